Source: an optimization exercise on an open RTL-to-GDS flow (aim: small area, a short achievable clock period and few clock cycles). Production flows keep margins and buffers that such runs may drop.
At most, simulation tests tie the RTL to the original design; equivalence was not proved.
Runs are listed by start time; runs that overlapped did not see each other's results, and the first one shown may already differ from the original design.
Some runs may be left out. An edit can pass the tests and still lose a function that they never use.
No functional check of the RTL was part of runs 2, 5 and 8.
Power figures rest on the tool's default switching activity, not on a simulated workload.

--- design.v ---
package ssp_pkg;
	localparam int STEP_W  = 10;
	localparam int CAP_W   = 16;
	localparam int K_W     = 12;
	localparam int PROD_W  = STEP_W + K_W;
	localparam int CNT16_W = 16;
	localparam int ACC_W   = 17;
	localparam int SLOT_W  = 32;
	localparam int PEND_W  = 5;
	localparam int DIVC_W  = $clog2(PROD_W + 1);
	localparam int IN_W    = 80;
	localparam int OUT_W   = 72;
	localparam int APB_AW  = 3;
	localparam logic [1:0] OP_TICK  = 2'd0;
	localparam logic [1:0] OP_RAISE = 2'd1;
	localparam logic [1:0] OP_SKIP  = 2'd2;
	localparam logic [1:0] OP_NOP   = 2'd3;
	localparam logic REG_STEP_MS  = 1'b0;
	localparam logic REG_DIFF_CAP = 1'b1;
	localparam logic [STEP_W-1:0] STEP_MS_RST  = 10'd120;
	localparam logic [CAP_W-1:0]  DIFF_CAP_RST = 16'd60000;
	typedef struct packed {
		logic push;
		logic pop;
		logic clear;
	} ssp_qcmd_t;
	function automatic logic [K_W-1:0] tier_k(input logic [CNT16_W-1:0] count);
		if (count <= 16'd1500)      tier_k = 12'd1000;
		else if (count <= 16'd2500) tier_k = 12'd1500;
		else if (count <= 16'd2750) tier_k = 12'd2000;
		else if (count <= 16'd3000) tier_k = 12'd3000;
		else if (count <= 16'd3250) tier_k = 12'd3500;
		else                        tier_k = 12'd4000;
	endfunction
endpackage
module ssp_div (
	input  logic                            clk,
	input  logic                            arst_n,
	input  logic                            start,
	input  logic [ssp_pkg::PROD_W-1:0]      dividend,
	input  logic [ssp_pkg::CNT16_W-1:0]     divisor,
	output logic                            done,
	output logic [ssp_pkg::PROD_W-1:0]      quotient
);
	logic                           busy_q;
	logic                           done_q;
	logic [ssp_pkg::DIVC_W-1:0]     cnt_q;
	logic [ssp_pkg::CNT16_W-1:0]    rem_q;
	logic [ssp_pkg::PROD_W-1:0]     quo_q;
	logic [ssp_pkg::CNT16_W:0]      shifted;
	logic                           fits;
	assign shifted = {rem_q, quo_q[ssp_pkg::PROD_W-1]};
	assign fits    = shifted >= {1'b0, divisor};
	always_ff @(posedge clk or negedge arst_n) begin
		if (!arst_n) begin
			busy_q <= 1'b0;
			done_q <= 1'b0;
			cnt_q  <= '0;
		end else begin
			done_q <= 1'b0;
			if (start) begin
				busy_q <= 1'b1;
				cnt_q  <= ssp_pkg::DIVC_W'(ssp_pkg::PROD_W);
			end else if (busy_q) begin
				cnt_q <= cnt_q - 1'b1;
				if (cnt_q == ssp_pkg::DIVC_W'(1)) begin
					busy_q <= 1'b0;
					done_q <= 1'b1;
				end
			end
		end
	end
	always_ff @(posedge clk) begin
		if (start) begin
			rem_q <= '0;
			quo_q <= dividend;
		end else if (busy_q) begin
			rem_q <= fits ? ssp_pkg::CNT16_W'(shifted - {1'b0, divisor})
			              : shifted[ssp_pkg::CNT16_W-1:0];
			quo_q <= {quo_q[ssp_pkg::PROD_W-2:0], fits};
		end
	end
	assign done     = done_q;
	assign quotient = quo_q;
endmodule
module ssp_queue #(
	parameter int DEPTH = 16
) (
	input  logic                          clk,
	input  logic                          arst_n,
	input  ssp_pkg::ssp_qcmd_t            cmd,
	input  logic [ssp_pkg::SLOT_W-1:0]    push_data,
	output logic [ssp_pkg::SLOT_W-1:0]    head_data,
	output logic [$clog2(DEPTH+1)-1:0]    count
);
	localparam int IDX_W = $clog2(DEPTH);
	localparam int CNT_W = $clog2(DEPTH + 1);
	localparam int SUM_W = IDX_W + 1;
	logic [ssp_pkg::SLOT_W-1:0] mem_q [DEPTH];
	logic [ssp_pkg::SLOT_W-1:0] rd_q;
	logic [IDX_W-1:0]           head_q;
	logic [CNT_W-1:0]           count_q;
	logic [SUM_W-1:0]           tail_sum;
	logic [SUM_W-1:0]           tail_wrap;
	logic [IDX_W-1:0]           tail;
	assign tail_sum  = SUM_W'(head_q) + SUM_W'(count_q);
	assign tail_wrap = (tail_sum >= SUM_W'(DEPTH)) ? tail_sum - SUM_W'(DEPTH) : tail_sum;
	assign tail      = tail_wrap[IDX_W-1:0];
	always_ff @(posedge clk or negedge arst_n) begin
		if (!arst_n) begin
			head_q  <= '0;
			count_q <= '0;
		end else if (cmd.clear) begin
			head_q  <= '0;
			count_q <= '0;
		end else if (cmd.push) begin
			count_q <= count_q + 1'b1;
		end else if (cmd.pop) begin
			head_q  <= (head_q == IDX_W'(DEPTH - 1)) ? '0 : head_q + 1'b1;
			count_q <= count_q - 1'b1;
		end
	end
	always_ff @(posedge clk) begin
		if (cmd.push) begin
			mem_q[tail] <= push_data;
		end
		rd_q <= mem_q[head_q];
	end
	assign head_data = rd_q;
	assign count     = count_q;
endmodule
module save_slot_pacer_top #(
	parameter int SKIP_DEPTH = 16
) (
	input  logic                         clk,
	input  logic                         arst_n,
	input  logic                         psel,
	input  logic                         penable,
	input  logic                         pwrite,
	input  logic [ssp_pkg::APB_AW-1:0]   paddr,
	input  logic [31:0]                  pwdata,
	output logic [31:0]                  prdata,
	output logic                         pready,
	input  logic                         s_tvalid,
	output logic                         s_tready,
	input  logic [ssp_pkg::IN_W-1:0]     s_tdata,
	input  logic [1:0]                   s_tuser,
	output logic                         m_tvalid,
	input  logic                         m_tready,
	output logic [ssp_pkg::OUT_W-1:0]    m_tdata
);
	localparam int CNT_W  = $clog2(SKIP_DEPTH + 1);
	localparam int SLOT_W = ssp_pkg::SLOT_W;
	localparam int ACC_W  = ssp_pkg::ACC_W;
	localparam int PROD_W = ssp_pkg::PROD_W;
	localparam logic [3:0] ST_IDLE   = 4'd0;
	localparam logic [3:0] ST_EXEC   = 4'd1;   
	localparam logic [3:0] ST_T1     = 4'd2;   
	localparam logic [3:0] ST_DSTART = 4'd3;
	localparam logic [3:0] ST_DIV    = 4'd4;
	localparam logic [3:0] ST_TEST   = 4'd5;   
	localparam logic [3:0] ST_ADV    = 4'd6;   
	localparam logic [3:0] ST_CHK    = 4'd7;   
	localparam logic [3:0] ST_RD     = 4'd8;   
	localparam logic [3:0] ST_UPD    = 4'd9;   
	localparam logic [3:0] ST_OUT    = 4'd10;
	logic [3:0]                    state_q;
	logic [ssp_pkg::STEP_W-1:0]    step_ms_q;
	logic [ssp_pkg::CAP_W-1:0]     diff_cap_q;
	logic                          cfg_wr;
	logic [1:0]                    op_q;
	logic [15:0]                   elapsed_q;
	logic [ssp_pkg::CNT16_W-1:0]   clients_q;
	logic [15:0]                   amount_q;
	logic [SLOT_W-1:0]             skip_val_q;
	logic [SLOT_W-1:0]             ctr_q;
	logic [SLOT_W-1:0]             ceil_q;
	logic [ACC_W-1:0]              acc_q;
	logic                          gt_q;
	logic [SLOT_W-1:0]             diff_q;
	logic [PROD_W-1:0]             prod_q;
	logic [PROD_W-1:0]             interval_q;
	logic                          dropped_q;
	logic                          m_tvalid_q;
	logic [ssp_pkg::OUT_W-1:0]     m_tdata_q;
	logic                          in_acc;
	logic                          out_load;
	logic [ACC_W:0]                acc_sum;
	logic [ACC_W-1:0]              acc_sat;
	logic [SLOT_W-1:0]             addend;
	logic [ACC_W-1:0]              acc_sub;
	logic [ACC_W-1:0]              acc_capped;
	logic                          head_le;
	logic                          skip_full;
	logic                          div_done;
	logic [PROD_W-1:0]             div_q;
	ssp_pkg::ssp_qcmd_t            qcmd;
	logic [SLOT_W-1:0]             head_data;
	logic [CNT_W-1:0]              skip_cnt;
	assign pready = 1'b1;
	assign cfg_wr = psel & penable & pwrite & pready;
	always_comb begin
		case (paddr[2])
			ssp_pkg::REG_STEP_MS:  prdata = 32'(step_ms_q);
			ssp_pkg::REG_DIFF_CAP: prdata = 32'(diff_cap_q);
			default:               prdata = '0;
		endcase
	end
	always_ff @(posedge clk or negedge arst_n) begin
		if (!arst_n) begin
			step_ms_q  <= ssp_pkg::STEP_MS_RST;
			diff_cap_q <= ssp_pkg::DIFF_CAP_RST;
		end else if (cfg_wr) begin
			case (paddr[2])
				ssp_pkg::REG_STEP_MS:  step_ms_q  <= pwdata[ssp_pkg::STEP_W-1:0];
				ssp_pkg::REG_DIFF_CAP: diff_cap_q <= pwdata[ssp_pkg::CAP_W-1:0];
				default: ;
			endcase
		end
	end
	assign s_tready = (state_q == ST_IDLE);
	assign in_acc   = s_tvalid & s_tready;
	assign out_load = (state_q == ST_OUT) && (!m_tvalid_q || m_tready);
	assign acc_sum    = {1'b0, acc_q} + (ACC_W + 1)'(elapsed_q);
	assign acc_sat    = acc_sum[ACC_W] ? '1 : acc_sum[ACC_W-1:0];
	assign addend     = SLOT_W'(clients_q) + SLOT_W'(skip_cnt);
	assign acc_sub    = acc_q - interval_q[ACC_W-1:0];
	assign acc_capped = (acc_sub > ACC_W'(diff_cap_q)) ? ACC_W'(diff_cap_q) : acc_sub;
	assign head_le    = (skip_cnt != '0) && (head_data <= ctr_q);
	assign skip_full  = (skip_cnt == CNT_W'(SKIP_DEPTH));
	always_comb begin
		qcmd.push  = (state_q == ST_EXEC) && (op_q == ssp_pkg::OP_SKIP) && !skip_full;
		qcmd.pop   = (state_q == ST_CHK) && head_le;
		qcmd.clear = (state_q == ST_T1) && gt_q && (clients_q == '0);
	end
	ssp_div u_div (
		.clk      (clk),
		.arst_n   (arst_n),
		.start    (state_q == ST_DSTART),
		.dividend (prod_q),
		.divisor  (clients_q),
		.done     (div_done),
		.quotient (div_q)
	);
	ssp_queue #(
		.DEPTH (SKIP_DEPTH)
	) u_queue (
		.clk       (clk),
		.arst_n    (arst_n),
		.cmd       (qcmd),
		.push_data (skip_val_q),
		.head_data (head_data),
		.count     (skip_cnt)
	);
	always_ff @(posedge clk or negedge arst_n) begin
		if (!arst_n) begin
			state_q    <= ST_IDLE;
			ctr_q      <= '0;
			ceil_q     <= '0;
			acc_q      <= '0;
			m_tvalid_q <= 1'b0;
		end else begin
			if (out_load) begin
				m_tvalid_q <= 1'b1;
			end else if (m_tready) begin
				m_tvalid_q <= 1'b0;
			end
			case (state_q)
				ST_IDLE: begin
					if (in_acc) begin
						state_q <= ST_EXEC;
					end
				end
				ST_EXEC: begin
					if (op_q == ssp_pkg::OP_TICK) begin
						state_q <= ST_T1;
					end else begin
						if (op_q == ssp_pkg::OP_RAISE) begin
							ceil_q <= ceil_q + SLOT_W'(amount_q);
						end
						state_q <= ST_OUT;
					end
				end
				ST_T1: begin
					if (!gt_q) begin
						state_q <= ST_OUT;
					end else if (clients_q == '0) begin
						ctr_q   <= '0;
						ceil_q  <= '0;
						acc_q   <= '0;
						state_q <= ST_OUT;
					end else begin
						if (diff_q > addend) begin
							ceil_q <= ctr_q + addend;
						end
						acc_q   <= acc_sat;
						state_q <= ST_DSTART;
					end
				end
				ST_DSTART: begin
					state_q <= ST_DIV;
				end
				ST_DIV: begin
					if (div_done) begin
						state_q <= ST_TEST;
					end
				end
				ST_TEST: begin
					state_q <= (PROD_W'(acc_q) >= interval_q) ? ST_ADV : ST_OUT;
				end
				ST_ADV: begin
					ctr_q   <= ctr_q + 1'b1;
					state_q <= ST_CHK;
				end
				ST_CHK: begin
					if (head_le) begin
						ctr_q   <= ctr_q + 1'b1;
						state_q <= ST_RD;
					end else begin
						state_q <= ST_UPD;
					end
				end
				ST_RD: begin
					state_q <= ST_CHK;
				end
				ST_UPD: begin
					if (ctr_q > ceil_q) begin
						acc_q   <= '0;
						state_q <= ST_OUT;
					end else begin
						acc_q   <= acc_capped;
						state_q <= ST_TEST;
					end
				end
				ST_OUT: begin
					if (out_load) begin
						state_q <= ST_IDLE;
					end
				end
				default: begin
					state_q <= ST_IDLE;
				end
			endcase
		end
	end
	always_ff @(posedge clk) begin
		if (in_acc) begin
			op_q       <= s_tuser;
			elapsed_q  <= s_tdata[15:0];
			clients_q  <= s_tdata[31:16];
			amount_q   <= s_tdata[47:32];
			skip_val_q <= s_tdata[79:48];
			dropped_q  <= 1'b0;
		end
		if (state_q == ST_EXEC) begin
			gt_q   <= ceil_q > ctr_q;
			diff_q <= ceil_q - ctr_q;
			if ((op_q == ssp_pkg::OP_SKIP) && skip_full) begin
				dropped_q <= 1'b1;
			end
		end
		if (state_q == ST_T1) begin
			prod_q <= PROD_W'(step_ms_q) * PROD_W'(ssp_pkg::tier_k(clients_q));
		end
		if ((state_q == ST_DIV) && div_done) begin
			interval_q <= (div_q == '0) ? PROD_W'(1) : div_q;
		end
		if (out_load) begin
			m_tdata_q <= {2'b00, dropped_q, ssp_pkg::PEND_W'(skip_cnt), ceil_q, ctr_q};
		end
	end
	assign m_tvalid = m_tvalid_q;
	assign m_tdata  = m_tdata_q;
endmodule
--- config.mk ---
export PLATFORM = sky130hd
export DESIGN_NAME = save_slot_pacer_top
export DESIGN_NICKNAME = save_slot_pacer_top
export VERILOG_FILES = /design/flow/design.v
export SDC_FILE = /design/flow/constraint.sdc
export NUM_CORES = 4
export LEC_CHECK = 0
export CAP_MARGIN = 20
export CORE_MARGIN = 2
export CORE_UTILIZATION = 40
export SLEW_MARGIN = 20
--- constraint.sdc ---
create_clock -name core_clock -period 8.0 [get_ports {clk}]
set_input_delay 1.6000 -clock core_clock [delete_from_list [all_inputs] [get_ports {clk}]]
set_output_delay 1.6000 -clock core_clock [all_outputs]
set_load 0.01 [all_outputs]
--- run.sh ---
#!/bin/bash
# synth_recipe.tcl (not shown) runs the flow's synth.tcl, then flattens the netlist and writes it again
# the make line also repeats each setting of config.mk as NAME=value (left out here)
make -C /OpenROAD-flow-scripts/flow DESIGN_CONFIG=/design/flow/config.mk WORK_HOME=/design/flow/orfs CLKGATE_MAP_FILE= SYNTH_SCRIPT=/design/flow/synth_recipe.tcl finish
==> results.json, run 1 <==
{
  "fmax_mhz": 139,
  "synth_comb_area_leader": "compound AO/OA/AOI/OAI gates",
  "postSynthCellCount": 3652,
  "cts_setup_buffers": 0,
  "slowest_stage": "or4_4",
  "setup_viol": 0,
  "relSlewSlack_pct": 31.2,
  "totalWireLength_mm": 119,
  "status": "timing/DRC/antenna clean",
  "powerDensity_nw_per_um2": 373,
  "maxCapViolCount": 0,
  "first_iter_violations": 2383,
  "tightest_slew_ns": 1.03,
  "required_ns": 8.45,
  "io_pins": 231,
  "ff_latch_area_um2": 27100,
  "hold-worst-slack_ns": 0.433,
  "drcViolationCount": 0,
  "grtUsageTotal_pct": 19.6,
  "path_delay_family": "adder cells",
  "vias_per_cell": 5.49,
  "synth.top_cell.area_share_pct": 48.9,
  "synth-compound-area-share_pct": 10.2,
  "endpoint_kind": "register",
  "instances_no_fill": 5464,
  "clkSinkCount": 938,
  "ys_async_sr_fraction_pct": 13.6,
  "skew_ns": 0.0494,
  "rows": 125,
  "clk_pin_slew_ns": 0.07,
  "crit_buf_inv": 5,
  "cts_tree": "built",
  "yosysWarnings": 3,
  "drtPass1Iterations": 5,
  "coreArea_um2": 116000,
  "start_util_pct": 40.3,
  "period_needed_ns": 7.21,
  "fill_cells": 10300,
  "place_hpwl_mm": 80.1,
  "syn_to_final_growth_pct": 15.4,
  "synth_area_leaders": "edfxtp_1 (49%), ha_1 (6.7%), dfrtp_1 (6.3%)",
  "insertion_delay_ns": 0.71,
  "synth_flop_cell": "edfxtp_1",
  "critPathKind": "reg -> reg",
  "cts_resized": 0,
  "io_buffers": 193,
  "fin_nets": 4295,
  "worstPathMaxFanout": 12,
  "crit_top_cell": "fa_1",
  "die_height_um": 346,
  "syn_area_per_cell_um2": 12.8,
  "grt_pass1_wl_mm": 180,
  "grt_overflow": 0,
  "crit_path_start_kind": "register",
  "ant_nets": 0,
  "synthSimpleGateAreaFrac_pct": 8.84,
  "drive_gt1_share_pct": 9.85,
  "worstPathArrival_ns": 7.66,
  "synthAdderAreaFrac_pct": 9.70,
  "antenna_found_initial": 6,
  "yosys-top-cells-count": "edfxtp_1 (761), nand2_1 (306), ha_1 (249)",
  "numCtsBuffers": 101,
  "synthMuxAreaShare_pct": 7.39,
  "grt_pass1_vias": 29200,
  "rsz0062_at_grt": "no",
  "synth_area_um2": 46800,
  "max_stage_delay_ns": 0.55,
  "hold_path_class": "reg -> reg",
  "clk_path_buf_depth": 3,
  "gp_congestion": 0.912,
  "power.leakage_nw": 20.2,
  "hold_buffers": 0,
  "synth_area_leader_cell": "edfxtp_1",
  "h-tree-depth": 3,
  "drv_slew": 0,
  "fin_crit_sh_pct": 90.1,
  "grt_max_degree": 70,
  "wire_per_inst_um": 21.8,
  "synth-seq-cells": 938,
  "synthXorXnorAreaFrac_pct": 2.77,
  "die_width_um": 346,
  "dieArea_um2": 120000,
  "vdd_drop_max_mv": 0.362,
  "ys_types": 82,
  "tns_ns": 0,
  "cts-root-buf": "clkbuf_16",
  "dp_cells": 5271,
  "hold_violations": 0,
  "multi_input_area_um2": 18400,
  "vias": 30000,
  "synth_seq_area_share_pct": 57.9,
  "yosys.cell_count.top_type": "edfxtp_1",
  "synth_edf_count": 761
}
[flip-flops by register name, indices dropped and copies added, names as in the netlist, 2 cells and up]
register         count
u_div.quo_q         22
elapsed_q           16
u_div.rem_q         16
clients_q           16
m_tdata_q           70
u_queue.head_q       4
diff_cap_q          16
skip_val_q          32
interval_q          22
u_queue.count_q      5
u_div.cnt_q          5
prod_q              20
acc_q               17
u_queue.mem_q      512
ctr_q               32
step_ms_q           10
u_queue.rd_q        32
diff_q              32
state_q              4
op_q                 2
ceil_q              32
amount_q            16
[worst register-to-register path: cells and delay by family, from the launching register on]
| kind | cells | cell delay [ns] |
|---|---|---|
| buffers and inverters | 5 | 0.50 |
| and+or+nand+nor | 5 | 1.50 |
| AOI/OAI and AO/OA | 9 | 1.66 |
| xor gates and xnor gates | 1 | 0.14 |
| DFF | 1 | 0.45 |
| adders and majority gates | 6 | 2.70 |
[power breakdown]
part / leakage, nW / switching, mW / internal [mW]
sequential: 8.97 / 0.657 / 6.33
combinational: 9.53 / 4.70 / 3.65
clock: 1.66 / 2.02 / 2.74
[placed cells by master, fill, tap and decap left out, types with 32 or more instances in the layout]
master,count
a21o_1,58
a21oi_1,208
a221oi_1,34
a22oi_1,41
and3_1,32
buf_4,50
clkbuf_16,101
clkdlybuf4s50_1,192
dfrtp_1,114
dfxtp_1,49
edfxtp_1,761
fa_1,71
ha_1,249
inv_1,217
mux2_2,48
mux2i_1,147
mux4_2,64
nand2_1,306
nand2b_1,33
nand3_1,57
nand4_1,43
nor2_1,170
nor3_1,55
nor4_1,33
o211ai_1,36
o21ai_0,164
xnor2_1,108
xor2_1,40
[worst paths after layout]
check	from	to	slack, ns	cells after the start
max	clients_q[13]	prod_q[21]	0.79	26
min	dropped_q	m_tdata_q[69]	0.43	0
max reg2reg	clients_q[13]	prod_q[21]	0.79	26
min reg2reg	dropped_q	m_tdata_q[69]	0.43	0
max in group asynchronous	arst_n	ctr_q[30]	6.07	2
min in group asynchronous	arst_n	m_tvalid_q	0.82	1
[cells by family after synthesis]
kind of cell | count (synthesis)
other | 2
buffers and inverters | 383
AO/OA/AOI/OAI | 737
multiplexers | 259
flip-flops | 938
XOR/XNOR | 148
AND/OR/NAND/NOR | 865
adder cells (fa/ha/maj) | 320
[area by class of cell]
cell class	instances	share of cell area, %
antenna	1	0.00464
multi-input combinational	2348	34.1
sequential	938	50.2
timing repair buffer	244	4.31
tap	1524	3.53
inverter	218	1.52
clock inverter	65	1.36
clock buffer	126	4.99
[metrics by stage]
| step | utilization [%] | power [mW] | cell area (um2) | setup slack (ns) |
|---|---|---|---|---|
| floorplan | - | 13.2 | 46800 | 1.19 |
| global placement | 43.5 | 15.3 | 50500 | 0.801 |
| detailed placement | 43.5 | 15.4 | 50500 | 0.770 |
| CTS | 46.5 | 20.3 | 53900 | 0.789 |
| global route | 46.5 | 21.6 | 53900 | 0.307 |
| finish | 46.5 | 20.1 | 53900 | 0.793 |
[layer usage]
layer  GRT usage [%]  wire (um)  vias up  part of all wire (%)
met5               0          0        -                     0
met4            5.24       2750        0                   2.3
met3            2.66       6480      154                   5.5
met2            31.1      54700      859                    46
met1            28.4      55000    14900                    46
li1                -          -    14100                     -
Testbench counts, summed over its fixed seeds: cycles 128,740.
==> run 2, diff against run 1 <==
==> design.v (replaced) <==
package ssp_pkg;
	localparam int STEP_W  = 10;
	localparam int CAP_W   = 16;
	localparam int CNT16_W = 16;
	localparam int ACC_W   = 17;
	localparam int SLOT_W  = 32;
	localparam int PEND_W  = 5;
	localparam int X_W     = 13;    
	localparam int P_W     = 22;    
	localparam int Q_W     = 18;    
	localparam int DV_W    = 18;    
	localparam int L_W     = 17;    
	localparam int J_N     = 17;    
	localparam int IN_W    = 80;
	localparam int OUT_W   = 72;
	localparam int APB_AW  = 3;
	localparam logic [1:0] OP_TICK  = 2'd0;
	localparam logic [1:0] OP_RAISE = 2'd1;
	localparam logic [1:0] OP_SKIP  = 2'd2;
	localparam logic [1:0] OP_NOP   = 2'd3;
	localparam logic REG_STEP_MS  = 1'b0;
	localparam logic REG_DIFF_CAP = 1'b1;
	localparam logic [STEP_W-1:0] STEP_MS_RST  = 10'd120;
	localparam logic [CAP_W-1:0]  DIFF_CAP_RST = 16'd60000;
	function automatic logic [3:0] tier_m(input logic [CNT16_W-1:0] count);
		if (count <= 16'd1500)      tier_m = 4'd2;
		else if (count <= 16'd2500) tier_m = 4'd3;
		else if (count <= 16'd2750) tier_m = 4'd4;
		else if (count <= 16'd3000) tier_m = 4'd6;
		else if (count <= 16'd3250) tier_m = 4'd7;
		else                        tier_m = 4'd8;
	endfunction
	function automatic logic [4:0] bit_len22(input logic [21:0] v);
		bit_len22 = 5'd0;
		for (int i = 0; i < 22; i++) begin
			if (v[i]) bit_len22 = 5'(i + 1);
		end
	endfunction
endpackage
module ssp_div (
	input  logic [ssp_pkg::CNT16_W-1:0]     rem_in,
	input  logic [1:0]                      bits,
	input  logic [ssp_pkg::CNT16_W-1:0]     divisor,
	input  logic [ssp_pkg::CNT16_W+1:0]     divisor3,
	output logic [1:0]                      digit,
	output logic [ssp_pkg::CNT16_W-1:0]     rem_out
);
	localparam int W = ssp_pkg::CNT16_W;
	logic [W+1:0] sh;
	logic [W+2:0] d1, d2, d3;
	assign sh = {rem_in, bits};
	assign d1 = {1'b0, sh} - {3'b000, divisor};
	assign d2 = {1'b0, sh} - {2'b00, divisor, 1'b0};
	assign d3 = {1'b0, sh} - {1'b0, divisor3};
	always_comb begin
		if (!d3[W+2]) begin
			digit   = 2'd3;
			rem_out = d3[W-1:0];
		end else if (!d2[W+2]) begin
			digit   = 2'd2;
			rem_out = d2[W-1:0];
		end else if (!d1[W+2]) begin
			digit   = 2'd1;
			rem_out = d1[W-1:0];
		end else begin
			digit   = 2'd0;
			rem_out = sh[W-1:0];
		end
	end
endmodule
module ssp_queue #(
	parameter int DEPTH = 16
) (
	input  logic                          clk,
	input  logic                          arst_n,
	input  logic                          push,
	input  logic                          pop,
	input  logic                          clear,
	input  logic [ssp_pkg::SLOT_W-1:0]    push_data,
	output logic [ssp_pkg::SLOT_W-1:0]    head_data,
	output logic [$clog2(DEPTH+1)-1:0]    count,
	output logic                          empty,
	output logic                          full
);
	localparam int IDX_W = $clog2(DEPTH);
	localparam int CNT_W = $clog2(DEPTH + 1);
	logic [ssp_pkg::SLOT_W-1:0] mem_q [DEPTH];
	logic [IDX_W-1:0]           head_q;
	logic [CNT_W-1:0]           count_q;
	logic [IDX_W-1:0]           tail;
	assign tail = head_q + count_q[IDX_W-1:0];
	always_ff @(posedge clk or negedge arst_n) begin
		if (!arst_n) begin
			head_q  <= '0;
			count_q <= '0;
		end else if (clear) begin
			head_q  <= '0;
			count_q <= '0;
		end else if (push) begin
			count_q <= count_q + 1'b1;
		end else if (pop) begin
			head_q  <= head_q + 1'b1;
			count_q <= count_q - 1'b1;
		end
	end
	always_ff @(posedge clk) begin
		if (push) begin
			mem_q[tail] <= push_data;
		end
	end
	assign head_data = mem_q[head_q];
	assign count     = count_q;
	assign empty     = (count_q == '0);
	assign full      = count_q[CNT_W-1];
endmodule
module save_slot_pacer_top #(
	parameter int SKIP_DEPTH = 16
) (
	input  logic                         clk,
	input  logic                         arst_n,
	input  logic                         psel,
	input  logic                         penable,
	input  logic                         pwrite,
	input  logic [ssp_pkg::APB_AW-1:0]   paddr,
	input  logic [31:0]                  pwdata,
	output logic [31:0]                  prdata,
	output logic                         pready,
	input  logic                         s_tvalid,
	output logic                         s_tready,
	input  logic [ssp_pkg::IN_W-1:0]     s_tdata,
	input  logic [1:0]                   s_tuser,
	output logic                         m_tvalid,
	input  logic                         m_tready,
	output logic [ssp_pkg::OUT_W-1:0]    m_tdata
);
	localparam int CNT_W  = $clog2(SKIP_DEPTH + 1);
	localparam int SLOT_W = ssp_pkg::SLOT_W;
	localparam int ACC_W  = ssp_pkg::ACC_W;
	localparam int CW     = ssp_pkg::CNT16_W;
	localparam int X_W    = ssp_pkg::X_W;
	localparam int P_W    = ssp_pkg::P_W;
	localparam int L_W    = ssp_pkg::L_W;
	localparam int J_N    = ssp_pkg::J_N;
	localparam int QW     = 20;                
	localparam logic [2:0] ST_IDLE  = 3'd0;
	localparam logic [2:0] ST_SETUP = 3'd1;
	localparam logic [2:0] ST_DIV   = 3'd2;
	localparam logic [2:0] ST_LOOP  = 3'd3;
	localparam logic [2:0] ST_CHECK = 3'd4;
	localparam logic [2:0] ST_FIN   = 3'd5;
	logic [2:0]                    st_q;
	logic [ssp_pkg::STEP_W-1:0]    step_ms_q;
	logic [ssp_pkg::CAP_W-1:0]     diff_cap_q;
	logic [SLOT_W-1:0]             ctr_q;
	logic [SLOT_W-1:0]             ceil_q;
	logic [ACC_W-1:0]              acc_q;
	logic                          mv_q;
	logic                          dropped_q;
	logic [CW-1:0]                 cl_q;       
	logic [CW+1:0]                 cl3_q;      
	logic [QW-1:0]                 dv_q;       
	logic [CW-1:0]                 rem_q;      
	logic [QW-1:0]                 quo_q;      
	logic [3:0]                    k_q;        
	logic [L_W-1:0]                lc_q;       
	logic [L_W-1:0]                lh_q;       
	logic                          first_q;    
	logic cfg_wr;
	assign pready = 1'b1;
	assign cfg_wr = psel & penable & pwrite;
	always_comb begin
		case (paddr[2])
			ssp_pkg::REG_STEP_MS:  prdata = 32'(step_ms_q);
			ssp_pkg::REG_DIFF_CAP: prdata = 32'(diff_cap_q);
			default:               prdata = '0;
		endcase
	end
	always_ff @(posedge clk or negedge arst_n) begin
		if (!arst_n) begin
			step_ms_q  <= ssp_pkg::STEP_MS_RST;
			diff_cap_q <= ssp_pkg::DIFF_CAP_RST;
		end else if (cfg_wr) begin
			case (paddr[2])
				ssp_pkg::REG_STEP_MS:  step_ms_q  <= pwdata[ssp_pkg::STEP_W-1:0];
				ssp_pkg::REG_DIFF_CAP: diff_cap_q <= pwdata[ssp_pkg::CAP_W-1:0];
				default: ;
			endcase
		end
	end
	logic              q_push, q_pop, q_clear, q_empty, q_full;
	logic [SLOT_W-1:0] head;
	logic [CNT_W-1:0]  q_cnt;
	ssp_queue #(
		.DEPTH (SKIP_DEPTH)
	) u_queue (
		.clk       (clk),
		.arst_n    (arst_n),
		.push      (q_push),
		.pop       (q_pop),
		.clear     (q_clear),
		.push_data (s_tdata[79:48]),
		.head_data (head),
		.count     (q_cnt),
		.empty     (q_empty),
		.full      (q_full)
	);
	logic [1:0]        op;
	logic [15:0]       in_el, in_cl, in_amt;
	logic              gt, fire, fin_now, is_tick, t_clear, t_long;
	logic [ACC_W:0]    acc_sum;
	logic [X_W-1:0]    x_in;
	logic [X_W-1:0]    step3, step7;
	assign op     = s_tuser;
	assign in_el  = s_tdata[15:0];
	assign in_cl  = s_tdata[31:16];
	assign in_amt = s_tdata[47:32];
	assign gt      = ceil_q > ctr_q;
	assign is_tick = (op == ssp_pkg::OP_TICK);
	assign t_clear = is_tick & gt & (in_cl == '0);
	assign t_long  = is_tick & gt & (in_cl != '0);
	assign s_tready = ((st_q == ST_IDLE) & (~mv_q | m_tready)) | (fin_now & m_tready);
	assign fire     = s_tvalid & s_tready;
	assign m_tvalid = mv_q | fin_now;
	assign q_push  = fire & (op == ssp_pkg::OP_SKIP) & ~q_full;
	assign q_clear = fire & t_clear;
	assign acc_sum = {1'b0, acc_q} + (ACC_W + 1)'(in_el);
	assign step3 = X_W'(step_ms_q) + X_W'({step_ms_q, 1'b0});
	assign step7 = X_W'({step_ms_q, 3'b000}) - X_W'(step_ms_q);
	always_comb begin
		case (ssp_pkg::tier_m(in_cl))
			4'd2:    x_in = X_W'({step_ms_q, 1'b0});
			4'd3:    x_in = step3;
			4'd4:    x_in = X_W'({step_ms_q, 2'b00});
			4'd6:    x_in = X_W'({step3, 1'b0});
			4'd7:    x_in = step7;
			default: x_in = X_W'({step_ms_q, 3'b000});
		endcase
	end
	logic [SLOT_W-1:0] diff;         
	logic [CW:0]       allow;
	logic              clamp;
	logic [P_W-1:0]    prod;
	logic [4:0]        len_x, len_c, len_a;
	logic signed [6:0] e_ub;
	logic              skip_div;
	logic [3:0]        steps;
	logic [CW-1:0]     rem0;
	logic [QW-1:0]     dv0;
	logic [SLOT_W:0]   head_gap;     
	logic              head_le;      
	logic [L_W-1:0]    lh_new, lc_chk;
	assign diff  = ceil_q - ctr_q;
	assign allow = (CW + 1)'(cl_q) + (CW + 1)'(q_cnt);
	assign clamp = diff > SLOT_W'(allow);
	assign prod  = P_W'(dv_q[X_W-1:0]) * P_W'(500);
	assign len_x = ssp_pkg::bit_len22(22'(dv_q[X_W-1:0]));
	assign len_c = ssp_pkg::bit_len22(22'(cl_q));
	assign len_a = ssp_pkg::bit_len22(22'(acc_q));
	assign e_ub     = 7'(len_x) - 7'(len_c) + 7'sd10;
	assign skip_div = (len_x != '0) && (e_ub - 7'sd3 >= $signed({2'b00, len_a}));
	assign steps    = (e_ub <= 7'sd0) ? 4'd0 : 4'((e_ub + 7'sd1) >>> 1);
	always_comb begin
		rem0 = '0;
		dv0  = '0;
		for (int s = 0; s <= 10; s++) begin
			if (steps == 4'(s)) begin
				rem0 = CW'(prod >> (2 * s));
				dv0  = QW'({prod, 20'b0} >> (2 * s));
			end
		end
	end
	assign head_gap = {1'b0, head} - {1'b0, ctr_q} - 33'd1;
	assign head_le  = head <= ctr_q;
	assign lh_new   = q_empty ? '1 :
	                  head_le ? '0 :
	                  (|head_gap[SLOT_W:L_W]) ? '1 : head_gap[L_W-1:0];
	assign lc_chk   = (|diff[SLOT_W-1:L_W]) ? '1 : diff[L_W-1:0];
	logic [1:0]    digit;
	logic [CW-1:0] rem_nx;
	logic [QW-1:0] quo_nx;
	ssp_div u_div (
		.rem_in   (rem_q),
		.bits     (dv_q[QW-1:QW-2]),
		.divisor  (cl_q),
		.divisor3 (cl3_q),
		.digit    (digit),
		.rem_out  (rem_nx)
	);
	always_comb begin
		quo_nx = {quo_q[QW-3:0], digit};
		if ((k_q == 4'd1) && (quo_q[QW-3:0] == '0) && (digit[1] == 1'b0)) begin
			quo_nx[0] = 1'b1;
		end
	end
	logic              i_big;
	logic [J_N-1:0]    ge, lim, ok, oh;
	logic [ACC_W:0]    dj [J_N];
	logic [ACC_W-1:0]  chunk_acc;
	logic [ACC_W-1:0]  one_acc;      
	logic [J_N-1:0]    n_adv;
	logic              single;
	assign i_big = |quo_q[QW-1:ACC_W];
	always_comb begin
		for (int j = 0; j < J_N; j++) begin
			logic [2*ACC_W-1:0] ish;
			ish   = (2 * ACC_W)'(quo_q[ACC_W-1:0]) << j;
			dj[j] = {1'b0, acc_q} - {1'b0, ish[ACC_W-1:0]};
			ge[j] = ~i_big & ~(|ish[2*ACC_W-1:ACC_W]) & ~dj[j][ACC_W];
			lim[j] = (|(lc_q >> j)) & (|(lh_q >> j));
		end
	end
	assign ok = ge & lim;
	assign oh = ok & ~(ok >> 1);
	always_comb begin
		chunk_acc = '0;
		for (int j = 0; j < J_N; j++) begin
			chunk_acc = chunk_acc | ({ACC_W{oh[j]}} & dj[j][ACC_W-1:0]);
		end
	end
	assign one_acc = (first_q && (dj[0][ACC_W-1:0] > ACC_W'(diff_cap_q))) ? ACC_W'(diff_cap_q)
	                                                                    : dj[0][ACC_W-1:0];
	assign single  = first_q | ~lim[0];
	assign n_adv   = single ? J_N'(1) : oh;
	logic pop_c, stop_c;
	assign pop_c  = ~q_empty & head_le;
	assign stop_c = ctr_q > ceil_q;
	assign q_pop  = (st_q == ST_CHECK) & pop_c;
	assign fin_now = ((st_q == ST_LOOP) & ~ge[0]) | (st_q == ST_FIN);
	always_ff @(posedge clk or negedge arst_n) begin
		if (!arst_n) begin
			st_q   <= ST_IDLE;
			ctr_q  <= '0;
			ceil_q <= '0;
			acc_q  <= '0;
			mv_q   <= 1'b0;
		end else begin
			mv_q <= fire ? ~t_long : (mv_q & ~m_tready);
			if (fire) begin
				st_q <= t_long ? ST_SETUP : ST_IDLE;
				if (op == ssp_pkg::OP_RAISE) begin
					ceil_q <= ceil_q + SLOT_W'(in_amt);
				end
				if (t_clear) begin
					ctr_q  <= '0;
					ceil_q <= '0;
					acc_q  <= '0;
				end
				if (t_long) begin
					acc_q <= acc_sum[ACC_W] ? '1 : acc_sum[ACC_W-1:0];
				end
			end else if (fin_now) begin
				if (m_tready) begin
					st_q <= ST_IDLE;
				end
			end else begin
				case (st_q)
					ST_SETUP: begin
						if (clamp) begin
							ceil_q <= ctr_q + SLOT_W'(allow);
						end
						st_q <= (skip_div || steps == 4'd0) ? ST_LOOP : ST_DIV;
					end
					ST_DIV: begin
						if (k_q == 4'd1) begin
							st_q <= ST_LOOP;
						end
					end
					ST_LOOP: begin
						ctr_q <= ctr_q + SLOT_W'(n_adv);
						acc_q <= single ? one_acc : chunk_acc;
						if (!lim[0]) begin
							st_q <= ST_CHECK;
						end
					end
					ST_CHECK: begin
						if (pop_c) begin
							ctr_q <= ctr_q + 1'b1;
						end else if (stop_c) begin
							acc_q <= '0;
							st_q  <= ST_FIN;
						end else begin
							st_q <= ST_LOOP;
						end
					end
					default: begin
						st_q <= ST_IDLE;
					end
				endcase
			end
		end
	end
	always_ff @(posedge clk) begin
		if (fire) begin
			dropped_q <= (op == ssp_pkg::OP_SKIP) & q_full;
			cl_q      <= in_cl;
			dv_q      <= QW'(x_in);
		end else if (!fin_now) begin
			case (st_q)
				ST_SETUP: begin
					cl3_q   <= (CW + 2)'(cl_q) + (CW + 2)'({cl_q, 1'b0});
					rem_q   <= rem0;
					dv_q    <= dv0;
					k_q     <= steps;
					quo_q   <= skip_div ? '1 : (steps == 4'd0) ? QW'(1) : '0;
					first_q <= 1'b1;
					lc_q    <= clamp ? L_W'(allow) : diff[L_W-1:0];
					lh_q    <= lh_new;
				end
				ST_DIV: begin
					rem_q <= rem_nx;
					dv_q  <= {dv_q[QW-3:0], 2'b00};
					quo_q <= quo_nx;
					k_q   <= k_q - 1'b1;
				end
				ST_LOOP: begin
					first_q <= 1'b0;
					lc_q    <= lc_q - L_W'(n_adv);
					lh_q    <= lh_q - L_W'(n_adv);
				end
				ST_CHECK: begin
					lc_q <= lc_chk;
					lh_q <= lh_new;
				end
				default: ;
			endcase
		end
	end
	assign m_tdata = {2'b00, dropped_q, ssp_pkg::PEND_W'(q_cnt), ceil_q, ctr_q};
endmodule
==> run 2 against run 1 <==
First-iteration DRC count is 71% higher. Highest routed layer is now met5. Final cell count grew 46%. Sequential cell count shrank 176. Critical path depth is 2 lower. Still clean on timing, DRC and antenna. Clock skew rose by 0.046 ns.
==> results.json, run 2 <==
{
  "status": "timing/DRC/antenna clean",
  "clkSinkCount": 762,
  "synth_area_leaders": "edfxtp_1 (33%), ha_1 (11%), dfrtp_1 (4.7%)",
  "worstReg2RegStart": "quo_q[0]",
  "io_buffers": 193,
  "postSynthCellCount": 5805,
  "gp_congestion": 0.968,
  "synth_area_leader_cell": "edfxtp_1",
  "synthAdderAreaFrac_pct": 13.7,
  "r2r_cells": 24,
  "ys_types": 111,
  "setup_viol": 0,
  "vias": 48200,
  "cts-root-buf": "clkbuf_16",
  "hold_buffers": 0,
  "rows": 140,
  "cts_resized": 0,
  "synth-compound-area-share_pct": 20.5,
  "place_hpwl_mm": 143,
  "insertion_delay_ns": 0.76,
  "regMostFlops": "u_queue.mem_q",
  "fmax_mhz": 137,
  "synth.top_cell.area_share_pct": 32.7,
  "endpoint_kind": "register",
  "clk_pin_slew_ns": 0.06,
  "yosysWarnings": 4,
  "maxCapViolCount": 0,
  "numCtsBuffers": 84,
  "synth_seq_area_share_pct": 38.1,
  "r2r-end": "ctr_q[31]",
  "wire_per_inst_um": 23.8,
  "period_needed_ns": 7.33,
  "worstPathMaxFanout": 13,
  "synthMuxAreaShare_pct": 6.02,
  "tightest_slew_ns": 1.13,
  "drv_slew": 0,
  "ys_async_sr_fraction_pct": 15.7,
  "synth_edf_count": 635,
  "totalWireLength_mm": 190,
  "cts_tree": "built",
  "largestRegisters": "u_queue.mem_q: 512 flops, ceil_q: 32 flops, ctr_q: 32 flops",
  "synthSimpleGateAreaFrac_pct": 12.5,
  "min_from": "dv_q[15]",
  "layout_commonest_cell": "edfxtp_1",
  "crit_path_start_kind": "register",
  "syn_area_per_cell_um2": 10.0,
  "die_width_um": 386,
  "hold_end": "dv_q[15]",
  "io_pins": 231,
  "tns_ns": 0,
  "required_ns": 8.61,
  "first_iter_violations": 4068,
  "rsz0062_at_grt": "no",
  "h-tree-depth": 3,
  "relSlewSlack_pct": 23.9,
  "yosys.cell_count.top_type": "edfxtp_1",
  "holdPathStages": 2,
  "vias_per_cell": 6.04,
  "rrSetupSlack_ns": 0.67,
  "skew_ns": 0.0950,
  "ant_nets": 0,
  "fill_cells": 13600,
  "drcViolationCount": 0,
  "worstPathArrival_ns": 7.94,
  "fin_nets": 6712,
  "dieArea_um2": 149000,
  "start_util_pct": 40.2,
  "antenna_found_initial": 6,
  "die_height_um": 386,
  "cts_setup_buffers": 0,
  "yosys-top-cells-count": "edfxtp_1 (635), ha_1 (517), nor2_1 (409)",
  "coreArea_um2": 145000,
  "grt_pass1_wl_mm": 287,
  "synthXorXnorAreaFrac_pct": 5.27,
  "grtUsageTotal_pct": 25.1,
  "synth-seq-cells": 762,
  "syn_to_final_growth_pct": 12.7,
  "largest_register_ffs": 512,
  "clk_path_buf_depth": 3,
  "drtPass1Iterations": 6,
  "critPathKind": "reg -> reg",
  "grt_overflow": 0,
  "hold_path_class": "reg -> reg",
  "drive_gt1_share_pct": 8.03,
  "fin_crit_sh_pct": 91.6,
  "synth_comb_area_leader": "compound AO/OA/AOI/OAI gates",
  "final_cell_mix": "edfxtp_1 (635), ha_1 (517), a21oi_1 (393)",
  "grt_max_degree": 67,
  "hold_violations": 0,
  "grt_pass1_vias": 46800,
  "synth_area_um2": 58300,
  "synth_flop_cell": "edfxtp_1"
}
==> run 2: worst max path at each step <==
| stage | end | slack (ns) | depth (start not counted) | startpoint |
|---|---|---|---|---|
| detailed placement | ctr_q[31] | 0.97 | 24 | quo_q[0] |
| global route | ctr_q[23] | 0.21 | 24 | quo_q[0] |
| finish | ctr_q[31] | 0.67 | 24 | quo_q[0] |
| floorplan | ctr_q[19] | 1.71 | 24 | quo_q[1] |
| global placement | ctr_q[19] | 1.05 | 24 | quo_q[0] |
| CTS | ctr_q[31] | 0.93 | 24 | quo_q[0] |
==> run 2: logic make-up (layout without fill, tap and decap cells) <==
family                     count (synthesis)  in the layout
AOI/OAI and AO/OA                       1782           1782
xor gates and xnor gates                 348            348
adders and majority gates                592            592
buffers and inverters                    562            805
DFF                                      762            762
muxes                                    261            261
other                                      2             22
and+or+nand+nor                         1496           1496
==> run 2: cell type report <==
class                   instances  area [um2]  share of cell area [%]
diodes                          3        7.51                  0.0114
inverters                     347        1300                    1.98
well taps                    1917        2400                    3.65
repair buffers                303        2780                    4.24
clock inverters                55         747                    1.14
clock buffers                 100        2170                    3.31
multi-input cells            4498       34000                    51.8
flip-flops and latches        762       22200                    33.9
==> run 2: worst max-delay path, stage by stage, from the launching register on <==
cell       delay [ns]
edfxtp_1         0.77
ha_1             0.41
inv_1            0.09
fa_1             0.23
a211oi_1         0.11
o21ai_0          0.30
a2111oi_0        0.15
a211o_1          0.31
o311a_1          0.38
a31o_2           0.25
nor2_1           0.35
nand2_1          0.32
nor2_1           0.33
ha_1             0.28
a21o_1           0.18
a21oi_1          0.25
o21ai_0          0.18
o41ai_1          0.75
o21bai_1         0.21
o21a_1           0.26
a211oi_1         0.29
a21oi_1          0.21
o21ai_1          0.33
o21ai_0          0.16
a21oi_1          0.14
==> run 2: routing by layer <==
metal | wire length, um | vias up | track usage [%] | part of all wire, %
met2 | 91900 | 1659 | 42.9 | 48
met4 | 6310 | 8 | 8.18 | 3.3
met3 | 12100 | 355 | 4.07 | 6.3
met5 | 67 | - | 0 | 0.035
met1 | 80000 | 23700 | 32.4 | 42
li1 | - | 22500 | - | -
==> run 2: per-stage QoR <==
step / util [%] / setup WS, ns / area, um2 / instances / hold slack (ns)
2_1_floorplan: - / 1.71 / 58300 / 5822 / 0.426
6_report: 45.3 / 0.674 / 65700 / 7985 / 0.483
5_1_grt: 45.3 / 0.207 / 65700 / 7982 / 0.512
4_1_cts: 45.3 / 0.929 / 65700 / 7982 / 0.484
3_3_place_gp: 43.2 / 1.05 / 62700 / 7827 / 0.471
3_5_place_dp: 43.3 / 0.970 / 62700 / 7827 / 0.477
Power of run 2 is left out: the tool's default activity adds up to more than one toggle a clock period on the data nets, which glitch-free logic cannot reach.
==> run 3, diff against run 2 <==
--- a/design.v
+++ b/design.v
@@ -7,10 +7,9 @@
 	localparam int PEND_W  = 5;
 	localparam int X_W     = 13;    
 	localparam int P_W     = 22;    
-	localparam int Q_W     = 18;    
-	localparam int DV_W    = 18;    
-	localparam int L_W     = 17;    
-	localparam int J_N     = 17;    
+	localparam int DQ_W    = 20;    
+	localparam int L_W     = 8;     
+	localparam int J_N     = 7;     
 	localparam int IN_W    = 80;
 	localparam int OUT_W   = 72;
 	localparam int APB_AW  = 3;
@@ -104,11 +103,21 @@
 		end
 	end
 	always_ff @(posedge clk) begin
-		if (push) begin
+		if (!count_q[CNT_W-1]) begin
 			mem_q[tail] <= push_data;
 		end
 	end
-	assign head_data = mem_q[head_q];
+	logic [ssp_pkg::SLOT_W-1:0] head_rd_q;
+	logic [IDX_W-1:0]           head_nx;
+	assign head_nx = head_q + 1'b1;
+	always_ff @(posedge clk) begin
+		if (push && (count_q == '0)) begin
+			head_rd_q <= push_data;
+		end else if (pop) begin
+			head_rd_q <= mem_q[head_nx];
+		end
+	end
+	assign head_data = head_rd_q;
 	assign count     = count_q;
 	assign empty     = (count_q == '0);
 	assign full      = count_q[CNT_W-1];
@@ -139,9 +148,9 @@
 	localparam int CW     = ssp_pkg::CNT16_W;
 	localparam int X_W    = ssp_pkg::X_W;
 	localparam int P_W    = ssp_pkg::P_W;
+	localparam int QW     = ssp_pkg::DQ_W;
 	localparam int L_W    = ssp_pkg::L_W;
 	localparam int J_N    = ssp_pkg::J_N;
-	localparam int QW     = 20;                
 	localparam logic [2:0] ST_IDLE  = 3'd0;
 	localparam logic [2:0] ST_SETUP = 3'd1;
 	localparam logic [2:0] ST_DIV   = 3'd2;
@@ -158,9 +167,8 @@
 	logic                          dropped_q;
 	logic [CW-1:0]                 cl_q;       
 	logic [CW+1:0]                 cl3_q;      
-	logic [QW-1:0]                 dv_q;       
+	logic [QW-1:0]                 dq_q;       
 	logic [CW-1:0]                 rem_q;      
-	logic [QW-1:0]                 quo_q;      
 	logic [3:0]                    k_q;        
 	logic [L_W-1:0]                lc_q;       
 	logic [L_W-1:0]                lh_q;       
@@ -206,15 +214,23 @@
 	);
 	logic [1:0]        op;
 	logic [15:0]       in_el, in_cl, in_amt;
-	logic              gt, fire, fin_now, is_tick, t_clear, t_long;
+	logic [SLOT_W:0]   diff_w;       
+	logic [SLOT_W-1:0] diff;
+	logic              gt, stop_c;
+	logic              fire, fin_now, ge0, is_tick, t_clear, t_long;
 	logic [ACC_W:0]    acc_sum;
 	logic [X_W-1:0]    x_in;
+	logic [X_W+1:0]    x3_in;
 	logic [X_W-1:0]    step3, step7;
+	logic [X_W+1:0]    step9, step21;
 	assign op     = s_tuser;
 	assign in_el  = s_tdata[15:0];
 	assign in_cl  = s_tdata[31:16];
 	assign in_amt = s_tdata[47:32];
-	assign gt      = ceil_q > ctr_q;
+	assign diff_w = {1'b0, ceil_q} - {1'b0, ctr_q};
+	assign diff   = diff_w[SLOT_W-1:0];
+	assign stop_c = diff_w[SLOT_W];                   
+	assign gt     = ~diff_w[SLOT_W] & (|diff);        
 	assign is_tick = (op == ssp_pkg::OP_TICK);
 	assign t_clear = is_tick & gt & (in_cl == '0);
 	assign t_long  = is_tick & gt & (in_cl != '0);
@@ -224,72 +240,94 @@
 	assign q_push  = fire & (op == ssp_pkg::OP_SKIP) & ~q_full;
 	assign q_clear = fire & t_clear;
 	assign acc_sum = {1'b0, acc_q} + (ACC_W + 1)'(in_el);
-	assign step3 = X_W'(step_ms_q) + X_W'({step_ms_q, 1'b0});
-	assign step7 = X_W'({step_ms_q, 3'b000}) - X_W'(step_ms_q);
+	assign step3  = X_W'(step_ms_q) + X_W'({step_ms_q, 1'b0});
+	assign step7  = X_W'({step_ms_q, 3'b000}) - X_W'(step_ms_q);
+	assign step9  = (X_W + 2)'({step_ms_q, 3'b000}) + (X_W + 2)'(step_ms_q);
+	assign step21 = (X_W + 2)'(step7) + (X_W + 2)'({step7, 1'b0});
 	always_comb begin
 		case (ssp_pkg::tier_m(in_cl))
-			4'd2:    x_in = X_W'({step_ms_q, 1'b0});
-			4'd3:    x_in = step3;
-			4'd4:    x_in = X_W'({step_ms_q, 2'b00});
-			4'd6:    x_in = X_W'({step3, 1'b0});
-			4'd7:    x_in = step7;
-			default: x_in = X_W'({step_ms_q, 3'b000});
+			4'd2: begin
+				x_in  = X_W'({step_ms_q, 1'b0});
+				x3_in = (X_W + 2)'({step3, 1'b0});
+			end
+			4'd3: begin
+				x_in  = step3;
+				x3_in = step9;
+			end
+			4'd4: begin
+				x_in  = X_W'({step_ms_q, 2'b00});
+				x3_in = (X_W + 2)'({step3, 2'b00});
+			end
+			4'd6: begin
+				x_in  = X_W'({step3, 1'b0});
+				x3_in = (X_W + 2)'({step9, 1'b0});
+			end
+			4'd7: begin
+				x_in  = step7;
+				x3_in = step21;
+			end
+			default: begin
+				x_in  = X_W'({step_ms_q, 3'b000});
+				x3_in = (X_W + 2)'({step3, 3'b000});
+			end
 		endcase
 	end
-	logic [SLOT_W-1:0] diff;         
 	logic [CW:0]       allow;
 	logic              clamp;
 	logic [P_W-1:0]    prod;
 	logic [4:0]        len_x, len_c, len_a;
-	logic signed [6:0] e_ub;
+	logic signed [6:0] e_ub, len_a_s;
 	logic              skip_div;
 	logic [3:0]        steps;
 	logic [CW-1:0]     rem0;
 	logic [QW-1:0]     dv0;
 	logic [SLOT_W:0]   head_gap;     
 	logic              head_le;      
-	logic [L_W-1:0]    lh_new, lc_chk;
-	assign diff  = ceil_q - ctr_q;
+	logic [L_W-1:0]    lh_new, lc_chk, lc_setup;
+	logic [SLOT_W-1:0] lc_src;
 	assign allow = (CW + 1)'(cl_q) + (CW + 1)'(q_cnt);
 	assign clamp = diff > SLOT_W'(allow);
-	assign prod  = P_W'(dv_q[X_W-1:0]) * P_W'(500);
-	assign len_x = ssp_pkg::bit_len22(22'(dv_q[X_W-1:0]));
+	assign prod  = P_W'({dq_q[X_W-1:0], 9'b0}) - P_W'({rem_q[X_W+1:0], 2'b00});
+	assign len_x = ssp_pkg::bit_len22(22'(dq_q[X_W-1:0]));
 	assign len_c = ssp_pkg::bit_len22(22'(cl_q));
 	assign len_a = ssp_pkg::bit_len22(22'(acc_q));
 	assign e_ub     = 7'(len_x) - 7'(len_c) + 7'sd10;
-	assign skip_div = (len_x != '0) && (e_ub - 7'sd3 >= $signed({2'b00, len_a}));
+	assign len_a_s  = 7'(len_a);
+	assign skip_div = (len_x != '0) && (e_ub - 7'sd3 >= len_a_s);
 	assign steps    = (e_ub <= 7'sd0) ? 4'd0 : 4'((e_ub + 7'sd1) >>> 1);
 	always_comb begin
 		rem0 = '0;
 		dv0  = '0;
-		for (int s = 0; s <= 10; s++) begin
+		for (int s = 0; s <= QW / 2; s++) begin
 			if (steps == 4'(s)) begin
 				rem0 = CW'(prod >> (2 * s));
-				dv0  = QW'({prod, 20'b0} >> (2 * s));
+				dv0  = QW'({prod, QW'(0)} >> (2 * s));
 			end
 		end
 	end
 	assign head_gap = {1'b0, head} - {1'b0, ctr_q} - 33'd1;
-	assign head_le  = head <= ctr_q;
+	assign head_le  = head_gap[SLOT_W];
 	assign lh_new   = q_empty ? '1 :
 	                  head_le ? '0 :
-	                  (|head_gap[SLOT_W:L_W]) ? '1 : head_gap[L_W-1:0];
+	                  (|head_gap[SLOT_W-1:L_W]) ? '1 : head_gap[L_W-1:0];
+	assign lc_src   = clamp ? SLOT_W'(allow) : diff;
+	assign lc_setup = (|lc_src[SLOT_W-1:L_W]) ? '1 : lc_src[L_W-1:0];
 	assign lc_chk   = (|diff[SLOT_W-1:L_W]) ? '1 : diff[L_W-1:0];
 	logic [1:0]    digit;
 	logic [CW-1:0] rem_nx;
-	logic [QW-1:0] quo_nx;
+	logic [QW-1:0] dq_nx;
 	ssp_div u_div (
 		.rem_in   (rem_q),
-		.bits     (dv_q[QW-1:QW-2]),
+		.bits     (dq_q[QW-1:QW-2]),
 		.divisor  (cl_q),
 		.divisor3 (cl3_q),
 		.digit    (digit),
 		.rem_out  (rem_nx)
 	);
 	always_comb begin
-		quo_nx = {quo_q[QW-3:0], digit};
-		if ((k_q == 4'd1) && (quo_q[QW-3:0] == '0) && (digit[1] == 1'b0)) begin
-			quo_nx[0] = 1'b1;
+		dq_nx = {dq_q[QW-3:0], digit};
+		if ((k_q == 4'd1) && (dq_q[QW-3:0] == '0) && (digit[1] == 1'b0)) begin
+			dq_nx[0] = 1'b1;
 		end
 	end
 	logic              i_big;
@@ -299,13 +337,14 @@
 	logic [ACC_W-1:0]  one_acc;      
 	logic [J_N-1:0]    n_adv;
 	logic              single;
-	assign i_big = |quo_q[QW-1:ACC_W];
+	assign i_big = |dq_q[QW-1:ACC_W];
+	assign ge0   = ~i_big & (dq_q[ACC_W-1:0] <= acc_q);
 	always_comb begin
 		for (int j = 0; j < J_N; j++) begin
 			logic [2*ACC_W-1:0] ish;
-			ish   = (2 * ACC_W)'(quo_q[ACC_W-1:0]) << j;
-			dj[j] = {1'b0, acc_q} - {1'b0, ish[ACC_W-1:0]};
-			ge[j] = ~i_big & ~(|ish[2*ACC_W-1:ACC_W]) & ~dj[j][ACC_W];
+			ish    = (2 * ACC_W)'(dq_q[ACC_W-1:0]) << j;
+			dj[j]  = {1'b0, acc_q} - {1'b0, ish[ACC_W-1:0]};
+			ge[j]  = ~i_big & ~(|ish[2*ACC_W-1:ACC_W]) & ~dj[j][ACC_W];
 			lim[j] = (|(lc_q >> j)) & (|(lh_q >> j));
 		end
 	end
@@ -319,13 +358,19 @@
 	end
 	assign one_acc = (first_q && (dj[0][ACC_W-1:0] > ACC_W'(diff_cap_q))) ? ACC_W'(diff_cap_q)
 	                                                                    : dj[0][ACC_W-1:0];
-	assign single  = first_q | ~lim[0];
+	assign single  = first_q | ~lim[0] | (st_q != ST_LOOP);
 	assign n_adv   = single ? J_N'(1) : oh;
-	logic pop_c, stop_c;
+	logic [J_N:0]          ctr_lo;
+	logic [SLOT_W-J_N-1:0] ctr_hi_inc;
+	logic [SLOT_W-1:0]     ctr_adv, ceil_clamp;
+	assign ctr_lo     = {1'b0, ctr_q[J_N-1:0]} + {1'b0, n_adv};
+	assign ctr_hi_inc = ctr_q[SLOT_W-1:J_N] + 1'b1;
+	assign ctr_adv    = {ctr_lo[J_N] ? ctr_hi_inc : ctr_q[SLOT_W-1:J_N], ctr_lo[J_N-1:0]};
+	assign ceil_clamp = ctr_q + SLOT_W'(allow);
+	logic pop_c;
 	assign pop_c  = ~q_empty & head_le;
-	assign stop_c = ctr_q > ceil_q;
 	assign q_pop  = (st_q == ST_CHECK) & pop_c;
-	assign fin_now = ((st_q == ST_LOOP) & ~ge[0]) | (st_q == ST_FIN);
+	assign fin_now = ((st_q == ST_LOOP) & ~ge0) | (st_q == ST_FIN);
 	always_ff @(posedge clk or negedge arst_n) begin
 		if (!arst_n) begin
 			st_q   <= ST_IDLE;
@@ -356,7 +401,7 @@
 				case (st_q)
 					ST_SETUP: begin
 						if (clamp) begin
-							ceil_q <= ctr_q + SLOT_W'(allow);
+							ceil_q <= ceil_clamp;
 						end
 						st_q <= (skip_div || steps == 4'd0) ? ST_LOOP : ST_DIV;
 					end
@@ -366,7 +411,7 @@
 						end
 					end
 					ST_LOOP: begin
-						ctr_q <= ctr_q + SLOT_W'(n_adv);
+						ctr_q <= ctr_adv;
 						acc_q <= single ? one_acc : chunk_acc;
 						if (!lim[0]) begin
 							st_q <= ST_CHECK;
@@ -374,7 +419,7 @@
 					end
 					ST_CHECK: begin
 						if (pop_c) begin
-							ctr_q <= ctr_q + 1'b1;
+							ctr_q <= ctr_adv;
 						end else if (stop_c) begin
 							acc_q <= '0;
 							st_q  <= ST_FIN;
@@ -393,23 +438,22 @@
 		if (fire) begin
 			dropped_q <= (op == ssp_pkg::OP_SKIP) & q_full;
 			cl_q      <= in_cl;
-			dv_q      <= QW'(x_in);
+			dq_q      <= QW'(x_in);
+			rem_q     <= CW'(x3_in);
 		end else if (!fin_now) begin
 			case (st_q)
 				ST_SETUP: begin
 					cl3_q   <= (CW + 2)'(cl_q) + (CW + 2)'({cl_q, 1'b0});
 					rem_q   <= rem0;
-					dv_q    <= dv0;
+					dq_q    <= skip_div ? '1 : (steps == 4'd0) ? QW'(1) : dv0;
 					k_q     <= steps;
-					quo_q   <= skip_div ? '1 : (steps == 4'd0) ? QW'(1) : '0;
 					first_q <= 1'b1;
-					lc_q    <= clamp ? L_W'(allow) : diff[L_W-1:0];
+					lc_q    <= lc_setup;
 					lh_q    <= lh_new;
 				end
 				ST_DIV: begin
 					rem_q <= rem_nx;
-					dv_q  <= {dv_q[QW-3:0], 2'b00};
-					quo_q <= quo_nx;
+					dq_q  <= dq_nx;
 					k_q   <= k_q - 1'b1;
 				end
 				ST_LOOP: begin
==> run 3 against run 2 <==
Still clean on timing, DRC and antenna. Utilization up 0.38 points. Clock-buffer cell count down 1. Design area down 8.9%. Final cell count down 13%. Register-to-register slack better by 0.32 ns. Worst hold slack better by 0.052 ns.
==> results.json, run 3 <==
{
  "status": "timing/DRC/antenna clean",
  "regMostFlops": "u_queue.mem_q",
  "cts_resized": 0,
  "fill_cells": 12200,
  "start_util_pct": 40.2,
  "coreArea_um2": 131000,
  "synth_area_um2": 52600,
  "insertion_delay_ns": 0.72,
  "drive_gt1_share_pct": 10.1,
  "maxCapViolCount": 0,
  "setup_viol": 0,
  "hold-worst-slack_ns": 0.535,
  "grt_pass1_wl_mm": 262,
  "io_buffers": 193,
  "drv_slew": 0,
  "synth_flop_cell": "edfxtp_1",
  "crit_path_start_kind": "register",
  "vias": 42200,
  "hold_path_class": "reg -> reg",
  "first_iter_violations": 4532,
  "clk_pin_slew_ns": 0.06,
  "rows": 133,
  "endpoint_kind": "register",
  "synth_seq_area_share_pct": 41.9,
  "die_height_um": 367,
  "io_pins": 231,
  "clkSinkCount": 756,
  "synth_area_leaders": "edfxtp_1 (36%), ha_1 (9.9%), mux4_2 (6.9%)",
  "largest_register_ffs": 512,
  "grtUsageTotal_pct": 25.5,
  "cts_setup_buffers": 0,
  "die_width_um": 367,
  "ys_async_sr_fraction_pct": 15.9,
  "ant_nets": 0,
  "dp_slack_ns": 1.13,
  "worst_slack_ns": 0.996,
  "synthAdderAreaFrac_pct": 10.8,
  "postSynthCellCount": 4916,
  "fmax_mhz": 143,
  "slowest_stage": "or4b_2",
  "synthSimpleGateAreaFrac_pct": 11.5,
  "gp_congestion": 0.987,
  "layout_commonest_cell": "edfxtp_1",
  "worstPathMaxFanout": 17,
  "h-tree-depth": 3,
  "drtPass1Iterations": 6,
  "vias_per_cell": 6.07,
  "place_hpwl_mm": 127,
  "relSlewSlack_pct": 19.3,
  "fin_crit_sh_pct": 87.5,
  "yosys-top-cells-count": "edfxtp_1 (628), ha_1 (415), a21oi_1 (350)",
  "ys_types": 91,
  "cts-root-buf": "clkbuf_16",
  "max_stage_delay_ns": 0.81,
  "synth.top_cell.area_share_pct": 35.9,
  "rsz0062_at_grt": "no",
  "synth_comb_area_leader": "compound AO/OA/AOI/OAI gates",
  "syn_area_per_cell_um2": 10.7,
  "synth-compound-area-share_pct": 18.2,
  "dieArea_um2": 134000,
  "yosys.cell_count.top_type": "edfxtp_1",
  "critPathKind": "reg -> reg",
  "hold_violations": 0,
  "final_cell_mix": "edfxtp_1 (628), ha_1 (414), a21oi_1 (349)",
  "required_ns": 8.64,
  "antenna_found_initial": 8,
  "grt_max_degree": 130,
  "synthXorXnorAreaFrac_pct": 5.48,
  "multi_input_area_um2": 29000,
  "synth_edf_count": 628,
  "hold_buffers": 0,
  "synthMuxAreaShare_pct": 8.66,
  "cts_tree": "built",
  "synth-seq-cells": 756,
  "totalWireLength_mm": 176,
  "clk_path_buf_depth": 3,
  "grt_pass1_vias": 40700,
  "wire_per_inst_um": 25.4,
  "period_needed_ns": 7.00,
  "synth_area_leader_cell": "edfxtp_1",
  "tns_ns": 0,
  "ff_latch_area_um2": 22000,
  "tightest_slew_ns": 1.21,
  "numCtsBuffers": 82,
  "fin_nets": 5681,
  "skew_ns": 0.0628,
  "grt_overflow": 0,
  "worstPathArrival_ns": 7.64,
  "yosysWarnings": 4,
  "syn_to_final_growth_pct": 13.7,
  "drcViolationCount": 0
}
## run 3: layout make-up
type,count,share of cell area (%)
clock buffer,99,3.59
sequential,756,36.8
multi-input combinational,3722,48.5
timing repair buffer,285,4.44
tap,1755,3.67
inverter,270,1.69
clock inverter,54,1.22
antenna,3,0.0126
## run 3: worst paths after layout
check | from | endpoint | slack (ns) | cells past startpoint
max in group asynchronous | arst_n | u_queue.head_q[0] | 5.62 | 2
min in group asynchronous | arst_n | ctr_q[5] | 0.93 | 1
worst max register to register | acc_q[1] | ctr_q[31] | 1.0 | 25
worst min register to register | diff_cap_q[4] | diff_cap_q[4] | 0.53 | 1
worst min-delay path | diff_cap_q[4] | diff_cap_q[4] | 0.53 | 1
worst max-delay path | acc_q[1] | ctr_q[31] | 1.0 | 25
## run 3: kinds of logic after synthesis
logic type | Yosys count
fa+ha+maj | 440
xor+xnor | 326
mux | 247
buf+inv | 455
flops | 756
compound gates | 1444
simple gates | 1246
other cells | 2
## run 3: critical path, delay by kind of cell (launching register included)
family | cells | cell delay [ns]
AOI/OAI and AO/OA | 14 | 3.28
adders and majority gates | 3 | 0.84
buffers and inverters | 3 | 0.58
DFF | 1 | 0.52
and+or+nand+nor | 5 | 1.71
## run 3: through the flow
stage / area (um2) / utilization (%) / cells
after floorplan: 52600 / - / 4933
after global placement: 56900 / 43.5 / 6787
after detailed placement: 56900 / 43.5 / 6787
after CTS: 59800 / 45.7 / 6940
after global routing: 59800 / 45.7 / 6941
final: 59800 / 45.7 / 6944
## run 3: layer usage
layer  vias to the layer above  GRT usage [%]  wire length, um
met4                         4           8.26             5580
met5                         -              0               26
met1                     20800           35.4            76400
met3                       311           4.79            14100
li1                      19300              -                -
met2                      1720           40.3            80200
Testbench counts for the RTL of run 3, summed over its fixed seeds: cycles 21,914.
Power of run 3 is not shown: the default activity estimate is doubtful for this run.
==> run 4, diff against run 3 <==
--- a/config.mk
+++ b/config.mk
@@ -7,5 +7,6 @@
 export LEC_CHECK = 0
 export CAP_MARGIN = 20
 export CORE_MARGIN = 2
-export CORE_UTILIZATION = 40
+export CORE_UTILIZATION = 55
+export SETUP_SLACK_MARGIN = 3.0
 export SLEW_MARGIN = 20
==> run 4 against run 3 <==
Worst hold slack worse by 0.00054 ns. Design area is 4.9% higher. Critical path type unchanged. Synthesized cell count stayed put. Still clean.
==> results.json, run 4 <==
{
  "cts-root-buf": "clkbuf_16",
  "status": "timing/DRC/antenna clean",
  "layout_commonest_cell": "edfxtp_1",
  "coreArea_um2": 94900,
  "clk_pin_slew_ns": 0.06,
  "regMostFlops": "u_queue.mem_q",
  "start_util_pct": 55.4,
  "drtPass1Iterations": 6,
  "hold_path_class": "reg -> reg",
  "yosysWarnings": 4,
  "synth-compound-area-share_pct": 18.2,
  "r2r_cells": 22,
  "fin_crit_sh_pct": 66.9,
  "io_pins": 231,
  "die_width_um": 313,
  "gp_congestion": 1.01,
  "place_hpwl_mm": 123,
  "rows": 113,
  "worstPathArrival_ns": 5.78,
  "hold_violations": 0,
  "syn_to_final_growth_pct": 19.3,
  "fmax_mhz": 187,
  "rrSetupSlack_ns": 2.64,
  "synth_area_um2": 52600,
  "r2r-end": "rem_q[10]",
  "synth_flop_cell": "edfxtp_1",
  "critPathKind": "reg -> reg",
  "fill_cells": 7433,
  "required_ns": 8.43,
  "tightest_slew_ns": 1.21,
  "clkSinkCount": 756,
  "synth.top_cell.area_share_pct": 35.9,
  "tns_ns": 0,
  "drive_gt1_share_pct": 18.8,
  "ant_nets": 0,
  "yosys-top-cells-count": "edfxtp_1 (628), ha_1 (415), a21oi_1 (350)",
  "first_iter_violations": 4662,
  "min_from": "diff_cap_q[12]",
  "postSynthCellCount": 4916,
  "antenna_found_initial": 2,
  "ys_async_sr_fraction_pct": 15.9,
  "crit_path_start_kind": "register",
  "die_height_um": 313,
  "dieArea_um2": 98100,
  "grt_overflow": 0,
  "cts_tree": "built",
  "synth_area_leaders": "edfxtp_1 (36%), ha_1 (9.9%), mux4_2 (6.9%)",
  "synth-seq-cells": 756,
  "grtUsageTotal_pct": 35.1,
  "drcViolationCount": 0,
  "numCtsBuffers": 85,
  "drv_slew": 0,
  "wire_per_inst_um": 26.6,
  "synthXorXnorAreaFrac_pct": 5.48,
  "rsz0062_at_grt": "yes",
  "vias_per_cell": 6.57,
  "ys_types": 91,
  "period_needed_ns": 5.36,
  "setup_viol": 0,
  "worstReg2RegStart": "cl_q[0]",
  "synthSimpleGateAreaFrac_pct": 11.5,
  "largest_register_ffs": 512,
  "synth_area_leader_cell": "edfxtp_1",
  "vias": 43600,
  "grt_pass1_vias": 41700,
  "h-tree-depth": 3,
  "totalWireLength_mm": 176,
  "grt_pass1_wl_mm": 262,
  "fin_nets": 5857,
  "maxCapViolCount": 0,
  "synthAdderAreaFrac_pct": 10.8,
  "synth_edf_count": 628,
  "syn_area_per_cell_um2": 10.7,
  "io_buffers": 193,
  "synth_comb_area_leader": "compound AO/OA/AOI/OAI gates",
  "skew_ns": 0.0334,
  "hold_end": "diff_cap_q[12]",
  "insertion_delay_ns": 0.69,
  "yosys.cell_count.top_type": "edfxtp_1",
  "endpoint_kind": "register",
  "grt_max_degree": 95,
  "holdPathStages": 1,
  "synth_seq_area_share_pct": 41.9,
  "final_cell_mix": "edfxtp_1 (628), ha_1 (390), a21oi_1 (303)",
  "clk_path_buf_depth": 3,
  "worstPathMaxFanout": 4,
  "synthMuxAreaShare_pct": 8.66,
  "relSlewSlack_pct": 18.6
}
==> run 4: kinds of logic (layout without fill, tap and decap cells) <==
family | Yosys count | in the layout
AND/OR/NAND/NOR | 1246 | 1248
AO/OA/AOI/OAI | 1444 | 1445
buffers and inverters | 455 | 884
XOR/XNOR | 326 | 326
adder cells (fa/ha/maj) | 440 | 440
multiplexers | 247 | 247
flip-flops | 756 | 756
other | 2 | 20
==> run 4: area by class of cell <==
type	instances	area [um2]	area share, %
Antenna cell	1	2.50	0.00399
Clock buffer	97	2180	3.48
Tap cell	1265	1580	2.52
Multi-Input combinational cell	3725	30900	49.3
Inverter	270	1070	1.70
Timing Repair Buffer	455	4210	6.71
Clock inverter	62	711	1.13
Sequential cell	756	22100	35.2
==> run 4: how the worst max path moves through the flow <==
| stage | start | to | slack, ns | cells past startpoint |
|---|---|---|---|---|
| after floorplan | cl_q[1] | dq_q[10] | 2.85 | 31 |
| after global placement | cl_q[0] | ceil_q[17] | 1.62 | 19 |
| after detailed placement | dq_q[1] | ctr_q[23] | 1.56 | 26 |
| after CTS | cl_q[0] | rem_q[10] | 2.76 | 22 |
| after global routing | cl_q[0] | dq_q[12] | 2.49 | 28 |
| final | cl_q[0] | rem_q[10] | 2.64 | 22 |
==> run 4: through the flow <==
stage	setup WS [ns]	area (um2)	util (%)	hold slack (ns)	instances
4_1_cts	2.76	61400	64.7	0.536	6558
6_report	2.64	62800	66.1	0.534	6631
3_3_place_gp	1.62	56400	59.5	0.513	6286
5_1_grt	2.49	62700	66.1	0.557	6630
3_5_place_dp	1.56	56400	59.5	0.523	6286
2_1_floorplan	2.85	52900	-	0.494	4933
==> run 4: metal layers <==
layer  wire, um  vias to the layer above  global-route usage, %
li1           -                    19700                      -
met1      71300                    21600                   46.4
met2      84100                     1881                   58.1
met3      13100                      412                   5.81
met4       7800                        2                   13.5
met5         16                        -                      0
==> run 4: what timing repair did <==
action / CTS / global route
setup buffers: 109 / 71
pin swaps: 109 / 91
endpoints found under the setup margin: 261 / 139
hold buffers: 0 / 0
cloned: 4 / 1
gates resized for setup: 291 / 158
==> run 4: worst max-delay path, cell delays in order, from the launching register on <==
cell and delay [ns]:
edfxtp_1 0.42, buf_12 0.16, ha_4 0.15, nor2_4 0.11, o21ai_2 0.06, a21oi_2 0.20
o21ai_1 0.08, a21oi_1 0.14, nor2_1 0.05, o21ai_1 0.18, a21oi_2 0.10, ha_2 0.24
fa_2 0.66, inv_4 0.08, ha_4 0.17, or3_1 0.30, a31o_2 0.21, and3_4 0.19
a221o_4 0.46, a222oi_1 0.34, o221ai_1 0.21, a31o_2 0.28, a221o_1 0.30
Power of run 4 is not shown: the default activity estimate is doubtful for this run.
==> run 5, diff against run 4 <==
==> design.v (replaced) <==
package ssp_pkg;
	localparam int STEP_W  = 10;
	localparam int CAP_W   = 16;
	localparam int CNT16_W = 16;
	localparam int ACC_W   = 17;
	localparam int SLOT_W  = 32;
	localparam int PEND_W  = 5;
	localparam int X_W     = 13;    
	localparam int P_W     = 22;    
	localparam int DQ_W    = 21;    
	localparam int L_W     = 8;     
	localparam int DIVI_W  = 17;    
	localparam int SH_W    = 20;    
	localparam int IN_W    = 80;
	localparam int OUT_W   = 72;
	localparam int APB_AW  = 3;
	localparam logic [1:0] OP_TICK  = 2'd0;
	localparam logic [1:0] OP_RAISE = 2'd1;
	localparam logic [1:0] OP_SKIP  = 2'd2;
	localparam logic [1:0] OP_NOP   = 2'd3;
	localparam logic REG_STEP_MS  = 1'b0;
	localparam logic REG_DIFF_CAP = 1'b1;
	localparam logic [STEP_W-1:0] STEP_MS_RST  = 10'd120;
	localparam logic [CAP_W-1:0]  DIFF_CAP_RST = 16'd60000;
	function automatic logic [3:0] tier_m(input logic [CNT16_W-1:0] count);
		if (count <= 16'd1500)      tier_m = 4'd2;
		else if (count <= 16'd2500) tier_m = 4'd3;
		else if (count <= 16'd2750) tier_m = 4'd4;
		else if (count <= 16'd3000) tier_m = 4'd6;
		else if (count <= 16'd3250) tier_m = 4'd7;
		else                        tier_m = 4'd8;
	endfunction
	function automatic logic [3:0] bit_len10(input logic [9:0] v);
		bit_len10 = 4'd0;
		for (int i = 0; i < 10; i++) begin
			if (v[i]) bit_len10 = 4'(i + 1);
		end
	endfunction
	function automatic logic [3:0] bit_len13(input logic [12:0] v);
		bit_len13 = 4'd0;
		for (int i = 0; i < 13; i++) begin
			if (v[i]) bit_len13 = 4'(i + 1);
		end
	endfunction
	function automatic logic [4:0] bit_len22(input logic [21:0] v);
		bit_len22 = 5'd0;
		for (int i = 0; i < 22; i++) begin
			if (v[i]) bit_len22 = 5'(i + 1);
		end
	endfunction
	function automatic logic [3:0] div_steps(input logic [3:0] len_x, input logic [4:0] len_c);
		int e;
		e = int'(len_x) - int'(len_c) + 10;
		div_steps = 4'd0;
		for (int s = 1; s <= 7; s++) begin
			if (e > 3 * (s - 1)) div_steps = 4'(s);
		end
	endfunction
	function automatic logic [5:0] skip_bound(input logic [3:0] len_x, input logic [4:0] len_c,
		input logic big);
		int e;
		e = int'(len_x) - int'(len_c) + (big ? 8 : 7);
		if (e < 0)       skip_bound = 6'd0;
		else if (e > 17) skip_bound = {1'b1, 5'd17};
		else             skip_bound = {1'b1, 5'(e)};
	endfunction
endpackage
module ssp_div (
	input  logic [ssp_pkg::SH_W-1:0]        sh,
	input  logic [2:0]                      kmax,
	input  logic [ssp_pkg::DIVI_W-1:0]      divisor,
	input  logic [ssp_pkg::DIVI_W+1:0]      divisor3,
	input  logic [ssp_pkg::DIVI_W+2:0]      divisor5,
	input  logic [ssp_pkg::DIVI_W+2:0]      divisor7,
	output logic [2:0]                      digit,
	output logic [ssp_pkg::ACC_W-1:0]       rem_out,
	output logic [ssp_pkg::ACC_W-1:0]       rem_one     
);
	localparam int W = ssp_pkg::SH_W;
	logic [W:0]   d [8];
	logic [7:1]   fit;
	assign d[0] = {1'b0, sh};
	assign d[1] = {1'b0, sh} - (W + 1)'(divisor);
	assign d[2] = {1'b0, sh} - (W + 1)'({divisor, 1'b0});
	assign d[3] = {1'b0, sh} - (W + 1)'(divisor3);
	assign d[4] = {1'b0, sh} - (W + 1)'({divisor, 2'b00});
	assign d[5] = {1'b0, sh} - (W + 1)'(divisor5);
	assign d[6] = {1'b0, sh} - (W + 1)'({divisor3, 1'b0});
	assign d[7] = {1'b0, sh} - (W + 1)'(divisor7);
	assign rem_one = d[1][ssp_pkg::ACC_W-1:0];
	always_comb begin
		for (int k = 1; k < 8; k++) begin
			fit[k] = ~d[k][W] & (3'(k) <= kmax);
		end
		digit   = 3'd0;
		rem_out = sh[ssp_pkg::ACC_W-1:0];
		for (int k = 1; k < 8; k++) begin
			if (fit[k]) begin
				digit   = 3'(k);
				rem_out = d[k][ssp_pkg::ACC_W-1:0];
			end
		end
	end
endmodule
module ssp_queue #(
	parameter int DEPTH = 16
) (
	input  logic                          clk,
	input  logic                          arst_n,
	input  logic                          push,
	input  logic                          pop,
	input  logic                          clear,
	input  logic [ssp_pkg::SLOT_W-1:0]    push_data,
	output logic [ssp_pkg::SLOT_W-1:0]    head_data,
	output logic [$clog2(DEPTH+1)-1:0]    count,
	output logic                          empty,
	output logic                          full
);
	localparam int IDX_W = $clog2(DEPTH);
	localparam int CNT_W = $clog2(DEPTH + 1);
	logic [ssp_pkg::SLOT_W-1:0] mem_q [DEPTH];
	logic [IDX_W-1:0]           head_q;
	logic [CNT_W-1:0]           count_q;
	logic [IDX_W-1:0]           tail;
	assign tail = head_q + count_q[IDX_W-1:0];
	always_ff @(posedge clk or negedge arst_n) begin
		if (!arst_n) begin
			head_q  <= '0;
			count_q <= '0;
		end else if (clear) begin
			head_q  <= '0;
			count_q <= '0;
		end else if (push) begin
			count_q <= count_q + 1'b1;
		end else if (pop) begin
			head_q  <= head_q + 1'b1;
			count_q <= count_q - 1'b1;
		end
	end
	always_ff @(posedge clk) begin
		if (!count_q[CNT_W-1]) begin
			mem_q[tail] <= push_data;
		end
	end
	logic [ssp_pkg::SLOT_W-1:0] head_rd_q;
	logic [IDX_W-1:0]           head_nx;
	assign head_nx = head_q + 1'b1;
	always_ff @(posedge clk) begin
		if (push && (count_q == '0)) begin
			head_rd_q <= push_data;
		end else if (pop) begin
			head_rd_q <= mem_q[head_nx];
		end
	end
	assign head_data = head_rd_q;
	assign count     = count_q;
	assign empty     = (count_q == '0);
	assign full      = count_q[CNT_W-1];
endmodule
module save_slot_pacer_top #(
	parameter int SKIP_DEPTH = 16
) (
	input  logic                         clk,
	input  logic                         arst_n,
	input  logic                         psel,
	input  logic                         penable,
	input  logic                         pwrite,
	input  logic [ssp_pkg::APB_AW-1:0]   paddr,
	input  logic [31:0]                  pwdata,
	output logic [31:0]                  prdata,
	output logic                         pready,
	input  logic                         s_tvalid,
	output logic                         s_tready,
	input  logic [ssp_pkg::IN_W-1:0]     s_tdata,
	input  logic [1:0]                   s_tuser,
	output logic                         m_tvalid,
	input  logic                         m_tready,
	output logic [ssp_pkg::OUT_W-1:0]    m_tdata
);
	localparam int CNT_W  = $clog2(SKIP_DEPTH + 1);
	localparam int SLOT_W = ssp_pkg::SLOT_W;
	localparam int ACC_W  = ssp_pkg::ACC_W;
	localparam int CW     = ssp_pkg::CNT16_W;
	localparam int X_W    = ssp_pkg::X_W;
	localparam int P_W    = ssp_pkg::P_W;
	localparam int QW     = ssp_pkg::DQ_W;
	localparam int L_W    = ssp_pkg::L_W;
	localparam int DW     = ssp_pkg::DIVI_W;
	localparam int SH_W   = ssp_pkg::SH_W;
	localparam int S_IDLE  = 0;
	localparam int S_SETUP = 1;
	localparam int S_DIV   = 2;
	localparam int S_LOOP  = 3;
	localparam int S_CHECK = 4;
	localparam int S_FIN   = 5;
	localparam int S_N     = 6;
	logic [S_N-1:0]                st_q;
	logic [ssp_pkg::STEP_W-1:0]    step_ms_q;
	logic [ssp_pkg::CAP_W-1:0]     diff_cap_q;
	logic [SLOT_W-1:0]             ctr_q;      
	logic [2:0]                    adv_q;      
	logic [SLOT_W-1:0]             ctr;        
	logic [SLOT_W-1:0]             ceil_q;
	logic [ACC_W-1:0]              acc_q;
	logic                          mv_q;
	logic                          dropped_q;
	logic [DW-1:0]                 cl_q;       
	logic [DW+1:0]                 cl3_q;      
	logic [DW+2:0]                 cl5_q;      
	logic [DW+2:0]                 cl7_q;      
	logic [4:0]                    lenc_q;     
	logic [3:0]                    lenx_q;     
	logic [QW-1:0]                 dq_q;       
	logic [QW-1:0]                 qo_q;       
	logic [SH_W-1:0]               sh_q;       
	logic [3:0]                    k_q;        
	logic [L_W-1:0]                lc_q;       
	logic [L_W-1:0]                lh_q;       
	logic                          first_q;    
	logic cfg_wr;
	assign pready = 1'b1;
	assign cfg_wr = psel & penable & pwrite;
	always_comb begin
		case (paddr[2])
			ssp_pkg::REG_STEP_MS:  prdata = 32'(step_ms_q);
			ssp_pkg::REG_DIFF_CAP: prdata = 32'(diff_cap_q);
			default:               prdata = '0;
		endcase
	end
	always_ff @(posedge clk or negedge arst_n) begin
		if (!arst_n) begin
			step_ms_q  <= ssp_pkg::STEP_MS_RST;
			diff_cap_q <= ssp_pkg::DIFF_CAP_RST;
		end else if (cfg_wr) begin
			case (paddr[2])
				ssp_pkg::REG_STEP_MS:  step_ms_q  <= pwdata[ssp_pkg::STEP_W-1:0];
				ssp_pkg::REG_DIFF_CAP: diff_cap_q <= pwdata[ssp_pkg::CAP_W-1:0];
				default: ;
			endcase
		end
	end
	logic              q_push, q_pop, q_clear, q_empty, q_full;
	logic [SLOT_W-1:0] head;
	logic [CNT_W-1:0]  q_cnt;
	ssp_queue #(
		.DEPTH (SKIP_DEPTH)
	) u_queue (
		.clk       (clk),
		.arst_n    (arst_n),
		.push      (q_push),
		.pop       (q_pop),
		.clear     (q_clear),
		.push_data (s_tdata[79:48]),
		.head_data (head),
		.count     (q_cnt),
		.empty     (q_empty),
		.full      (q_full)
	);
	logic [1:0]        op;
	logic [15:0]       in_el, in_cl, in_amt;
	logic [SLOT_W:0]   diff_w;       
	logic [SLOT_W-1:0] diff;
	logic              gt, stop_c;
	logic              fire, fin_now, ge0, is_tick, t_clear, t_long;
	logic [ACC_W:0]    acc_sum;
	logic [X_W-1:0]    x_in;
	logic [X_W+1:0]    x3_in;
	logic [X_W-1:0]    step3, step7;
	logic [X_W+1:0]    step9, step21;
	assign op     = s_tuser;
	assign in_el  = s_tdata[15:0];
	assign in_cl  = s_tdata[31:16];
	assign in_amt = s_tdata[47:32];
	assign ctr    = ctr_q + SLOT_W'(adv_q);
	assign diff_w = {1'b0, ceil_q} - {1'b0, ctr};
	assign diff   = diff_w[SLOT_W-1:0];
	assign stop_c = diff_w[SLOT_W];                   
	assign gt     = ~diff_w[SLOT_W] & (|diff);        
	assign is_tick = (op == ssp_pkg::OP_TICK);
	assign t_clear = is_tick & gt & (in_cl == '0);
	assign t_long  = is_tick & gt & (in_cl != '0);
	assign s_tready = (st_q[S_IDLE] & (~mv_q | m_tready)) | (fin_now & m_tready);
	assign fire     = s_tvalid & s_tready;
	assign m_tvalid = mv_q | fin_now;
	assign q_push  = fire & (op == ssp_pkg::OP_SKIP) & ~q_full;
	assign q_clear = fire & t_clear;
	assign acc_sum = {1'b0, acc_q} + (ACC_W + 1)'(in_el);
	assign step3  = X_W'(step_ms_q) + X_W'({step_ms_q, 1'b0});
	assign step7  = X_W'({step_ms_q, 3'b000}) - X_W'(step_ms_q);
	assign step9  = (X_W + 2)'({step_ms_q, 3'b000}) + (X_W + 2)'(step_ms_q);
	assign step21 = (X_W + 2)'(step7) + (X_W + 2)'({step7, 1'b0});
	logic [3:0]                 len_s, len_s3, len_s7, lenx_in;
	logic [ssp_pkg::STEP_W-1:0] step_nx;
	logic [X_W-1:0]             step3_nx, step7_nx;
	assign step_nx  = (cfg_wr && paddr[2] == ssp_pkg::REG_STEP_MS) ? pwdata[ssp_pkg::STEP_W-1:0]
	                                                             : step_ms_q;
	assign step3_nx = X_W'(step_nx) + X_W'({step_nx, 1'b0});
	assign step7_nx = X_W'({step_nx, 3'b000}) - X_W'(step_nx);
	always_ff @(posedge clk or negedge arst_n) begin
		if (!arst_n) begin
			len_s  <= ssp_pkg::bit_len10(ssp_pkg::STEP_MS_RST);
			len_s3 <= ssp_pkg::bit_len13(13'(ssp_pkg::STEP_MS_RST) * 13'd3);
			len_s7 <= ssp_pkg::bit_len13(13'(ssp_pkg::STEP_MS_RST) * 13'd7);
		end else begin
			len_s  <= ssp_pkg::bit_len10(step_nx);
			len_s3 <= ssp_pkg::bit_len13(step3_nx);
			len_s7 <= ssp_pkg::bit_len13(step7_nx);
		end
	end
	always_comb begin
		case (ssp_pkg::tier_m(in_cl))
			4'd2:    lenx_in = (len_s == '0) ? 4'd0 : len_s + 4'd1;
			4'd3:    lenx_in = len_s3;
			4'd4:    lenx_in = (len_s == '0) ? 4'd0 : len_s + 4'd2;
			4'd6:    lenx_in = (len_s3 == '0) ? 4'd0 : len_s3 + 4'd1;
			4'd7:    lenx_in = len_s7;
			default: lenx_in = (len_s == '0) ? 4'd0 : len_s + 4'd3;
		endcase
	end
	always_comb begin
		case (ssp_pkg::tier_m(in_cl))
			4'd2: begin
				x_in  = X_W'({step_ms_q, 1'b0});
				x3_in = (X_W + 2)'({step3, 1'b0});
			end
			4'd3: begin
				x_in  = step3;
				x3_in = step9;
			end
			4'd4: begin
				x_in  = X_W'({step_ms_q, 2'b00});
				x3_in = (X_W + 2)'({step3, 2'b00});
			end
			4'd6: begin
				x_in  = X_W'({step3, 1'b0});
				x3_in = (X_W + 2)'({step9, 1'b0});
			end
			4'd7: begin
				x_in  = step7;
				x3_in = step21;
			end
			default: begin
				x_in  = X_W'({step_ms_q, 3'b000});
				x3_in = (X_W + 2)'({step3, 3'b000});
			end
		endcase
	end
	logic [CW:0]       allow;
	logic              clamp;
	logic [P_W-1:0]    prod;
	logic [4:0]        len_x;
	logic              skip_div;
	logic [3:0]        steps;
	logic [CW-1:0]     rem0;
	logic [QW-1:0]     dv0;
	logic [SLOT_W:0]   head_gap;     
	logic              head_le;      
	logic [L_W-1:0]    lh_new, lc_chk, lc_setup;
	logic [SLOT_W-1:0] lc_src;
	assign allow = (CW + 1)'(cl_q[CW-1:0]) + (CW + 1)'(q_cnt);
	assign clamp = diff > SLOT_W'(allow);
	logic       big_x;
	assign prod  = P_W'({dq_q[X_W-1:0], 9'b0}) - P_W'({sh_q[X_W+1:0], 2'b00});
	assign len_x = 5'(lenx_q);
	always_comb begin
		big_x = 1'b0;
		for (int i = 0; i < X_W - 1; i++) begin
			if ((5'(i) + 5'd2 <= len_x) && (5'(i) + 5'd6 >= len_x) && dq_q[i]) begin
				big_x = 1'b1;
			end
		end
	end
	logic [5:0]  skip_b, skip_n;    
	logic [4:0]  skip_e;
	logic [16:0] a_hi;
	always_comb begin
		steps  = ssp_pkg::div_steps(lenx_q, lenc_q);
		skip_b = ssp_pkg::skip_bound(lenx_q, lenc_q, 1'b1);
		skip_n = ssp_pkg::skip_bound(lenx_q, lenc_q, 1'b0);
	end
	assign skip_e = big_x ? skip_b[4:0] : skip_n[4:0];
	always_comb begin
		for (int i = 0; i < ACC_W; i++) begin
			a_hi[i] = acc_q[i] & (5'(i) >= skip_e);
		end
	end
	assign skip_div = (len_x != '0) && (big_x ? skip_b[5] : skip_n[5]) && (a_hi == '0);
	always_comb begin
		rem0 = '0;
		dv0  = '0;
		for (int s = 0; s <= QW / 3; s++) begin
			if (steps == 4'(s)) begin
				rem0 = CW'(prod >> (3 * s));
				dv0  = QW'({prod, QW'(0)} >> (3 * s));
			end
		end
	end
	assign head_gap = {1'b0, head} - {1'b0, ctr} - 33'd1;
	assign head_le  = head_gap[SLOT_W];
	assign lh_new   = q_empty ? '1 :
	                  head_le ? '0 :
	                  (|head_gap[SLOT_W-1:L_W]) ? '1 : head_gap[L_W-1:0];
	assign lc_src   = clamp ? SLOT_W'(allow) : diff;
	assign lc_setup = (|lc_src[SLOT_W-1:L_W]) ? '1 : lc_src[L_W-1:0];
	assign lc_chk   = (|diff[SLOT_W-1:L_W]) ? '1 : diff[L_W-1:0];
	logic              in_loop;
	logic [2:0]        kmax, digit;
	logic [ACC_W-1:0]  rem_nx, rem_one;
	logic              i_big, lim1, single;
	logic [ACC_W-1:0]  one_acc;      
	logic [L_W-1:0]    lmin;
	assign in_loop = st_q[S_LOOP];
	assign i_big   = |qo_q[QW-1:ACC_W];
	assign lim1    = (lc_q != '0) & (lh_q != '0);
	assign single  = first_q | ~lim1;
	assign lmin    = (lc_q < lh_q) ? lc_q : lh_q;
	always_comb begin
		if (in_loop) begin
			kmax = single ? 3'd1 : (lmin >= L_W'(7)) ? 3'd7 : lmin[2:0];
		end else begin
			kmax = 3'd7;
		end
	end
	ssp_div u_div (
		.sh       (sh_q),
		.kmax     (kmax),
		.divisor  (cl_q),
		.divisor3 (cl3_q),
		.divisor5 (cl5_q),
		.divisor7 (cl7_q),
		.digit    (digit),
		.rem_out  (rem_nx),
		.rem_one  (rem_one)
	);
	logic [QW-1:0] qo_nx;
	always_comb begin
		qo_nx = qo_q;
		for (int s = 1; s <= QW / 3; s++) begin
			if (k_q == 4'(s)) begin
				qo_nx[3 * (s - 1) +: 3] = digit;
			end
		end
		if ((k_q == 4'd1) && (qo_q == '0) && (digit[2:1] == 2'b00)) begin
			qo_nx[0] = 1'b1;
		end
	end
	logic div_out;
	assign div_out = st_q[S_DIV] & (qo_q > QW'(acc_q));
	assign ge0 = in_loop & ~i_big & (acc_q >= cl_q);
	assign one_acc = (rem_one > ACC_W'(diff_cap_q)) ? ACC_W'(diff_cap_q) : rem_one;
	logic [2:0]        n_adv;
	logic [SLOT_W-1:0] ceil_clamp;
	assign n_adv      = in_loop ? digit : 3'd1;
	assign ceil_clamp = ctr + SLOT_W'(allow);
	logic pop_c;
	assign pop_c  = ~q_empty & head_le;
	assign q_pop  = st_q[S_CHECK] & pop_c;
	assign fin_now = (in_loop & ~ge0) | div_out | st_q[S_FIN];
	logic [DW+1:0] cl3_nx;
	logic [DW+2:0] cl5_nx, cl7_nx;
	assign cl3_nx = (DW + 2)'(cl_q) + (DW + 2)'({cl_q, 1'b0});
	assign cl5_nx = (DW + 3)'(cl_q) + (DW + 3)'({cl_q, 2'b00});
	assign cl7_nx = (DW + 3)'({cl_q, 3'b000}) - (DW + 3)'(cl_q);
	always_ff @(posedge clk or negedge arst_n) begin
		if (!arst_n) begin
			st_q   <= S_N'(1) << S_IDLE;
			ctr_q  <= '0;
			adv_q  <= '0;
			ceil_q <= '0;
			acc_q  <= '0;
			mv_q   <= 1'b0;
		end else begin
			ctr_q <= ctr;
			adv_q <= '0;
			mv_q <= fire ? ~t_long : (mv_q & ~m_tready);
			if (fire) begin
				st_q <= t_long ? (S_N'(1) << S_SETUP) : (S_N'(1) << S_IDLE);
				if (op == ssp_pkg::OP_RAISE) begin
					ceil_q <= ceil_q + SLOT_W'(in_amt);
				end
				if (t_clear) begin
					ctr_q  <= '0;
					adv_q  <= '0;
					ceil_q <= '0;
					acc_q  <= '0;
				end
				if (t_long) begin
					acc_q <= acc_sum[ACC_W] ? '1 : acc_sum[ACC_W-1:0];
				end
			end else if (fin_now) begin
				if (m_tready) begin
					st_q <= S_N'(1) << S_IDLE;
				end
			end else begin
				if (st_q[S_SETUP]) begin
					if (clamp) begin
						ceil_q <= ceil_clamp;
					end
					st_q <= (skip_div || steps == 4'd0) ? (S_N'(1) << S_LOOP) : (S_N'(1) << S_DIV);
				end
				if (st_q[S_DIV]) begin
					if (k_q == 4'd1) begin
						st_q <= S_N'(1) << S_LOOP;
					end
				end
				if (st_q[S_LOOP]) begin
					adv_q <= n_adv;
					acc_q <= first_q ? one_acc : rem_nx;
					if (!lim1) begin
						st_q <= S_N'(1) << S_CHECK;
					end
				end
				if (st_q[S_CHECK]) begin
					if (pop_c) begin
						adv_q <= n_adv;
					end else if (stop_c) begin
						acc_q <= '0;
						st_q  <= S_N'(1) << S_FIN;
					end else begin
						st_q <= S_N'(1) << S_LOOP;
					end
				end
			end
		end
	end
	always_ff @(posedge clk) begin
		if (fire) begin
			dropped_q <= (op == ssp_pkg::OP_SKIP) & q_full;
			cl_q      <= DW'(in_cl);
			lenc_q    <= ssp_pkg::bit_len22(22'(in_cl));
			lenx_q    <= lenx_in;
			dq_q      <= QW'(x_in);
			sh_q      <= SH_W'(x3_in);
		end else if (!fin_now) begin
			if (st_q[S_SETUP]) begin
				cl3_q   <= cl3_nx;
				cl5_q   <= cl5_nx;
				cl7_q   <= cl7_nx;
				if (steps == 4'd0) begin
					cl_q <= DW'(1);
				end
				if (skip_div || steps == 4'd0) begin
					sh_q <= SH_W'(acc_q);
				end else begin
					sh_q <= {1'b0, rem0, dv0[QW-1:QW-3]};
				end
				dq_q    <= {dv0[QW-4:0], 3'b000};
				qo_q    <= skip_div ? '1 : (steps == 4'd0) ? QW'(1) : '0;
				k_q     <= steps;
				first_q <= 1'b1;
				lc_q    <= lc_setup;
				lh_q    <= lh_new;
			end
			if (st_q[S_DIV]) begin
				if (k_q == 4'd1) begin
					sh_q <= SH_W'(acc_q);
				end else begin
					sh_q <= {1'b0, rem_nx[CW-1:0], dq_q[QW-1:QW-3]};
				end
				dq_q  <= {dq_q[QW-4:0], 3'b000};
				qo_q  <= qo_nx;
				k_q   <= k_q - 1'b1;
				if (k_q == 4'd1) begin
					cl_q <= qo_nx[DW-1:0];
				end
			end
			if (st_q[S_LOOP]) begin
				first_q <= 1'b0;
				sh_q    <= SH_W'(first_q ? one_acc : rem_nx);
				if (first_q) begin
					cl3_q <= cl3_nx;
					cl5_q <= cl5_nx;
					cl7_q <= cl7_nx;
				end
				lc_q    <= lc_q - L_W'(n_adv);
				lh_q    <= lh_q - L_W'(n_adv);
			end
			if (st_q[S_CHECK]) begin
				lc_q <= lc_chk;
				lh_q <= lh_new;
			end
		end
	end
	assign m_tdata = {2'b00, dropped_q, ssp_pkg::PEND_W'(q_cnt), ceil_q, ctr};
endmodule
--- a/config.mk
+++ b/config.mk
@@ -7,6 +7,7 @@
 export LEC_CHECK = 0
 export CAP_MARGIN = 20
 export CORE_MARGIN = 2
-export CORE_UTILIZATION = 55
+export CORE_UTILIZATION = 40
 export SETUP_SLACK_MARGIN = 3.0
 export SLEW_MARGIN = 20
+export TNS_END_PERCENT = 5
==> run 5 against run 4 <==
Wire length increased by 19%. Area after synthesis up 15%. Worst hold slack worse by 0.072 ns. Utilization down 18 points. First-iteration DRC count grew 1.8%. Clock skew increased by 0.031 ns.
==> results.json, run 5 <==
{
  "die_width_um": 393,
  "grt_pass1_vias": 48100,
  "critPathKind": "reg -> reg",
  "drcViolationCount": 0,
  "grtUsageTotal_pct": 26.4,
  "synthSimpleGateAreaFrac_pct": 12.6,
  "synth_area_leaders": "edfxtp_1 (35%), ha_1 (10%), mux4_2 (6.0%)",
  "final_core_util_pct": 48.1,
  "wl_met3_mm": 14.1,
  "final_cell_mix": "edfxtp_1 (699), ha_1 (458), nor2_1 (453)",
  "clk_path_buf_depth": 3,
  "vdd_drop_max_mv": 0.267,
  "insertion_delay_ns": 0.77,
  "worstPathArrival_ns": 6.11,
  "dieArea_um2": 154000,
  "clkSinkCount": 850,
  "io_pins": 231,
  "tns_ns": 0,
  "status": "timing/DRC/antenna clean",
  "cts_tree": "built",
  "drive_gt1_share_pct": 17.9,
  "skew_ns": 0.0643,
  "gp_congestion": 0.957,
  "clk_pin_slew_ns": 0.06,
  "rows": 142,
  "synth_comb_area_leader": "compound AO/OA/AOI/OAI gates",
  "maxCapViolCount": 0,
  "ant_nets": 0,
  "hold_path_class": "reg -> reg",
  "drv_slew": 0,
  "grt_overflow": 0,
  "endpoint_kind": "register",
  "postSynthCellCount": 5845,
  "antenna_found_initial": 6,
  "crit_path_start_kind": "register",
  "ys_async_sr_fraction_pct": 16.2,
  "wire_per_inst_um": 25.2,
  "drtPass1Iterations": 6,
  "synth_edf_count": 699,
  "place_hpwl_mm": 148,
  "wl_met1_mm": 86.7,
  "synth_area_um2": 60500,
  "h-tree-depth": 3,
  "numCtsBuffers": 97,
  "synth_seq_area_share_pct": 40.9,
  "power.leakage_nw": 27.6,
  "synth-compound-area-share_pct": 18.1,
  "rrSetupSlack_ns": 2.47,
  "tightest_slew_ns": 1.07,
  "first_iter_violations": 4748,
  "die_height_um": 393,
  "yosys-top-cells-count": "edfxtp_1 (699), ha_1 (501), nor2_1 (487)",
  "synthMuxAreaShare_pct": 8.24,
  "largest_register_ffs": 512,
  "vias": 50300,
  "fmax_mhz": 181,
  "place_area_um2": 65200,
  "period_needed_ns": 5.53,
  "synth.top_cell.area_share_pct": 34.7,
  "grt_max_degree": 129,
  "synth-seq-cells": 850,
  "synth_flop_cell": "edfxtp_1",
  "totalWireLength_mm": 210,
  "yosys.cell_count.top_type": "edfxtp_1",
  "grt_pass1_wl_mm": 309,
  "required_ns": 8.58,
  "syn_area_per_cell_um2": 10.3,
  "fin_nets": 6878,
  "wl_met2_mm": 98.8,
  "start_util_pct": 40.3,
  "hold_buffers": 0,
  "coreArea_um2": 150000,
  "synth_area_leader_cell": "edfxtp_1",
  "syn_to_final_growth_pct": 19.2,
  "layout_commonest_cell": "edfxtp_1",
  "top_layer": "met5",
  "ys_types": 119,
  "setup_viol": 0,
  "rsz0062_at_grt": "yes",
  "fin_area_um2": 72100,
  "relSlewSlack_pct": 28.4,
  "vias_per_cell": 6.04,
  "powerDensity_nw_per_um2": 372,
  "regMostFlops": "u_queue.mem_q",
  "synthAdderAreaFrac_pct": 11.2,
  "yosysWarnings": 4,
  "fin_crit_sh_pct": 69.1,
  "io_buffers": 193,
  "worstPathMaxFanout": 6,
  "hold_violations": 0,
  "synthXorXnorAreaFrac_pct": 4.94,
  "cts-root-buf": "clkbuf_16"
}
-- run 5: cell count changes after synthesis, moves of 22 or more --
cell	previous run	this run
edfxtp_1	628	699
a21oi_1	350	430
and3_1	30	60
a31oi_1	40	70
o21a_1	47	70
a21o_1	129	106
ha_1	415	501
mux2i_1	24	57
nand2_1	315	405
o31ai_1	17	39
nor2_1	319	487
inv_1	267	379
-- run 5: final cells by class --
class | instances | area [um2]
Multi-Input combinational cell | 4399 | 35700
Sequential cell | 850 | 24700
Inverter | 388 | 1540
Timing Repair Buffer | 493 | 4460
Tap cell | 2016 | 2520
Clock inverter | 49 | 528
Clock buffer | 128 | 2620
Fill cell | 13800 | 77800
Antenna cell | 1 | 2.50
-- run 5: stage by stage --
| stage | hold WS [ns] | setup slack [ns] | power (mW) | std cells |
|---|---|---|---|---|
| detailed placement | 0.448 | 1.17 | 20.7 | 7954 |
| global placement | 0.430 | 1.26 | 20.6 | 7954 |
| finish | 0.463 | 2.47 | 26.9 | 8324 |
| floorplan | 0.417 | 2.69 | 16.2 | 5862 |
| CTS | 0.465 | 2.58 | 26.1 | 8254 |
| global route | 0.494 | 2.29 | 28.4 | 8324 |
-- run 5: path summary, 6_finish.rpt --
kind                       cells past startpoint      from      endpoint
hold reg to reg                                2  dq_q[17]      dq_q[17]
min in group asynchronous                      1    arst_n  step_ms_q[1]
setup reg to reg                              23  ctr_q[1]     acc_q[16]
setup / recovery                              23  ctr_q[1]     acc_q[16]
max in group asynchronous                      3    arst_n      ctr_q[7]
hold / removal                                 2  dq_q[17]      dq_q[17]
-- run 5: what timing repair did --
action                     in CTS  in global routing
gates cloned                    5                  3
resized for setup             288                205
setup buffers                 118                 66
setup endpoints to repair     398                421
pin swaps                      65                 74
-- run 5: critical path, stage by stage (launching register included) --
cell and delay, ns:
dfrtp_1 0.41, ha_1 0.31, a21o_1 0.19, a21oi_4 0.25, nor2_4 0.08, and3_4 0.19, xnor2_2 0.13, buf_4 0.16
ha_4 0.27, a211oi_4 0.22, and3b_2 0.25, or4_4 0.47, o21ai_4 0.18, buf_6 0.12, mux2i_1 0.24, nor4_2 0.08
and4b_1 0.20, nand4_1 0.08, buf_6 0.12, buf_6 0.09, and4bb_4 0.28, o31ai_4 0.49, nand2_4 0.16, a221o_1 0.39
-- run 5: layer usage --
| layer | up-vias | global-route usage, % |
|---|---|---|
| li1 | 22900 | - |
| met1 | 25000 | 34.8 |
| met2 | 2021 | 43.3 |
| met3 | 427 | 3.71 |
| met4 | 4 | 11.6 |
| met5 | - | 0 |
-- run 5: cells by family (layout without fill, tap and decap cells) --
logic type / after synthesis / in the layout
fa+ha+maj: 525 / 525
buf+inv: 617 / 1058
compound gates: 1641 / 1641
mux: 289 / 289
simple gates: 1583 / 1587
flops: 850 / 850
other cells: 2 / 20
xor+xnor: 338 / 338
-- run 5: power breakdown --
part / internal (mW) / total (mW) / leakage [nW] / switching [mW]
clock: 2.46 / 4.41 / 1.51 / 1.96
sequential: 5.36 / 6.03 / 8.05 / 0.673
combinational: 7.02 / 16.4 / 18.1 / 9.39
==> run 6, diff against run 5 <==
--- a/design.v
+++ b/design.v
@@ -258,9 +258,11 @@
 	);
 	logic [1:0]        op;
 	logic [15:0]       in_el, in_cl, in_amt;
-	logic [SLOT_W:0]   diff_w;       
-	logic [SLOT_W-1:0] diff;
+	logic [SLOT_W+1:0] diff_w;       
+	logic [SLOT_W-1:0] diff;         
 	logic              gt, stop_c;
+	logic [3:0]        ctr_lo;       
+	logic              ctr_wrap;     
 	logic              fire, fin_now, ge0, is_tick, t_clear, t_long;
 	logic [ACC_W:0]    acc_sum;
 	logic [X_W-1:0]    x_in;
@@ -271,11 +273,21 @@
 	assign in_el  = s_tdata[15:0];
 	assign in_cl  = s_tdata[31:16];
 	assign in_amt = s_tdata[47:32];
-	assign ctr    = ctr_q + SLOT_W'(adv_q);
-	assign diff_w = {1'b0, ceil_q} - {1'b0, ctr};
+	assign ctr      = ctr_q + SLOT_W'(adv_q);
+	assign ctr_lo   = {1'b0, ctr_q[2:0]} + {1'b0, adv_q};
+	assign ctr_wrap = (&ctr_q[SLOT_W-1:3]) & ctr_lo[3];
+	logic [SLOT_W+1:0] cs_s, cs_c;
+	logic [SLOT_W+1:0] cs_a, cs_b, cs_d;
+	assign cs_a = {2'b00, ceil_q};
+	assign cs_b = ~{2'b00, ctr_q};
+	assign cs_d = ~{31'd0, adv_q};
+	assign cs_s = cs_a ^ cs_b ^ cs_d;
+	assign cs_c = (cs_a & cs_b) | (cs_a & cs_d) | (cs_b & cs_d);
+	assign diff_w = cs_s + {cs_c[SLOT_W:0], 1'b1} + 34'd1;
 	assign diff   = diff_w[SLOT_W-1:0];
-	assign stop_c = diff_w[SLOT_W];                   
-	assign gt     = ~diff_w[SLOT_W] & (|diff);        
+	assign stop_c = ctr_wrap ? ((ceil_q[SLOT_W-1:3] == '0) && (ceil_q[2:0] < ctr_lo[2:0]))
+	                         : diff_w[SLOT_W+1];
+	assign gt     = ~stop_c & (|diff);        
 	assign is_tick = (op == ssp_pkg::OP_TICK);
 	assign t_clear = is_tick & gt & (in_cl == '0);
 	assign t_long  = is_tick & gt & (in_cl != '0);
@@ -353,7 +365,7 @@
 	logic [3:0]        steps;
 	logic [CW-1:0]     rem0;
 	logic [QW-1:0]     dv0;
-	logic [SLOT_W:0]   head_gap;     
+	logic [SLOT_W+1:0] head_gap;     
 	logic              head_le;      
 	logic [L_W-1:0]    lh_new, lc_chk, lc_setup;
 	logic [SLOT_W-1:0] lc_src;
@@ -395,8 +407,16 @@
 			end
 		end
 	end
-	assign head_gap = {1'b0, head} - {1'b0, ctr} - 33'd1;
-	assign head_le  = head_gap[SLOT_W];
+	logic [SLOT_W+1:0] hs_s, hs_c;
+	logic [SLOT_W+1:0] hs_a, hs_b, hs_d;
+	assign hs_a = {2'b00, head};
+	assign hs_b = ~{2'b00, ctr_q};
+	assign hs_d = ~{31'd0, adv_q};
+	assign hs_s = hs_a ^ hs_b ^ hs_d;
+	assign hs_c = (hs_a & hs_b) | (hs_a & hs_d) | (hs_b & hs_d);
+	assign head_gap = hs_s + {hs_c[SLOT_W:0], 1'b1};
+	assign head_le  = ctr_wrap ? ((head[SLOT_W-1:3] == '0) && (head[2:0] <= ctr_lo[2:0]))
+	                           : head_gap[SLOT_W+1];
 	assign lh_new   = q_empty ? '1 :
 	                  head_le ? '0 :
 	                  (|head_gap[SLOT_W-1:L_W]) ? '1 : head_gap[L_W-1:0];
@@ -496,7 +516,8 @@
 					if (clamp) begin
 						ceil_q <= ceil_clamp;
 					end
-					st_q <= (skip_div || steps == 4'd0) ? (S_N'(1) << S_LOOP) : (S_N'(1) << S_DIV);
+					st_q <= skip_div ? (S_N'(1) << S_FIN) :
+					        (steps == 4'd0) ? (S_N'(1) << S_LOOP) : (S_N'(1) << S_DIV);
 				end
 				if (st_q[S_DIV]) begin
 					if (k_q == 4'd1) begin
@@ -539,13 +560,13 @@
 				if (steps == 4'd0) begin
 					cl_q <= DW'(1);
 				end
-				if (skip_div || steps == 4'd0) begin
+				if (steps == 4'd0) begin
 					sh_q <= SH_W'(acc_q);
 				end else begin
 					sh_q <= {1'b0, rem0, dv0[QW-1:QW-3]};
 				end
 				dq_q    <= {dv0[QW-4:0], 3'b000};
-				qo_q    <= skip_div ? '1 : (steps == 4'd0) ? QW'(1) : '0;
+				qo_q    <= (steps == 4'd0) ? QW'(1) : '0;
 				k_q     <= steps;
 				first_q <= 1'b1;
 				lc_q    <= lc_setup;
==> run 6 against run 5 <==
Register-to-register slack gained 0.35 ns. Maximum frequency rose by 6.8%. Still clean. Design area up 2.5%. Area after synthesis rose by 3.4%.
==> results.json, run 6 <==
{
  "status": "timing/DRC/antenna clean",
  "path_delay_family": "compound AO/OA/AOI/OAI gates",
  "synthSimpleGateAreaFrac_pct": 12.6,
  "vias_per_cell": 6.03,
  "rrSetupSlack_ns": 2.83,
  "gp_congestion": 1.01,
  "insertion_delay_ns": 0.78,
  "coreArea_um2": 156000,
  "hold_path_class": "reg -> reg",
  "synthXorXnorAreaFrac_pct": 4.86,
  "wire_per_inst_um": 25.4,
  "crit_path_cell_trace": "ha_1, nor2_1, a21oi_4, a31o_4, clkinv_4, ha_2, a41oi_2, ha_1, nor4bb_4, nand3_2, nor3_2, mux2_4, a21oi_4, buf_8, nand2b_1, o22ai_1, a2111oi_1, o21ai_0, a21oi_1, a21oi_1",
  "yosysWarnings": 4,
  "grt_pass1_wl_mm": 321,
  "synthMuxAreaShare_pct": 8.25,
  "rsz0062_at_grt": "yes",
  "cts_tree": "built",
  "synth_area_leader_cell": "edfxtp_1",
  "skew_ns": 0.0916,
  "fin_crit_sh_pct": 64.7,
  "drive_gt1_share_pct": 15.7,
  "setup_viol": 0,
  "clk_path_buf_depth": 3,
  "synth-seq-cells": 850,
  "fmax_mhz": 193,
  "hold_buffers": 0,
  "wl_met1_mm": 94.2,
  "grtUsageTotal_pct": 26.8,
  "hold_violations": 0,
  "worstReg2RegStart": "lenx_q[2]",
  "die_height_um": 399,
  "worstSetupStartpoint": "lenx_q[2]",
  "period_needed_ns": 5.17,
  "ys_async_sr_fraction_pct": 16.2,
  "cts-root-buf": "clkbuf_16",
  "antenna_found_initial": 21,
  "worstPathArrival_ns": 5.68,
  "synth_flop_cell": "edfxtp_1",
  "crit_path_start_kind": "register",
  "hold-worst-slack_ns": 0.456,
  "endpoint_kind": "register",
  "postSynthCellCount": 6139,
  "rows": 145,
  "drtPass1Iterations": 7,
  "synth_area_um2": 62600,
  "first_iter_violations": 4796,
  "final_cell_mix": "edfxtp_1 (699), ha_1 (547), inv_1 (508)",
  "totalWireLength_mm": 220,
  "grt_max_degree": 87,
  "max_stage_delay_ns": 0.52,
  "synth_edf_count": 699,
  "syn_area_per_cell_um2": 10.2,
  "top_layer": "met5",
  "synth-compound-area-share_pct": 17.8,
  "synth.top_cell.area_share_pct": 33.6,
  "place_hpwl_mm": 157,
  "dieArea_um2": 160000,
  "synth_comb_area_leader": "compound AO/OA/AOI/OAI gates",
  "wl_met3_mm": 16.7,
  "synth_area_leaders": "edfxtp_1 (34%), ha_1 (11%), mux4_2 (5.8%)",
  "slowest_stage": "edfxtp_1",
  "fin_nets": 7229,
  "clkSinkCount": 850,
  "required_ns": 8.50,
  "clk_pin_slew_ns": 0.06,
  "layout_commonest_cell": "edfxtp_1",
  "grt_overflow": 0,
  "tns_ns": 0,
  "critPathKind": "reg -> reg",
  "ys_types": 110,
  "regMostFlops": "u_queue.mem_q",
  "yosys-top-cells-count": "edfxtp_1 (699), ha_1 (564), inv_1 (529)",
  "drcViolationCount": 0,
  "numCtsBuffers": 97,
  "vias": 52200,
  "synthAdderAreaFrac_pct": 12.3,
  "yosys.cell_count.top_type": "edfxtp_1",
  "maxCapViolCount": 0,
  "synth_seq_area_share_pct": 39.5,
  "ant_nets": 0,
  "largest_register_ffs": 512,
  "relSlewSlack_pct": 30.8,
  "worstPathMaxFanout": 22,
  "min_from": "dq_q[14]",
  "grt_pass1_vias": 49300,
  "io_pins": 231,
  "die_width_um": 399,
  "wl_met2_mm": 99.2,
  "tightest_slew_ns": 1.03,
  "drv_slew": 0,
  "h-tree-depth": 3,
  "io_buffers": 193,
  "syn_to_final_growth_pct": 18.1,
  "crit_buf_inv": 2,
  "start_util_pct": 40.1
}
[run 6: layout make-up]
type	count	area (um2)
fillers	14300	82000
multi-input cells	4552	36700
flip-flops and latches	850	24700
repair buffers	474	4270
well taps	2058	2570
clock buffers	118	2540
inverters	535	2060
clock inverters	65	973
diodes	7	17.5
[run 6: cell families (layout without fill, tap and decap cells)]
family / after synthesis / count (layout)
compound gates: 1664 / 1665
fa+ha+maj: 595 / 595
simple gates: 1628 / 1628
other cells: 2 / 26
mux: 302 / 302
buf+inv: 755 / 1192
xor+xnor: 343 / 343
flops: 850 / 850
[run 6: metrics by stage]
step | cell area, um2 | setup slack (ns) | utilization [%] | cells
6_report | 73900 | 2.83 | 47.4 | 8659
5_1_grt | 73900 | 2.70 | 47.4 | 8655
4_1_cts | 72500 | 2.83 | 46.5 | 8582
3_5_place_dp | 67300 | 1.43 | 43.2 | 8296
3_3_place_gp | 67300 | 1.55 | 43.2 | 8295
2_1_floorplan | 62600 | 2.96 | - | 6156
[run 6: worst paths after layout]
kind                            cells after the start             end
min in group asynchronous                           1  diff_cap_q[10]
max in group asynchronous                           2       ceil_q[1]
worst min register to register                      2        dq_q[14]
worst min-delay path                                2        dq_q[14]
worst max-delay path                               20         sh_q[0]
worst max register to register                     20         sh_q[0]
[run 6: timing repair]
| item | CTS | global route |
|---|---|---|
| setup endpoints to repair | 222 | 213 |
| setup buffers | 100 | 70 |
| gates cloned | 3 | 0 |
| pin swaps | 38 | 84 |
| gates resized for setup | 185 | 175 |
[run 6: worst min-delay path: cells and delay by family (launching register included)]
kind / cells / cell delay, ns
DFF: 1 / 0.32
and+or+nand+nor: 1 / 0.05
AOI/OAI and AO/OA: 1 / 0.05
[run 6: per-layer routing]
layer / GRT usage (%) / up-vias
li1: - / 23900
met1: 36.8 / 25800
met2: 42.2 / 2098
met3: 4.50 / 424
met4: 10.7 / 22
met5: 0 / -
Testbench counts for the RTL of run 6, summed over its fixed seeds: cycles 19,164.
Power of run 6 is not shown: the default activity estimate is doubtful for this run.
==> run 7, diff against run 6 <==
--- a/config.mk
+++ b/config.mk
@@ -8,6 +8,6 @@
 export CAP_MARGIN = 20
 export CORE_MARGIN = 2
 export CORE_UTILIZATION = 40
-export SETUP_SLACK_MARGIN = 3.0
+export SETUP_SLACK_MARGIN = 3.6
 export SLEW_MARGIN = 20
 export TNS_END_PERCENT = 5
==> run 7 against run 6 <==
Clock skew is 0.0068 ns lower. Global-route usage is 0.26 points higher. Area after synthesis stayed put.
==> results.json, run 7 <==
{
  "status": "timing/DRC/antenna clean",
  "worstSetupStartpoint": "cl_q[9]",
  "h-tree-depth": 3,
  "tightest_slew_ns": 1.11,
  "wire_per_inst_um": 25.5,
  "fin_nets": 7338,
  "synth.top_cell.area_share_pct": 33.6,
  "numCtsBuffers": 96,
  "coreArea_um2": 156000,
  "clkSinkCount": 850,
  "yosysWarnings": 4,
  "grtUsageTotal_pct": 27.1,
  "io_buffers": 193,
  "worstReg2RegStart": "ceil_q[2]",
  "largest_register_ffs": 512,
  "syn_to_final_growth_pct": 21.7,
  "r2r_cells": 23,
  "io_pins": 231,
  "maxCapViolCount": 0,
  "yosys-top-cells-count": "edfxtp_1 (699), ha_1 (564), inv_1 (529)",
  "place_hpwl_mm": 157,
  "synthMuxAreaShare_pct": 8.25,
  "synthXorXnorAreaFrac_pct": 4.86,
  "final_core_util_pct": 48.8,
  "worst_slack_ns": 2.95,
  "fin_area_um2": 76100,
  "fmax_mhz": 198,
  "setup_viol": 0,
  "yosys.cell_count.top_type": "edfxtp_1",
  "first_iter_violations": 4996,
  "final_cell_mix": "edfxtp_1 (699), ha_1 (522), inv_1 (492)",
  "hold_path_class": "reg -> reg",
  "min_from": "dq_q[13]",
  "start_util_pct": 40.1,
  "synth_edf_count": 699,
  "cts-root-buf": "clkbuf_16",
  "critPathKind": "reg -> out",
  "endpoint_kind": "output pin",
  "crit_top_cell": "buf_6",
  "period_needed_ns": 5.05,
  "grt_pass1_wl_mm": 325,
  "totalWireLength_mm": 223,
  "clk_path_buf_depth": 3,
  "syn_area_per_cell_um2": 10.2,
  "ys_async_sr_fraction_pct": 16.2,
  "synth-seq-cells": 850,
  "hold_end": "dq_q[13]",
  "drtPass1Iterations": 9,
  "worstPathMaxFanout": 5,
  "crit_path_start_kind": "register",
  "regMostFlops": "u_queue.mem_q",
  "relSlewSlack_pct": 25.2,
  "layout_commonest_cell": "edfxtp_1",
  "hold_violations": 0,
  "drive_gt1_share_pct": 19.9,
  "max_stage_delay_ns": 0.53,
  "drv_slew": 0,
  "grt_pass1_vias": 50600,
  "drcViolationCount": 0,
  "grt_max_degree": 110,
  "vias": 53000,
  "synth_seq_area_share_pct": 39.5,
  "synth_flop_cell": "edfxtp_1",
  "cts_tree": "built",
  "gp_congestion": 0.982,
  "place_area_um2": 67400,
  "skew_ns": 0.0847,
  "required_ns": 6.40,
  "die_height_um": 399,
  "vias_per_cell": 6.04,
  "grt_overflow": 0,
  "die_width_um": 399,
  "clk_pin_slew_ns": 0.06,
  "insertion_delay_ns": 0.77,
  "dp_slack_ns": 1.58,
  "ys_types": 110,
  "synth_area_leader_cell": "edfxtp_1",
  "holdPathStages": 2,
  "synth_area_leaders": "edfxtp_1 (34%), ha_1 (11%), mux4_2 (5.8%)",
  "slowest_stage": "edfxtp_1",
  "worstPathArrival_ns": 3.45,
  "synthAdderAreaFrac_pct": 12.3,
  "rrSetupSlack_ns": 3.02,
  "tns_ns": 0,
  "rsz0062_at_grt": "yes",
  "crit_path_cell_trace": "inv_1, ha_1, a21o_1, a21o_1, a21oi_2, nor3b_2, nor4_4, buf_6, nor3_4, buf_6, a21oi_4, buf_6",
  "synthSimpleGateAreaFrac_pct": 12.6,
  "fin_crit_sh_pct": 63.1,
  "antenna_found_initial": 19,
  "rows": 145,
  "synth_comb_area_leader": "compound AO/OA/AOI/OAI gates",
  "dieArea_um2": 160000,
  "synth_area_um2": 62600,
  "postSynthCellCount": 6139,
  "ant_nets": 0,
  "r2r-end": "ceil_q[16]",
  "synth-compound-area-share_pct": 17.8
}
## run 7: cell counts after synthesis
Identical to the previous run, type by type.
## run 7: layer usage
layer,global-route usage [%],wire [um]
met1,36.6,94100
met2,42.7,101000
met3,4.46,16700
met4,12.0,11200
met5,0,125
## run 7: worst max path at each step
stage / end / slack, ns
floorplan: sh_q[10] / 3.19
global placement: sh_q[9] / 1.69
detailed placement: sh_q[9] / 1.58
CTS: s_tready / 2.92
global route: ceil_q[16] / 2.89
finish: s_tready / 2.95
## run 7: what timing repair did
action	CTS	global route
setup buffers	185	103
setup endpoints to repair	436	415
gates resized for setup	387	269
hold buffers	0	0
pin swaps	102	111
gates cloned	6	2
endpoints found under the hold margin	0	0
## run 7: cells by family after synthesis
family | Yosys count
xor gates and xnor gates | 343
and+or+nand+nor | 1628
DFF | 850
muxes | 302
AOI/OAI and AO/OA | 1664
adders and majority gates | 595
buffers and inverters | 755
other | 2
## run 7: final cells by class
| type | instances | area [um2] |
|---|---|---|
| diodes | 7 | 17.5 |
| clock buffers | 121 | 2560 |
| clock inverters | 55 | 739 |
| fillers | 14200 | 79700 |
| inverters | 535 | 2080 |
| multi-input cells | 4554 | 38000 |
| flip-flops and latches | 850 | 24800 |
| well taps | 2058 | 2570 |
| repair buffers | 582 | 5360 |
## run 7: through the flow
step / cells / hold WS (ns)
after floorplan: 6156 / 0.425
after global placement: 8283 / 0.437
after detailed placement: 8283 / 0.444
after CTS: 8650 / 0.458
after global routing: 8759 / 0.481
final: 8762 / 0.460
## run 7: worst max-delay path: cells and delay by family, from the launching register on
| family | cells | cell delay (ns) |
|---|---|---|
| buf+inv | 4 | 0.76 |
| compound gates | 4 | 0.73 |
| flops | 1 | 0.53 |
| simple gates | 3 | 0.37 |
| fa+ha+maj | 1 | 0.28 |
Power of run 7 is not shown: the default activity estimate is doubtful for this run.
==> run 8, diff against run 7 <==
--- a/design.v
+++ b/design.v
@@ -49,20 +49,1923 @@
 		end
 	endfunction
 	function automatic logic [3:0] div_steps(input logic [3:0] len_x, input logic [4:0] len_c);
-		int e;
-		e = int'(len_x) - int'(len_c) + 10;
-		div_steps = 4'd0;
-		for (int s = 1; s <= 7; s++) begin
-			if (e > 3 * (s - 1)) div_steps = 4'(s);
-		end
+		logic [8:0] key;
+		key = {len_x, len_c};
+		div_steps = '0;
+		div_steps[0] = (key == 9'd1) |
+			(key == 9'd2) |
+			(key == 9'd3) |
+			(key == 9'd7) |
+			(key == 9'd8) |
+			(key == 9'd9) |
+			(key == 9'd34) |
+			(key == 9'd35) |
+			(key == 9'd36) |
+			(key == 9'd40) |
+			(key == 9'd41) |
+			(key == 9'd42) |
+			(key == 9'd67) |
+			(key == 9'd68) |
+			(key == 9'd69) |
+			(key == 9'd73) |
+			(key == 9'd74) |
+			(key == 9'd75) |
+			(key == 9'd96) |
+			(key == 9'd100) |
+			(key == 9'd101) |
+			(key == 9'd102) |
+			(key == 9'd106) |
+			(key == 9'd107) |
+			(key == 9'd108) |
+			(key == 9'd128) |
+			(key == 9'd129) |
+			(key == 9'd133) |
+			(key == 9'd134) |
+			(key == 9'd135) |
+			(key == 9'd139) |
+			(key == 9'd140) |
+			(key == 9'd141) |
+			(key == 9'd160) |
+			(key == 9'd161) |
+			(key == 9'd162) |
+			(key == 9'd166) |
+			(key == 9'd167) |
+			(key == 9'd168) |
+			(key == 9'd172) |
+			(key == 9'd173) |
+			(key == 9'd174) |
+			(key == 9'd193) |
+			(key == 9'd194) |
+			(key == 9'd195) |
+			(key == 9'd199) |
+			(key == 9'd200) |
+			(key == 9'd201) |
+			(key == 9'd205) |
+			(key == 9'd206) |
+			(key == 9'd207) |
+			(key == 9'd226) |
+			(key == 9'd227) |
+			(key == 9'd228) |
+			(key == 9'd232) |
+			(key == 9'd233) |
+			(key == 9'd234) |
+			(key == 9'd238) |
+			(key == 9'd239) |
+			(key == 9'd240) |
+			(key == 9'd259) |
+			(key == 9'd260) |
+			(key == 9'd261) |
+			(key == 9'd265) |
+			(key == 9'd266) |
+			(key == 9'd267) |
+			(key == 9'd271) |
+			(key == 9'd272) |
+			(key == 9'd273) |
+			(key == 9'd288) |
+			(key == 9'd292) |
+			(key == 9'd293) |
+			(key == 9'd294) |
+			(key == 9'd298) |
+			(key == 9'd299) |
+			(key == 9'd300) |
+			(key == 9'd304) |
+			(key == 9'd305) |
+			(key == 9'd306) |
+			(key == 9'd320) |
+			(key == 9'd321) |
+			(key == 9'd325) |
+			(key == 9'd326) |
+			(key == 9'd327) |
+			(key == 9'd331) |
+			(key == 9'd332) |
+			(key == 9'd333) |
+			(key == 9'd337) |
+			(key == 9'd338) |
+			(key == 9'd339) |
+			(key == 9'd352) |
+			(key == 9'd353) |
+			(key == 9'd354) |
+			(key == 9'd358) |
+			(key == 9'd359) |
+			(key == 9'd360) |
+			(key == 9'd364) |
+			(key == 9'd365) |
+			(key == 9'd366) |
+			(key == 9'd370) |
+			(key == 9'd371) |
+			(key == 9'd372) |
+			(key == 9'd384) |
+			(key == 9'd385) |
+			(key == 9'd386) |
+			(key == 9'd387) |
+			(key == 9'd391) |
+			(key == 9'd392) |
+			(key == 9'd393) |
+			(key == 9'd397) |
+			(key == 9'd398) |
+			(key == 9'd399) |
+			(key == 9'd403) |
+			(key == 9'd404) |
+			(key == 9'd405) |
+			(key == 9'd416) |
+			(key == 9'd417) |
+			(key == 9'd418) |
+			(key == 9'd419) |
+			(key == 9'd420) |
+			(key == 9'd424) |
+			(key == 9'd425) |
+			(key == 9'd426) |
+			(key == 9'd430) |
+			(key == 9'd431) |
+			(key == 9'd432) |
+			(key == 9'd436) |
+			(key == 9'd437) |
+			(key == 9'd438) |
+			(key == 9'd448) |
+			(key == 9'd449) |
+			(key == 9'd450) |
+			(key == 9'd451) |
+			(key == 9'd452) |
+			(key == 9'd453) |
+			(key == 9'd457) |
+			(key == 9'd458) |
+			(key == 9'd459) |
+			(key == 9'd463) |
+			(key == 9'd464) |
+			(key == 9'd465) |
+			(key == 9'd469) |
+			(key == 9'd470) |
+			(key == 9'd471) |
+			(key == 9'd480) |
+			(key == 9'd481) |
+			(key == 9'd482) |
+			(key == 9'd483) |
+			(key == 9'd484) |
+			(key == 9'd485) |
+			(key == 9'd486) |
+			(key == 9'd490) |
+			(key == 9'd491) |
+			(key == 9'd492) |
+			(key == 9'd496) |
+			(key == 9'd497) |
+			(key == 9'd498) |
+			(key == 9'd502) |
+			(key == 9'd503) |
+			(key == 9'd504);
+		div_steps[1] = (key == 9'd1) |
+			(key == 9'd2) |
+			(key == 9'd3) |
+			(key == 9'd4) |
+			(key == 9'd5) |
+			(key == 9'd6) |
+			(key == 9'd34) |
+			(key == 9'd35) |
+			(key == 9'd36) |
+			(key == 9'd37) |
+			(key == 9'd38) |
+			(key == 9'd39) |
+			(key == 9'd67) |
+			(key == 9'd68) |
+			(key == 9'd69) |
+			(key == 9'd70) |
+			(key == 9'd71) |
+			(key == 9'd72) |
+			(key == 9'd100) |
+			(key == 9'd101) |
+			(key == 9'd102) |
+			(key == 9'd103) |
+			(key == 9'd104) |
+			(key == 9'd105) |
+			(key == 9'd133) |
+			(key == 9'd134) |
+			(key == 9'd135) |
+			(key == 9'd136) |
+			(key == 9'd137) |
+			(key == 9'd138) |
+			(key == 9'd166) |
+			(key == 9'd167) |
+			(key == 9'd168) |
+			(key == 9'd169) |
+			(key == 9'd170) |
+			(key == 9'd171) |
+			(key == 9'd192) |
+			(key == 9'd199) |
+			(key == 9'd200) |
+			(key == 9'd201) |
+			(key == 9'd202) |
+			(key == 9'd203) |
+			(key == 9'd204) |
+			(key == 9'd224) |
+			(key == 9'd225) |
+			(key == 9'd232) |
+			(key == 9'd233) |
+			(key == 9'd234) |
+			(key == 9'd235) |
+			(key == 9'd236) |
+			(key == 9'd237) |
+			(key == 9'd256) |
+			(key == 9'd257) |
+			(key == 9'd258) |
+			(key == 9'd265) |
+			(key == 9'd266) |
+			(key == 9'd267) |
+			(key == 9'd268) |
+			(key == 9'd269) |
+			(key == 9'd270) |
+			(key == 9'd288) |
+			(key == 9'd289) |
+			(key == 9'd290) |
+			(key == 9'd291) |
+			(key == 9'd298) |
+			(key == 9'd299) |
+			(key == 9'd300) |
+			(key == 9'd301) |
+			(key == 9'd302) |
+			(key == 9'd303) |
+			(key == 9'd320) |
+			(key == 9'd321) |
+			(key == 9'd322) |
+			(key == 9'd323) |
+			(key == 9'd324) |
+			(key == 9'd331) |
+			(key == 9'd332) |
+			(key == 9'd333) |
+			(key == 9'd334) |
+			(key == 9'd335) |
+			(key == 9'd336) |
+			(key == 9'd352) |
+			(key == 9'd353) |
+			(key == 9'd354) |
+			(key == 9'd355) |
+			(key == 9'd356) |
+			(key == 9'd357) |
+			(key == 9'd364) |
+			(key == 9'd365) |
+			(key == 9'd366) |
+			(key == 9'd367) |
+			(key == 9'd368) |
+			(key == 9'd369) |
+			(key == 9'd384) |
+			(key == 9'd385) |
+			(key == 9'd386) |
+			(key == 9'd387) |
+			(key == 9'd388) |
+			(key == 9'd389) |
+			(key == 9'd390) |
+			(key == 9'd397) |
+			(key == 9'd398) |
+			(key == 9'd399) |
+			(key == 9'd400) |
+			(key == 9'd401) |
+			(key == 9'd402) |
+			(key == 9'd416) |
+			(key == 9'd417) |
+			(key == 9'd418) |
+			(key == 9'd419) |
+			(key == 9'd420) |
+			(key == 9'd421) |
+			(key == 9'd422) |
+			(key == 9'd423) |
+			(key == 9'd430) |
+			(key == 9'd431) |
+			(key == 9'd432) |
+			(key == 9'd433) |
+			(key == 9'd434) |
+			(key == 9'd435) |
+			(key == 9'd448) |
+			(key == 9'd449) |
+			(key == 9'd450) |
+			(key == 9'd451) |
+			(key == 9'd452) |
+			(key == 9'd453) |
+			(key == 9'd454) |
+			(key == 9'd455) |
+			(key == 9'd456) |
+			(key == 9'd463) |
+			(key == 9'd464) |
+			(key == 9'd465) |
+			(key == 9'd466) |
+			(key == 9'd467) |
+			(key == 9'd468) |
+			(key == 9'd480) |
+			(key == 9'd481) |
+			(key == 9'd482) |
+			(key == 9'd483) |
+			(key == 9'd484) |
+			(key == 9'd485) |
+			(key == 9'd486) |
+			(key == 9'd487) |
+			(key == 9'd488) |
+			(key == 9'd489) |
+			(key == 9'd496) |
+			(key == 9'd497) |
+			(key == 9'd498) |
+			(key == 9'd499) |
+			(key == 9'd500) |
+			(key == 9'd501);
+		div_steps[2] = (key == 9'd0) |
+			(key == 9'd32) |
+			(key == 9'd33) |
+			(key == 9'd64) |
+			(key == 9'd65) |
+			(key == 9'd66) |
+			(key == 9'd96) |
+			(key == 9'd97) |
+			(key == 9'd98) |
+			(key == 9'd99) |
+			(key == 9'd128) |
+			(key == 9'd129) |
+			(key == 9'd130) |
+			(key == 9'd131) |
+			(key == 9'd132) |
+			(key == 9'd160) |
+			(key == 9'd161) |
+			(key == 9'd162) |
+			(key == 9'd163) |
+			(key == 9'd164) |
+			(key == 9'd165) |
+			(key == 9'd192) |
+			(key == 9'd193) |
+			(key == 9'd194) |
+			(key == 9'd195) |
+			(key == 9'd196) |
+			(key == 9'd197) |
+			(key == 9'd198) |
+			(key == 9'd224) |
+			(key == 9'd225) |
+			(key == 9'd226) |
+			(key == 9'd227) |
+			(key == 9'd228) |
+			(key == 9'd229) |
+			(key == 9'd230) |
+			(key == 9'd231) |
+			(key == 9'd256) |
+			(key == 9'd257) |
+			(key == 9'd258) |
+			(key == 9'd259) |
+			(key == 9'd260) |
+			(key == 9'd261) |
+			(key == 9'd262) |
+			(key == 9'd263) |
+			(key == 9'd264) |
+			(key == 9'd288) |
+			(key == 9'd289) |
+			(key == 9'd290) |
+			(key == 9'd291) |
+			(key == 9'd292) |
+			(key == 9'd293) |
+			(key == 9'd294) |
+			(key == 9'd295) |
+			(key == 9'd296) |
+			(key == 9'd297) |
+			(key == 9'd320) |
+			(key == 9'd321) |
+			(key == 9'd322) |
+			(key == 9'd323) |
+			(key == 9'd324) |
+			(key == 9'd325) |
+			(key == 9'd326) |
+			(key == 9'd327) |
+			(key == 9'd328) |
+			(key == 9'd329) |
+			(key == 9'd330) |
+			(key == 9'd352) |
+			(key == 9'd353) |
+			(key == 9'd354) |
+			(key == 9'd355) |
+			(key == 9'd356) |
+			(key == 9'd357) |
+			(key == 9'd358) |
+			(key == 9'd359) |
+			(key == 9'd360) |
+			(key == 9'd361) |
+			(key == 9'd362) |
+			(key == 9'd363) |
+			(key == 9'd384) |
+			(key == 9'd385) |
+			(key == 9'd386) |
+			(key == 9'd387) |
+			(key == 9'd388) |
+			(key == 9'd389) |
+			(key == 9'd390) |
+			(key == 9'd391) |
+			(key == 9'd392) |
+			(key == 9'd393) |
+			(key == 9'd394) |
+			(key == 9'd395) |
+			(key == 9'd396) |
+			(key == 9'd416) |
+			(key == 9'd417) |
+			(key == 9'd418) |
+			(key == 9'd419) |
+			(key == 9'd420) |
+			(key == 9'd421) |
+			(key == 9'd422) |
+			(key == 9'd423) |
+			(key == 9'd424) |
+			(key == 9'd425) |
+			(key == 9'd426) |
+			(key == 9'd427) |
+			(key == 9'd428) |
+			(key == 9'd429) |
+			(key == 9'd448) |
+			(key == 9'd449) |
+			(key == 9'd450) |
+			(key == 9'd451) |
+			(key == 9'd452) |
+			(key == 9'd453) |
+			(key == 9'd454) |
+			(key == 9'd455) |
+			(key == 9'd456) |
+			(key == 9'd457) |
+			(key == 9'd458) |
+			(key == 9'd459) |
+			(key == 9'd460) |
+			(key == 9'd461) |
+			(key == 9'd462) |
+			(key == 9'd480) |
+			(key == 9'd481) |
+			(key == 9'd482) |
+			(key == 9'd483) |
+			(key == 9'd484) |
+			(key == 9'd485) |
+			(key == 9'd486) |
+			(key == 9'd487) |
+			(key == 9'd488) |
+			(key == 9'd489) |
+			(key == 9'd490) |
+			(key == 9'd491) |
+			(key == 9'd492) |
+			(key == 9'd493) |
+			(key == 9'd494) |
+			(key == 9'd495);
 	endfunction
 	function automatic logic [5:0] skip_bound(input logic [3:0] len_x, input logic [4:0] len_c,
 		input logic big);
-		int e;
-		e = int'(len_x) - int'(len_c) + (big ? 8 : 7);
-		if (e < 0)       skip_bound = 6'd0;
-		else if (e > 17) skip_bound = {1'b1, 5'd17};
-		else             skip_bound = {1'b1, 5'(e)};
+		logic [9:0] key;
+		key = {big, len_x, len_c};
+		skip_bound = '0;
+		skip_bound[0] = (key == 10'd0) |
+			(key == 10'd2) |
+			(key == 10'd4) |
+			(key == 10'd6) |
+			(key == 10'd33) |
+			(key == 10'd35) |
+			(key == 10'd37) |
+			(key == 10'd39) |
+			(key == 10'd64) |
+			(key == 10'd66) |
+			(key == 10'd68) |
+			(key == 10'd70) |
+			(key == 10'd72) |
+			(key == 10'd97) |
+			(key == 10'd99) |
+			(key == 10'd101) |
+			(key == 10'd103) |
+			(key == 10'd105) |
+			(key == 10'd128) |
+			(key == 10'd130) |
+			(key == 10'd132) |
+			(key == 10'd134) |
+			(key == 10'd136) |
+			(key == 10'd138) |
+			(key == 10'd161) |
+			(key == 10'd163) |
+			(key == 10'd165) |
+			(key == 10'd167) |
+			(key == 10'd169) |
+			(key == 10'd171) |
+			(key == 10'd192) |
+			(key == 10'd194) |
+			(key == 10'd196) |
+			(key == 10'd198) |
+			(key == 10'd200) |
+			(key == 10'd202) |
+			(key == 10'd204) |
+			(key == 10'd225) |
+			(key == 10'd227) |
+			(key == 10'd229) |
+			(key == 10'd231) |
+			(key == 10'd233) |
+			(key == 10'd235) |
+			(key == 10'd237) |
+			(key == 10'd256) |
+			(key == 10'd258) |
+			(key == 10'd260) |
+			(key == 10'd262) |
+			(key == 10'd264) |
+			(key == 10'd266) |
+			(key == 10'd268) |
+			(key == 10'd270) |
+			(key == 10'd289) |
+			(key == 10'd291) |
+			(key == 10'd293) |
+			(key == 10'd295) |
+			(key == 10'd297) |
+			(key == 10'd299) |
+			(key == 10'd301) |
+			(key == 10'd303) |
+			(key == 10'd320) |
+			(key == 10'd322) |
+			(key == 10'd324) |
+			(key == 10'd326) |
+			(key == 10'd328) |
+			(key == 10'd330) |
+			(key == 10'd332) |
+			(key == 10'd334) |
+			(key == 10'd336) |
+			(key == 10'd352) |
+			(key == 10'd353) |
+			(key == 10'd355) |
+			(key == 10'd357) |
+			(key == 10'd359) |
+			(key == 10'd361) |
+			(key == 10'd363) |
+			(key == 10'd365) |
+			(key == 10'd367) |
+			(key == 10'd369) |
+			(key == 10'd384) |
+			(key == 10'd385) |
+			(key == 10'd386) |
+			(key == 10'd388) |
+			(key == 10'd390) |
+			(key == 10'd392) |
+			(key == 10'd394) |
+			(key == 10'd396) |
+			(key == 10'd398) |
+			(key == 10'd400) |
+			(key == 10'd402) |
+			(key == 10'd416) |
+			(key == 10'd417) |
+			(key == 10'd418) |
+			(key == 10'd419) |
+			(key == 10'd421) |
+			(key == 10'd423) |
+			(key == 10'd425) |
+			(key == 10'd427) |
+			(key == 10'd429) |
+			(key == 10'd431) |
+			(key == 10'd433) |
+			(key == 10'd435) |
+			(key == 10'd448) |
+			(key == 10'd449) |
+			(key == 10'd450) |
+			(key == 10'd451) |
+			(key == 10'd452) |
+			(key == 10'd454) |
+			(key == 10'd456) |
+			(key == 10'd458) |
+			(key == 10'd460) |
+			(key == 10'd462) |
+			(key == 10'd464) |
+			(key == 10'd466) |
+			(key == 10'd468) |
+			(key == 10'd480) |
+			(key == 10'd481) |
+			(key == 10'd482) |
+			(key == 10'd483) |
+			(key == 10'd484) |
+			(key == 10'd485) |
+			(key == 10'd487) |
+			(key == 10'd489) |
+			(key == 10'd491) |
+			(key == 10'd493) |
+			(key == 10'd495) |
+			(key == 10'd497) |
+			(key == 10'd499) |
+			(key == 10'd501) |
+			(key == 10'd513) |
+			(key == 10'd515) |
+			(key == 10'd517) |
+			(key == 10'd519) |
+			(key == 10'd544) |
+			(key == 10'd546) |
+			(key == 10'd548) |
+			(key == 10'd550) |
+			(key == 10'd552) |
+			(key == 10'd577) |
+			(key == 10'd579) |
+			(key == 10'd581) |
+			(key == 10'd583) |
+			(key == 10'd585) |
+			(key == 10'd608) |
+			(key == 10'd610) |
+			(key == 10'd612) |
+			(key == 10'd614) |
+			(key == 10'd616) |
+			(key == 10'd618) |
+			(key == 10'd641) |
+			(key == 10'd643) |
+			(key == 10'd645) |
+			(key == 10'd647) |
+			(key == 10'd649) |
+			(key == 10'd651) |
+			(key == 10'd672) |
+			(key == 10'd674) |
+			(key == 10'd676) |
+			(key == 10'd678) |
+			(key == 10'd680) |
+			(key == 10'd682) |
+			(key == 10'd684) |
+			(key == 10'd705) |
+			(key == 10'd707) |
+			(key == 10'd709) |
+			(key == 10'd711) |
+			(key == 10'd713) |
+			(key == 10'd715) |
+			(key == 10'd717) |
+			(key == 10'd736) |
+			(key == 10'd738) |
+			(key == 10'd740) |
+			(key == 10'd742) |
+			(key == 10'd744) |
+			(key == 10'd746) |
+			(key == 10'd748) |
+			(key == 10'd750) |
+			(key == 10'd769) |
+			(key == 10'd771) |
+			(key == 10'd773) |
+			(key == 10'd775) |
+			(key == 10'd777) |
+			(key == 10'd779) |
+			(key == 10'd781) |
+			(key == 10'd783) |
+			(key == 10'd800) |
+			(key == 10'd802) |
+			(key == 10'd804) |
+			(key == 10'd806) |
+			(key == 10'd808) |
+			(key == 10'd810) |
+			(key == 10'd812) |
+			(key == 10'd814) |
+			(key == 10'd816) |
+			(key == 10'd832) |
+			(key == 10'd833) |
+			(key == 10'd835) |
+			(key == 10'd837) |
+			(key == 10'd839) |
+			(key == 10'd841) |
+			(key == 10'd843) |
+			(key == 10'd845) |
+			(key == 10'd847) |
+			(key == 10'd849) |
+			(key == 10'd864) |
+			(key == 10'd865) |
+			(key == 10'd866) |
+			(key == 10'd868) |
+			(key == 10'd870) |
+			(key == 10'd872) |
+			(key == 10'd874) |
+			(key == 10'd876) |
+			(key == 10'd878) |
+			(key == 10'd880) |
+			(key == 10'd882) |
+			(key == 10'd896) |
+			(key == 10'd897) |
+			(key == 10'd898) |
+			(key == 10'd899) |
+			(key == 10'd901) |
+			(key == 10'd903) |
+			(key == 10'd905) |
+			(key == 10'd907) |
+			(key == 10'd909) |
+			(key == 10'd911) |
+			(key == 10'd913) |
+			(key == 10'd915) |
+			(key == 10'd928) |
+			(key == 10'd929) |
+			(key == 10'd930) |
+			(key == 10'd931) |
+			(key == 10'd932) |
+			(key == 10'd934) |
+			(key == 10'd936) |
+			(key == 10'd938) |
+			(key == 10'd940) |
+			(key == 10'd942) |
+			(key == 10'd944) |
+			(key == 10'd946) |
+			(key == 10'd948) |
+			(key == 10'd960) |
+			(key == 10'd961) |
+			(key == 10'd962) |
+			(key == 10'd963) |
+			(key == 10'd964) |
+			(key == 10'd965) |
+			(key == 10'd967) |
+			(key == 10'd969) |
+			(key == 10'd971) |
+			(key == 10'd973) |
+			(key == 10'd975) |
+			(key == 10'd977) |
+			(key == 10'd979) |
+			(key == 10'd981) |
+			(key == 10'd992) |
+			(key == 10'd993) |
+			(key == 10'd994) |
+			(key == 10'd995) |
+			(key == 10'd996) |
+			(key == 10'd997) |
+			(key == 10'd998) |
+			(key == 10'd1000) |
+			(key == 10'd1002) |
+			(key == 10'd1004) |
+			(key == 10'd1006) |
+			(key == 10'd1008) |
+			(key == 10'd1010) |
+			(key == 10'd1012) |
+			(key == 10'd1014);
+		skip_bound[1] = (key == 10'd0) |
+			(key == 10'd1) |
+			(key == 10'd4) |
+			(key == 10'd5) |
+			(key == 10'd33) |
+			(key == 10'd34) |
+			(key == 10'd37) |
+			(key == 10'd38) |
+			(key == 10'd66) |
+			(key == 10'd67) |
+			(key == 10'd70) |
+			(key == 10'd71) |
+			(key == 10'd96) |
+			(key == 10'd99) |
+			(key == 10'd100) |
+			(key == 10'd103) |
+			(key == 10'd104) |
+			(key == 10'd128) |
+			(key == 10'd129) |
+			(key == 10'd132) |
+			(key == 10'd133) |
+			(key == 10'd136) |
+			(key == 10'd137) |
+			(key == 10'd161) |
+			(key == 10'd162) |
+			(key == 10'd165) |
+			(key == 10'd166) |
+			(key == 10'd169) |
+			(key == 10'd170) |
+			(key == 10'd194) |
+			(key == 10'd195) |
+			(key == 10'd198) |
+			(key == 10'd199) |
+			(key == 10'd202) |
+			(key == 10'd203) |
+			(key == 10'd224) |
+			(key == 10'd227) |
+			(key == 10'd228) |
+			(key == 10'd231) |
+			(key == 10'd232) |
+			(key == 10'd235) |
+			(key == 10'd236) |
+			(key == 10'd256) |
+			(key == 10'd257) |
+			(key == 10'd260) |
+			(key == 10'd261) |
+			(key == 10'd264) |
+			(key == 10'd265) |
+			(key == 10'd268) |
+			(key == 10'd269) |
+			(key == 10'd289) |
+			(key == 10'd290) |
+			(key == 10'd293) |
+			(key == 10'd294) |
+			(key == 10'd297) |
+			(key == 10'd298) |
+			(key == 10'd301) |
+			(key == 10'd302) |
+			(key == 10'd322) |
+			(key == 10'd323) |
+			(key == 10'd326) |
+			(key == 10'd327) |
+			(key == 10'd330) |
+			(key == 10'd331) |
+			(key == 10'd334) |
+			(key == 10'd335) |
+			(key == 10'd355) |
+			(key == 10'd356) |
+			(key == 10'd359) |
+			(key == 10'd360) |
+			(key == 10'd363) |
+			(key == 10'd364) |
+			(key == 10'd367) |
+			(key == 10'd368) |
+			(key == 10'd388) |
+			(key == 10'd389) |
+			(key == 10'd392) |
+			(key == 10'd393) |
+			(key == 10'd396) |
+			(key == 10'd397) |
+			(key == 10'd400) |
+			(key == 10'd401) |
+			(key == 10'd421) |
+			(key == 10'd422) |
+			(key == 10'd425) |
+			(key == 10'd426) |
+			(key == 10'd429) |
+			(key == 10'd430) |
+			(key == 10'd433) |
+			(key == 10'd434) |
+			(key == 10'd454) |
+			(key == 10'd455) |
+			(key == 10'd458) |
+			(key == 10'd459) |
+			(key == 10'd462) |
+			(key == 10'd463) |
+			(key == 10'd466) |
+			(key == 10'd467) |
+			(key == 10'd487) |
+			(key == 10'd488) |
+			(key == 10'd491) |
+			(key == 10'd492) |
+			(key == 10'd495) |
+			(key == 10'd496) |
+			(key == 10'd499) |
+			(key == 10'd500) |
+			(key == 10'd513) |
+			(key == 10'd514) |
+			(key == 10'd517) |
+			(key == 10'd518) |
+			(key == 10'd546) |
+			(key == 10'd547) |
+			(key == 10'd550) |
+			(key == 10'd551) |
+			(key == 10'd576) |
+			(key == 10'd579) |
+			(key == 10'd580) |
+			(key == 10'd583) |
+			(key == 10'd584) |
+			(key == 10'd608) |
+			(key == 10'd609) |
+			(key == 10'd612) |
+			(key == 10'd613) |
+			(key == 10'd616) |
+			(key == 10'd617) |
+			(key == 10'd641) |
+			(key == 10'd642) |
+			(key == 10'd645) |
+			(key == 10'd646) |
+			(key == 10'd649) |
+			(key == 10'd650) |
+			(key == 10'd674) |
+			(key == 10'd675) |
+			(key == 10'd678) |
+			(key == 10'd679) |
+			(key == 10'd682) |
+			(key == 10'd683) |
+			(key == 10'd704) |
+			(key == 10'd707) |
+			(key == 10'd708) |
+			(key == 10'd711) |
+			(key == 10'd712) |
+			(key == 10'd715) |
+			(key == 10'd716) |
+			(key == 10'd736) |
+			(key == 10'd737) |
+			(key == 10'd740) |
+			(key == 10'd741) |
+			(key == 10'd744) |
+			(key == 10'd745) |
+			(key == 10'd748) |
+			(key == 10'd749) |
+			(key == 10'd769) |
+			(key == 10'd770) |
+			(key == 10'd773) |
+			(key == 10'd774) |
+			(key == 10'd777) |
+			(key == 10'd778) |
+			(key == 10'd781) |
+			(key == 10'd782) |
+			(key == 10'd802) |
+			(key == 10'd803) |
+			(key == 10'd806) |
+			(key == 10'd807) |
+			(key == 10'd810) |
+			(key == 10'd811) |
+			(key == 10'd814) |
+			(key == 10'd815) |
+			(key == 10'd835) |
+			(key == 10'd836) |
+			(key == 10'd839) |
+			(key == 10'd840) |
+			(key == 10'd843) |
+			(key == 10'd844) |
+			(key == 10'd847) |
+			(key == 10'd848) |
+			(key == 10'd868) |
+			(key == 10'd869) |
+			(key == 10'd872) |
+			(key == 10'd873) |
+			(key == 10'd876) |
+			(key == 10'd877) |
+			(key == 10'd880) |
+			(key == 10'd881) |
+			(key == 10'd901) |
+			(key == 10'd902) |
+			(key == 10'd905) |
+			(key == 10'd906) |
+			(key == 10'd909) |
+			(key == 10'd910) |
+			(key == 10'd913) |
+			(key == 10'd914) |
+			(key == 10'd934) |
+			(key == 10'd935) |
+			(key == 10'd938) |
+			(key == 10'd939) |
+			(key == 10'd942) |
+			(key == 10'd943) |
+			(key == 10'd946) |
+			(key == 10'd947) |
+			(key == 10'd967) |
+			(key == 10'd968) |
+			(key == 10'd971) |
+			(key == 10'd972) |
+			(key == 10'd975) |
+			(key == 10'd976) |
+			(key == 10'd979) |
+			(key == 10'd980) |
+			(key == 10'd1000) |
+			(key == 10'd1001) |
+			(key == 10'd1004) |
+			(key == 10'd1005) |
+			(key == 10'd1008) |
+			(key == 10'd1009) |
+			(key == 10'd1012) |
+			(key == 10'd1013);
+		skip_bound[2] = (key == 10'd0) |
+			(key == 10'd1) |
+			(key == 10'd2) |
+			(key == 10'd3) |
+			(key == 10'd33) |
+			(key == 10'd34) |
+			(key == 10'd35) |
+			(key == 10'd36) |
+			(key == 10'd66) |
+			(key == 10'd67) |
+			(key == 10'd68) |
+			(key == 10'd69) |
+			(key == 10'd99) |
+			(key == 10'd100) |
+			(key == 10'd101) |
+			(key == 10'd102) |
+			(key == 10'd132) |
+			(key == 10'd133) |
+			(key == 10'd134) |
+			(key == 10'd135) |
+			(key == 10'd160) |
+			(key == 10'd165) |
+			(key == 10'd166) |
+			(key == 10'd167) |
+			(key == 10'd168) |
+			(key == 10'd192) |
+			(key == 10'd193) |
+			(key == 10'd198) |
+			(key == 10'd199) |
+			(key == 10'd200) |
+			(key == 10'd201) |
+			(key == 10'd224) |
+			(key == 10'd225) |
+			(key == 10'd226) |
+			(key == 10'd231) |
+			(key == 10'd232) |
+			(key == 10'd233) |
+			(key == 10'd234) |
+			(key == 10'd256) |
+			(key == 10'd257) |
+			(key == 10'd258) |
+			(key == 10'd259) |
+			(key == 10'd264) |
+			(key == 10'd265) |
+			(key == 10'd266) |
+			(key == 10'd267) |
+			(key == 10'd289) |
+			(key == 10'd290) |
+			(key == 10'd291) |
+			(key == 10'd292) |
+			(key == 10'd297) |
+			(key == 10'd298) |
+			(key == 10'd299) |
+			(key == 10'd300) |
+			(key == 10'd322) |
+			(key == 10'd323) |
+			(key == 10'd324) |
+			(key == 10'd325) |
+			(key == 10'd330) |
+			(key == 10'd331) |
+			(key == 10'd332) |
+			(key == 10'd333) |
+			(key == 10'd355) |
+			(key == 10'd356) |
+			(key == 10'd357) |
+			(key == 10'd358) |
+			(key == 10'd363) |
+			(key == 10'd364) |
+			(key == 10'd365) |
+			(key == 10'd366) |
+			(key == 10'd388) |
+			(key == 10'd389) |
+			(key == 10'd390) |
+			(key == 10'd391) |
+			(key == 10'd396) |
+			(key == 10'd397) |
+			(key == 10'd398) |
+			(key == 10'd399) |
+			(key == 10'd421) |
+			(key == 10'd422) |
+			(key == 10'd423) |
+			(key == 10'd424) |
+			(key == 10'd429) |
+			(key == 10'd430) |
+			(key == 10'd431) |
+			(key == 10'd432) |
+			(key == 10'd454) |
+			(key == 10'd455) |
+			(key == 10'd456) |
+			(key == 10'd457) |
+			(key == 10'd462) |
+			(key == 10'd463) |
+			(key == 10'd464) |
+			(key == 10'd465) |
+			(key == 10'd487) |
+			(key == 10'd488) |
+			(key == 10'd489) |
+			(key == 10'd490) |
+			(key == 10'd495) |
+			(key == 10'd496) |
+			(key == 10'd497) |
+			(key == 10'd498) |
+			(key == 10'd513) |
+			(key == 10'd514) |
+			(key == 10'd515) |
+			(key == 10'd516) |
+			(key == 10'd546) |
+			(key == 10'd547) |
+			(key == 10'd548) |
+			(key == 10'd549) |
+			(key == 10'd579) |
+			(key == 10'd580) |
+			(key == 10'd581) |
+			(key == 10'd582) |
+			(key == 10'd612) |
+			(key == 10'd613) |
+			(key == 10'd614) |
+			(key == 10'd615) |
+			(key == 10'd640) |
+			(key == 10'd645) |
+			(key == 10'd646) |
+			(key == 10'd647) |
+			(key == 10'd648) |
+			(key == 10'd672) |
+			(key == 10'd673) |
+			(key == 10'd678) |
+			(key == 10'd679) |
+			(key == 10'd680) |
+			(key == 10'd681) |
+			(key == 10'd704) |
+			(key == 10'd705) |
+			(key == 10'd706) |
+			(key == 10'd711) |
+			(key == 10'd712) |
+			(key == 10'd713) |
+			(key == 10'd714) |
+			(key == 10'd736) |
+			(key == 10'd737) |
+			(key == 10'd738) |
+			(key == 10'd739) |
+			(key == 10'd744) |
+			(key == 10'd745) |
+			(key == 10'd746) |
+			(key == 10'd747) |
+			(key == 10'd769) |
+			(key == 10'd770) |
+			(key == 10'd771) |
+			(key == 10'd772) |
+			(key == 10'd777) |
+			(key == 10'd778) |
+			(key == 10'd779) |
+			(key == 10'd780) |
+			(key == 10'd802) |
+			(key == 10'd803) |
+			(key == 10'd804) |
+			(key == 10'd805) |
+			(key == 10'd810) |
+			(key == 10'd811) |
+			(key == 10'd812) |
+			(key == 10'd813) |
+			(key == 10'd835) |
+			(key == 10'd836) |
+			(key == 10'd837) |
+			(key == 10'd838) |
+			(key == 10'd843) |
+			(key == 10'd844) |
+			(key == 10'd845) |
+			(key == 10'd846) |
+			(key == 10'd868) |
+			(key == 10'd869) |
+			(key == 10'd870) |
+			(key == 10'd871) |
+			(key == 10'd876) |
+			(key == 10'd877) |
+			(key == 10'd878) |
+			(key == 10'd879) |
+			(key == 10'd901) |
+			(key == 10'd902) |
+			(key == 10'd903) |
+			(key == 10'd904) |
+			(key == 10'd909) |
+			(key == 10'd910) |
+			(key == 10'd911) |
+			(key == 10'd912) |
+			(key == 10'd934) |
+			(key == 10'd935) |
+			(key == 10'd936) |
+			(key == 10'd937) |
+			(key == 10'd942) |
+			(key == 10'd943) |
+			(key == 10'd944) |
+			(key == 10'd945) |
+			(key == 10'd967) |
+			(key == 10'd968) |
+			(key == 10'd969) |
+			(key == 10'd970) |
+			(key == 10'd975) |
+			(key == 10'd976) |
+			(key == 10'd977) |
+			(key == 10'd978) |
+			(key == 10'd1000) |
+			(key == 10'd1001) |
+			(key == 10'd1002) |
+			(key == 10'd1003) |
+			(key == 10'd1008) |
+			(key == 10'd1009) |
+			(key == 10'd1010) |
+			(key == 10'd1011);
+		skip_bound[3] = (key == 10'd32) |
+			(key == 10'd64) |
+			(key == 10'd65) |
+			(key == 10'd96) |
+			(key == 10'd97) |
+			(key == 10'd98) |
+			(key == 10'd128) |
+			(key == 10'd129) |
+			(key == 10'd130) |
+			(key == 10'd131) |
+			(key == 10'd160) |
+			(key == 10'd161) |
+			(key == 10'd162) |
+			(key == 10'd163) |
+			(key == 10'd164) |
+			(key == 10'd192) |
+			(key == 10'd193) |
+			(key == 10'd194) |
+			(key == 10'd195) |
+			(key == 10'd196) |
+			(key == 10'd197) |
+			(key == 10'd224) |
+			(key == 10'd225) |
+			(key == 10'd226) |
+			(key == 10'd227) |
+			(key == 10'd228) |
+			(key == 10'd229) |
+			(key == 10'd230) |
+			(key == 10'd256) |
+			(key == 10'd257) |
+			(key == 10'd258) |
+			(key == 10'd259) |
+			(key == 10'd260) |
+			(key == 10'd261) |
+			(key == 10'd262) |
+			(key == 10'd263) |
+			(key == 10'd289) |
+			(key == 10'd290) |
+			(key == 10'd291) |
+			(key == 10'd292) |
+			(key == 10'd293) |
+			(key == 10'd294) |
+			(key == 10'd295) |
+			(key == 10'd296) |
+			(key == 10'd322) |
+			(key == 10'd323) |
+			(key == 10'd324) |
+			(key == 10'd325) |
+			(key == 10'd326) |
+			(key == 10'd327) |
+			(key == 10'd328) |
+			(key == 10'd329) |
+			(key == 10'd355) |
+			(key == 10'd356) |
+			(key == 10'd357) |
+			(key == 10'd358) |
+			(key == 10'd359) |
+			(key == 10'd360) |
+			(key == 10'd361) |
+			(key == 10'd362) |
+			(key == 10'd388) |
+			(key == 10'd389) |
+			(key == 10'd390) |
+			(key == 10'd391) |
+			(key == 10'd392) |
+			(key == 10'd393) |
+			(key == 10'd394) |
+			(key == 10'd395) |
+			(key == 10'd421) |
+			(key == 10'd422) |
+			(key == 10'd423) |
+			(key == 10'd424) |
+			(key == 10'd425) |
+			(key == 10'd426) |
+			(key == 10'd427) |
+			(key == 10'd428) |
+			(key == 10'd454) |
+			(key == 10'd455) |
+			(key == 10'd456) |
+			(key == 10'd457) |
+			(key == 10'd458) |
+			(key == 10'd459) |
+			(key == 10'd460) |
+			(key == 10'd461) |
+			(key == 10'd487) |
+			(key == 10'd488) |
+			(key == 10'd489) |
+			(key == 10'd490) |
+			(key == 10'd491) |
+			(key == 10'd492) |
+			(key == 10'd493) |
+			(key == 10'd494) |
+			(key == 10'd512) |
+			(key == 10'd544) |
+			(key == 10'd545) |
+			(key == 10'd576) |
+			(key == 10'd577) |
+			(key == 10'd578) |
+			(key == 10'd608) |
+			(key == 10'd609) |
+			(key == 10'd610) |
+			(key == 10'd611) |
+			(key == 10'd640) |
+			(key == 10'd641) |
+			(key == 10'd642) |
+			(key == 10'd643) |
+			(key == 10'd644) |
+			(key == 10'd672) |
+			(key == 10'd673) |
+			(key == 10'd674) |
+			(key == 10'd675) |
+			(key == 10'd676) |
+			(key == 10'd677) |
+			(key == 10'd704) |
+			(key == 10'd705) |
+			(key == 10'd706) |
+			(key == 10'd707) |
+			(key == 10'd708) |
+			(key == 10'd709) |
+			(key == 10'd710) |
+			(key == 10'd736) |
+			(key == 10'd737) |
+			(key == 10'd738) |
+			(key == 10'd739) |
+			(key == 10'd740) |
+			(key == 10'd741) |
+			(key == 10'd742) |
+			(key == 10'd743) |
+			(key == 10'd769) |
+			(key == 10'd770) |
+			(key == 10'd771) |
+			(key == 10'd772) |
+			(key == 10'd773) |
+			(key == 10'd774) |
+			(key == 10'd775) |
+			(key == 10'd776) |
+			(key == 10'd802) |
+			(key == 10'd803) |
+			(key == 10'd804) |
+			(key == 10'd805) |
+			(key == 10'd806) |
+			(key == 10'd807) |
+			(key == 10'd808) |
+			(key == 10'd809) |
+			(key == 10'd835) |
+			(key == 10'd836) |
+			(key == 10'd837) |
+			(key == 10'd838) |
+			(key == 10'd839) |
+			(key == 10'd840) |
+			(key == 10'd841) |
+			(key == 10'd842) |
+			(key == 10'd868) |
+			(key == 10'd869) |
+			(key == 10'd870) |
+			(key == 10'd871) |
+			(key == 10'd872) |
+			(key == 10'd873) |
+			(key == 10'd874) |
+			(key == 10'd875) |
+			(key == 10'd901) |
+			(key == 10'd902) |
+			(key == 10'd903) |
+			(key == 10'd904) |
+			(key == 10'd905) |
+			(key == 10'd906) |
+			(key == 10'd907) |
+			(key == 10'd908) |
+			(key == 10'd934) |
+			(key == 10'd935) |
+			(key == 10'd936) |
+			(key == 10'd937) |
+			(key == 10'd938) |
+			(key == 10'd939) |
+			(key == 10'd940) |
+			(key == 10'd941) |
+			(key == 10'd967) |
+			(key == 10'd968) |
+			(key == 10'd969) |
+			(key == 10'd970) |
+			(key == 10'd971) |
+			(key == 10'd972) |
+			(key == 10'd973) |
+			(key == 10'd974) |
+			(key == 10'd1000) |
+			(key == 10'd1001) |
+			(key == 10'd1002) |
+			(key == 10'd1003) |
+			(key == 10'd1004) |
+			(key == 10'd1005) |
+			(key == 10'd1006) |
+			(key == 10'd1007);
+		skip_bound[4] = (key == 10'd288) |
+			(key == 10'd320) |
+			(key == 10'd321) |
+			(key == 10'd352) |
+			(key == 10'd353) |
+			(key == 10'd354) |
+			(key == 10'd384) |
+			(key == 10'd385) |
+			(key == 10'd386) |
+			(key == 10'd387) |
+			(key == 10'd416) |
+			(key == 10'd417) |
+			(key == 10'd418) |
+			(key == 10'd419) |
+			(key == 10'd420) |
+			(key == 10'd448) |
+			(key == 10'd449) |
+			(key == 10'd450) |
+			(key == 10'd451) |
+			(key == 10'd452) |
+			(key == 10'd453) |
+			(key == 10'd480) |
+			(key == 10'd481) |
+			(key == 10'd482) |
+			(key == 10'd483) |
+			(key == 10'd484) |
+			(key == 10'd485) |
+			(key == 10'd486) |
+			(key == 10'd768) |
+			(key == 10'd800) |
+			(key == 10'd801) |
+			(key == 10'd832) |
+			(key == 10'd833) |
+			(key == 10'd834) |
+			(key == 10'd864) |
+			(key == 10'd865) |
+			(key == 10'd866) |
+			(key == 10'd867) |
+			(key == 10'd896) |
+			(key == 10'd897) |
+			(key == 10'd898) |
+			(key == 10'd899) |
+			(key == 10'd900) |
+			(key == 10'd928) |
+			(key == 10'd929) |
+			(key == 10'd930) |
+			(key == 10'd931) |
+			(key == 10'd932) |
+			(key == 10'd933) |
+			(key == 10'd960) |
+			(key == 10'd961) |
+			(key == 10'd962) |
+			(key == 10'd963) |
+			(key == 10'd964) |
+			(key == 10'd965) |
+			(key == 10'd966) |
+			(key == 10'd992) |
+			(key == 10'd993) |
+			(key == 10'd994) |
+			(key == 10'd995) |
+			(key == 10'd996) |
+			(key == 10'd997) |
+			(key == 10'd998) |
+			(key == 10'd999);
+		skip_bound[5] = (key == 10'd0) |
+			(key == 10'd1) |
+			(key == 10'd2) |
+			(key == 10'd3) |
+			(key == 10'd4) |
+			(key == 10'd5) |
+			(key == 10'd6) |
+			(key == 10'd7) |
+			(key == 10'd32) |
+			(key == 10'd33) |
+			(key == 10'd34) |
+			(key == 10'd35) |
+			(key == 10'd36) |
+			(key == 10'd37) |
+			(key == 10'd38) |
+			(key == 10'd39) |
+			(key == 10'd40) |
+			(key == 10'd64) |
+			(key == 10'd65) |
+			(key == 10'd66) |
+			(key == 10'd67) |
+			(key == 10'd68) |
+			(key == 10'd69) |
+			(key == 10'd70) |
+			(key == 10'd71) |
+			(key == 10'd72) |
+			(key == 10'd73) |
+			(key == 10'd96) |
+			(key == 10'd97) |
+			(key == 10'd98) |
+			(key == 10'd99) |
+			(key == 10'd100) |
+			(key == 10'd101) |
+			(key == 10'd102) |
+			(key == 10'd103) |
+			(key == 10'd104) |
+			(key == 10'd105) |
+			(key == 10'd106) |
+			(key == 10'd128) |
+			(key == 10'd129) |
+			(key == 10'd130) |
+			(key == 10'd131) |
+			(key == 10'd132) |
+			(key == 10'd133) |
+			(key == 10'd134) |
+			(key == 10'd135) |
+			(key == 10'd136) |
+			(key == 10'd137) |
+			(key == 10'd138) |
+			(key == 10'd139) |
+			(key == 10'd160) |
+			(key == 10'd161) |
+			(key == 10'd162) |
+			(key == 10'd163) |
+			(key == 10'd164) |
+			(key == 10'd165) |
+			(key == 10'd166) |
+			(key == 10'd167) |
+			(key == 10'd168) |
+			(key == 10'd169) |
+			(key == 10'd170) |
+			(key == 10'd171) |
+			(key == 10'd172) |
+			(key == 10'd192) |
+			(key == 10'd193) |
+			(key == 10'd194) |
+			(key == 10'd195) |
+			(key == 10'd196) |
+			(key == 10'd197) |
+			(key == 10'd198) |
+			(key == 10'd199) |
+			(key == 10'd200) |
+			(key == 10'd201) |
+			(key == 10'd202) |
+			(key == 10'd203) |
+			(key == 10'd204) |
+			(key == 10'd205) |
+			(key == 10'd224) |
+			(key == 10'd225) |
+			(key == 10'd226) |
+			(key == 10'd227) |
+			(key == 10'd228) |
+			(key == 10'd229) |
+			(key == 10'd230) |
+			(key == 10'd231) |
+			(key == 10'd232) |
+			(key == 10'd233) |
+			(key == 10'd234) |
+			(key == 10'd235) |
+			(key == 10'd236) |
+			(key == 10'd237) |
+			(key == 10'd238) |
+			(key == 10'd256) |
+			(key == 10'd257) |
+			(key == 10'd258) |
+			(key == 10'd259) |
+			(key == 10'd260) |
+			(key == 10'd261) |
+			(key == 10'd262) |
+			(key == 10'd263) |
+			(key == 10'd264) |
+			(key == 10'd265) |
+			(key == 10'd266) |
+			(key == 10'd267) |
+			(key == 10'd268) |
+			(key == 10'd269) |
+			(key == 10'd270) |
+			(key == 10'd271) |
+			(key == 10'd288) |
+			(key == 10'd289) |
+			(key == 10'd290) |
+			(key == 10'd291) |
+			(key == 10'd292) |
+			(key == 10'd293) |
+			(key == 10'd294) |
+			(key == 10'd295) |
+			(key == 10'd296) |
+			(key == 10'd297) |
+			(key == 10'd298) |
+			(key == 10'd299) |
+			(key == 10'd300) |
+			(key == 10'd301) |
+			(key == 10'd302) |
+			(key == 10'd303) |
+			(key == 10'd304) |
+			(key == 10'd320) |
+			(key == 10'd321) |
+			(key == 10'd322) |
+			(key == 10'd323) |
+			(key == 10'd324) |
+			(key == 10'd325) |
+			(key == 10'd326) |
+			(key == 10'd327) |
+			(key == 10'd328) |
+			(key == 10'd329) |
+			(key == 10'd330) |
+			(key == 10'd331) |
+			(key == 10'd332) |
+			(key == 10'd333) |
+			(key == 10'd334) |
+			(key == 10'd335) |
+			(key == 10'd336) |
+			(key == 10'd337) |
+			(key == 10'd352) |
+			(key == 10'd353) |
+			(key == 10'd354) |
+			(key == 10'd355) |
+			(key == 10'd356) |
+			(key == 10'd357) |
+			(key == 10'd358) |
+			(key == 10'd359) |
+			(key == 10'd360) |
+			(key == 10'd361) |
+			(key == 10'd362) |
+			(key == 10'd363) |
+			(key == 10'd364) |
+			(key == 10'd365) |
+			(key == 10'd366) |
+			(key == 10'd367) |
+			(key == 10'd368) |
+			(key == 10'd369) |
+			(key == 10'd370) |
+			(key == 10'd384) |
+			(key == 10'd385) |
+			(key == 10'd386) |
+			(key == 10'd387) |
+			(key == 10'd388) |
+			(key == 10'd389) |
+			(key == 10'd390) |
+			(key == 10'd391) |
+			(key == 10'd392) |
+			(key == 10'd393) |
+			(key == 10'd394) |
+			(key == 10'd395) |
+			(key == 10'd396) |
+			(key == 10'd397) |
+			(key == 10'd398) |
+			(key == 10'd399) |
+			(key == 10'd400) |
+			(key == 10'd401) |
+			(key == 10'd402) |
+			(key == 10'd403) |
+			(key == 10'd416) |
+			(key == 10'd417) |
+			(key == 10'd418) |
+			(key == 10'd419) |
+			(key == 10'd420) |
+			(key == 10'd421) |
+			(key == 10'd422) |
+			(key == 10'd423) |
+			(key == 10'd424) |
+			(key == 10'd425) |
+			(key == 10'd426) |
+			(key == 10'd427) |
+			(key == 10'd428) |
+			(key == 10'd429) |
+			(key == 10'd430) |
+			(key == 10'd431) |
+			(key == 10'd432) |
+			(key == 10'd433) |
+			(key == 10'd434) |
+			(key == 10'd435) |
+			(key == 10'd436) |
+			(key == 10'd448) |
+			(key == 10'd449) |
+			(key == 10'd450) |
+			(key == 10'd451) |
+			(key == 10'd452) |
+			(key == 10'd453) |
+			(key == 10'd454) |
+			(key == 10'd455) |
+			(key == 10'd456) |
+			(key == 10'd457) |
+			(key == 10'd458) |
+			(key == 10'd459) |
+			(key == 10'd460) |
+			(key == 10'd461) |
+			(key == 10'd462) |
+			(key == 10'd463) |
+			(key == 10'd464) |
+			(key == 10'd465) |
+			(key == 10'd466) |
+			(key == 10'd467) |
+			(key == 10'd468) |
+			(key == 10'd469) |
+			(key == 10'd480) |
+			(key == 10'd481) |
+			(key == 10'd482) |
+			(key == 10'd483) |
+			(key == 10'd484) |
+			(key == 10'd485) |
+			(key == 10'd486) |
+			(key == 10'd487) |
+			(key == 10'd488) |
+			(key == 10'd489) |
+			(key == 10'd490) |
+			(key == 10'd491) |
+			(key == 10'd492) |
+			(key == 10'd493) |
+			(key == 10'd494) |
+			(key == 10'd495) |
+			(key == 10'd496) |
+			(key == 10'd497) |
+			(key == 10'd498) |
+			(key == 10'd499) |
+			(key == 10'd500) |
+			(key == 10'd501) |
+			(key == 10'd502) |
+			(key == 10'd512) |
+			(key == 10'd513) |
+			(key == 10'd514) |
+			(key == 10'd515) |
+			(key == 10'd516) |
+			(key == 10'd517) |
+			(key == 10'd518) |
+			(key == 10'd519) |
+			(key == 10'd520) |
+			(key == 10'd544) |
+			(key == 10'd545) |
+			(key == 10'd546) |
+			(key == 10'd547) |
+			(key == 10'd548) |
+			(key == 10'd549) |
+			(key == 10'd550) |
+			(key == 10'd551) |
+			(key == 10'd552) |
+			(key == 10'd553) |
+			(key == 10'd576) |
+			(key == 10'd577) |
+			(key == 10'd578) |
+			(key == 10'd579) |
+			(key == 10'd580) |
+			(key == 10'd581) |
+			(key == 10'd582) |
+			(key == 10'd583) |
+			(key == 10'd584) |
+			(key == 10'd585) |
+			(key == 10'd586) |
+			(key == 10'd608) |
+			(key == 10'd609) |
+			(key == 10'd610) |
+			(key == 10'd611) |
+			(key == 10'd612) |
+			(key == 10'd613) |
+			(key == 10'd614) |
+			(key == 10'd615) |
+			(key == 10'd616) |
+			(key == 10'd617) |
+			(key == 10'd618) |
+			(key == 10'd619) |
+			(key == 10'd640) |
+			(key == 10'd641) |
+			(key == 10'd642) |
+			(key == 10'd643) |
+			(key == 10'd644) |
+			(key == 10'd645) |
+			(key == 10'd646) |
+			(key == 10'd647) |
+			(key == 10'd648) |
+			(key == 10'd649) |
+			(key == 10'd650) |
+			(key == 10'd651) |
+			(key == 10'd652) |
+			(key == 10'd672) |
+			(key == 10'd673) |
+			(key == 10'd674) |
+			(key == 10'd675) |
+			(key == 10'd676) |
+			(key == 10'd677) |
+			(key == 10'd678) |
+			(key == 10'd679) |
+			(key == 10'd680) |
+			(key == 10'd681) |
+			(key == 10'd682) |
+			(key == 10'd683) |
+			(key == 10'd684) |
+			(key == 10'd685) |
+			(key == 10'd704) |
+			(key == 10'd705) |
+			(key == 10'd706) |
+			(key == 10'd707) |
+			(key == 10'd708) |
+			(key == 10'd709) |
+			(key == 10'd710) |
+			(key == 10'd711) |
+			(key == 10'd712) |
+			(key == 10'd713) |
+			(key == 10'd714) |
+			(key == 10'd715) |
+			(key == 10'd716) |
+			(key == 10'd717) |
+			(key == 10'd718) |
+			(key == 10'd736) |
+			(key == 10'd737) |
+			(key == 10'd738) |
+			(key == 10'd739) |
+			(key == 10'd740) |
+			(key == 10'd741) |
+			(key == 10'd742) |
+			(key == 10'd743) |
+			(key == 10'd744) |
+			(key == 10'd745) |
+			(key == 10'd746) |
+			(key == 10'd747) |
+			(key == 10'd748) |
+			(key == 10'd749) |
+			(key == 10'd750) |
+			(key == 10'd751) |
+			(key == 10'd768) |
+			(key == 10'd769) |
+			(key == 10'd770) |
+			(key == 10'd771) |
+			(key == 10'd772) |
+			(key == 10'd773) |
+			(key == 10'd774) |
+			(key == 10'd775) |
+			(key == 10'd776) |
+			(key == 10'd777) |
+			(key == 10'd778) |
+			(key == 10'd779) |
+			(key == 10'd780) |
+			(key == 10'd781) |
+			(key == 10'd782) |
+			(key == 10'd783) |
+			(key == 10'd784) |
+			(key == 10'd800) |
+			(key == 10'd801) |
+			(key == 10'd802) |
+			(key == 10'd803) |
+			(key == 10'd804) |
+			(key == 10'd805) |
+			(key == 10'd806) |
+			(key == 10'd807) |
+			(key == 10'd808) |
+			(key == 10'd809) |
+			(key == 10'd810) |
+			(key == 10'd811) |
+			(key == 10'd812) |
+			(key == 10'd813) |
+			(key == 10'd814) |
+			(key == 10'd815) |
+			(key == 10'd816) |
+			(key == 10'd817) |
+			(key == 10'd832) |
+			(key == 10'd833) |
+			(key == 10'd834) |
+			(key == 10'd835) |
+			(key == 10'd836) |
+			(key == 10'd837) |
+			(key == 10'd838) |
+			(key == 10'd839) |
+			(key == 10'd840) |
+			(key == 10'd841) |
+			(key == 10'd842) |
+			(key == 10'd843) |
+			(key == 10'd844) |
+			(key == 10'd845) |
+			(key == 10'd846) |
+			(key == 10'd847) |
+			(key == 10'd848) |
+			(key == 10'd849) |
+			(key == 10'd850) |
+			(key == 10'd864) |
+			(key == 10'd865) |
+			(key == 10'd866) |
+			(key == 10'd867) |
+			(key == 10'd868) |
+			(key == 10'd869) |
+			(key == 10'd870) |
+			(key == 10'd871) |
+			(key == 10'd872) |
+			(key == 10'd873) |
+			(key == 10'd874) |
+			(key == 10'd875) |
+			(key == 10'd876) |
+			(key == 10'd877) |
+			(key == 10'd878) |
+			(key == 10'd879) |
+			(key == 10'd880) |
+			(key == 10'd881) |
+			(key == 10'd882) |
+			(key == 10'd883) |
+			(key == 10'd896) |
+			(key == 10'd897) |
+			(key == 10'd898) |
+			(key == 10'd899) |
+			(key == 10'd900) |
+			(key == 10'd901) |
+			(key == 10'd902) |
+			(key == 10'd903) |
+			(key == 10'd904) |
+			(key == 10'd905) |
+			(key == 10'd906) |
+			(key == 10'd907) |
+			(key == 10'd908) |
+			(key == 10'd909) |
+			(key == 10'd910) |
+			(key == 10'd911) |
+			(key == 10'd912) |
+			(key == 10'd913) |
+			(key == 10'd914) |
+			(key == 10'd915) |
+			(key == 10'd916) |
+			(key == 10'd928) |
+			(key == 10'd929) |
+			(key == 10'd930) |
+			(key == 10'd931) |
+			(key == 10'd932) |
+			(key == 10'd933) |
+			(key == 10'd934) |
+			(key == 10'd935) |
+			(key == 10'd936) |
+			(key == 10'd937) |
+			(key == 10'd938) |
+			(key == 10'd939) |
+			(key == 10'd940) |
+			(key == 10'd941) |
+			(key == 10'd942) |
+			(key == 10'd943) |
+			(key == 10'd944) |
+			(key == 10'd945) |
+			(key == 10'd946) |
+			(key == 10'd947) |
+			(key == 10'd948) |
+			(key == 10'd949) |
+			(key == 10'd960) |
+			(key == 10'd961) |
+			(key == 10'd962) |
+			(key == 10'd963) |
+			(key == 10'd964) |
+			(key == 10'd965) |
+			(key == 10'd966) |
+			(key == 10'd967) |
+			(key == 10'd968) |
+			(key == 10'd969) |
+			(key == 10'd970) |
+			(key == 10'd971) |
+			(key == 10'd972) |
+			(key == 10'd973) |
+			(key == 10'd974) |
+			(key == 10'd975) |
+			(key == 10'd976) |
+			(key == 10'd977) |
+			(key == 10'd978) |
+			(key == 10'd979) |
+			(key == 10'd980) |
+			(key == 10'd981) |
+			(key == 10'd982) |
+			(key == 10'd992) |
+			(key == 10'd993) |
+			(key == 10'd994) |
+			(key == 10'd995) |
+			(key == 10'd996) |
+			(key == 10'd997) |
+			(key == 10'd998) |
+			(key == 10'd999) |
+			(key == 10'd1000) |
+			(key == 10'd1001) |
+			(key == 10'd1002) |
+			(key == 10'd1003) |
+			(key == 10'd1004) |
+			(key == 10'd1005) |
+			(key == 10'd1006) |
+			(key == 10'd1007) |
+			(key == 10'd1008) |
+			(key == 10'd1009) |
+			(key == 10'd1010) |
+			(key == 10'd1011) |
+			(key == 10'd1012) |
+			(key == 10'd1013) |
+			(key == 10'd1014) |
+			(key == 10'd1015);
 	endfunction
 endpackage
 module ssp_div (
@@ -208,7 +2111,9 @@
 	logic [DW+1:0]                 cl3_q;      
 	logic [DW+2:0]                 cl5_q;      
 	logic [DW+2:0]                 cl7_q;      
-	logic [4:0]                    lenc_q;     
+	logic [3:0]                    steps_q;    
+	logic [5:0]                    skipb_q;    
+	logic [5:0]                    skipn_q;
 	logic [3:0]                    lenx_q;     
 	logic [QW-1:0]                 dq_q;       
 	logic [QW-1:0]                 qo_q;       
@@ -357,6 +2262,8 @@
 			end
 		endcase
 	end
+	logic [4:0] lenc_in;
+	assign lenc_in = ssp_pkg::bit_len22(22'(in_cl));
 	logic [CW:0]       allow;
 	logic              clamp;
 	logic [P_W-1:0]    prod;
@@ -386,9 +2293,9 @@
 	logic [4:0]  skip_e;
 	logic [16:0] a_hi;
 	always_comb begin
-		steps  = ssp_pkg::div_steps(lenx_q, lenc_q);
-		skip_b = ssp_pkg::skip_bound(lenx_q, lenc_q, 1'b1);
-		skip_n = ssp_pkg::skip_bound(lenx_q, lenc_q, 1'b0);
+		steps  = steps_q;
+		skip_b = skipb_q;
+		skip_n = skipn_q;
 	end
 	assign skip_e = big_x ? skip_b[4:0] : skip_n[4:0];
 	always_comb begin
@@ -548,7 +2455,9 @@
 		if (fire) begin
 			dropped_q <= (op == ssp_pkg::OP_SKIP) & q_full;
 			cl_q      <= DW'(in_cl);
-			lenc_q    <= ssp_pkg::bit_len22(22'(in_cl));
+			steps_q   <= ssp_pkg::div_steps(lenx_in, lenc_in);
+			skipb_q   <= ssp_pkg::skip_bound(lenx_in, lenc_in, 1'b1);
+			skipn_q   <= ssp_pkg::skip_bound(lenx_in, lenc_in, 1'b0);
 			lenx_q    <= lenx_in;
 			dq_q      <= QW'(x_in);
 			sh_q      <= SH_W'(x3_in);
--- a/config.mk
+++ b/config.mk
@@ -8,6 +8,6 @@
 export CAP_MARGIN = 20
 export CORE_MARGIN = 2
 export CORE_UTILIZATION = 40
-export SETUP_SLACK_MARGIN = 3.6
+export SETUP_SLACK_MARGIN = 3.0
 export SLEW_MARGIN = 20
 export TNS_END_PERCENT = 5
==> run 8 against run 7 <==
Synthesized cell count grew 6.6%. Sequential cell count is 10 higher. Non-clock buffer count rose by 9. Worst hold slack better by 0.024 ns. Highest routed layer unchanged. Maximum frequency shrank 7.3%. First-iteration DRC count is 28% higher. Global-route usage increased by 2.4 points.
==> results.json, run 8 <==
{
  "ff_latch_area_um2": 25000,
  "yosysWarnings": 4,
  "grt_max_degree": 65,
  "hold_violations": 0,
  "clk_pin_slew_ns": 0.06,
  "synth_area_leaders": "edfxtp_1 (33%), ha_1 (10%), mux4_2 (5.6%)",
  "tns_ns": 0,
  "synth_edf_count": 709,
  "hold_path_class": "reg -> reg",
  "rsz0062_at_grt": "yes",
  "yosys-top-cells-count": "edfxtp_1 (709), ha_1 (535), nor2_1 (527)",
  "power.leakage_nw": 29.7,
  "gp_congestion": 1.04,
  "crit_path_start_kind": "input port",
  "maxCapViolCount": 0,
  "setup_viol": 0,
  "period_needed_ns": 5.45,
  "fin_nets": 7663,
  "tightest_slew_ns": 1.08,
  "insertion_delay_ns": 0.77,
  "ys_async_sr_fraction_pct": 16.0,
  "drv_slew": 0,
  "h-tree-depth": 3,
  "regMostFlops": "u_queue.mem_q",
  "synthAdderAreaFrac_pct": 11.3,
  "rows": 147,
  "io_pins": 231,
  "cts-root-buf": "clkbuf_16",
  "skew_ns": 0.103,
  "largest_register_ffs": 512,
  "synth_seq_area_share_pct": 38.6,
  "synthSimpleGateAreaFrac_pct": 13.7,
  "vdd_drop_max_mv": 0.225,
  "coreArea_um2": 161000,
  "fmax_mhz": 184,
  "critPathKind": "in -> reg",
  "fin_area_um2": 76700,
  "die_height_um": 407,
  "synthMuxAreaShare_pct": 8.02,
  "grt_pass1_wl_mm": 364,
  "wire_per_inst_um": 27.1,
  "endpoint_kind": "register",
  "worstPathArrival_ns": 5.89,
  "syn_area_per_cell_um2": 9.91,
  "hold_buffers": 0,
  "numCtsBuffers": 97,
  "clkSinkCount": 860,
  "synth_comb_area_leader": "compound AO/OA/AOI/OAI gates",
  "cts_tree": "built",
  "vias_per_cell": 6.21,
  "clk_path_buf_depth": 3,
  "fin_crit_sh_pct": 68.1,
  "multi_input_area_um2": 38400,
  "synth_area_leader_cell": "edfxtp_1",
  "synthXorXnorAreaFrac_pct": 4.55,
  "ant_nets": 0,
  "postSynthCellCount": 6542,
  "drcViolationCount": 0,
  "relSlewSlack_pct": 28.1,
  "synth.top_cell.area_share_pct": 32.9,
  "yosys.cell_count.top_type": "edfxtp_1",
  "totalWireLength_mm": 250,
  "grt_pass1_vias": 54700,
  "drtPass1Iterations": 10,
  "antenna_found_initial": 24,
  "vias": 57200,
  "layout_commonest_cell": "edfxtp_1",
  "ys_types": 107,
  "start_util_pct": 40.3,
  "grt_overflow": 0,
  "drive_gt1_share_pct": 16.0,
  "status": "timing/DRC/antenna clean",
  "required_ns": 8.44,
  "syn_to_final_growth_pct": 18.4,
  "grtUsageTotal_pct": 29.5,
  "fill_cells": 15100,
  "place_hpwl_mm": 178,
  "powerDensity_nw_per_um2": 405,
  "synth_flop_cell": "edfxtp_1",
  "final_core_util_pct": 47.7,
  "first_iter_violations": 6397,
  "final_cell_mix": "edfxtp_1 (709), ha_1 (530), nor2_1 (497)",
  "dieArea_um2": 165000,
  "synth_area_um2": 64800,
  "worstPathMaxFanout": 24,
  "place_area_um2": 70100,
  "io_buffers": 193,
  "synth-compound-area-share_pct": 19.1,
  "die_width_um": 407,
  "synth-seq-cells": 860
}
[run 8: kinds of logic after synthesis]
family | count (synthesis)
other | 2
adders and majority gates | 565
AOI/OAI and AO/OA | 1836
muxes | 309
xor gates and xnor gates | 335
buffers and inverters | 792
DFF | 860
and+or+nand+nor | 1843
[run 8: critical path, cell delays in order]
cell	delay [ns]
clkdlybuf4s15_2	0.24
nor4_1	0.36
or4_1	0.16
o211ai_1	0.09
buf_4	0.20
buf_4	0.16
or4_4	0.50
o211ai_4	0.14
nor2_4	0.10
buf_12	0.14
clkinv_8	0.10
buf_8	0.22
nor3_1	0.09
o21ai_1	0.42
o221ai_1	0.28
o21bai_1	0.24
or3_1	0.30
or4_1	0.53
[run 8: path summary, 6_finish.rpt]
path | slack [ns] | cells past startpoint | to | start
max | 2.55 | 18 | skipb_q[0] | s_tdata[26]
min | 0.48 | 2 | dq_q[19] | dq_q[16]
max reg2reg | 2.73 | 21 | acc_q[14] | adv_q[0]
min reg2reg | 0.48 | 2 | dq_q[19] | dq_q[16]
max in group asynchronous | 6.04 | 2 | ctr_q[6] | arst_n
min in group asynchronous | 0.73 | 1 | ceil_q[26] | arst_n
[run 8: report_power, final]
group,switching (mW),internal [mW],leakage [nW]
logic,12.1,7.92,20.0
registers,0.858,5.73,8.18
clock network,1.98,2.49,1.52
[run 8: cell type report]
| cell class | count | share of cell area, % |
|---|---|---|
| antenna | 4 | 0.0130 |
| clock buffer | 120 | 3.34 |
| clock inverter | 57 | 0.788 |
| inverter | 513 | 2.60 |
| multi-input combinational | 4910 | 50.0 |
| sequential | 860 | 32.6 |
| tap | 2160 | 3.52 |
| timing repair buffer | 591 | 7.06 |
| timing repair inverter | 1 | 0.00815 |
[run 8: stage by stage]
| step | power [mW] | instances | hold slack, ns | setup WS [ns] |
|---|---|---|---|---|
| 2_1_floorplan | 18.7 | 6559 | 0.451 | 2.37 |
| 3_3_place_gp | 24.2 | 8824 | 0.463 | 0.810 |
| 3_5_place_dp | 24.4 | 8824 | 0.478 | 0.744 |
| 4_1_cts | 30.0 | 9170 | 0.486 | 2.75 |
| 5_1_grt | 32.9 | 9214 | 0.511 | 2.57 |
| 6_report | 31.1 | 9216 | 0.485 | 2.55 |
[run 8: what timing repair did]
action / CTS / global route
cloned: 11 / 1
pin swaps: 76 / 58
endpoints found under the setup margin: 198 / 198
gates resized for setup: 316 / 130
setup buffers: 158 / 41
[run 8: routing by layer]
| metal | GRT usage (%) | vias up | part of all wire (%) |
|---|---|---|---|
| met5 | 0 | - | 0.083 |
| met4 | 14.1 | 32 | 5.7 |
| met3 | 6.07 | 700 | 9.0 |
| met2 | 45.0 | 2814 | 43 |
| met1 | 40.1 | 28100 | 42 |
| li1 | - | 25600 | - |
==> run 9, diff against run 8 <==
==> design.v: back to that of run 6 <==
--- a/config.mk
+++ b/config.mk
@@ -5,6 +5,7 @@
 export SDC_FILE = /design/flow/constraint.sdc
 export NUM_CORES = 4
 export LEC_CHECK = 0
+export ABC_AREA = 1
 export CAP_MARGIN = 20
 export CORE_MARGIN = 2
 export CORE_UTILIZATION = 40
==> run 9 against run 8 <==
Still clean on timing, DRC and antenna. First-iteration DRC count decreased by 6.6%. Die area decreased by 4.2%. Clock skew decreased by 0.045 ns. Largest cell class unchanged.
==> results.json, run 9 <==
{
  "place_hpwl_mm": 152,
  "clk_pin_slew_ns": 0.06,
  "start_util_pct": 40.3,
  "synth_edf_count": 699,
  "skew_ns": 0.0577,
  "postSynthCellCount": 7457,
  "vias": 55700,
  "dp_cells": 9555,
  "coreArea_um2": 154000,
  "r2r_cells": 38,
  "synth-seq-cells": 850,
  "synth.top_cell.area_share_pct": 33.8,
  "ys_types": 79,
  "clk_path_buf_depth": 3,
  "period_needed_ns": 5.11,
  "yosys.cell_count.top_type": "nand2_1",
  "dieArea_um2": 158000,
  "vias_per_cell": 5.62,
  "cts-root-buf": "clkbuf_16",
  "synth_area_leaders": "edfxtp_1 (34%), ha_1 (11%), nand2_1 (7.4%)",
  "synth_flop_cell": "edfxtp_1",
  "final_cell_mix": "nand2_1 (1176), inv_1 (943), nor2_1 (789)",
  "die_width_um": 398,
  "grt_pass1_wl_mm": 320,
  "layout_commonest_cell": "nand2_1",
  "syn_area_per_cell_um2": 8.33,
  "die_height_um": 398,
  "drive_gt1_share_pct": 9.13,
  "insertion_delay_ns": 0.76,
  "regMostFlops": "u_queue.mem_q",
  "status": "timing/DRC/antenna clean",
  "fmax_mhz": 196,
  "worstSetupStartpoint": "adv_q[0]",
  "yosysWarnings": 4,
  "tightest_slew_ns": 1.08,
  "rrSetupSlack_ns": 2.94,
  "ys_async_sr_fraction_pct": 16.2,
  "clkSinkCount": 850,
  "drv_slew": 0,
  "required_ns": 6.40,
  "yosys-top-cells-count": "nand2_1 (1224), inv_1 (982), nor2_1 (829)",
  "h-tree-depth": 3,
  "totalWireLength_mm": 217,
  "worstReg2RegStart": "lenx_q[0]",
  "synth_seq_area_share_pct": 39.8,
  "io_buffers": 193,
  "crit_path_end": "m_tdata[20]",
  "grt_overflow": 0,
  "gp_congestion": 0.991,
  "drcViolationCount": 0,
  "endpoint_kind": "output pin",
  "worstPathMaxFanout": 6,
  "io_pins": 231,
  "rows": 144,
  "instances_no_fill": 9915,
  "first_iter_violations": 5973,
  "grtUsageTotal_pct": 26.5,
  "relSlewSlack_pct": 28.0,
  "critPathKind": "reg -> out",
  "fin_crit_sh_pct": 63.9,
  "cts_tree": "built",
  "fill_cells": 14900,
  "largest_register_ffs": 512,
  "wire_per_inst_um": 21.9,
  "worstPathArrival_ns": 3.51,
  "crit_path_start_kind": "register",
  "synth_area_um2": 62100,
  "maxCapViolCount": 0,
  "hold_path_class": "reg -> reg",
  "hold_buffers": 0,
  "syn_to_final_growth_pct": 16.6,
  "grt_max_degree": 163,
  "final_core_util_pct": 47.0,
  "rsz0062_at_grt": "yes",
  "ant_nets": 0,
  "r2r-end": "sh_q[12]",
  "setup_viol": 0,
  "grt_pass1_vias": 51700,
  "drtPass1Iterations": 6,
  "hold_violations": 0,
  "tns_ns": 0,
  "antenna_found_initial": 21,
  "synth_area_leader_cell": "edfxtp_1",
  "numCtsBuffers": 98,
  "fin_nets": 8501
}
[run 9: cell types whose count changed in the layout (fill, tap and decap cells not counted), moves of 101 or more]
cell	change
nand2_1	+723
inv_1	+457
nor2_1	+292
o21ai_0	+257
a21oi_1	+169
mux4_2	-160
xor2_1	+123
xnor2_1	-119
buf_4	-117
nand3_1	+102
o221ai_1	+101
[run 9: stage by stage]
stage          area (um2)  hold WS (ns)  worst slack [ns]
2_1_floorplan       62200         0.421              3.17
3_3_place_gp        66500         0.437              1.73
3_5_place_dp        66500         0.444              1.69
4_1_cts             71100         0.463              2.81
5_1_grt             72400         0.485              2.68
6_report            72400         0.459              2.89
[run 9: layout make-up]
cell class                 count  area, um2  area share, %
multi-input combinational   5392      33800           46.8
inverter                     998       3880           5.36
timing repair buffer         441       4010           5.53
clock inverter                60        733           1.01
tap                         2044       2560           3.53
sequential                   850      24700           34.2
clock buffer                 123       2600           3.59
antenna                        6       15.0         0.0207
timing repair inverter         1       5.00        0.00692
[run 9: worst min-delay path by stage]
stage                   from  endpoint  slack [ns]  cells past startpoint
floorplan           dq_q[16]  dq_q[16]        0.42                      2
global placement    dq_q[16]  dq_q[16]        0.44                      2
detailed placement  dq_q[13]  dq_q[13]        0.44                      2
CTS                 dq_q[16]  dq_q[16]        0.46                      2
global route        dq_q[13]  dq_q[13]        0.48                      2
finish              dq_q[16]  dq_q[16]        0.46                      2
[run 9: cells by family (layout without fill, tap and decap cells)]
family          Yosys count  in the layout  share of synthesized area [%]
simple gates           2576           2584                           17.2
compound gates         1756           1756                           16.5
buf+inv                1240           1623                           7.71
flops                   850            850                           39.8
fa+ha+maj               595            595                           12.4
xor+xnor                341            341                           4.82
mux                      97             97                           1.57
other cells               2             25                         0.0121
[run 9: repair_timing]
item	4_1_cts	5_1_grt
pin swaps	20	78
gates resized for setup	158	183
cloned	5	6
setup endpoints to repair	340	217
setup buffers	94	66
[run 9: worst max-delay path, cell delays in order (launching register included)]
cell and delay [ns]:
dfrtp_1 0.42, ha_4 0.17, fa_2 0.20, nand2_1 0.06
nand2_2 0.10, nand3_4 0.10, nor2_4 0.11, nand2_1 0.07
inv_2 0.09, nand2_1 0.08, nor3b_2 0.22, nand4_1 0.15
nor3_2 0.21, nand3_2 0.13, nand2_4 0.14, inv_1 0.05
clkdlybuf4s50_1 0.46
[run 9: routing by layer]
layer  up-vias  routed length [um]  GRT usage (%)  share of wire [%]
met5         -                 196              0              0.090
met4        30                7280           8.66                3.4
met3       418               17800           4.02                8.2
met2      2300               94000           40.5                 43
met1     26600               97600           38.2                 45
li1      26400                   -              -                  -
Testbench counts for the RTL of run 9, summed over its fixed seeds: cycles 19,164.
Power of run 9 is not shown: the default activity estimate is doubtful for this run.
==> run 10, diff against run 9 <==
--- a/config.mk
+++ b/config.mk
@@ -5,10 +5,9 @@
 export SDC_FILE = /design/flow/constraint.sdc
 export NUM_CORES = 4
 export LEC_CHECK = 0
-export ABC_AREA = 1
 export CAP_MARGIN = 20
 export CORE_MARGIN = 2
 export CORE_UTILIZATION = 40
-export SETUP_SLACK_MARGIN = 3.0
+export SETUP_SLACK_MARGIN = 3.3
 export SLEW_MARGIN = 20
-export TNS_END_PERCENT = 5
+export TNS_END_PERCENT = 20
==> run 10 against run 9 <==
Still clean. Sequential cell count unchanged. Non-clock buffer count increased by 162. Global-route usage increased by 1.1 points. Clock-buffer cell count is 12 lower. Design area grew 5.2%. Worst setup slack about the same. Maximum frequency about the same. Final cell count shrank 11%. Sequential share of layout area shrank 1.6 points. Wire length is 3.7% higher. First-iteration DRC count shrank 12%. Critical endpoint unchanged.
==> results.json, run 10 <==
{
  "vias": 53200,
  "critPathKind": "reg -> out",
  "syn_area_per_cell_um2": 10.2,
  "drv_slew": 0,
  "setup_viol": 0,
  "postSynthCellCount": 6139,
  "synth_flop_cell": "edfxtp_1",
  "worstPathMaxFanout": 5,
  "dieArea_um2": 160000,
  "period_needed_ns": 5.11,
  "die_height_um": 399,
  "synth_area_um2": 62600,
  "die_width_um": 399,
  "tightest_slew_ns": 1.08,
  "endpoint_kind": "output pin",
  "yosysWarnings": 4,
  "fin_nets": 7362,
  "largest_register_ffs": 512,
  "gp_congestion": 0.989,
  "place_hpwl_mm": 158,
  "clkSinkCount": 850,
  "yosys.cell_count.top_type": "edfxtp_1",
  "clk_pin_slew_ns": 0.06,
  "skew_ns": 0.0774,
  "vias_per_cell": 6.05,
  "cts_tree": "built",
  "start_util_pct": 40.1,
  "synth_edf_count": 699,
  "hold_path_class": "reg -> reg",
  "io_buffers": 193,
  "status": "timing/DRC/antenna clean",
  "synth_area_leaders": "edfxtp_1 (34%), ha_1 (11%), mux4_2 (5.8%)",
  "fin_crit_sh_pct": 63.9,
  "io_pins": 231,
  "rows": 145,
  "regMostFlops": "u_queue.mem_q",
  "worstPathArrival_ns": 3.51,
  "hold-worst-slack_ns": 0.459,
  "hold_buffers": 0,
  "fmax_mhz": 196,
  "grt_pass1_vias": 50600,
  "synth.top_cell.area_share_pct": 33.6,
  "ys_types": 110,
  "hold_violations": 0,
  "grt_overflow": 0,
  "yosys-top-cells-count": "edfxtp_1 (699), ha_1 (564), inv_1 (529)",
  "synth_area_leader_cell": "edfxtp_1",
  "wire_per_inst_um": 25.6,
  "ys_async_sr_fraction_pct": 16.2,
  "relSlewSlack_pct": 27.6,
  "coreArea_um2": 156000,
  "required_ns": 6.40,
  "fill_cells": 14200,
  "drtPass1Iterations": 9,
  "insertion_delay_ns": 0.77,
  "first_iter_violations": 5282,
  "final_cell_mix": "edfxtp_1 (699), ha_1 (530), inv_1 (500)",
  "crit_path_start_kind": "register",
  "antenna_found_initial": 25,
  "grtUsageTotal_pct": 27.6,
  "drive_gt1_share_pct": 19.4,
  "drcViolationCount": 0,
  "grt_max_degree": 102,
  "numCtsBuffers": 98,
  "totalWireLength_mm": 225,
  "cts-root-buf": "clkbuf_16",
  "synth_seq_area_share_pct": 39.5,
  "layout_commonest_cell": "edfxtp_1",
  "clk_path_buf_depth": 3,
  "grt_pass1_wl_mm": 331,
  "rsz0062_at_grt": "yes",
  "maxCapViolCount": 0,
  "syn_to_final_growth_pct": 21.7,
  "synth-seq-cells": 850,
  "h-tree-depth": 3,
  "tns_ns": 0,
  "ant_nets": 0
}
run 10: cell types whose count changed after synthesis, sizes merged, moves of 134 or more:
cell / before / now
nand3: 268 / 133
nand2: 1231 / 438
a21oi: 578 / 404
o21ai: 653 / 349
inv: 993 / 532
mux4: 0 / 160
xnor2: 98 / 232
nor2: 837 / 460
run 10: path summary, 6_finish.rpt:
check	cells after the start	start	end	slack [ns]
max in group asynchronous	2	arst_n	ctr_q[21]	5.85
setup reg to reg	23	ceil_q[1]	ceil_q[12]	2.91
min in group asynchronous	1	arst_n	diff_cap_q[10]	0.78
hold reg to reg	2	dq_q[13]	dq_q[13]	0.46
setup / recovery	8	adv_q[2]	m_tdata[20]	2.89
hold / removal	2	dq_q[13]	dq_q[13]	0.46
run 10: layout make-up:
class	count	area [um2]	share of cell area [%]
clock buffer	111	2500	3.29
clock inverter	71	877	1.15
tap	2058	2570	3.38
timing repair buffer	603	5580	7.33
multi-input combinational	4555	37700	49.5
inverter	535	2090	2.75
sequential	850	24800	32.5
antenna	7	17.5	0.0230
run 10: kinds of logic (layout without fill, tap and decap cells):
group           count (synthesis)  in the layout  synth area share [%]
simple gates                 1628           1628                  12.6
flops                         850            850                  39.5
compound gates               1664           1668                  17.8
mux                           302            302                  8.25
buf+inv                       755           1320                  4.72
other cells                     2             26                0.0120
fa+ha+maj                     595            595                  12.3
xor+xnor                      343            343                  4.86
run 10: timing repair:
item	in CTS	in global routing
setup buffers	226	72
pin swaps	147	89
setup endpoints to repair	382	235
gates resized for setup	441	140
gates cloned	6	1
run 10: metal layers:
metal	GRT usage, %	routed length (um)
met1	38.1	96300
met2	42.6	100000
met3	4.58	17500
met4	11.9	10800
met5	0	178
run 10: metrics by stage:
| step | cell area (um2) | worst slack [ns] | utilization, % | instances |
|---|---|---|---|---|
| finish | 76100 | 2.89 | 48.9 | 8790 |
| global route | 76100 | 2.72 | 48.8 | 8788 |
| CTS | 74800 | 2.93 | 48.0 | 8710 |
| detailed placement | 67500 | 1.75 | 43.3 | 8296 |
| global placement | 67500 | 1.80 | 43.3 | 8296 |
| floorplan | 62900 | 3.11 | - | 6156 |
run 10: worst max-delay path, stage by stage (launching register included):
cell and delay [ns]:
dfrtp_1 0.42, inv_2 0.08, ha_2 0.45, a21oi_1 0.20, nor3_2 0.44, nand3_1 0.16, xnor2_1 0.49, inv_1 0.08
clkdlybuf4s50_1 0.49
Power of run 10 is not shown: the default activity estimate is doubtful for this run.
==> run 11, diff against run 10 <==
--- a/config.mk
+++ b/config.mk
@@ -5,9 +5,10 @@
 export SDC_FILE = /design/flow/constraint.sdc
 export NUM_CORES = 4
 export LEC_CHECK = 0
+export ABC_AREA = 1
 export CAP_MARGIN = 20
 export CORE_MARGIN = 2
 export CORE_UTILIZATION = 40
-export SETUP_SLACK_MARGIN = 3.3
+export SETUP_SLACK_MARGIN = 2.6
 export SLEW_MARGIN = 20
-export TNS_END_PERCENT = 20
+export TNS_END_PERCENT = 5
==> run 11 against run 10 <==
Sequential share of layout area grew 2.3 points. Worst setup slack lost 0.41 ns. Wire length shrank 3.9%. Design area shrank 6.6%. Non-clock buffer count shrank 218. Critical path depth grew 4. Area after synthesis shrank 0.75%. Maximum frequency shrank 7.4%. Clock skew shrank 0.015 ns. First-iteration DRC count grew 3.9%.
==> results.json, run 11 <==
{
  "vias_per_cell": 5.58,
  "fin_area_um2": 71100,
  "insertion_delay_ns": 0.75,
  "totalWireLength_mm": 216,
  "cts-root-buf": "clkbuf_16",
  "wl_met1_mm": 99.0,
  "die_height_um": 398,
  "slowest_stage": "dfrtp_1",
  "hold_path_class": "reg -> reg",
  "synth_area_leader_cell": "edfxtp_1",
  "crit_path_cell_trace": "inv_1, ha_1, inv_1, nor4_1, o2111ai_1, nand3_1, nand3_1, nand3_1, buf_4, inv_2, o21ai_4, clkdlybuf4s50_1",
  "place_hpwl_mm": 154,
  "max_stage_delay_ns": 0.59,
  "io_pins": 231,
  "wl_met3_mm": 16.7,
  "ys_types": 79,
  "grtUsageTotal_pct": 26.4,
  "tns_ns": 0,
  "crit_path_start_kind": "register",
  "regMostFlops": "u_queue.mem_q",
  "synthAdderAreaFrac_pct": 12.4,
  "worstPathArrival_ns": 3.92,
  "skew_ns": 0.0622,
  "worstPathMaxFanout": 6,
  "grt_max_degree": 167,
  "coreArea_um2": 154000,
  "endpoint_kind": "output pin",
  "fill_cells": 15000,
  "synth.top_cell.area_share_pct": 33.8,
  "crit_buf_inv": 5,
  "drcViolationCount": 0,
  "yosys-top-cells-count": "nand2_1 (1224), inv_1 (982), nor2_1 (829)",
  "period_needed_ns": 5.52,
  "die_width_um": 398,
  "postSynthCellCount": 7457,
  "synth_comb_area_leader": "simple AND/OR/NAND/NOR gates",
  "synth-compound-area-share_pct": 16.5,
  "numCtsBuffers": 98,
  "clkSinkCount": 850,
  "rsz0062_at_grt": "yes",
  "cts_tree": "built",
  "io_buffers": 193,
  "maxCapViolCount": 0,
  "layout_commonest_cell": "nand2_1",
  "wire_per_inst_um": 21.9,
  "rows": 144,
  "drtPass1Iterations": 5,
  "synth_seq_area_share_pct": 39.8,
  "place_area_um2": 66500,
  "wl_met2_mm": 94.5,
  "relSlewSlack_pct": 25.3,
  "syn_area_per_cell_um2": 8.33,
  "dieArea_um2": 158000,
  "yosysWarnings": 4,
  "hold_violations": 0,
  "clk_path_buf_depth": 3,
  "drv_slew": 0,
  "start_util_pct": 40.3,
  "path_delay_family": "buffers and inverters",
  "syn_to_final_growth_pct": 14.5,
  "synthSimpleGateAreaFrac_pct": 17.2,
  "antenna_found_initial": 13,
  "critPathKind": "reg -> out",
  "synth_flop_cell": "edfxtp_1",
  "clk_pin_slew_ns": 0.07,
  "largest_register_ffs": 512,
  "fin_crit_sh_pct": 69.0,
  "ys_async_sr_fraction_pct": 16.2,
  "grt_overflow": 0,
  "fin_nets": 8441,
  "synth-seq-cells": 850,
  "first_iter_violations": 5490,
  "synthXorXnorAreaFrac_pct": 4.82,
  "required_ns": 6.40,
  "fmax_mhz": 181,
  "vias": 55000,
  "status": "timing/DRC/antenna clean",
  "grt_pass1_wl_mm": 319,
  "top_layer": "met5",
  "ant_nets": 0,
  "grt_pass1_vias": 51200,
  "crit_top_cell": "nand3_1",
  "h-tree-depth": 3,
  "setup_viol": 0,
  "drive_gt1_share_pct": 7.10,
  "final_cell_mix": "nand2_1 (1210), inv_1 (956), nor2_1 (799)",
  "tightest_slew_ns": 1.11,
  "yosys.cell_count.top_type": "nand2_1",
  "synth_area_leaders": "edfxtp_1 (34%), ha_1 (11%), nand2_1 (7.4%)",
  "synth_area_um2": 62100,
  "synthMuxAreaShare_pct": 1.57,
  "gp_congestion": 0.947,
  "synth_edf_count": 699,
  "hold_buffers": 0
}
run 11: cell types whose count changed in the layout (fill, tap and decap cells not counted), sizes merged, moves of 137 or more:
cell / previous run / this run
o21ai: 350 / 653
nand2: 438 / 1232
inv: 517 / 985
buf: 412 / 193
a21oi: 406 / 578
nor2: 460 / 837
mux4: 160 / 0
nand3: 133 / 270
run 11: area by class of cell:
cell class / count / area (um2) / share of cell area, %
Multi-Input combinational cell: 5387 / 33200 / 46.7
Sequential cell: 850 / 24700 / 34.8
Inverter: 998 / 3840 / 5.40
Timing Repair Buffer: 385 / 3420 / 4.81
Tap cell: 2044 / 2560 / 3.60
Clock buffer: 115 / 2540 / 3.57
Clock inverter: 69 / 759 / 1.07
Timing Repair inverter: 2 / 16.3 / 0.0229
Antenna cell: 3 / 7.51 / 0.0106
run 11: cell families after synthesis:
kind of cell | count (synthesis)
flops | 850
compound gates | 1756
mux | 97
simple gates | 2576
fa+ha+maj | 595
buf+inv | 1240
other cells | 2
xor+xnor | 341
run 11: what timing repair did:
item                       4_1_cts  5_1_grt
pin swaps                        4       22
setup buffers                   46       50
gates resized for setup         42       92
setup endpoints to repair      171      152
cloned                           2        5
run 11: per-layer routing:
layer  up-vias  global-route usage, %
met2      1963                   40.5
li1      26300                      -
met1     26500                   38.3
met5         -                      0
met4        18                   7.33
met3       283                   4.23
run 11: stage by stage:
| step | utilization (%) | std cells | setup WS (ns) | hold WS, ns |
|---|---|---|---|---|
| after floorplan | - | 7474 | 2.93 | 0.421 |
| after global placement | 43.2 | 9563 | 1.81 | 0.434 |
| after detailed placement | 43.2 | 9563 | 1.77 | 0.437 |
| after CTS | 45.7 | 9795 | 2.42 | 0.452 |
| after global routing | 46.1 | 9850 | 2.29 | 0.470 |
| final | 46.1 | 9853 | 2.48 | 0.449 |
run 11: worst register-to-register path, delay by kind of cell (launching register included):
kind                     cells  cell delay (ns)
adder cells (fa/ha/maj)      4             1.31
flip-flops                   1             0.47
buffers and inverters        5             0.91
XOR/XNOR                     1             0.14
AND/OR/NAND/NOR             16             1.72
AO/OA/AOI/OAI                4             0.61
run 11: worst paths after layout:
path / from / to / slack, ns / cells after the start
min in group asynchronous: arst_n / ctr_q[29] / 0.94 / 1
worst max-delay path: acc_q[14] / s_tready / 2.48 / 12
worst min-delay path: dq_q[16] / dq_q[16] / 0.45 / 2
worst max register to register: sh_q[0] / lc_q[6] / 2.63 / 30
worst min register to register: dq_q[16] / dq_q[16] / 0.45 / 2
max in group asynchronous: arst_n / len_s3[2] / 5.54 / 2
Power of run 11 is not shown: the default activity estimate is doubtful for this run.
==> run 12, diff against run 11 <==
--- a/config.mk
+++ b/config.mk
@@ -9,6 +9,6 @@
 export CAP_MARGIN = 20
 export CORE_MARGIN = 2
 export CORE_UTILIZATION = 40
-export SETUP_SLACK_MARGIN = 2.6
+export SETUP_SLACK_MARGIN = 3.5
 export SLEW_MARGIN = 20
-export TNS_END_PERCENT = 5
+export TNS_END_PERCENT = 10
==> run 12 against run 11 <==
Still clean on timing, DRC and antenna. Clock-buffer cell count rose by 4. Area after synthesis did not move. Die area did not move. Critical path depth rose by 1. Worst hold slack got worse by 0.00063 ns. Final cell count rose by 1.7%. Clock skew rose by 0.012 ns. First-iteration DRC count rose by 9.3%. Synthesized cell count did not move. Via count rose by 2.4%. Wire length rose by 2.1%. Global-route usage rose by 0.67 points. Critical endpoint is now m_tdata[30].
==> results.json, run 12 <==
{
  "io_buffers": 193,
  "yosys.cell_count.top_type": "nand2_1",
  "crit_path_start_kind": "register",
  "worstReg2RegStart": "ceil_q[1]",
  "postSynthCellCount": 7457,
  "clk_pin_slew_ns": 0.07,
  "clkSinkCount": 850,
  "max_stage_delay_ns": 0.57,
  "die_height_um": 398,
  "synth_seq_area_share_pct": 39.8,
  "yosys-top-cells-count": "nand2_1 (1224), inv_1 (982), nor2_1 (829)",
  "ys_async_sr_fraction_pct": 16.2,
  "rsz0062_at_grt": "yes",
  "hold-worst-slack_ns": 0.449,
  "place_hpwl_mm": 155,
  "skew_ns": 0.0746,
  "coreArea_um2": 154000,
  "setup_viol": 0,
  "clk_path_buf_depth": 3,
  "final_cell_mix": "nand2_1 (1118), inv_1 (927), nor2_1 (777)",
  "required_ns": 6.40,
  "worstPathMaxFanout": 5,
  "grt_pass1_vias": 53700,
  "drcViolationCount": 0,
  "endpoint_kind": "output pin",
  "fmax_mhz": 200,
  "path_depth": 13,
  "ant_nets": 0,
  "totalWireLength_mm": 221,
  "cts-root-buf": "clkbuf_16",
  "grt_overflow": 0,
  "regMostFlops": "u_queue.mem_q",
  "drv_slew": 0,
  "grtUsageTotal_pct": 27.1,
  "final_core_util_pct": 48.3,
  "largest_register_ffs": 512,
  "synth_flop_cell": "edfxtp_1",
  "synth_area_leader_cell": "edfxtp_1",
  "r2r-end": "ceil_q[22]",
  "cts_tree": "built",
  "antenna_found_initial": 20,
  "insertion_delay_ns": 0.76,
  "synth_area_leaders": "edfxtp_1 (34%), ha_1 (11%), nand2_1 (7.4%)",
  "crit_path_end": "m_tdata[30]",
  "dieArea_um2": 158000,
  "hold_violations": 0,
  "worstPathArrival_ns": 3.40,
  "rrSetupSlack_ns": 3.10,
  "tns_ns": 0,
  "critPathKind": "reg -> out",
  "synth.top_cell.area_share_pct": 33.8,
  "grt_max_degree": 176,
  "tightest_slew_ns": 1.06,
  "ys_types": 79,
  "crit_buf_inv": 4,
  "syn_to_final_growth_pct": 20.0,
  "maxCapViolCount": 0,
  "slowest_stage": "dfrtp_1",
  "path_delay_family": "simple AND/OR/NAND/NOR gates",
  "fin_nets": 8610,
  "worstSetupStartpoint": "ctr_q[7]",
  "relSlewSlack_pct": 29.4,
  "gp_congestion": 0.944,
  "rows": 144,
  "vias": 56300,
  "synth_area_um2": 62100,
  "drtPass1Iterations": 6,
  "synth_edf_count": 699,
  "r2r_cells": 28,
  "fin_crit_sh_pct": 62.5,
  "die_width_um": 398,
  "hold_path_class": "reg -> reg",
  "yosysWarnings": 4,
  "io_pins": 231,
  "grt_pass1_wl_mm": 329,
  "start_util_pct": 40.3,
  "synth-seq-cells": 850,
  "crit_path_cell_trace": "nand2_1, nor2_1, nand3_4, nor2_4, nand2_2, inv_4, nand2_4, nor2_4, inv_1, nor3_1, xor2_1, inv_1, dlygate4sd2_1",
  "numCtsBuffers": 98,
  "hold_buffers": 0,
  "layout_commonest_cell": "nand2_1",
  "status": "timing/DRC/antenna clean",
  "syn_area_per_cell_um2": 8.33,
  "first_iter_violations": 5999,
  "h-tree-depth": 3,
  "vias_per_cell": 5.62,
  "drive_gt1_share_pct": 13.1,
  "wire_per_inst_um": 22.0,
  "period_needed_ns": 5.00
}
==> run 12: cell counts after synthesis <==
No cell type changed its count.
==> run 12: worst min-delay path by stage <==
stage          startpoint  endpoint  slack, ns  cells after the start
2_1_floorplan    dq_q[16]  dq_q[16]       0.42                      2
3_3_place_gp     dq_q[16]  dq_q[16]       0.43                      2
3_5_place_dp     dq_q[16]  dq_q[16]       0.43                      2
4_1_cts          dq_q[16]  dq_q[16]       0.45                      2
5_1_grt          dq_q[16]  dq_q[16]       0.47                      2
6_report         dq_q[16]  dq_q[16]       0.45                      2
==> run 12: what timing repair did <==
item                                    4_1_cts  5_1_grt
setup buffers                               202       51
cloned                                       15        3
endpoints found under the setup margin      472      393
gates resized for setup                     463      251
pin swaps                                   117       94
==> run 12: cell families after synthesis <==
family	count (synthesis)	synth area share (%)
AOI/OAI and AO/OA	1756	16.5
adders and majority gates	595	12.4
and+or+nand+nor	2576	17.2
DFF	850	39.8
other	2	0.0121
xor gates and xnor gates	341	4.82
buffers and inverters	1240	7.71
muxes	97	1.57
==> run 12: layer usage <==
layer  vias to the layer above  global-route usage, %  routed length (um)
met5                         -                      0                 137
met4                        22                   8.37                7010
met3                       419                   4.60               18300
met2                      2238                   42.2               97900
met1                     27100                   38.2               97300
li1                      26600                      -                   -
==> run 12: final cells by class <==
class / instances / area, um2
diodes: 7 / 17.5
clock buffers: 119 / 2590
clock inverters: 60 / 673
fillers: 14600 / 79600
inverters: 998 / 3920
multi-input cells: 5391 / 34900
flip-flops and latches: 850 / 24700
well taps: 2044 / 2560
repair buffers: 543 / 4900
repair inverters: 9 / 125
==> run 12: per-stage QoR <==
step                setup WS (ns)  cells  cell area [um2]
finish                       3.00  10000            74500
global route                 2.89  10000            74500
CTS                          3.04   9960            73100
detailed placement           1.47   9564            66500
global placement             1.49   9564            66500
floorplan                    3.46   7474            62200
==> run 12: tightest hold or removal path, stage by stage (launching register included) <==
cell,delay (ns)
dfxtp_1,0.30
nand2_1,0.06
nand2_1,0.04
Power of run 12 is not shown: the default activity estimate is doubtful for this run.
==> run 13, diff against run 12 <==
--- a/config.mk
+++ b/config.mk
@@ -9,6 +9,6 @@
 export CAP_MARGIN = 20
 export CORE_MARGIN = 2
 export CORE_UTILIZATION = 40
-export SETUP_SLACK_MARGIN = 3.5
+export SETUP_SLACK_MARGIN = 4.2
 export SLEW_MARGIN = 20
 export TNS_END_PERCENT = 10
==> run 13 against run 12 <==
Final cell count is 0.92% higher. Sequential cell count unchanged. Synthesized cell count unchanged. Worst setup slack better by 0.024 ns. Maximum frequency is 0.48% higher. Global-route usage is 0.80 points higher. Worst hold slack better by 0.0051 ns. Clock skew increased by 0.0061 ns. Non-clock buffer count increased by 95. Critical path depth down 2. Utilization is 1.3 points higher. Critical path type unchanged.
==> results.json, run 13 <==
{
  "status": "timing/DRC/antenna clean",
  "crit_path_start_kind": "register",
  "syn_area_per_cell_um2": 8.33,
  "totalWireLength_mm": 230,
  "drcViolationCount": 0,
  "worst_slack_ns": 3.02,
  "start_util_pct": 40.3,
  "hold_violations": 0,
  "drive_gt1_share_pct": 15.8,
  "grt_max_degree": 182,
  "place_hpwl_mm": 159,
  "io_pins": 231,
  "largest_register_ffs": 512,
  "h-tree-depth": 3,
  "syn_to_final_growth_pct": 23.1,
  "vias_per_cell": 5.68,
  "synth-seq-cells": 850,
  "regMostFlops": "u_queue.mem_q",
  "dieArea_um2": 158000,
  "fin_nets": 8705,
  "synth_area_um2": 62100,
  "die_width_um": 398,
  "cts_tree": "built",
  "clk_path_buf_depth": 3,
  "grt_pass1_vias": 53300,
  "rsz0062_at_grt": "yes",
  "synth_seq_area_share_pct": 39.8,
  "rrSetupSlack_ns": 3.11,
  "drtPass1Iterations": 8,
  "hold_path_class": "reg -> reg",
  "fill_cells": 14500,
  "synth_area_leader_cell": "edfxtp_1",
  "synth.top_cell.area_share_pct": 33.8,
  "grt_overflow": 0,
  "coreArea_um2": 154000,
  "fin_area_um2": 76400,
  "final_cell_mix": "nand2_1 (1121), inv_1 (905), nor2_1 (765)",
  "endpoint_kind": "output pin",
  "numCtsBuffers": 97,
  "wire_per_inst_um": 22.7,
  "gp_congestion": 0.996,
  "period_needed_ns": 4.98,
  "hold_buffers": 0,
  "fmax_mhz": 201,
  "postSynthCellCount": 7457,
  "required_ns": 6.40,
  "worstPathMaxFanout": 4,
  "final_core_util_pct": 49.6,
  "grtUsageTotal_pct": 27.9,
  "skew_ns": 0.0807,
  "ys_types": 79,
  "clkSinkCount": 850,
  "relSlewSlack_pct": 16.1,
  "synth_area_leaders": "edfxtp_1 (34%), ha_1 (11%), nand2_1 (7.4%)",
  "antenna_found_initial": 13,
  "setup_viol": 0,
  "drv_slew": 0,
  "ant_nets": 0,
  "r2r_cells": 29,
  "cts-root-buf": "clkbuf_16",
  "fin_crit_sh_pct": 62.2,
  "yosys-top-cells-count": "nand2_1 (1224), inv_1 (982), nor2_1 (829)",
  "rows": 144,
  "vias": 57500,
  "yosysWarnings": 4,
  "first_iter_violations": 6169,
  "worstPathArrival_ns": 3.38,
  "tightest_slew_ns": 1.25,
  "holdPathStages": 2,
  "synth_edf_count": 699,
  "insertion_delay_ns": 0.77,
  "die_height_um": 398,
  "critPathKind": "reg -> out",
  "io_buffers": 193,
  "yosys.cell_count.top_type": "nand2_1",
  "dp_slack_ns": 1.74,
  "ys_async_sr_fraction_pct": 16.2,
  "tns_ns": 0,
  "maxCapViolCount": 0,
  "synth_flop_cell": "edfxtp_1",
  "layout_commonest_cell": "nand2_1",
  "place_area_um2": 66700,
  "clk_pin_slew_ns": 0.06,
  "grt_pass1_wl_mm": 335
}
run 13: cell counts after synthesis:
Identical to the previous run, type by type.
run 13: area by class of cell:
type / count / area (um2) / area share [%]
Multi-Input combinational cell: 5395 / 36000 / 47.1
Sequential cell: 850 / 24800 / 32.4
Timing Repair Buffer: 638 / 5920 / 7.74
Inverter: 998 / 3950 / 5.16
Clock buffer: 120 / 2570 / 3.37
Tap cell: 2044 / 2560 / 3.35
Clock inverter: 57 / 562 / 0.735
Timing Repair inverter: 6 / 96.3 / 0.126
Antenna cell: 5 / 12.5 / 0.0164
run 13: path summary, 6_finish.rpt:
check	endpoint	startpoint
setup / recovery	m_tdata[9]	adv_q[2]
hold / removal	dq_q[16]	dq_q[16]
setup reg to reg	sh_q[14]	lenx_q[0]
hold reg to reg	dq_q[16]	dq_q[16]
max in group asynchronous	ceil_q[5]	arst_n
min in group asynchronous	ctr_q[25]	arst_n
run 13: stage by stage:
stage,hold slack (ns),std cells
6_report,0.454,10100
3_3_place_gp,0.434,9558
4_1_cts,0.450,9994
5_1_grt,0.472,10100
2_1_floorplan,0.421,7474
3_5_place_dp,0.436,9558
run 13: cell families after synthesis:
kind of cell               share of synthesized area [%]
xor gates and xnor gates                            4.82
AOI/OAI and AO/OA                                   16.5
buffers and inverters                               7.71
adders and majority gates                           12.4
DFF                                                 39.8
other                                             0.0121
muxes                                               1.57
and+or+nand+nor                                     17.2
run 13: critical path: stages, from the launching register on:
cell	delay (ns)
dfrtp_1	0.37
inv_2	0.07
ha_4	0.33
nand2_4	0.07
nand2_4	0.06
a31oi_4	0.04
inv_1	0.07
nand2_2	0.07
nor3_4	0.19
buf_4	0.15
xor2_1	0.54
clkdlybuf4s50_1	0.67
run 13: what timing repair did:
item / CTS / global route
setup buffers: 243 / 107
endpoints found under the setup margin: 532 / 570
pin swaps: 138 / 155
gates resized for setup: 459 / 476
gates cloned: 16 / 7
run 13: routing by layer:
layer / track usage (%) / routed length [um]
met5: 0 / 132
met1: 39.2 / 99100
met2: 42.5 / 100000
met3: 6.08 / 22600
met4: 8.77 / 7680
Power of run 13 is not shown: the default activity estimate is doubtful for this run.

-- re-timing with driven ports --
How much do the figures lean on ideal ports? The routed layouts below were timed once more, with nothing changed but the port constraints.
Step 1, drivers: a clkbuf_16 drives clk and a buf_2 each remaining input, both assumed.
Step 2 adds t to the input delays and takes it off the output delays; t is the mean of the earliest and latest rising clock arrival at the registers after step 1. Input paths then give back, and output paths get back, about the clock's delay inside the block.
Three values: ideal, step 1, step 2; two values: the first two.
run | t, ns | slack for setup (ns) | hold WS [ns] | cell pins on the clock port's net
run 1 | 0.758 | 0.793 / 0.793 / 0.793 | 0.433 / 0.433 / 0.433 | 1
run 2 | 0.785 | 0.674 / 0.674 / 0.674 | 0.483 / 0.483 / 0.483 | 1
run 3 | 0.764 | 0.996 / 0.996 / 0.996 | 0.535 / 0.535 / 0.535 | 1
run 4 | 0.746 | 2.644 / 2.644 / 2.206 | 0.534 / 0.534 / 0.534 | 1
run 5 | 0.809 | 2.473 / 2.473 / 1.781 | 0.463 / 0.463 / 0.463 | 1
run 6 | 0.807 | 2.825 / 2.760 / 2.118 | 0.456 / 0.456 / 0.456 | 1
run 7 | 0.811 | 2.951 / 2.868 / 2.218 | 0.460 / 0.460 / 0.460 | 1
run 8 | 0.803 | 2.551 / 2.508 / 1.705 | 0.485 / 0.485 / 0.485 | 1
run 9 | 0.804 | 2.888 / 2.811 / 2.133 | 0.459 / 0.459 / 0.459 | 1
run 10 | 0.822 | 2.888 / 2.801 / 2.324 | 0.459 / 0.459 / 0.459 | 1
run 11 | 0.789 | 2.477 / 2.398 / 1.850 | 0.449 / 0.449 / 0.449 | 1
run 12 | 0.805 | 3.001 / 2.920 / 2.429 | 0.449 / 0.449 / 0.449 | 1
run 13 | 0.818 | 3.024 / 2.937 / 2.530 | 0.454 / 0.454 / 0.454 | 1
After both steps setup and hold are still met in every run listed. The setup slack of run 8, which loses most, moves by -0.043 ns with the drivers and by -0.846 ns with both steps.
